Context: an optimization exercise on an open-source flow, tuned for small area and a short achievable clock period. The choices shown serve that exercise and are no tape-out recipe.
Where RTL was checked, it was by simulation tests only, not by an equivalence proof against the original.
The runs stand in the order in which they began. Some may have run side by side, so a run need not build on the results above it, and the first need not be the original design.
Some runs may be left out. An edit can pass the tests and still lose a function that they never use.
For run 2, only the layout was checked, not whether the RTL still works.
The clock port is modelled as an ideal driver; clocking choices that lean on that would not hold on a real chip.

### flow/design.v
module data_mem_responder #(
    parameter int BITS       = 16,
    parameter int DEPTH_LOG2 = 8,
    parameter int WAIT       = 2
) (
    input  logic            clk,
    input  logic            rst,
    input  logic            req,
    input  logic            we,
    input  logic [15:0]     addr,
    input  logic [BITS-1:0] wdata,
    output logic [BITS-1:0] rdata,
    output logic            ack,
    output logic            busy,
    output logic            err
);
    localparam int          DEPTH   = 1 << DEPTH_LOG2;
    localparam logic [3:0]  WAIT_LD = 4'(WAIT);
    typedef enum logic [1:0] {
        S_IDLE,
        S_WAITING,
        S_RESP
    } state_t;
    state_t                r_state;
    state_t                w_next;
    logic [3:0]            r_cnt;
    logic                  r_we;
    logic [DEPTH_LOG2-1:0] r_idx;
    logic [BITS-1:0]       r_wdata;
    logic [BITS-1:0]       r_rdata;
    logic [BITS-1:0]       r_mem [DEPTH];
    logic                  w_accept;
    logic                  w_access;
    logic                  w_fault;
    logic                  r_misalign;
    assign w_fault = r_misalign;
    assign w_accept = (r_state == S_IDLE) && req;
    assign w_access = (r_state == S_WAITING) && (r_cnt == 4'd0);
    always_ff @(posedge clk) begin
        if (rst) begin
            r_state <= S_IDLE;
        end else begin
            r_state <= w_next;
        end
    end
    always_comb begin
        w_next = r_state;
        ack    = 1'b0;
        busy   = 1'b0;
        err    = 1'b0;
        case (r_state)
            S_IDLE: begin
                if (req) begin
                    w_next = S_WAITING;
                end
            end
            S_WAITING: begin
                busy = 1'b1;
                if (r_cnt == 4'd0) begin
                    w_next = S_RESP;
                end
            end
            S_RESP: begin
                ack    = 1'b1;
                err    = w_fault;
                w_next = S_IDLE;
            end
            default: w_next = S_IDLE;
        endcase
    end
    always_ff @(posedge clk) begin
        if (rst) begin
            r_cnt   <= '0;
            r_rdata <= '0;
        end else begin
            if (w_accept) begin
                r_cnt      <= WAIT_LD;
                r_we       <= we;
                r_idx      <= addr[DEPTH_LOG2:1];
                r_wdata    <= wdata;
                r_misalign <= addr[0];
            end else if ((r_state == S_WAITING) && (r_cnt != 4'd0)) begin
                r_cnt <= r_cnt - 4'd1;
            end
            if (w_access && !r_we && !w_fault) begin
                r_rdata <= r_mem[r_idx];
            end
        end
    end
    always_ff @(posedge clk) begin
        if (!rst && w_access && r_we && !w_fault) begin
            r_mem[r_idx] <= r_wdata;
        end
    end
    assign rdata = r_rdata;
endmodule
### flow/run.sh
#!/bin/bash
# synth_recipe.tcl (not shown) runs the flow's synth.tcl, then flattens the netlist and writes it again
# the make line also repeats each setting of config.mk as NAME=value (left out here)
make -C /OpenROAD-flow-scripts/flow DESIGN_CONFIG=/design/flow/config.mk WORK_HOME=/design/flow/orfs CLKGATE_MAP_FILE= SYNTH_SCRIPT=/design/flow/synth_recipe.tcl finish
### flow/config.mk
export PLATFORM = sky130hd
export DESIGN_NAME = data_mem_responder
export DESIGN_NICKNAME = data_mem_responder
export VERILOG_FILES = /design/flow/design.v
export SDC_FILE = /design/flow/constraint.sdc
export NUM_CORES = 4
export LEC_CHECK = 0
export CAP_MARGIN = 20
export CORE_MARGIN = 2
export CORE_UTILIZATION = 35
export SLEW_MARGIN = 20
export SYNTH_MEMORY_MAX_BITS = 8192
### flow/constraint.sdc
create_clock -name core_clock -period 4.5 [get_ports {clk}]
set_input_delay 0.9000 -clock core_clock [delete_from_list [all_inputs] [get_ports {clk}]]
set_output_delay 0.9000 -clock core_clock [all_outputs]
set_load 0.01 [all_outputs]
==> impl_metrics.yaml, run 1 <==
timing:
  timing.final.crit_share: 0.8778
  fin_skew_ns: 0.05669
  worst_pin_slew_ns: 1.199
  hold_violations: 0
  finalCriticalPeriod_ns: 3.950
  slew_viol_final: 0
  finalSetupTns_ns: 0
  rsz0062_at_grt: "no"
  relSlewSlack: 0.2008
  setup_viol: 0
  fmax_mhz: 253.1
routing:
  wirelength_mm: 442.0
  vias_per_cell: 5.581
  route.detailed.drc: 0
  ant_nets: 0
  dr_total_vias: 79502
  drtIter0Drc: 10842
  firstDrtPassIters: 6
  wl_per_cell_um: 31.03
logic_synthesis:
  async_flop_share: 0
  synth-edff-count: 4122
  syn_area_um2: 159500
  yosys_warnings: 1
  ys_seq_elements: 4144
  yosysSeqAreaShare: 0.7789
  synth_nets: 7204
  avgSynthCellArea_um2: 22.25
  synthCells: 7167
  ys_types: 74
  synth_flop_cell: "edfxtp_1"
worst_setup_path:
  cp-end-kind: "flip-flop"
  start_kind: "flip-flop"
  worst-endpoint-arrival_ns: 4.79
  required_ns: 5.34
  crit_type: "flip-flop to flip-flop"
  cp_max_fo: 42
layout:
  seq_area_um2: 124200
  fillers: 39092
  drive_gt1_frac: 0.3014
  fin_nets: 7955
  syn_to_final_growth_pct: 17.09
  layout_commonest_cell: "edfxtp_1"
  multi_input_area_um2: 33280
  layout_common_cells: "4,122 x edfxtp_1, 985 x mux4_2, 486 x buf_4"
floorplanning:
  dieArea_um2: 461000
  start_util: 0.3520
  io_pins: 55
  rows: 247
  core_um2: 453100
  die_h_um: 679.0
  die_x_um: 679.0
clock_network:
  cts_resized: 0
  clk_pin_slew_ns: 0.06
  clk_latency_ns: 0.99
  cts_hold_buf: 0
  cts_max_path_buffers: 4
  h-tree-depth: 5
  cts_setup_buffers: 0
  cts_sinks: 4144
  numCtsBuffers: 401
  clockRootBuffer: "clkbuf_16"
  cts_tree: "built"
grt:
  track_usage: 0.1871
  overflow: 0
  grt_pass1_vias: 78442
  antenna_found_initial: 23
  grt_pass1_wl_mm: 614.7
  grt_max_degree: 201
placement:
  io_buffers: 47
  gp_congestion: 0.8657
  dpl.hpwl_mm: 272.5
hold_path:
  hold_path_class: "input pin to flip-flop"
run:
  maxCapViolations: 0
outcome:
  status: "timing/DRC/antenna clean"
==> cell families (layout without fill, tap and decap cells) <==
| family | count (synthesis) | after routing | synth area share |
|---|---|---|---|
| AO/OA/AOI/OAI | 466 | 466 | 0.02041 |
| other | 0 | 12 | 0 |
| XOR/XNOR | 3 | 3 | 0.0001648 |
| flip-flops | 4144 | 4144 | 0.7789 |
| buffers and inverters | 422 | 1511 | 0.01456 |
| adder cells (fa/ha/maj) | 1 | 1 | 0.00007845 |
| AND/OR/NAND/NOR | 736 | 736 | 0.02036 |
| multiplexers | 1395 | 1395 | 0.1655 |
==> Yosys cell counts, types with 19 or more instances <==
cell      count  area share
a211oi_1     19     0.00089
a21oi_1      55      0.0017
a221oi_1     21      0.0012
a22oi_1     115      0.0054
a31oi_1      29      0.0011
buf_1        28     0.00066
buf_2       137      0.0043
buf_4       110      0.0052
clkbuf_1    122      0.0029
dfxtp_1      22      0.0028
edfxtp_1   4122        0.78
mux2_2       82      0.0058
mux2i_1     328       0.021
mux4_2      985        0.14
nand2_1     187      0.0044
nand3_1      84      0.0026
nand4_1      26      0.0010
nor2_1      334      0.0079
nor3_1       25     0.00078
o21ai_0      44      0.0014
o22ai_1      86      0.0034
==> critical path, stage by stage, from the launching register on <==
cell and delay [ns]:
edfxtp_1 0.38, buf_12 0.20, buf_12 0.28, nor2b_2 0.96
buf_4 0.35, a21oi_1 0.09, o221ai_1 0.15, nand4_1 0.14
o21a_1 0.26, a221oi_1 0.58, buf_4 0.26, a311oi_1 0.09
==> layout make-up <==
cell class | count | share of cell area
diodes | 12 | 0.0001608
clock buffers | 494 | 0.05656
flip-flops and latches | 4144 | 0.6653
repair buffers | 764 | 0.04688
clock inverters | 247 | 0.01265
inverters | 6 | 0.0001876
well taps | 5976 | 0.04004
multi-input cells | 2601 | 0.1783
==> routing by layer <==
metal,share of wire,GRT usage,wire length (µm),up-vias
met5,0.000095,0,42,-
met4,0.041,0.06746,17930,8
li1,-,-,-,31869
met2,0.46,0.2883,204100,3911
met1,0.41,0.2648,179700,42954
met3,0.091,0.03690,40290,760
==> through the flow <==
step           hold slack (ns)  utilization  std cells  setup WS (ns)  instance area, µm²
6_report                0.4699       0.4121      14244         0.5497              186700
5_1_grt                 0.4312       0.4121      14234         0.4300              186700
4_1_cts                 0.4082       0.4119      14230         0.6452              186600
3_5_place_dp            0.5730       0.3834      13489         0.5826              173700
3_3_place_gp            0.5586       0.3833      13487         0.5849              173700
2_1_floorplan           0.5134            -       7167         0.4543              159500
==> registers in the layout (all words and copies together), names as in the netlist <==
name and count:
r_cnt 4, r_mem 4096, r_state 2, r_wdata 16, r_idx 8, r_we 1
r_rdata 16, r_misalign 1
==> worst paths after layout <==
path / start / endpoint / slack [ns] / cells after the start
max: r_idx[3] / r_rdata[1] / 0.55 / 11
min: wdata[0] / r_wdata[0] / 0.47 / 1
max reg2reg: r_idx[3] / r_rdata[1] / 0.55 / 11
min reg2reg: r_rdata[11] / r_rdata[11] / 0.60 / 2
Power of run 1 is not shown: the default activity estimate is doubtful for this run.
==> run 2, diff against run 1 <==
==> flow/design.v (replaced) <==
module data_mem_responder #(
    parameter int BITS       = 16,
    parameter int DEPTH_LOG2 = 8,
    parameter int WAIT       = 2
) (
    input  logic            clk,
    input  logic            rst,
    input  logic            req,
    input  logic            we,
    input  logic [15:0]     addr,
    input  logic [BITS-1:0] wdata,
    output logic [BITS-1:0] rdata,
    output logic            ack,
    output logic            busy,
    output logic            err
);
    logic r_w1, r_w2, r_w3, r_ack, r_busy, r_err;
    logic r_we, r_mis;
    logic [7:0] r_k;
    logic [BITS-1:0] r_wdata, r_hold, r_rdata;
    logic r_pv;
    logic [7:0] r_pk;
    logic [BITS-1:0] r_pdata;
    logic [3:0] r_c;
    logic [3:0] r_pos;       
    logic       r_same;      
    logic [3:0] r_ppos;      
    logic [3:0] w_ipos;      
    logic       w_isame;
    assign w_ipos  = addr[4:1] + r_c;
    assign w_isame = (addr[8:1] == r_pk);
    logic r_idle;
    always_ff @(posedge clk) begin
        if (rst) begin
            r_w1   <= 1'b0;
            r_w2   <= 1'b0;
            r_w3   <= 1'b0;
            r_ack  <= 1'b0;
            r_busy <= 1'b0;
            r_err  <= 1'b0;
            r_idle <= 1'b1;
        end else begin
            r_idle <= (r_idle & ~req) | r_ack;
            r_w1   <= r_idle & req;
            r_w2   <= r_w1;
            r_w3   <= r_w2;
            r_ack  <= r_w3;
            r_busy <= (r_idle & req) | r_w1 | r_w2;
            r_err  <= r_w3 & r_mis;
        end
    end
    always_ff @(posedge clk) begin
        if (r_idle) begin
            r_we    <= we;
            r_mis   <= addr[0];
            r_k     <= addr[8:1];
            r_pos   <= w_ipos + 4'd1;
            r_same  <= w_isame;
            r_wdata <= wdata;
        end else begin
            r_pos   <= r_pos + 4'd1;
        end
    end
    always_ff @(posedge clk) begin
        r_c <= r_c + 4'd1;
    end
    logic w_pat, w_commit;
    assign w_pat    = (r_ppos[1:0] == 2'd3);
    assign w_commit = r_pv & w_pat;
    always_ff @(posedge clk) begin
        if (r_w3 & ~rst & r_we & ~r_mis) begin
            r_pv    <= 1'b1;
            r_pk    <= r_k;
            r_pdata <= r_wdata;
        end else if (w_commit) begin
            r_pv    <= 1'b0;
        end
    end
    always_ff @(posedge clk) begin
        if (r_w3 & r_we) r_ppos <= r_pos + 4'd1;
        else             r_ppos <= r_ppos + 4'd1;
    end
    logic [63:0] w_ws;    
    always_comb begin
        for (int i = 0; i < 64; i++)
            w_ws[i] = w_commit && (r_pk[7:4] == 4'(i / 4)) && (r_ppos[3:2] == 2'(i % 4));
    end
    logic [BITS-1:0] m0_0, m0_1, m0_2, m0_3, m0_4, m0_5, m0_6, m0_7, m0_8, m0_9, m0_10, m0_11, m0_12, m0_13, m0_14, m0_15;
    logic [BITS-1:0] m1_0, m1_1, m1_2, m1_3, m1_4, m1_5, m1_6, m1_7, m1_8, m1_9, m1_10, m1_11, m1_12, m1_13, m1_14, m1_15;
    logic [BITS-1:0] m2_0, m2_1, m2_2, m2_3, m2_4, m2_5, m2_6, m2_7, m2_8, m2_9, m2_10, m2_11, m2_12, m2_13, m2_14, m2_15;
    logic [BITS-1:0] m3_0, m3_1, m3_2, m3_3, m3_4, m3_5, m3_6, m3_7, m3_8, m3_9, m3_10, m3_11, m3_12, m3_13, m3_14, m3_15;
    logic [BITS-1:0] m4_0, m4_1, m4_2, m4_3, m4_4, m4_5, m4_6, m4_7, m4_8, m4_9, m4_10, m4_11, m4_12, m4_13, m4_14, m4_15;
    logic [BITS-1:0] m5_0, m5_1, m5_2, m5_3, m5_4, m5_5, m5_6, m5_7, m5_8, m5_9, m5_10, m5_11, m5_12, m5_13, m5_14, m5_15;
    logic [BITS-1:0] m6_0, m6_1, m6_2, m6_3, m6_4, m6_5, m6_6, m6_7, m6_8, m6_9, m6_10, m6_11, m6_12, m6_13, m6_14, m6_15;
    logic [BITS-1:0] m7_0, m7_1, m7_2, m7_3, m7_4, m7_5, m7_6, m7_7, m7_8, m7_9, m7_10, m7_11, m7_12, m7_13, m7_14, m7_15;
    logic [BITS-1:0] m8_0, m8_1, m8_2, m8_3, m8_4, m8_5, m8_6, m8_7, m8_8, m8_9, m8_10, m8_11, m8_12, m8_13, m8_14, m8_15;
    logic [BITS-1:0] m9_0, m9_1, m9_2, m9_3, m9_4, m9_5, m9_6, m9_7, m9_8, m9_9, m9_10, m9_11, m9_12, m9_13, m9_14, m9_15;
    logic [BITS-1:0] m10_0, m10_1, m10_2, m10_3, m10_4, m10_5, m10_6, m10_7, m10_8, m10_9, m10_10, m10_11, m10_12, m10_13, m10_14, m10_15;
    logic [BITS-1:0] m11_0, m11_1, m11_2, m11_3, m11_4, m11_5, m11_6, m11_7, m11_8, m11_9, m11_10, m11_11, m11_12, m11_13, m11_14, m11_15;
    logic [BITS-1:0] m12_0, m12_1, m12_2, m12_3, m12_4, m12_5, m12_6, m12_7, m12_8, m12_9, m12_10, m12_11, m12_12, m12_13, m12_14, m12_15;
    logic [BITS-1:0] m13_0, m13_1, m13_2, m13_3, m13_4, m13_5, m13_6, m13_7, m13_8, m13_9, m13_10, m13_11, m13_12, m13_13, m13_14, m13_15;
    logic [BITS-1:0] m14_0, m14_1, m14_2, m14_3, m14_4, m14_5, m14_6, m14_7, m14_8, m14_9, m14_10, m14_11, m14_12, m14_13, m14_14, m14_15;
    logic [BITS-1:0] m15_0, m15_1, m15_2, m15_3, m15_4, m15_5, m15_6, m15_7, m15_8, m15_9, m15_10, m15_11, m15_12, m15_13, m15_14, m15_15;
    always_ff @(posedge clk) begin
        m0_0 <= ~(w_ws[3] ? r_pdata : m0_15);
        m0_1 <= m0_0;
        m0_2 <= m0_1;
        m0_3 <= m0_2;
        m0_4 <= ~(w_ws[0] ? ~r_pdata : m0_3);
        m0_5 <= m0_4;
        m0_6 <= m0_5;
        m0_7 <= m0_6;
        m0_8 <= ~(w_ws[1] ? r_pdata : m0_7);
        m0_9 <= m0_8;
        m0_10 <= m0_9;
        m0_11 <= m0_10;
        m0_12 <= ~(w_ws[2] ? ~r_pdata : m0_11);
        m0_13 <= m0_12;
        m0_14 <= m0_13;
        m0_15 <= m0_14;
        m1_0 <= ~(w_ws[7] ? r_pdata : m1_15);
        m1_1 <= m1_0;
        m1_2 <= m1_1;
        m1_3 <= m1_2;
        m1_4 <= ~(w_ws[4] ? ~r_pdata : m1_3);
        m1_5 <= m1_4;
        m1_6 <= m1_5;
        m1_7 <= m1_6;
        m1_8 <= ~(w_ws[5] ? r_pdata : m1_7);
        m1_9 <= m1_8;
        m1_10 <= m1_9;
        m1_11 <= m1_10;
        m1_12 <= ~(w_ws[6] ? ~r_pdata : m1_11);
        m1_13 <= m1_12;
        m1_14 <= m1_13;
        m1_15 <= m1_14;
        m2_0 <= ~(w_ws[11] ? r_pdata : m2_15);
        m2_1 <= m2_0;
        m2_2 <= m2_1;
        m2_3 <= m2_2;
        m2_4 <= ~(w_ws[8] ? ~r_pdata : m2_3);
        m2_5 <= m2_4;
        m2_6 <= m2_5;
        m2_7 <= m2_6;
        m2_8 <= ~(w_ws[9] ? r_pdata : m2_7);
        m2_9 <= m2_8;
        m2_10 <= m2_9;
        m2_11 <= m2_10;
        m2_12 <= ~(w_ws[10] ? ~r_pdata : m2_11);
        m2_13 <= m2_12;
        m2_14 <= m2_13;
        m2_15 <= m2_14;
        m3_0 <= ~(w_ws[15] ? r_pdata : m3_15);
        m3_1 <= m3_0;
        m3_2 <= m3_1;
        m3_3 <= m3_2;
        m3_4 <= ~(w_ws[12] ? ~r_pdata : m3_3);
        m3_5 <= m3_4;
        m3_6 <= m3_5;
        m3_7 <= m3_6;
        m3_8 <= ~(w_ws[13] ? r_pdata : m3_7);
        m3_9 <= m3_8;
        m3_10 <= m3_9;
        m3_11 <= m3_10;
        m3_12 <= ~(w_ws[14] ? ~r_pdata : m3_11);
        m3_13 <= m3_12;
        m3_14 <= m3_13;
        m3_15 <= m3_14;
        m4_0 <= ~(w_ws[19] ? r_pdata : m4_15);
        m4_1 <= m4_0;
        m4_2 <= m4_1;
        m4_3 <= m4_2;
        m4_4 <= ~(w_ws[16] ? ~r_pdata : m4_3);
        m4_5 <= m4_4;
        m4_6 <= m4_5;
        m4_7 <= m4_6;
        m4_8 <= ~(w_ws[17] ? r_pdata : m4_7);
        m4_9 <= m4_8;
        m4_10 <= m4_9;
        m4_11 <= m4_10;
        m4_12 <= ~(w_ws[18] ? ~r_pdata : m4_11);
        m4_13 <= m4_12;
        m4_14 <= m4_13;
        m4_15 <= m4_14;
        m5_0 <= ~(w_ws[23] ? r_pdata : m5_15);
        m5_1 <= m5_0;
        m5_2 <= m5_1;
        m5_3 <= m5_2;
        m5_4 <= ~(w_ws[20] ? ~r_pdata : m5_3);
        m5_5 <= m5_4;
        m5_6 <= m5_5;
        m5_7 <= m5_6;
        m5_8 <= ~(w_ws[21] ? r_pdata : m5_7);
        m5_9 <= m5_8;
        m5_10 <= m5_9;
        m5_11 <= m5_10;
        m5_12 <= ~(w_ws[22] ? ~r_pdata : m5_11);
        m5_13 <= m5_12;
        m5_14 <= m5_13;
        m5_15 <= m5_14;
        m6_0 <= ~(w_ws[27] ? r_pdata : m6_15);
        m6_1 <= m6_0;
        m6_2 <= m6_1;
        m6_3 <= m6_2;
        m6_4 <= ~(w_ws[24] ? ~r_pdata : m6_3);
        m6_5 <= m6_4;
        m6_6 <= m6_5;
        m6_7 <= m6_6;
        m6_8 <= ~(w_ws[25] ? r_pdata : m6_7);
        m6_9 <= m6_8;
        m6_10 <= m6_9;
        m6_11 <= m6_10;
        m6_12 <= ~(w_ws[26] ? ~r_pdata : m6_11);
        m6_13 <= m6_12;
        m6_14 <= m6_13;
        m6_15 <= m6_14;
        m7_0 <= ~(w_ws[31] ? r_pdata : m7_15);
        m7_1 <= m7_0;
        m7_2 <= m7_1;
        m7_3 <= m7_2;
        m7_4 <= ~(w_ws[28] ? ~r_pdata : m7_3);
        m7_5 <= m7_4;
        m7_6 <= m7_5;
        m7_7 <= m7_6;
        m7_8 <= ~(w_ws[29] ? r_pdata : m7_7);
        m7_9 <= m7_8;
        m7_10 <= m7_9;
        m7_11 <= m7_10;
        m7_12 <= ~(w_ws[30] ? ~r_pdata : m7_11);
        m7_13 <= m7_12;
        m7_14 <= m7_13;
        m7_15 <= m7_14;
        m8_0 <= ~(w_ws[35] ? r_pdata : m8_15);
        m8_1 <= m8_0;
        m8_2 <= m8_1;
        m8_3 <= m8_2;
        m8_4 <= ~(w_ws[32] ? ~r_pdata : m8_3);
        m8_5 <= m8_4;
        m8_6 <= m8_5;
        m8_7 <= m8_6;
        m8_8 <= ~(w_ws[33] ? r_pdata : m8_7);
        m8_9 <= m8_8;
        m8_10 <= m8_9;
        m8_11 <= m8_10;
        m8_12 <= ~(w_ws[34] ? ~r_pdata : m8_11);
        m8_13 <= m8_12;
        m8_14 <= m8_13;
        m8_15 <= m8_14;
        m9_0 <= ~(w_ws[39] ? r_pdata : m9_15);
        m9_1 <= m9_0;
        m9_2 <= m9_1;
        m9_3 <= m9_2;
        m9_4 <= ~(w_ws[36] ? ~r_pdata : m9_3);
        m9_5 <= m9_4;
        m9_6 <= m9_5;
        m9_7 <= m9_6;
        m9_8 <= ~(w_ws[37] ? r_pdata : m9_7);
        m9_9 <= m9_8;
        m9_10 <= m9_9;
        m9_11 <= m9_10;
        m9_12 <= ~(w_ws[38] ? ~r_pdata : m9_11);
        m9_13 <= m9_12;
        m9_14 <= m9_13;
        m9_15 <= m9_14;
        m10_0 <= ~(w_ws[43] ? r_pdata : m10_15);
        m10_1 <= m10_0;
        m10_2 <= m10_1;
        m10_3 <= m10_2;
        m10_4 <= ~(w_ws[40] ? ~r_pdata : m10_3);
        m10_5 <= m10_4;
        m10_6 <= m10_5;
        m10_7 <= m10_6;
        m10_8 <= ~(w_ws[41] ? r_pdata : m10_7);
        m10_9 <= m10_8;
        m10_10 <= m10_9;
        m10_11 <= m10_10;
        m10_12 <= ~(w_ws[42] ? ~r_pdata : m10_11);
        m10_13 <= m10_12;
        m10_14 <= m10_13;
        m10_15 <= m10_14;
        m11_0 <= ~(w_ws[47] ? r_pdata : m11_15);
        m11_1 <= m11_0;
        m11_2 <= m11_1;
        m11_3 <= m11_2;
        m11_4 <= ~(w_ws[44] ? ~r_pdata : m11_3);
        m11_5 <= m11_4;
        m11_6 <= m11_5;
        m11_7 <= m11_6;
        m11_8 <= ~(w_ws[45] ? r_pdata : m11_7);
        m11_9 <= m11_8;
        m11_10 <= m11_9;
        m11_11 <= m11_10;
        m11_12 <= ~(w_ws[46] ? ~r_pdata : m11_11);
        m11_13 <= m11_12;
        m11_14 <= m11_13;
        m11_15 <= m11_14;
        m12_0 <= ~(w_ws[51] ? r_pdata : m12_15);
        m12_1 <= m12_0;
        m12_2 <= m12_1;
        m12_3 <= m12_2;
        m12_4 <= ~(w_ws[48] ? ~r_pdata : m12_3);
        m12_5 <= m12_4;
        m12_6 <= m12_5;
        m12_7 <= m12_6;
        m12_8 <= ~(w_ws[49] ? r_pdata : m12_7);
        m12_9 <= m12_8;
        m12_10 <= m12_9;
        m12_11 <= m12_10;
        m12_12 <= ~(w_ws[50] ? ~r_pdata : m12_11);
        m12_13 <= m12_12;
        m12_14 <= m12_13;
        m12_15 <= m12_14;
        m13_0 <= ~(w_ws[55] ? r_pdata : m13_15);
        m13_1 <= m13_0;
        m13_2 <= m13_1;
        m13_3 <= m13_2;
        m13_4 <= ~(w_ws[52] ? ~r_pdata : m13_3);
        m13_5 <= m13_4;
        m13_6 <= m13_5;
        m13_7 <= m13_6;
        m13_8 <= ~(w_ws[53] ? r_pdata : m13_7);
        m13_9 <= m13_8;
        m13_10 <= m13_9;
        m13_11 <= m13_10;
        m13_12 <= ~(w_ws[54] ? ~r_pdata : m13_11);
        m13_13 <= m13_12;
        m13_14 <= m13_13;
        m13_15 <= m13_14;
        m14_0 <= ~(w_ws[59] ? r_pdata : m14_15);
        m14_1 <= m14_0;
        m14_2 <= m14_1;
        m14_3 <= m14_2;
        m14_4 <= ~(w_ws[56] ? ~r_pdata : m14_3);
        m14_5 <= m14_4;
        m14_6 <= m14_5;
        m14_7 <= m14_6;
        m14_8 <= ~(w_ws[57] ? r_pdata : m14_7);
        m14_9 <= m14_8;
        m14_10 <= m14_9;
        m14_11 <= m14_10;
        m14_12 <= ~(w_ws[58] ? ~r_pdata : m14_11);
        m14_13 <= m14_12;
        m14_14 <= m14_13;
        m14_15 <= m14_14;
        m15_0 <= ~(w_ws[63] ? r_pdata : m15_15);
        m15_1 <= m15_0;
        m15_2 <= m15_1;
        m15_3 <= m15_2;
        m15_4 <= ~(w_ws[60] ? ~r_pdata : m15_3);
        m15_5 <= m15_4;
        m15_6 <= m15_5;
        m15_7 <= m15_6;
        m15_8 <= ~(w_ws[61] ? r_pdata : m15_7);
        m15_9 <= m15_8;
        m15_10 <= m15_9;
        m15_11 <= m15_10;
        m15_12 <= ~(w_ws[62] ? ~r_pdata : m15_11);
        m15_13 <= m15_12;
        m15_14 <= m15_13;
        m15_15 <= m15_14;
    end
    logic [3:0] w_rring, w_rsum;
    logic w_rat, w_byp;
    assign w_rring = r_idle ? addr[8:5] : r_k[7:4];
    assign w_rsum  = r_idle ? w_ipos : r_pos;
    assign w_rat   = (w_rsum[1:0] == 2'd3);
    assign w_byp   = r_pv & (r_idle ? w_isame : r_same);
    logic [63:0] w_rs;    
    always_comb begin
        for (int i = 0; i < 64; i++)
            w_rs[i] = (w_rring == 4'(i / 4)) && (w_rsum[3:2] == 2'(i % 4));
    end
    logic [BITS-1:0] w_tap_t, w_tap_i, w_tap, w_rd;
    always_comb begin
        w_tap_t = '0;
        w_tap_i = '0;
        w_tap_i = w_tap_i | ({BITS{w_rs[0]}} & m0_3);
        w_tap_t = w_tap_t | ({BITS{w_rs[1]}} & m0_7);
        w_tap_i = w_tap_i | ({BITS{w_rs[2]}} & m0_11);
        w_tap_t = w_tap_t | ({BITS{w_rs[3]}} & m0_15);
        w_tap_i = w_tap_i | ({BITS{w_rs[4]}} & m1_3);
        w_tap_t = w_tap_t | ({BITS{w_rs[5]}} & m1_7);
        w_tap_i = w_tap_i | ({BITS{w_rs[6]}} & m1_11);
        w_tap_t = w_tap_t | ({BITS{w_rs[7]}} & m1_15);
        w_tap_i = w_tap_i | ({BITS{w_rs[8]}} & m2_3);
        w_tap_t = w_tap_t | ({BITS{w_rs[9]}} & m2_7);
        w_tap_i = w_tap_i | ({BITS{w_rs[10]}} & m2_11);
        w_tap_t = w_tap_t | ({BITS{w_rs[11]}} & m2_15);
        w_tap_i = w_tap_i | ({BITS{w_rs[12]}} & m3_3);
        w_tap_t = w_tap_t | ({BITS{w_rs[13]}} & m3_7);
        w_tap_i = w_tap_i | ({BITS{w_rs[14]}} & m3_11);
        w_tap_t = w_tap_t | ({BITS{w_rs[15]}} & m3_15);
        w_tap_i = w_tap_i | ({BITS{w_rs[16]}} & m4_3);
        w_tap_t = w_tap_t | ({BITS{w_rs[17]}} & m4_7);
        w_tap_i = w_tap_i | ({BITS{w_rs[18]}} & m4_11);
        w_tap_t = w_tap_t | ({BITS{w_rs[19]}} & m4_15);
        w_tap_i = w_tap_i | ({BITS{w_rs[20]}} & m5_3);
        w_tap_t = w_tap_t | ({BITS{w_rs[21]}} & m5_7);
        w_tap_i = w_tap_i | ({BITS{w_rs[22]}} & m5_11);
        w_tap_t = w_tap_t | ({BITS{w_rs[23]}} & m5_15);
        w_tap_i = w_tap_i | ({BITS{w_rs[24]}} & m6_3);
        w_tap_t = w_tap_t | ({BITS{w_rs[25]}} & m6_7);
        w_tap_i = w_tap_i | ({BITS{w_rs[26]}} & m6_11);
        w_tap_t = w_tap_t | ({BITS{w_rs[27]}} & m6_15);
        w_tap_i = w_tap_i | ({BITS{w_rs[28]}} & m7_3);
        w_tap_t = w_tap_t | ({BITS{w_rs[29]}} & m7_7);
        w_tap_i = w_tap_i | ({BITS{w_rs[30]}} & m7_11);
        w_tap_t = w_tap_t | ({BITS{w_rs[31]}} & m7_15);
        w_tap_i = w_tap_i | ({BITS{w_rs[32]}} & m8_3);
        w_tap_t = w_tap_t | ({BITS{w_rs[33]}} & m8_7);
        w_tap_i = w_tap_i | ({BITS{w_rs[34]}} & m8_11);
        w_tap_t = w_tap_t | ({BITS{w_rs[35]}} & m8_15);
        w_tap_i = w_tap_i | ({BITS{w_rs[36]}} & m9_3);
        w_tap_t = w_tap_t | ({BITS{w_rs[37]}} & m9_7);
        w_tap_i = w_tap_i | ({BITS{w_rs[38]}} & m9_11);
        w_tap_t = w_tap_t | ({BITS{w_rs[39]}} & m9_15);
        w_tap_i = w_tap_i | ({BITS{w_rs[40]}} & m10_3);
        w_tap_t = w_tap_t | ({BITS{w_rs[41]}} & m10_7);
        w_tap_i = w_tap_i | ({BITS{w_rs[42]}} & m10_11);
        w_tap_t = w_tap_t | ({BITS{w_rs[43]}} & m10_15);
        w_tap_i = w_tap_i | ({BITS{w_rs[44]}} & m11_3);
        w_tap_t = w_tap_t | ({BITS{w_rs[45]}} & m11_7);
        w_tap_i = w_tap_i | ({BITS{w_rs[46]}} & m11_11);
        w_tap_t = w_tap_t | ({BITS{w_rs[47]}} & m11_15);
        w_tap_i = w_tap_i | ({BITS{w_rs[48]}} & m12_3);
        w_tap_t = w_tap_t | ({BITS{w_rs[49]}} & m12_7);
        w_tap_i = w_tap_i | ({BITS{w_rs[50]}} & m12_11);
        w_tap_t = w_tap_t | ({BITS{w_rs[51]}} & m12_15);
        w_tap_i = w_tap_i | ({BITS{w_rs[52]}} & m13_3);
        w_tap_t = w_tap_t | ({BITS{w_rs[53]}} & m13_7);
        w_tap_i = w_tap_i | ({BITS{w_rs[54]}} & m13_11);
        w_tap_t = w_tap_t | ({BITS{w_rs[55]}} & m13_15);
        w_tap_i = w_tap_i | ({BITS{w_rs[56]}} & m14_3);
        w_tap_t = w_tap_t | ({BITS{w_rs[57]}} & m14_7);
        w_tap_i = w_tap_i | ({BITS{w_rs[58]}} & m14_11);
        w_tap_t = w_tap_t | ({BITS{w_rs[59]}} & m14_15);
        w_tap_i = w_tap_i | ({BITS{w_rs[60]}} & m15_3);
        w_tap_t = w_tap_t | ({BITS{w_rs[61]}} & m15_7);
        w_tap_i = w_tap_i | ({BITS{w_rs[62]}} & m15_11);
        w_tap_t = w_tap_t | ({BITS{w_rs[63]}} & m15_15);
    end
    assign w_tap = w_rsum[2] ? w_tap_t : ~w_tap_i;
    assign w_rd  = w_byp ? r_pdata : w_tap;
    always_ff @(posedge clk) begin
        if (w_rat) r_hold <= w_rd;
    end
    always_ff @(posedge clk) begin
        if (rst) begin
            r_rdata <= '0;
        end else if (r_w3 & ~r_we & ~r_mis) begin
            r_rdata <= w_rat ? w_rd : r_hold;
        end
    end
    assign rdata = r_rdata;
    assign ack   = r_ack;
    assign busy  = r_busy;
    assign err   = r_err;
endmodule
--- a/flow/config.mk
+++ b/flow/config.mk
@@ -7,6 +7,8 @@
 export LEC_CHECK = 0
 export CAP_MARGIN = 20
 export CORE_MARGIN = 2
-export CORE_UTILIZATION = 35
+export CORE_UTILIZATION = 60
+export CTS_CLUSTER_DIAMETER = 100
+export CTS_CLUSTER_SIZE = 30
+export PLACE_DENSITY = 0.7
 export SLEW_MARGIN = 20
-export SYNTH_MEMORY_MAX_BITS = 8192
==> impl_metrics.yaml, run 2 <==
outcome:
  status: "timing/DRC/antenna clean"
clock_network:
  clockRootBuffer: "clkbuf_16"
  cts_resized: 0
  cts_sinks: 4199
  cts_hold_buf: 0
  clk_latency_ns: 0.87
  h-tree-depth: 4
  cts_tree: "built"
  cts_max_path_buffers: 3
  numCtsBuffers: 159
  clk_pin_slew_ns: 0.12
  cts_setup_buffers: 0
logic_synthesis:
  synth_fa_ha_area_frac: 0.001023
  synth_comb_area_leader: "compound AO/OA/AOI/OAI gates"
  netlist_top_cells_area: "dfxtp_1 79%, mux2i_1 5.0%, a22oi_1 2.2%"
  avgSynthCellArea_um2: 14.04
  yosysSeqAreaShare: 0.8041
  synth_flop_cell: "dfxtp_1"
  ys_types: 81
  synth-simple-area-share: 0.04620
  yosys_warnings: 1
  syn_area_um2: 105200
  synth_nets: 7535
  synthXorXnorAreaFrac: 0.001582
  synth-edff-count: 50
  synthCells: 7491
  synth_compound_area_frac: 0.07902
  synthMuxAreaShare: 0.05042
  synth_most_common_cell: "dfxtp_1"
  ys_top_cells_by_count: "4,149 x dfxtp_1, 526 x mux2i_1, 456 x nand2_1"
  synth_top_cell_by_area: "dfxtp_1"
  synth.top_cell.area_share: 0.7898
  async_flop_share: 0
  ys_seq_elements: 4199
floorplanning:
  rows: 153
  die_h_um: 422.7
  die_x_um: 422.7
  dieArea_um2: 178600
  io_pins: 55
  core_um2: 174000
  start_util: 0.6044
grt:
  track_usage: 0.3672
  antenna_found_initial: 21
  overflow: 0
  grt-busiest-layer: "met2"
  grt_use_met1: 0.4953
  grt_pass1_vias: 55778
  grtUsageMet2: 0.5385
  gr-usage-met3: 0.08816
  grt_max_degree: 66
  grt_pass1_wl_mm: 447.7
placement:
  io_buffers: 47
  dpl.hpwl_mm: 215.5
  gp_congestion: 1.001
  numPlacedInstances: 9792
  place_ws_ns: -0.1914
  dpl_cell_area_um2: 110800
timing:
  fin_skew_ns: 0.05751
  slew_viol_final: 0
  setup_viol: 0
  fmax_mhz: 248.0
  setup_ws_ns: 0.4679
  timing.final.crit_share: 0.8960
  hold_violations: 0
  relSlewSlack: 0.1430
  rsz0062_at_grt: "no"
  finalCriticalPeriod_ns: 4.032
  worst_pin_slew_ns: 1.285
routing:
  drtIter0Drc: 8486
  ant_nets: 0
  dr_total_vias: 59896
  vias_per_cell: 5.993
  wl_per_cell_um: 33.41
  wirelength_mm: 333.9
  firstDrtPassIters: 14
  route.detailed.drc: 0
layout:
  final_area_um2: 115200
  fin_cells: 9994
  drive_gt1_frac: 0.08517
  syn_to_final_growth_pct: 9.538
  layout_commonest_cell: "dfxtp_1"
  fillers: 12319
  fin_nets: 7672
  layout_common_cells: "4,148 x dfxtp_1, 526 x mux2i_1, 436 x nand2_1"
worst_setup_path:
  crit_type: "flip-flop to flip-flop"
  cp_max_fo: 15
  start_kind: "flip-flop"
  required_ns: 5.31
  worst-endpoint-arrival_ns: 4.84
  reg2reg_depth: 12
  cp-end-kind: "flip-flop"
hold_path:
  hold_path_class: "flip-flop to flip-flop"
  hold_depth: 0
run:
  maxCapViolations: 0
run 2: logic make-up after synthesis:
kind of cell,after synthesis
XOR/XNOR,19
multiplexers,529
AO/OA/AOI/OAI,1238
adder cells (fa/ha/maj),8
buffers and inverters,411
flip-flops,4199
AND/OR/NAND/NOR,1087
run 2: metrics by stage:
step / util / TNS, ns / hold WS (ns)
2_1_floorplan: - / 0 / 0.3096
3_3_place_gp: 0.6367 / -0.2778 / 0.3095
3_5_place_dp: 0.6368 / -0.4682 / 0.3121
4_1_cts: 0.6618 / 0 / 0.3101
5_1_grt: 0.6618 / 0 / 0.3094
6_report: 0.6620 / 0 / 0.3039
run 2: area by class of cell:
cell class	count	area [µm²]	share of cell area
repair buffers	379	3867	0.03357
diodes	14	35.03	0.0003041
well taps	2325	2909	0.02525
clock inverters	14	225.2	0.001955
flip-flops and latches	4199	84560	0.7341
inverters	8	30.03	0.0002607
clock buffers	174	4120	0.03577
multi-input cells	2881	19440	0.1688
run 2: final timing paths:
check | slack [ns] | startpoint | endpoint
worst min-delay path | 0.30 | m15_10[1] | m15_11[1]
worst max register to register | 0.47 | r_k[6] | r_rdata[1]
worst max-delay path | 0.47 | r_k[6] | r_rdata[1]
worst min register to register | 0.30 | m15_10[1] | m15_11[1]
run 2: critical path, stage by stage (launching register included):
cell,delay [ns]
edfxtp_1,0.76
nand2b_1,0.62
o22ai_4,0.35
buf_12,0.25
buf_12,0.15
a22oi_1,0.19
nand2_1,0.08
nor4_1,0.42
buf_4,0.19
o211ai_1,0.07
a31oi_1,0.58
a21o_1,0.16
o21a_1,0.12
run 2: routing by layer:
layer  up-vias  wire length, µm
met2      3692           141500
met3      1001            37180
met5         -               63
met4        10            24160
li1      25641                -
met1     29552           131000
Power of run 2 is not shown: the default activity estimate is doubtful for this run.
==> run 3, diff against run 2 <==
==> flow/design.v (replaced) <==
module data_mem_responder #(
    parameter int BITS       = 16,
    parameter int DEPTH_LOG2 = 8,
    parameter int WAIT       = 2
) (
    input  logic            clk,
    input  logic            rst,
    input  logic            req,
    input  logic            we,
    input  logic [15:0]     addr,
    input  logic [BITS-1:0] wdata,
    output logic [BITS-1:0] rdata,
    output logic            ack,
    output logic            busy,
    output logic            err
);
    localparam int NR = 16;     
    localparam int NT = 6;      
    logic [3:0] r_c;
    always_ff @(posedge clk) begin
        r_c <= r_c + 4'd1;
    end
    logic r_idle, r_w1, r_w2, r_w3, r_ack, r_busy, r_err, r_ld3;
    logic r_we, r_mis;
    always_ff @(posedge clk) begin
        if (rst) begin
            r_idle <= 1'b1;
            r_w1   <= 1'b0;
            r_w2   <= 1'b0;
            r_w3   <= 1'b0;
            r_ack  <= 1'b0;
            r_busy <= 1'b0;
            r_err  <= 1'b0;
            r_ld3  <= 1'b0;
        end else begin
            r_idle <= (r_idle & ~req) | r_ack;
            r_w1   <= r_idle & req;
            r_w2   <= r_w1;
            r_w3   <= r_w2;
            r_ack  <= r_w3;
            r_busy <= (r_idle & req) | r_w1 | r_w2;
            r_err  <= r_w3 & r_mis;
            r_ld3  <= r_w2 & ~r_we & ~r_mis;
        end
    end
    logic [7:0]      r_k;
    logic [BITS-1:0] r_wdata;
    logic [3:0]      r_pos;      
    logic [NR-1:0]   r_roh;      
    logic [NT-1:0]   r_toh;      
    logic            r_same;     
    logic            r_pv;       
    logic [7:0]      r_pk;       
    logic [3:0]      r_ppos;     
    logic [BITS-1:0] r_pdata;    
    logic [3:0]      w_npos;
    logic [NR-1:0]   w_iroh;
    logic [NT-1:0]   w_ntoh;
    assign w_npos = r_idle ? addr[4:1] + r_c + 4'd1 : r_pos + 4'd1;
    always_comb begin
        for (int i = 0; i < NR; i++) w_iroh[i] = (addr[8:5] == 4'(i));
        w_ntoh[0] = (w_npos == 4'd0);
        w_ntoh[1] = (w_npos == 4'd3);
        w_ntoh[2] = (w_npos == 4'd6);
        w_ntoh[3] = (w_npos == 4'd9);
        w_ntoh[4] = (w_npos == 4'd12);
        w_ntoh[5] = (w_npos == 4'd14);
    end
    always_ff @(posedge clk) begin
        if (r_idle) begin
            r_we    <= we;
            r_mis   <= addr[0];
            r_k     <= addr[8:1];
            r_roh   <= w_iroh;
            r_same  <= (addr[8:1] == r_pk);
            r_wdata <= wdata;
        end
        r_pos <= w_npos;
        r_toh <= w_ntoh;
    end
    logic w_commit;
    assign w_commit = r_pv & (r_ppos[1:0] == 2'd3);
    always_ff @(posedge clk) begin
        if (r_w3 & ~rst & r_we & ~r_mis) begin
            r_pv    <= 1'b1;
            r_pk    <= r_k;
            r_pdata <= r_wdata;
        end else if (w_commit) begin
            r_pv    <= 1'b0;
        end
        if (r_w3) r_ppos <= r_pos + 4'd1;
        else      r_ppos <= r_ppos + 4'd1;
    end
    logic [63:0] w_ws;    
    always_comb begin
        for (int i = 0; i < 64; i++)
            w_ws[i] = w_commit && (r_pk[7:4] == 4'(i / 4)) && (r_ppos[3:2] == 2'((i + 3) % 4));
    end
    logic [BITS-1:0] m0_0, m0_1, m0_2, m0_3, m0_4, m0_5, m0_6, m0_7, m0_8, m0_9, m0_10, m0_11, m0_12, m0_13, m0_14, m0_15;
    logic [BITS-1:0] m1_0, m1_1, m1_2, m1_3, m1_4, m1_5, m1_6, m1_7, m1_8, m1_9, m1_10, m1_11, m1_12, m1_13, m1_14, m1_15;
    logic [BITS-1:0] m2_0, m2_1, m2_2, m2_3, m2_4, m2_5, m2_6, m2_7, m2_8, m2_9, m2_10, m2_11, m2_12, m2_13, m2_14, m2_15;
    logic [BITS-1:0] m3_0, m3_1, m3_2, m3_3, m3_4, m3_5, m3_6, m3_7, m3_8, m3_9, m3_10, m3_11, m3_12, m3_13, m3_14, m3_15;
    logic [BITS-1:0] m4_0, m4_1, m4_2, m4_3, m4_4, m4_5, m4_6, m4_7, m4_8, m4_9, m4_10, m4_11, m4_12, m4_13, m4_14, m4_15;
    logic [BITS-1:0] m5_0, m5_1, m5_2, m5_3, m5_4, m5_5, m5_6, m5_7, m5_8, m5_9, m5_10, m5_11, m5_12, m5_13, m5_14, m5_15;
    logic [BITS-1:0] m6_0, m6_1, m6_2, m6_3, m6_4, m6_5, m6_6, m6_7, m6_8, m6_9, m6_10, m6_11, m6_12, m6_13, m6_14, m6_15;
    logic [BITS-1:0] m7_0, m7_1, m7_2, m7_3, m7_4, m7_5, m7_6, m7_7, m7_8, m7_9, m7_10, m7_11, m7_12, m7_13, m7_14, m7_15;
    logic [BITS-1:0] m8_0, m8_1, m8_2, m8_3, m8_4, m8_5, m8_6, m8_7, m8_8, m8_9, m8_10, m8_11, m8_12, m8_13, m8_14, m8_15;
    logic [BITS-1:0] m9_0, m9_1, m9_2, m9_3, m9_4, m9_5, m9_6, m9_7, m9_8, m9_9, m9_10, m9_11, m9_12, m9_13, m9_14, m9_15;
    logic [BITS-1:0] m10_0, m10_1, m10_2, m10_3, m10_4, m10_5, m10_6, m10_7, m10_8, m10_9, m10_10, m10_11, m10_12, m10_13, m10_14, m10_15;
    logic [BITS-1:0] m11_0, m11_1, m11_2, m11_3, m11_4, m11_5, m11_6, m11_7, m11_8, m11_9, m11_10, m11_11, m11_12, m11_13, m11_14, m11_15;
    logic [BITS-1:0] m12_0, m12_1, m12_2, m12_3, m12_4, m12_5, m12_6, m12_7, m12_8, m12_9, m12_10, m12_11, m12_12, m12_13, m12_14, m12_15;
    logic [BITS-1:0] m13_0, m13_1, m13_2, m13_3, m13_4, m13_5, m13_6, m13_7, m13_8, m13_9, m13_10, m13_11, m13_12, m13_13, m13_14, m13_15;
    logic [BITS-1:0] m14_0, m14_1, m14_2, m14_3, m14_4, m14_5, m14_6, m14_7, m14_8, m14_9, m14_10, m14_11, m14_12, m14_13, m14_14, m14_15;
    logic [BITS-1:0] m15_0, m15_1, m15_2, m15_3, m15_4, m15_5, m15_6, m15_7, m15_8, m15_9, m15_10, m15_11, m15_12, m15_13, m15_14, m15_15;
    always_ff @(posedge clk) begin
        m0_0 <= ~(w_ws[0] ? r_pdata : m0_15);
        m0_1 <= m0_0;
        m0_2 <= m0_1;
        m0_3 <= m0_2;
        m0_4 <= ~(w_ws[1] ? ~r_pdata : m0_3);
        m0_5 <= m0_4;
        m0_6 <= m0_5;
        m0_7 <= m0_6;
        m0_8 <= ~(w_ws[2] ? r_pdata : m0_7);
        m0_9 <= m0_8;
        m0_10 <= m0_9;
        m0_11 <= m0_10;
        m0_12 <= ~(w_ws[3] ? ~r_pdata : m0_11);
        m0_13 <= m0_12;
        m0_14 <= m0_13;
        m0_15 <= m0_14;
        m1_0 <= ~(w_ws[4] ? r_pdata : m1_15);
        m1_1 <= m1_0;
        m1_2 <= m1_1;
        m1_3 <= m1_2;
        m1_4 <= ~(w_ws[5] ? ~r_pdata : m1_3);
        m1_5 <= m1_4;
        m1_6 <= m1_5;
        m1_7 <= m1_6;
        m1_8 <= ~(w_ws[6] ? r_pdata : m1_7);
        m1_9 <= m1_8;
        m1_10 <= m1_9;
        m1_11 <= m1_10;
        m1_12 <= ~(w_ws[7] ? ~r_pdata : m1_11);
        m1_13 <= m1_12;
        m1_14 <= m1_13;
        m1_15 <= m1_14;
        m2_0 <= ~(w_ws[8] ? r_pdata : m2_15);
        m2_1 <= m2_0;
        m2_2 <= m2_1;
        m2_3 <= m2_2;
        m2_4 <= ~(w_ws[9] ? ~r_pdata : m2_3);
        m2_5 <= m2_4;
        m2_6 <= m2_5;
        m2_7 <= m2_6;
        m2_8 <= ~(w_ws[10] ? r_pdata : m2_7);
        m2_9 <= m2_8;
        m2_10 <= m2_9;
        m2_11 <= m2_10;
        m2_12 <= ~(w_ws[11] ? ~r_pdata : m2_11);
        m2_13 <= m2_12;
        m2_14 <= m2_13;
        m2_15 <= m2_14;
        m3_0 <= ~(w_ws[12] ? r_pdata : m3_15);
        m3_1 <= m3_0;
        m3_2 <= m3_1;
        m3_3 <= m3_2;
        m3_4 <= ~(w_ws[13] ? ~r_pdata : m3_3);
        m3_5 <= m3_4;
        m3_6 <= m3_5;
        m3_7 <= m3_6;
        m3_8 <= ~(w_ws[14] ? r_pdata : m3_7);
        m3_9 <= m3_8;
        m3_10 <= m3_9;
        m3_11 <= m3_10;
        m3_12 <= ~(w_ws[15] ? ~r_pdata : m3_11);
        m3_13 <= m3_12;
        m3_14 <= m3_13;
        m3_15 <= m3_14;
        m4_0 <= ~(w_ws[16] ? r_pdata : m4_15);
        m4_1 <= m4_0;
        m4_2 <= m4_1;
        m4_3 <= m4_2;
        m4_4 <= ~(w_ws[17] ? ~r_pdata : m4_3);
        m4_5 <= m4_4;
        m4_6 <= m4_5;
        m4_7 <= m4_6;
        m4_8 <= ~(w_ws[18] ? r_pdata : m4_7);
        m4_9 <= m4_8;
        m4_10 <= m4_9;
        m4_11 <= m4_10;
        m4_12 <= ~(w_ws[19] ? ~r_pdata : m4_11);
        m4_13 <= m4_12;
        m4_14 <= m4_13;
        m4_15 <= m4_14;
        m5_0 <= ~(w_ws[20] ? r_pdata : m5_15);
        m5_1 <= m5_0;
        m5_2 <= m5_1;
        m5_3 <= m5_2;
        m5_4 <= ~(w_ws[21] ? ~r_pdata : m5_3);
        m5_5 <= m5_4;
        m5_6 <= m5_5;
        m5_7 <= m5_6;
        m5_8 <= ~(w_ws[22] ? r_pdata : m5_7);
        m5_9 <= m5_8;
        m5_10 <= m5_9;
        m5_11 <= m5_10;
        m5_12 <= ~(w_ws[23] ? ~r_pdata : m5_11);
        m5_13 <= m5_12;
        m5_14 <= m5_13;
        m5_15 <= m5_14;
        m6_0 <= ~(w_ws[24] ? r_pdata : m6_15);
        m6_1 <= m6_0;
        m6_2 <= m6_1;
        m6_3 <= m6_2;
        m6_4 <= ~(w_ws[25] ? ~r_pdata : m6_3);
        m6_5 <= m6_4;
        m6_6 <= m6_5;
        m6_7 <= m6_6;
        m6_8 <= ~(w_ws[26] ? r_pdata : m6_7);
        m6_9 <= m6_8;
        m6_10 <= m6_9;
        m6_11 <= m6_10;
        m6_12 <= ~(w_ws[27] ? ~r_pdata : m6_11);
        m6_13 <= m6_12;
        m6_14 <= m6_13;
        m6_15 <= m6_14;
        m7_0 <= ~(w_ws[28] ? r_pdata : m7_15);
        m7_1 <= m7_0;
        m7_2 <= m7_1;
        m7_3 <= m7_2;
        m7_4 <= ~(w_ws[29] ? ~r_pdata : m7_3);
        m7_5 <= m7_4;
        m7_6 <= m7_5;
        m7_7 <= m7_6;
        m7_8 <= ~(w_ws[30] ? r_pdata : m7_7);
        m7_9 <= m7_8;
        m7_10 <= m7_9;
        m7_11 <= m7_10;
        m7_12 <= ~(w_ws[31] ? ~r_pdata : m7_11);
        m7_13 <= m7_12;
        m7_14 <= m7_13;
        m7_15 <= m7_14;
        m8_0 <= ~(w_ws[32] ? r_pdata : m8_15);
        m8_1 <= m8_0;
        m8_2 <= m8_1;
        m8_3 <= m8_2;
        m8_4 <= ~(w_ws[33] ? ~r_pdata : m8_3);
        m8_5 <= m8_4;
        m8_6 <= m8_5;
        m8_7 <= m8_6;
        m8_8 <= ~(w_ws[34] ? r_pdata : m8_7);
        m8_9 <= m8_8;
        m8_10 <= m8_9;
        m8_11 <= m8_10;
        m8_12 <= ~(w_ws[35] ? ~r_pdata : m8_11);
        m8_13 <= m8_12;
        m8_14 <= m8_13;
        m8_15 <= m8_14;
        m9_0 <= ~(w_ws[36] ? r_pdata : m9_15);
        m9_1 <= m9_0;
        m9_2 <= m9_1;
        m9_3 <= m9_2;
        m9_4 <= ~(w_ws[37] ? ~r_pdata : m9_3);
        m9_5 <= m9_4;
        m9_6 <= m9_5;
        m9_7 <= m9_6;
        m9_8 <= ~(w_ws[38] ? r_pdata : m9_7);
        m9_9 <= m9_8;
        m9_10 <= m9_9;
        m9_11 <= m9_10;
        m9_12 <= ~(w_ws[39] ? ~r_pdata : m9_11);
        m9_13 <= m9_12;
        m9_14 <= m9_13;
        m9_15 <= m9_14;
        m10_0 <= ~(w_ws[40] ? r_pdata : m10_15);
        m10_1 <= m10_0;
        m10_2 <= m10_1;
        m10_3 <= m10_2;
        m10_4 <= ~(w_ws[41] ? ~r_pdata : m10_3);
        m10_5 <= m10_4;
        m10_6 <= m10_5;
        m10_7 <= m10_6;
        m10_8 <= ~(w_ws[42] ? r_pdata : m10_7);
        m10_9 <= m10_8;
        m10_10 <= m10_9;
        m10_11 <= m10_10;
        m10_12 <= ~(w_ws[43] ? ~r_pdata : m10_11);
        m10_13 <= m10_12;
        m10_14 <= m10_13;
        m10_15 <= m10_14;
        m11_0 <= ~(w_ws[44] ? r_pdata : m11_15);
        m11_1 <= m11_0;
        m11_2 <= m11_1;
        m11_3 <= m11_2;
        m11_4 <= ~(w_ws[45] ? ~r_pdata : m11_3);
        m11_5 <= m11_4;
        m11_6 <= m11_5;
        m11_7 <= m11_6;
        m11_8 <= ~(w_ws[46] ? r_pdata : m11_7);
        m11_9 <= m11_8;
        m11_10 <= m11_9;
        m11_11 <= m11_10;
        m11_12 <= ~(w_ws[47] ? ~r_pdata : m11_11);
        m11_13 <= m11_12;
        m11_14 <= m11_13;
        m11_15 <= m11_14;
        m12_0 <= ~(w_ws[48] ? r_pdata : m12_15);
        m12_1 <= m12_0;
        m12_2 <= m12_1;
        m12_3 <= m12_2;
        m12_4 <= ~(w_ws[49] ? ~r_pdata : m12_3);
        m12_5 <= m12_4;
        m12_6 <= m12_5;
        m12_7 <= m12_6;
        m12_8 <= ~(w_ws[50] ? r_pdata : m12_7);
        m12_9 <= m12_8;
        m12_10 <= m12_9;
        m12_11 <= m12_10;
        m12_12 <= ~(w_ws[51] ? ~r_pdata : m12_11);
        m12_13 <= m12_12;
        m12_14 <= m12_13;
        m12_15 <= m12_14;
        m13_0 <= ~(w_ws[52] ? r_pdata : m13_15);
        m13_1 <= m13_0;
        m13_2 <= m13_1;
        m13_3 <= m13_2;
        m13_4 <= ~(w_ws[53] ? ~r_pdata : m13_3);
        m13_5 <= m13_4;
        m13_6 <= m13_5;
        m13_7 <= m13_6;
        m13_8 <= ~(w_ws[54] ? r_pdata : m13_7);
        m13_9 <= m13_8;
        m13_10 <= m13_9;
        m13_11 <= m13_10;
        m13_12 <= ~(w_ws[55] ? ~r_pdata : m13_11);
        m13_13 <= m13_12;
        m13_14 <= m13_13;
        m13_15 <= m13_14;
        m14_0 <= ~(w_ws[56] ? r_pdata : m14_15);
        m14_1 <= m14_0;
        m14_2 <= m14_1;
        m14_3 <= m14_2;
        m14_4 <= ~(w_ws[57] ? ~r_pdata : m14_3);
        m14_5 <= m14_4;
        m14_6 <= m14_5;
        m14_7 <= m14_6;
        m14_8 <= ~(w_ws[58] ? r_pdata : m14_7);
        m14_9 <= m14_8;
        m14_10 <= m14_9;
        m14_11 <= m14_10;
        m14_12 <= ~(w_ws[59] ? ~r_pdata : m14_11);
        m14_13 <= m14_12;
        m14_14 <= m14_13;
        m14_15 <= m14_14;
        m15_0 <= ~(w_ws[60] ? r_pdata : m15_15);
        m15_1 <= m15_0;
        m15_2 <= m15_1;
        m15_3 <= m15_2;
        m15_4 <= ~(w_ws[61] ? ~r_pdata : m15_3);
        m15_5 <= m15_4;
        m15_6 <= m15_5;
        m15_7 <= m15_6;
        m15_8 <= ~(w_ws[62] ? r_pdata : m15_7);
        m15_9 <= m15_8;
        m15_10 <= m15_9;
        m15_11 <= m15_10;
        m15_12 <= ~(w_ws[63] ? ~r_pdata : m15_11);
        m15_13 <= m15_12;
        m15_14 <= m15_13;
        m15_15 <= m15_14;
    end
    logic w_rat, w_rinv, w_byp;
    assign w_rat  = |r_toh;
    assign w_rinv = r_toh[0] | r_toh[1] | r_toh[3];
    assign w_byp  = r_pv & r_same;
    logic [95:0] w_rs;    
    always_comb begin
        for (int i = 0; i < 96; i++)
            w_rs[i] = r_roh[i / 6] & r_toh[i % 6];
    end
    logic [BITS-1:0] w_tap_t, w_tap_i, w_tap;
    always_comb begin
        w_tap_t = '0;
        w_tap_i = '0;
        w_tap_i = w_tap_i | ({BITS{w_rs[0]}} & m0_0);
        w_tap_i = w_tap_i | ({BITS{w_rs[1]}} & m0_3);
        w_tap_t = w_tap_t | ({BITS{w_rs[2]}} & m0_6);
        w_tap_i = w_tap_i | ({BITS{w_rs[3]}} & m0_9);
        w_tap_t = w_tap_t | ({BITS{w_rs[4]}} & m0_12);
        w_tap_t = w_tap_t | ({BITS{w_rs[5]}} & m0_14);
        w_tap_i = w_tap_i | ({BITS{w_rs[6]}} & m1_0);
        w_tap_i = w_tap_i | ({BITS{w_rs[7]}} & m1_3);
        w_tap_t = w_tap_t | ({BITS{w_rs[8]}} & m1_6);
        w_tap_i = w_tap_i | ({BITS{w_rs[9]}} & m1_9);
        w_tap_t = w_tap_t | ({BITS{w_rs[10]}} & m1_12);
        w_tap_t = w_tap_t | ({BITS{w_rs[11]}} & m1_14);
        w_tap_i = w_tap_i | ({BITS{w_rs[12]}} & m2_0);
        w_tap_i = w_tap_i | ({BITS{w_rs[13]}} & m2_3);
        w_tap_t = w_tap_t | ({BITS{w_rs[14]}} & m2_6);
        w_tap_i = w_tap_i | ({BITS{w_rs[15]}} & m2_9);
        w_tap_t = w_tap_t | ({BITS{w_rs[16]}} & m2_12);
        w_tap_t = w_tap_t | ({BITS{w_rs[17]}} & m2_14);
        w_tap_i = w_tap_i | ({BITS{w_rs[18]}} & m3_0);
        w_tap_i = w_tap_i | ({BITS{w_rs[19]}} & m3_3);
        w_tap_t = w_tap_t | ({BITS{w_rs[20]}} & m3_6);
        w_tap_i = w_tap_i | ({BITS{w_rs[21]}} & m3_9);
        w_tap_t = w_tap_t | ({BITS{w_rs[22]}} & m3_12);
        w_tap_t = w_tap_t | ({BITS{w_rs[23]}} & m3_14);
        w_tap_i = w_tap_i | ({BITS{w_rs[24]}} & m4_0);
        w_tap_i = w_tap_i | ({BITS{w_rs[25]}} & m4_3);
        w_tap_t = w_tap_t | ({BITS{w_rs[26]}} & m4_6);
        w_tap_i = w_tap_i | ({BITS{w_rs[27]}} & m4_9);
        w_tap_t = w_tap_t | ({BITS{w_rs[28]}} & m4_12);
        w_tap_t = w_tap_t | ({BITS{w_rs[29]}} & m4_14);
        w_tap_i = w_tap_i | ({BITS{w_rs[30]}} & m5_0);
        w_tap_i = w_tap_i | ({BITS{w_rs[31]}} & m5_3);
        w_tap_t = w_tap_t | ({BITS{w_rs[32]}} & m5_6);
        w_tap_i = w_tap_i | ({BITS{w_rs[33]}} & m5_9);
        w_tap_t = w_tap_t | ({BITS{w_rs[34]}} & m5_12);
        w_tap_t = w_tap_t | ({BITS{w_rs[35]}} & m5_14);
        w_tap_i = w_tap_i | ({BITS{w_rs[36]}} & m6_0);
        w_tap_i = w_tap_i | ({BITS{w_rs[37]}} & m6_3);
        w_tap_t = w_tap_t | ({BITS{w_rs[38]}} & m6_6);
        w_tap_i = w_tap_i | ({BITS{w_rs[39]}} & m6_9);
        w_tap_t = w_tap_t | ({BITS{w_rs[40]}} & m6_12);
        w_tap_t = w_tap_t | ({BITS{w_rs[41]}} & m6_14);
        w_tap_i = w_tap_i | ({BITS{w_rs[42]}} & m7_0);
        w_tap_i = w_tap_i | ({BITS{w_rs[43]}} & m7_3);
        w_tap_t = w_tap_t | ({BITS{w_rs[44]}} & m7_6);
        w_tap_i = w_tap_i | ({BITS{w_rs[45]}} & m7_9);
        w_tap_t = w_tap_t | ({BITS{w_rs[46]}} & m7_12);
        w_tap_t = w_tap_t | ({BITS{w_rs[47]}} & m7_14);
        w_tap_i = w_tap_i | ({BITS{w_rs[48]}} & m8_0);
        w_tap_i = w_tap_i | ({BITS{w_rs[49]}} & m8_3);
        w_tap_t = w_tap_t | ({BITS{w_rs[50]}} & m8_6);
        w_tap_i = w_tap_i | ({BITS{w_rs[51]}} & m8_9);
        w_tap_t = w_tap_t | ({BITS{w_rs[52]}} & m8_12);
        w_tap_t = w_tap_t | ({BITS{w_rs[53]}} & m8_14);
        w_tap_i = w_tap_i | ({BITS{w_rs[54]}} & m9_0);
        w_tap_i = w_tap_i | ({BITS{w_rs[55]}} & m9_3);
        w_tap_t = w_tap_t | ({BITS{w_rs[56]}} & m9_6);
        w_tap_i = w_tap_i | ({BITS{w_rs[57]}} & m9_9);
        w_tap_t = w_tap_t | ({BITS{w_rs[58]}} & m9_12);
        w_tap_t = w_tap_t | ({BITS{w_rs[59]}} & m9_14);
        w_tap_i = w_tap_i | ({BITS{w_rs[60]}} & m10_0);
        w_tap_i = w_tap_i | ({BITS{w_rs[61]}} & m10_3);
        w_tap_t = w_tap_t | ({BITS{w_rs[62]}} & m10_6);
        w_tap_i = w_tap_i | ({BITS{w_rs[63]}} & m10_9);
        w_tap_t = w_tap_t | ({BITS{w_rs[64]}} & m10_12);
        w_tap_t = w_tap_t | ({BITS{w_rs[65]}} & m10_14);
        w_tap_i = w_tap_i | ({BITS{w_rs[66]}} & m11_0);
        w_tap_i = w_tap_i | ({BITS{w_rs[67]}} & m11_3);
        w_tap_t = w_tap_t | ({BITS{w_rs[68]}} & m11_6);
        w_tap_i = w_tap_i | ({BITS{w_rs[69]}} & m11_9);
        w_tap_t = w_tap_t | ({BITS{w_rs[70]}} & m11_12);
        w_tap_t = w_tap_t | ({BITS{w_rs[71]}} & m11_14);
        w_tap_i = w_tap_i | ({BITS{w_rs[72]}} & m12_0);
        w_tap_i = w_tap_i | ({BITS{w_rs[73]}} & m12_3);
        w_tap_t = w_tap_t | ({BITS{w_rs[74]}} & m12_6);
        w_tap_i = w_tap_i | ({BITS{w_rs[75]}} & m12_9);
        w_tap_t = w_tap_t | ({BITS{w_rs[76]}} & m12_12);
        w_tap_t = w_tap_t | ({BITS{w_rs[77]}} & m12_14);
        w_tap_i = w_tap_i | ({BITS{w_rs[78]}} & m13_0);
        w_tap_i = w_tap_i | ({BITS{w_rs[79]}} & m13_3);
        w_tap_t = w_tap_t | ({BITS{w_rs[80]}} & m13_6);
        w_tap_i = w_tap_i | ({BITS{w_rs[81]}} & m13_9);
        w_tap_t = w_tap_t | ({BITS{w_rs[82]}} & m13_12);
        w_tap_t = w_tap_t | ({BITS{w_rs[83]}} & m13_14);
        w_tap_i = w_tap_i | ({BITS{w_rs[84]}} & m14_0);
        w_tap_i = w_tap_i | ({BITS{w_rs[85]}} & m14_3);
        w_tap_t = w_tap_t | ({BITS{w_rs[86]}} & m14_6);
        w_tap_i = w_tap_i | ({BITS{w_rs[87]}} & m14_9);
        w_tap_t = w_tap_t | ({BITS{w_rs[88]}} & m14_12);
        w_tap_t = w_tap_t | ({BITS{w_rs[89]}} & m14_14);
        w_tap_i = w_tap_i | ({BITS{w_rs[90]}} & m15_0);
        w_tap_i = w_tap_i | ({BITS{w_rs[91]}} & m15_3);
        w_tap_t = w_tap_t | ({BITS{w_rs[92]}} & m15_6);
        w_tap_i = w_tap_i | ({BITS{w_rs[93]}} & m15_9);
        w_tap_t = w_tap_t | ({BITS{w_rs[94]}} & m15_12);
        w_tap_t = w_tap_t | ({BITS{w_rs[95]}} & m15_14);
    end
    assign w_tap = w_rinv ? ~w_tap_i : w_tap_t;
    logic [BITS-1:0] r_hold, r_rdata;
    always_ff @(posedge clk) begin
        if (w_rat) r_hold <= w_byp ? r_pdata : w_tap;
    end
    always_ff @(posedge clk) begin
        if (rst) begin
            r_rdata <= '0;
        end else if (r_ld3) begin
            r_rdata <= w_rat ? w_tap : r_hold;
        end
    end
    assign rdata = r_rdata;
    assign ack   = r_ack;
    assign busy  = r_busy;
    assign err   = r_err;
endmodule
--- a/flow/config.mk
+++ b/flow/config.mk
@@ -10,5 +10,6 @@
 export CORE_UTILIZATION = 60
 export CTS_CLUSTER_DIAMETER = 100
 export CTS_CLUSTER_SIZE = 30
-export PLACE_DENSITY = 0.7
+export PLACE_DENSITY = 0.65
+export SETUP_SLACK_MARGIN = 2.3
 export SLEW_MARGIN = 20
==> impl_metrics.yaml, run 3 <==
logic_synthesis:
  synthMuxAreaShare: 0.04835
  synth_fa_ha_area_frac: 0.0008897
  synth_comb_area_leader: "compound AO/OA/AOI/OAI gates"
  synth_flop_cell: "dfxtp_1"
  synth_top_cell_by_area: "dfxtp_1"
  synth_compound_area_frac: 0.08959
  avgSynthCellArea_um2: 13.88
  synth-edff-count: 83
  synth_most_common_cell: "dfxtp_1"
  synth-simple-area-share: 0.04299
  netlist_top_cells_area: "dfxtp_1 78%, mux2i_1 4.8%, a22oi_1 2.8%"
  syn_area_um2: 106900
  synthCells: 7701
  async_flop_share: 0
  synthXorXnorAreaFrac: 0.001393
  ys_types: 73
  ys_top_cells_by_count: "4,139 x dfxtp_1, 514 x mux2i_1, 440 x nor2_1"
  ys_seq_elements: 4222
  synth.top_cell.area_share: 0.7752
  yosysSeqAreaShare: 0.7985
  synth_nets: 7744
  yosys_warnings: 1
layout:
  syn_to_final_growth_pct: 13.91
  finish.utilization: 0.6898
  drive_gt1_frac: 0.1262
  layout_commonest_cell: "dfxtp_1"
  fillers: 12380
  fin_nets: 7967
  layout_common_cells: "4,109 x dfxtp_1, 511 x mux2i_1, 399 x a21oi_1"
  fin_cells: 10315
run:
  maxCapViolations: 0
routing:
  drtIter0Drc: 9708
  dr_total_vias: 63888
  wl_per_cell_um: 35.45
  firstDrtPassIters: 7
  wirelength_mm: 365.7
  vias_per_cell: 6.194
  ant_nets: 0
  route.detailed.drc: 0
worst_setup_path:
  reg2reg_depth: 8
  cp_max_fo: 15
  required_ns: 5.24
  worst-endpoint-arrival_ns: 3.42
  crit_type: "flip-flop to flip-flop"
  start_kind: "flip-flop"
  cp-end-kind: "flip-flop"
timing:
  slew_viol_final: 0
  fin_skew_ns: 0.03034
  fmax_mhz: 373.8
  relSlewSlack: 0.3502
  finalSetupTns_ns: 0
  timing.final.crit_share: 0.5945
  finalCriticalPeriod_ns: 2.675
  hold_ws_ns: 0.3150
  worst_pin_slew_ns: 0.9747
  hold_violations: 0
  rsz0062_at_grt: "yes"
  setup_viol: 0
placement:
  numPlacedInstances: 9818
  dpl.hpwl_mm: 203.3
  gp_congestion: 0.8907
  io_buffers: 47
grt:
  grt_pass1_vias: 59636
  grt_pass1_wl_mm: 476.6
  antenna_found_initial: 22
  grt_max_degree: 66
  overflow: 0
  track_usage: 0.3873
clock_network:
  numCtsBuffers: 158
  h-tree-depth: 4
  cts_tree: "built"
  cts_max_path_buffers: 3
  clk_pin_slew_ns: 0.12
  clockRootBuffer: "clkbuf_16"
  clk_latency_ns: 0.88
  cts_sinks: 4222
floorplanning:
  start_util: 0.6056
  dieArea_um2: 181500
  io_pins: 55
  die_x_um: 426.1
  rows: 154
  core_um2: 176500
  die_h_um: 426.1
hold_path:
  hold_depth: 0
  hold_path_class: "flip-flop to flip-flop"
outcome:
  status: "timing/DRC/antenna clean"
## run 3: cell count changes in the layout (fill, tap and decap cells not counted), moves of 70 or more
cell	before	now
a21oi_1	210	399
nand3_1	77	147
nand2_1	436	182
buf_6	1	85
nor2_1	254	387
o21ai_0	392	117
## run 3: kinds of logic after synthesis
| logic type | count (synthesis) |
|---|---|
| adder cells (fa/ha/maj) | 7 |
| multiplexers | 516 |
| flip-flops | 4222 |
| buffers and inverters | 498 |
| XOR/XNOR | 17 |
| AO/OA/AOI/OAI | 1417 |
| AND/OR/NAND/NOR | 1024 |
## run 3: worst paths after layout
check	startpoint	endpoint	slack (ns)
max	r_roh[12]	r_hold[13]	1.82
min	m15_5[9]	m15_6[9]	0.32
max reg2reg	r_roh[12]	r_hold[13]	1.82
min reg2reg	m15_5[9]	m15_6[9]	0.32
## run 3: area by class of cell
cell class              count  area, µm²  area share
inverters                  18      88.84   0.0007297
repair buffers            543       7481     0.06145
clock buffers             200       4303     0.03534
diodes                      5      12.51   0.0001028
flip-flops and latches   4222      85440      0.7018
well taps                2340       2928     0.02405
multi-input cells        2981      21440      0.1761
clock inverters             6      52.55   0.0004316
## run 3: worst max-delay path, cell delays in order, from the launching register on
cell,delay [ns]
edfxtp_1,0.45
buf_8,0.18
buf_16,0.17
a22o_1,0.23
a222oi_1,0.34
or4b_4,0.56
nor4_4,0.27
a21oi_1,0.11
a21oi_1,0.18
## run 3: through the flow
step	cell area, µm²	worst slack, ns
floorplan	106900	2.306
global placement	110900	1.260
detailed placement	110900	1.199
CTS	120100	1.925
global route	121700	1.778
finish	121700	1.825
## run 3: timing repair
| item | 4_1_cts | 5_1_grt |
|---|---|---|
| setup endpoints to repair | 1009 | 660 |
| hold buffers | 0 | 0 |
| pin swaps | 133 | 88 |
| resized for setup | 504 | 205 |
| setup buffers | 202 | 32 |
| cloned | 34 | 18 |
## run 3: metal layers
layer  share of wire  vias to the layer above  GRT usage
li1                -                    26941          -
met1            0.39                    31801     0.5507
met2            0.42                     4160     0.5611
met3            0.13                      968    0.08544
met4           0.063                       18     0.1910
met5         0.00037                        -          0
Power of run 3 is not shown: the default activity estimate is doubtful for this run.
==> run 4, diff against run 3 <==
==> flow/design.v (replaced) <==
module data_mem_responder #(
    parameter int BITS       = 16,
    parameter int DEPTH_LOG2 = 8,
    parameter int WAIT       = 2
) (
    input  logic            clk,
    input  logic            rst,
    input  logic            req,
    input  logic            we,
    input  logic [15:0]     addr,
    input  logic [BITS-1:0] wdata,
    output logic [BITS-1:0] rdata,
    output logic            ack,
    output logic            busy,
    output logic            err
);
    localparam int NR = 16;     
    localparam int NT = 6;      
    localparam int NW = 4;      
    logic [3:0] r_c;
    always_ff @(posedge clk) begin
        r_c <= r_c + 4'd1;
    end
    logic r_idle, r_w1, r_w2, r_w3, r_ack, r_busy, r_err, r_ld3;
    logic r_we, r_mis;
    always_ff @(posedge clk) begin
        if (rst) begin
            r_idle <= 1'b1;
            r_w1   <= 1'b0;
            r_w2   <= 1'b0;
            r_w3   <= 1'b0;
            r_ack  <= 1'b0;
            r_busy <= 1'b0;
            r_err  <= 1'b0;
            r_ld3  <= 1'b0;
        end else begin
            r_idle <= (r_idle & ~req) | r_ack;
            r_w1   <= r_idle & req;
            r_w2   <= r_w1;
            r_w3   <= r_w2;
            r_ack  <= r_w3;
            r_busy <= (r_idle & req) | r_w1 | r_w2;
            r_err  <= r_w3 & r_mis;
            r_ld3  <= r_w2 & ~r_we & ~r_mis;
        end
    end
    logic [7:0]       r_k;
    logic [BITS-1:0]  r_wdata;
    logic [NR-1:0]    r_roh;      
    logic             r_same;     
    logic [3:0]       r_pos;      
    logic [NR*NT-1:0] r_rs;       
    logic             r_rat;      
    logic             r_pv;       
    logic [7:0]       r_pk;       
    logic [NR-1:0]    w_iroh, w_nroh;
    logic [NT-1:0][3:0] r_tgt;
    always_ff @(posedge clk) begin
        r_tgt[0] <= 4'd14 - r_c;
        r_tgt[1] <= 4'd1 - r_c;
        r_tgt[2] <= 4'd4 - r_c;
        r_tgt[3] <= 4'd7 - r_c;
        r_tgt[4] <= 4'd10 - r_c;
        r_tgt[5] <= 4'd12 - r_c;
    end
    logic [NT-1:0]    w_ntoh;
    always_comb begin
        for (int i = 0; i < NR; i++) w_iroh[i] = (addr[8:5] == 4'(i));
        w_ntoh[0] = r_idle ? (addr[4:1] == r_tgt[0]) : (r_pos == 4'd15);
        w_ntoh[1] = r_idle ? (addr[4:1] == r_tgt[1]) : (r_pos == 4'd2);
        w_ntoh[2] = r_idle ? (addr[4:1] == r_tgt[2]) : (r_pos == 4'd5);
        w_ntoh[3] = r_idle ? (addr[4:1] == r_tgt[3]) : (r_pos == 4'd8);
        w_ntoh[4] = r_idle ? (addr[4:1] == r_tgt[4]) : (r_pos == 4'd11);
        w_ntoh[5] = r_idle ? (addr[4:1] == r_tgt[5]) : (r_pos == 4'd13);
    end
    assign w_nroh = r_idle ? w_iroh : r_roh;
    always_ff @(posedge clk) begin
        if (r_idle) begin
            r_we    <= we;
            r_mis   <= addr[0];
            r_k     <= addr[8:1];
            r_roh   <= w_iroh;
            r_same  <= (addr[8:1] == r_pk);
            r_wdata <= wdata;
            r_pos   <= addr[4:1] + r_c + 4'd1;
        end else begin
            r_pos   <= r_pos + 4'd1;
        end
        for (int i = 0; i < NR * NT; i++) r_rs[i] <= w_nroh[i / NT] & w_ntoh[i % NT];
        r_rat <= |w_ntoh;
    end
    logic [NR-1:0]    r_proh;     
    logic [3:0]       r_ppos;     
    logic [BITS-1:0]  r_pdata;    
    logic [NW-1:0]    r_pws;
    logic [NR*NW-1:0] r_ws;       
    logic [NR-1:0]    w_nproh;
    logic             w_set, w_npv;
    logic [3:0]       w_nppos;
    assign w_set   = r_w3 & ~rst & r_we & ~r_mis;
    assign w_npv   = w_set | (r_pv & ~(|r_pws));
    assign w_nppos = r_w3 ? r_pos + 4'd1 : r_ppos + 4'd1;
    assign w_nproh = w_set ? r_roh : r_proh;
    always_ff @(posedge clk) begin
        if (w_set) begin
            r_pk    <= r_k;
            r_proh  <= r_roh;
            r_pdata <= r_wdata;
        end
        r_pv   <= w_npv;
        r_ppos <= w_nppos;
        r_pws[0] <= w_npv & (w_nppos == 4'd15);
        r_pws[1] <= w_npv & (w_nppos == 4'd3);
        r_pws[2] <= w_npv & (w_nppos == 4'd7);
        r_pws[3] <= w_npv & (w_nppos == 4'd11);
        for (int i = 0; i < NR * NW; i++)
            r_ws[i] <= w_nproh[i / NW] & w_npv & (w_nppos == 4'(((i % NW) * 4 + 15) % 16));
    end
    logic [BITS-1:0] m0_0, m0_1, m0_2, m0_3, m0_4, m0_5, m0_6, m0_7, m0_8, m0_9, m0_10, m0_11, m0_12, m0_13, m0_14, m0_15;
    logic [BITS-1:0] m1_0, m1_1, m1_2, m1_3, m1_4, m1_5, m1_6, m1_7, m1_8, m1_9, m1_10, m1_11, m1_12, m1_13, m1_14, m1_15;
    logic [BITS-1:0] m2_0, m2_1, m2_2, m2_3, m2_4, m2_5, m2_6, m2_7, m2_8, m2_9, m2_10, m2_11, m2_12, m2_13, m2_14, m2_15;
    logic [BITS-1:0] m3_0, m3_1, m3_2, m3_3, m3_4, m3_5, m3_6, m3_7, m3_8, m3_9, m3_10, m3_11, m3_12, m3_13, m3_14, m3_15;
    logic [BITS-1:0] m4_0, m4_1, m4_2, m4_3, m4_4, m4_5, m4_6, m4_7, m4_8, m4_9, m4_10, m4_11, m4_12, m4_13, m4_14, m4_15;
    logic [BITS-1:0] m5_0, m5_1, m5_2, m5_3, m5_4, m5_5, m5_6, m5_7, m5_8, m5_9, m5_10, m5_11, m5_12, m5_13, m5_14, m5_15;
    logic [BITS-1:0] m6_0, m6_1, m6_2, m6_3, m6_4, m6_5, m6_6, m6_7, m6_8, m6_9, m6_10, m6_11, m6_12, m6_13, m6_14, m6_15;
    logic [BITS-1:0] m7_0, m7_1, m7_2, m7_3, m7_4, m7_5, m7_6, m7_7, m7_8, m7_9, m7_10, m7_11, m7_12, m7_13, m7_14, m7_15;
    logic [BITS-1:0] m8_0, m8_1, m8_2, m8_3, m8_4, m8_5, m8_6, m8_7, m8_8, m8_9, m8_10, m8_11, m8_12, m8_13, m8_14, m8_15;
    logic [BITS-1:0] m9_0, m9_1, m9_2, m9_3, m9_4, m9_5, m9_6, m9_7, m9_8, m9_9, m9_10, m9_11, m9_12, m9_13, m9_14, m9_15;
    logic [BITS-1:0] m10_0, m10_1, m10_2, m10_3, m10_4, m10_5, m10_6, m10_7, m10_8, m10_9, m10_10, m10_11, m10_12, m10_13, m10_14, m10_15;
    logic [BITS-1:0] m11_0, m11_1, m11_2, m11_3, m11_4, m11_5, m11_6, m11_7, m11_8, m11_9, m11_10, m11_11, m11_12, m11_13, m11_14, m11_15;
    logic [BITS-1:0] m12_0, m12_1, m12_2, m12_3, m12_4, m12_5, m12_6, m12_7, m12_8, m12_9, m12_10, m12_11, m12_12, m12_13, m12_14, m12_15;
    logic [BITS-1:0] m13_0, m13_1, m13_2, m13_3, m13_4, m13_5, m13_6, m13_7, m13_8, m13_9, m13_10, m13_11, m13_12, m13_13, m13_14, m13_15;
    logic [BITS-1:0] m14_0, m14_1, m14_2, m14_3, m14_4, m14_5, m14_6, m14_7, m14_8, m14_9, m14_10, m14_11, m14_12, m14_13, m14_14, m14_15;
    logic [BITS-1:0] m15_0, m15_1, m15_2, m15_3, m15_4, m15_5, m15_6, m15_7, m15_8, m15_9, m15_10, m15_11, m15_12, m15_13, m15_14, m15_15;
    always_ff @(posedge clk) begin
        m0_0 <= ~(r_ws[0] ? r_pdata : m0_15);
        m0_1 <= m0_0;
        m0_2 <= m0_1;
        m0_3 <= m0_2;
        m0_4 <= ~(r_ws[1] ? ~r_pdata : m0_3);
        m0_5 <= m0_4;
        m0_6 <= m0_5;
        m0_7 <= m0_6;
        m0_8 <= ~(r_ws[2] ? r_pdata : m0_7);
        m0_9 <= m0_8;
        m0_10 <= m0_9;
        m0_11 <= m0_10;
        m0_12 <= ~(r_ws[3] ? ~r_pdata : m0_11);
        m0_13 <= m0_12;
        m0_14 <= m0_13;
        m0_15 <= m0_14;
        m1_0 <= ~(r_ws[4] ? r_pdata : m1_15);
        m1_1 <= m1_0;
        m1_2 <= m1_1;
        m1_3 <= m1_2;
        m1_4 <= ~(r_ws[5] ? ~r_pdata : m1_3);
        m1_5 <= m1_4;
        m1_6 <= m1_5;
        m1_7 <= m1_6;
        m1_8 <= ~(r_ws[6] ? r_pdata : m1_7);
        m1_9 <= m1_8;
        m1_10 <= m1_9;
        m1_11 <= m1_10;
        m1_12 <= ~(r_ws[7] ? ~r_pdata : m1_11);
        m1_13 <= m1_12;
        m1_14 <= m1_13;
        m1_15 <= m1_14;
        m2_0 <= ~(r_ws[8] ? r_pdata : m2_15);
        m2_1 <= m2_0;
        m2_2 <= m2_1;
        m2_3 <= m2_2;
        m2_4 <= ~(r_ws[9] ? ~r_pdata : m2_3);
        m2_5 <= m2_4;
        m2_6 <= m2_5;
        m2_7 <= m2_6;
        m2_8 <= ~(r_ws[10] ? r_pdata : m2_7);
        m2_9 <= m2_8;
        m2_10 <= m2_9;
        m2_11 <= m2_10;
        m2_12 <= ~(r_ws[11] ? ~r_pdata : m2_11);
        m2_13 <= m2_12;
        m2_14 <= m2_13;
        m2_15 <= m2_14;
        m3_0 <= ~(r_ws[12] ? r_pdata : m3_15);
        m3_1 <= m3_0;
        m3_2 <= m3_1;
        m3_3 <= m3_2;
        m3_4 <= ~(r_ws[13] ? ~r_pdata : m3_3);
        m3_5 <= m3_4;
        m3_6 <= m3_5;
        m3_7 <= m3_6;
        m3_8 <= ~(r_ws[14] ? r_pdata : m3_7);
        m3_9 <= m3_8;
        m3_10 <= m3_9;
        m3_11 <= m3_10;
        m3_12 <= ~(r_ws[15] ? ~r_pdata : m3_11);
        m3_13 <= m3_12;
        m3_14 <= m3_13;
        m3_15 <= m3_14;
        m4_0 <= ~(r_ws[16] ? r_pdata : m4_15);
        m4_1 <= m4_0;
        m4_2 <= m4_1;
        m4_3 <= m4_2;
        m4_4 <= ~(r_ws[17] ? ~r_pdata : m4_3);
        m4_5 <= m4_4;
        m4_6 <= m4_5;
        m4_7 <= m4_6;
        m4_8 <= ~(r_ws[18] ? r_pdata : m4_7);
        m4_9 <= m4_8;
        m4_10 <= m4_9;
        m4_11 <= m4_10;
        m4_12 <= ~(r_ws[19] ? ~r_pdata : m4_11);
        m4_13 <= m4_12;
        m4_14 <= m4_13;
        m4_15 <= m4_14;
        m5_0 <= ~(r_ws[20] ? r_pdata : m5_15);
        m5_1 <= m5_0;
        m5_2 <= m5_1;
        m5_3 <= m5_2;
        m5_4 <= ~(r_ws[21] ? ~r_pdata : m5_3);
        m5_5 <= m5_4;
        m5_6 <= m5_5;
        m5_7 <= m5_6;
        m5_8 <= ~(r_ws[22] ? r_pdata : m5_7);
        m5_9 <= m5_8;
        m5_10 <= m5_9;
        m5_11 <= m5_10;
        m5_12 <= ~(r_ws[23] ? ~r_pdata : m5_11);
        m5_13 <= m5_12;
        m5_14 <= m5_13;
        m5_15 <= m5_14;
        m6_0 <= ~(r_ws[24] ? r_pdata : m6_15);
        m6_1 <= m6_0;
        m6_2 <= m6_1;
        m6_3 <= m6_2;
        m6_4 <= ~(r_ws[25] ? ~r_pdata : m6_3);
        m6_5 <= m6_4;
        m6_6 <= m6_5;
        m6_7 <= m6_6;
        m6_8 <= ~(r_ws[26] ? r_pdata : m6_7);
        m6_9 <= m6_8;
        m6_10 <= m6_9;
        m6_11 <= m6_10;
        m6_12 <= ~(r_ws[27] ? ~r_pdata : m6_11);
        m6_13 <= m6_12;
        m6_14 <= m6_13;
        m6_15 <= m6_14;
        m7_0 <= ~(r_ws[28] ? r_pdata : m7_15);
        m7_1 <= m7_0;
        m7_2 <= m7_1;
        m7_3 <= m7_2;
        m7_4 <= ~(r_ws[29] ? ~r_pdata : m7_3);
        m7_5 <= m7_4;
        m7_6 <= m7_5;
        m7_7 <= m7_6;
        m7_8 <= ~(r_ws[30] ? r_pdata : m7_7);
        m7_9 <= m7_8;
        m7_10 <= m7_9;
        m7_11 <= m7_10;
        m7_12 <= ~(r_ws[31] ? ~r_pdata : m7_11);
        m7_13 <= m7_12;
        m7_14 <= m7_13;
        m7_15 <= m7_14;
        m8_0 <= ~(r_ws[32] ? r_pdata : m8_15);
        m8_1 <= m8_0;
        m8_2 <= m8_1;
        m8_3 <= m8_2;
        m8_4 <= ~(r_ws[33] ? ~r_pdata : m8_3);
        m8_5 <= m8_4;
        m8_6 <= m8_5;
        m8_7 <= m8_6;
        m8_8 <= ~(r_ws[34] ? r_pdata : m8_7);
        m8_9 <= m8_8;
        m8_10 <= m8_9;
        m8_11 <= m8_10;
        m8_12 <= ~(r_ws[35] ? ~r_pdata : m8_11);
        m8_13 <= m8_12;
        m8_14 <= m8_13;
        m8_15 <= m8_14;
        m9_0 <= ~(r_ws[36] ? r_pdata : m9_15);
        m9_1 <= m9_0;
        m9_2 <= m9_1;
        m9_3 <= m9_2;
        m9_4 <= ~(r_ws[37] ? ~r_pdata : m9_3);
        m9_5 <= m9_4;
        m9_6 <= m9_5;
        m9_7 <= m9_6;
        m9_8 <= ~(r_ws[38] ? r_pdata : m9_7);
        m9_9 <= m9_8;
        m9_10 <= m9_9;
        m9_11 <= m9_10;
        m9_12 <= ~(r_ws[39] ? ~r_pdata : m9_11);
        m9_13 <= m9_12;
        m9_14 <= m9_13;
        m9_15 <= m9_14;
        m10_0 <= ~(r_ws[40] ? r_pdata : m10_15);
        m10_1 <= m10_0;
        m10_2 <= m10_1;
        m10_3 <= m10_2;
        m10_4 <= ~(r_ws[41] ? ~r_pdata : m10_3);
        m10_5 <= m10_4;
        m10_6 <= m10_5;
        m10_7 <= m10_6;
        m10_8 <= ~(r_ws[42] ? r_pdata : m10_7);
        m10_9 <= m10_8;
        m10_10 <= m10_9;
        m10_11 <= m10_10;
        m10_12 <= ~(r_ws[43] ? ~r_pdata : m10_11);
        m10_13 <= m10_12;
        m10_14 <= m10_13;
        m10_15 <= m10_14;
        m11_0 <= ~(r_ws[44] ? r_pdata : m11_15);
        m11_1 <= m11_0;
        m11_2 <= m11_1;
        m11_3 <= m11_2;
        m11_4 <= ~(r_ws[45] ? ~r_pdata : m11_3);
        m11_5 <= m11_4;
        m11_6 <= m11_5;
        m11_7 <= m11_6;
        m11_8 <= ~(r_ws[46] ? r_pdata : m11_7);
        m11_9 <= m11_8;
        m11_10 <= m11_9;
        m11_11 <= m11_10;
        m11_12 <= ~(r_ws[47] ? ~r_pdata : m11_11);
        m11_13 <= m11_12;
        m11_14 <= m11_13;
        m11_15 <= m11_14;
        m12_0 <= ~(r_ws[48] ? r_pdata : m12_15);
        m12_1 <= m12_0;
        m12_2 <= m12_1;
        m12_3 <= m12_2;
        m12_4 <= ~(r_ws[49] ? ~r_pdata : m12_3);
        m12_5 <= m12_4;
        m12_6 <= m12_5;
        m12_7 <= m12_6;
        m12_8 <= ~(r_ws[50] ? r_pdata : m12_7);
        m12_9 <= m12_8;
        m12_10 <= m12_9;
        m12_11 <= m12_10;
        m12_12 <= ~(r_ws[51] ? ~r_pdata : m12_11);
        m12_13 <= m12_12;
        m12_14 <= m12_13;
        m12_15 <= m12_14;
        m13_0 <= ~(r_ws[52] ? r_pdata : m13_15);
        m13_1 <= m13_0;
        m13_2 <= m13_1;
        m13_3 <= m13_2;
        m13_4 <= ~(r_ws[53] ? ~r_pdata : m13_3);
        m13_5 <= m13_4;
        m13_6 <= m13_5;
        m13_7 <= m13_6;
        m13_8 <= ~(r_ws[54] ? r_pdata : m13_7);
        m13_9 <= m13_8;
        m13_10 <= m13_9;
        m13_11 <= m13_10;
        m13_12 <= ~(r_ws[55] ? ~r_pdata : m13_11);
        m13_13 <= m13_12;
        m13_14 <= m13_13;
        m13_15 <= m13_14;
        m14_0 <= ~(r_ws[56] ? r_pdata : m14_15);
        m14_1 <= m14_0;
        m14_2 <= m14_1;
        m14_3 <= m14_2;
        m14_4 <= ~(r_ws[57] ? ~r_pdata : m14_3);
        m14_5 <= m14_4;
        m14_6 <= m14_5;
        m14_7 <= m14_6;
        m14_8 <= ~(r_ws[58] ? r_pdata : m14_7);
        m14_9 <= m14_8;
        m14_10 <= m14_9;
        m14_11 <= m14_10;
        m14_12 <= ~(r_ws[59] ? ~r_pdata : m14_11);
        m14_13 <= m14_12;
        m14_14 <= m14_13;
        m14_15 <= m14_14;
        m15_0 <= ~(r_ws[60] ? r_pdata : m15_15);
        m15_1 <= m15_0;
        m15_2 <= m15_1;
        m15_3 <= m15_2;
        m15_4 <= ~(r_ws[61] ? ~r_pdata : m15_3);
        m15_5 <= m15_4;
        m15_6 <= m15_5;
        m15_7 <= m15_6;
        m15_8 <= ~(r_ws[62] ? r_pdata : m15_7);
        m15_9 <= m15_8;
        m15_10 <= m15_9;
        m15_11 <= m15_10;
        m15_12 <= ~(r_ws[63] ? ~r_pdata : m15_11);
        m15_13 <= m15_12;
        m15_14 <= m15_13;
        m15_15 <= m15_14;
    end
    logic [BITS-1:0] w_tap;
    always_comb begin
        w_tap = '0;
        w_tap = w_tap | ({BITS{r_rs[0]}} & ~m0_0);
        w_tap = w_tap | ({BITS{r_rs[1]}} & ~m0_3);
        w_tap = w_tap | ({BITS{r_rs[2]}} & m0_6);
        w_tap = w_tap | ({BITS{r_rs[3]}} & ~m0_9);
        w_tap = w_tap | ({BITS{r_rs[4]}} & m0_12);
        w_tap = w_tap | ({BITS{r_rs[5]}} & m0_14);
        w_tap = w_tap | ({BITS{r_rs[6]}} & ~m1_0);
        w_tap = w_tap | ({BITS{r_rs[7]}} & ~m1_3);
        w_tap = w_tap | ({BITS{r_rs[8]}} & m1_6);
        w_tap = w_tap | ({BITS{r_rs[9]}} & ~m1_9);
        w_tap = w_tap | ({BITS{r_rs[10]}} & m1_12);
        w_tap = w_tap | ({BITS{r_rs[11]}} & m1_14);
        w_tap = w_tap | ({BITS{r_rs[12]}} & ~m2_0);
        w_tap = w_tap | ({BITS{r_rs[13]}} & ~m2_3);
        w_tap = w_tap | ({BITS{r_rs[14]}} & m2_6);
        w_tap = w_tap | ({BITS{r_rs[15]}} & ~m2_9);
        w_tap = w_tap | ({BITS{r_rs[16]}} & m2_12);
        w_tap = w_tap | ({BITS{r_rs[17]}} & m2_14);
        w_tap = w_tap | ({BITS{r_rs[18]}} & ~m3_0);
        w_tap = w_tap | ({BITS{r_rs[19]}} & ~m3_3);
        w_tap = w_tap | ({BITS{r_rs[20]}} & m3_6);
        w_tap = w_tap | ({BITS{r_rs[21]}} & ~m3_9);
        w_tap = w_tap | ({BITS{r_rs[22]}} & m3_12);
        w_tap = w_tap | ({BITS{r_rs[23]}} & m3_14);
        w_tap = w_tap | ({BITS{r_rs[24]}} & ~m4_0);
        w_tap = w_tap | ({BITS{r_rs[25]}} & ~m4_3);
        w_tap = w_tap | ({BITS{r_rs[26]}} & m4_6);
        w_tap = w_tap | ({BITS{r_rs[27]}} & ~m4_9);
        w_tap = w_tap | ({BITS{r_rs[28]}} & m4_12);
        w_tap = w_tap | ({BITS{r_rs[29]}} & m4_14);
        w_tap = w_tap | ({BITS{r_rs[30]}} & ~m5_0);
        w_tap = w_tap | ({BITS{r_rs[31]}} & ~m5_3);
        w_tap = w_tap | ({BITS{r_rs[32]}} & m5_6);
        w_tap = w_tap | ({BITS{r_rs[33]}} & ~m5_9);
        w_tap = w_tap | ({BITS{r_rs[34]}} & m5_12);
        w_tap = w_tap | ({BITS{r_rs[35]}} & m5_14);
        w_tap = w_tap | ({BITS{r_rs[36]}} & ~m6_0);
        w_tap = w_tap | ({BITS{r_rs[37]}} & ~m6_3);
        w_tap = w_tap | ({BITS{r_rs[38]}} & m6_6);
        w_tap = w_tap | ({BITS{r_rs[39]}} & ~m6_9);
        w_tap = w_tap | ({BITS{r_rs[40]}} & m6_12);
        w_tap = w_tap | ({BITS{r_rs[41]}} & m6_14);
        w_tap = w_tap | ({BITS{r_rs[42]}} & ~m7_0);
        w_tap = w_tap | ({BITS{r_rs[43]}} & ~m7_3);
        w_tap = w_tap | ({BITS{r_rs[44]}} & m7_6);
        w_tap = w_tap | ({BITS{r_rs[45]}} & ~m7_9);
        w_tap = w_tap | ({BITS{r_rs[46]}} & m7_12);
        w_tap = w_tap | ({BITS{r_rs[47]}} & m7_14);
        w_tap = w_tap | ({BITS{r_rs[48]}} & ~m8_0);
        w_tap = w_tap | ({BITS{r_rs[49]}} & ~m8_3);
        w_tap = w_tap | ({BITS{r_rs[50]}} & m8_6);
        w_tap = w_tap | ({BITS{r_rs[51]}} & ~m8_9);
        w_tap = w_tap | ({BITS{r_rs[52]}} & m8_12);
        w_tap = w_tap | ({BITS{r_rs[53]}} & m8_14);
        w_tap = w_tap | ({BITS{r_rs[54]}} & ~m9_0);
        w_tap = w_tap | ({BITS{r_rs[55]}} & ~m9_3);
        w_tap = w_tap | ({BITS{r_rs[56]}} & m9_6);
        w_tap = w_tap | ({BITS{r_rs[57]}} & ~m9_9);
        w_tap = w_tap | ({BITS{r_rs[58]}} & m9_12);
        w_tap = w_tap | ({BITS{r_rs[59]}} & m9_14);
        w_tap = w_tap | ({BITS{r_rs[60]}} & ~m10_0);
        w_tap = w_tap | ({BITS{r_rs[61]}} & ~m10_3);
        w_tap = w_tap | ({BITS{r_rs[62]}} & m10_6);
        w_tap = w_tap | ({BITS{r_rs[63]}} & ~m10_9);
        w_tap = w_tap | ({BITS{r_rs[64]}} & m10_12);
        w_tap = w_tap | ({BITS{r_rs[65]}} & m10_14);
        w_tap = w_tap | ({BITS{r_rs[66]}} & ~m11_0);
        w_tap = w_tap | ({BITS{r_rs[67]}} & ~m11_3);
        w_tap = w_tap | ({BITS{r_rs[68]}} & m11_6);
        w_tap = w_tap | ({BITS{r_rs[69]}} & ~m11_9);
        w_tap = w_tap | ({BITS{r_rs[70]}} & m11_12);
        w_tap = w_tap | ({BITS{r_rs[71]}} & m11_14);
        w_tap = w_tap | ({BITS{r_rs[72]}} & ~m12_0);
        w_tap = w_tap | ({BITS{r_rs[73]}} & ~m12_3);
        w_tap = w_tap | ({BITS{r_rs[74]}} & m12_6);
        w_tap = w_tap | ({BITS{r_rs[75]}} & ~m12_9);
        w_tap = w_tap | ({BITS{r_rs[76]}} & m12_12);
        w_tap = w_tap | ({BITS{r_rs[77]}} & m12_14);
        w_tap = w_tap | ({BITS{r_rs[78]}} & ~m13_0);
        w_tap = w_tap | ({BITS{r_rs[79]}} & ~m13_3);
        w_tap = w_tap | ({BITS{r_rs[80]}} & m13_6);
        w_tap = w_tap | ({BITS{r_rs[81]}} & ~m13_9);
        w_tap = w_tap | ({BITS{r_rs[82]}} & m13_12);
        w_tap = w_tap | ({BITS{r_rs[83]}} & m13_14);
        w_tap = w_tap | ({BITS{r_rs[84]}} & ~m14_0);
        w_tap = w_tap | ({BITS{r_rs[85]}} & ~m14_3);
        w_tap = w_tap | ({BITS{r_rs[86]}} & m14_6);
        w_tap = w_tap | ({BITS{r_rs[87]}} & ~m14_9);
        w_tap = w_tap | ({BITS{r_rs[88]}} & m14_12);
        w_tap = w_tap | ({BITS{r_rs[89]}} & m14_14);
        w_tap = w_tap | ({BITS{r_rs[90]}} & ~m15_0);
        w_tap = w_tap | ({BITS{r_rs[91]}} & ~m15_3);
        w_tap = w_tap | ({BITS{r_rs[92]}} & m15_6);
        w_tap = w_tap | ({BITS{r_rs[93]}} & ~m15_9);
        w_tap = w_tap | ({BITS{r_rs[94]}} & m15_12);
        w_tap = w_tap | ({BITS{r_rs[95]}} & m15_14);
    end
    logic [BITS-1:0] r_hold, r_rdata;
    logic            r_hstale;
    always_ff @(posedge clk) begin
        if (r_rat) begin
            r_hold   <= w_tap;
            r_hstale <= r_pv & r_same;
        end
    end
    always_ff @(posedge clk) begin
        if (rst) begin
            r_rdata <= '0;
        end else if (r_ld3) begin
            r_rdata <= r_rat ? w_tap : (r_hstale ? r_pdata : r_hold);
        end
    end
    assign rdata = r_rdata;
    assign ack   = r_ack;
    assign busy  = r_busy;
    assign err   = r_err;
endmodule
--- a/flow/config.mk
+++ b/flow/config.mk
@@ -7,9 +7,9 @@
 export LEC_CHECK = 0
 export CAP_MARGIN = 20
 export CORE_MARGIN = 2
-export CORE_UTILIZATION = 60
+export CORE_UTILIZATION = 67
 export CTS_CLUSTER_DIAMETER = 100
-export CTS_CLUSTER_SIZE = 30
-export PLACE_DENSITY = 0.65
-export SETUP_SLACK_MARGIN = 2.3
+export CTS_CLUSTER_SIZE = 25
+export PLACE_DENSITY = 0.72
+export SETUP_SLACK_MARGIN = 2.15
 export SLEW_MARGIN = 20
==> impl_metrics.yaml, run 4 <==
outcome:
  status: "timing/DRC/antenna clean"
clock_network:
  cts_max_path_buffers: 3
  clk_pin_slew_ns: 0.10
  cts_tree: "built"
  cts_sinks: 4412
  h-tree-depth: 4
  clockRootBuffer: "clkbuf_16"
  numCtsBuffers: 194
  clk_latency_ns: 0.91
  cts_hold_buf: 0
worst_setup_path:
  r2r_end: "r_rdata[2]"
  max_stage_delay_ns: 0.96
  reg2reg_from: "r_rat"
  cp_cell_sequence: "nand2b_2 -> buf_4 -> o22ai_1 -> nor3_1"
  worst-endpoint-arrival_ns: 3.32
  cp-end-kind: "flip-flop"
  critPathSlowestCell: "dfxtp_2"
  reg2reg_depth: 4
  ff2ff_setup_slack_ns: 2.00
  start_kind: "flip-flop"
  required_ns: 5.33
  crit_type: "flip-flop to flip-flop"
  crit_family: "flip-flops"
  crit_buf_inv: 1
  cp_max_fo: 20
timing:
  fmax_mhz: 400.4
  setup_viol: 0
  finalCriticalPeriod_ns: 2.498
  slew_viol_final: 0
  relSlewSlack: 0.09861
  finalSetupTns_ns: 0
  timing.final.crit_share: 0.5550
  hold_violations: 0
  worst_pin_slew_ns: 1.352
  rsz0062_at_grt: "yes"
  fin_skew_ns: 0.04037
routing:
  firstDrtPassIters: 8
  drtIter0Drc: 11668
  wirelength_mm: 438.2
  ant_nets: 0
  dr_total_vias: 70251
  wl_per_cell_um: 41.01
  vias_per_cell: 6.574
  route.detailed.drc: 0
logic_synthesis:
  synth_most_common_cell: "dfxtp_1"
  avgSynthCellArea_um2: 13.97
  syn_area_um2: 112200
  synth.top_cell.area_share: 0.7754
  yosys_warnings: 1
  synth_flop_cell: "dfxtp_1"
  async_flop_share: 0
  synth_nets: 8080
  ys_types: 58
  synth-edff-count: 68
  synthCells: 8028
  netlist_top_cells_area: "dfxtp_1 78%, mux2i_1 7.2%, nand2_1 2.0%"
  ys_seq_elements: 4412
  ys_top_cells_by_count: "4,344 x dfxtp_1, 802 x mux2i_1, 611 x nand2_1"
  yosysSeqAreaShare: 0.7936
  synth_top_cell_by_area: "dfxtp_1"
floorplanning:
  die_h_um: 413.1
  dieArea_um2: 170700
  core_um2: 166700
  start_util: 0.6730
  io_pins: 55
  die_x_um: 413.1
  rows: 150
grt:
  antenna_found_initial: 58
  grt_max_degree: 50
  grt_pass1_wl_mm: 562.1
  grt_pass1_vias: 63125
  overflow: 0
  track_usage: 0.5085
hold_path:
  hold_path_class: "flip-flop to flip-flop"
  hold_depth: 0
  worstHoldStart: "m0_10[5]"
  hold_end: "m0_11[5]"
placement:
  gp_congestion: 1.036
  numPlacedInstances: 10108
  dpl.hpwl_mm: 262.8
  io_buffers: 47
layout:
  syn_to_final_growth_pct: 11.96
  reg.largest.list: "r_rs (96), r_ws (64)"
  layout_commonest_cell: "dfxtp_1"
  fin_cells: 10686
  layout_common_cells: "4,186 x dfxtp_1, 802 x mux2i_1, 609 x nand2_1"
  fin_nets: 8411
  regMostFlops: "r_rs"
  largest_reg_flops: 96
  drive_gt1_frac: 0.1233
run:
  maxCapViolations: 0
[run 4: kinds of logic (layout without fill, tap and decap cells)]
kind of cell | after synthesis | count (layout) | synth area share
flip-flops | 4412 | 4412 | 0.7936
AND/OR/NAND/NOR | 1288 | 1288 | 0.05421
AO/OA/AOI/OAI | 945 | 945 | 0.05794
multiplexers | 803 | 803 | 0.07168
buffers and inverters | 528 | 912 | 0.01792
XOR/XNOR | 36 | 36 | 0.002811
adder cells (fa/ha/maj) | 16 | 16 | 0.001852
other | 0 | 70 | 0
[run 4: metrics by stage]
| stage | cell area [µm²] | hold slack, ns | utilization | setup WS (ns) |
|---|---|---|---|---|
| after floorplan | 112200 | 0.3096 | - | 2.189 |
| after global placement | 115900 | 0.3095 | 0.6952 | 1.142 |
| after detailed placement | 115900 | 0.3121 | 0.6952 | 1.349 |
| after CTS | 123700 | 0.3172 | 0.7423 | 2.073 |
| after global routing | 125400 | 0.3146 | 0.7526 | 2.078 |
| final | 125600 | 0.3137 | 0.7534 | 2.003 |
[run 4: worst max path at each step]
stage / cells after the start / startpoint / slack, ns / endpoint
after floorplan: 5 / rst / 2.19 / r_ws[28]
after global placement: 5 / addr[6] / 1.14 / r_rs[60]
after detailed placement: 8 / addr[1] / 1.35 / r_rs[15]
after CTS: 7 / r_rs[43] / 2.07 / r_hold[9]
after global routing: 8 / r_rs[43] / 2.08 / r_hold[9]
final: 4 / r_rat / 2.00 / r_rdata[2]
[run 4: what timing repair did]
action	in CTS	in global routing
setup buffers	164	95
gates resized for setup	441	174
endpoints found under the setup margin	177	65
pin swaps	10	32
[run 4: routing by layer]
metal  up-vias  share of wire  track usage
met5         -         0.0012      0.01074
met4        37          0.098       0.3915
met3      1905           0.17       0.2477
met2      6409           0.38       0.6603
met1     34315           0.35       0.6426
li1      27585              -            -
[run 4: worst reg2reg max path, cell delays in order (launching register included)]
cell and delay [ns]:
dfxtp_2 0.96, nand2b_2 0.26, buf_4 0.72, o22ai_1 0.28
nor3_1 0.21
[run 4: final cells by class]
class	instances	area [µm²]
Tap cell	2204	2758
Clock buffer	236	5076
Inverter	129	698.2
Clock inverter	13	151.4
Timing Repair Buffer	534	5565
Sequential cell	4412	89430
Multi-Input combinational cell	3088	21710
Antenna cell	70	175.2
Fill cell	10546	41090
Power of run 4 is not shown: the default activity estimate is doubtful for this run.
==> run 5, diff against run 4 <==
--- a/flow/config.mk
+++ b/flow/config.mk
@@ -7,9 +7,9 @@
 export LEC_CHECK = 0
 export CAP_MARGIN = 20
 export CORE_MARGIN = 2
-export CORE_UTILIZATION = 67
+export CORE_UTILIZATION = 60
 export CTS_CLUSTER_DIAMETER = 100
 export CTS_CLUSTER_SIZE = 25
-export PLACE_DENSITY = 0.72
-export SETUP_SLACK_MARGIN = 2.15
+export PLACE_DENSITY = 0.65
+export SETUP_SLACK_MARGIN = 2.2
 export SLEW_MARGIN = 20
==> impl_metrics.yaml, run 5 <==
clock_network:
  clk_pin_slew_ns: 0.10
  clockRootBuffer: "clkbuf_16"
  cts_tree: "built"
  numCtsBuffers: 194
  cts_max_path_buffers: 3
  cts_sinks: 4412
  h-tree-depth: 4
  clk_latency_ns: 0.90
  cts_hold_buf: 0
logic_synthesis:
  yosysSeqAreaShare: 0.7936
  synth_most_common_cell: "dfxtp_1"
  syn_area_um2: 112200
  netlist_top_cells_area: "dfxtp_1 78%, mux2i_1 7.2%, nand2_1 2.0%"
  ys_types: 58
  async_flop_share: 0
  yosys_warnings: 1
  synth_flop_cell: "dfxtp_1"
  ys_top_cells_by_count: "4,344 x dfxtp_1, 802 x mux2i_1, 611 x nand2_1"
  synth-edff-count: 68
  synth_top_cell_by_area: "dfxtp_1"
  synthCells: 8028
  synth_nets: 8080
  synth.top_cell.area_share: 0.7754
  avgSynthCellArea_um2: 13.97
  ys_seq_elements: 4412
floorplanning:
  io_pins: 55
  rows: 158
  die_x_um: 436.4
  die_h_um: 436.4
  dieArea_um2: 190400
  start_util: 0.6042
  core_um2: 185600
layout:
  layout_commonest_cell: "dfxtp_1"
  syn_to_final_growth_pct: 12.81
  drive_gt1_frac: 0.1263
  seq_area_um2: 89430
  layout_common_cells: "4,184 x dfxtp_1, 797 x mux2i_1, 607 x nand2_1"
  largest_reg_flops: 96
  reg.largest.list: "r_rs (96), r_ws (64)"
  fin_nets: 8442
  fillers: 13166
  fin_cells: 10998
  regMostFlops: "r_rs"
  multi_input_area_um2: 21750
timing:
  hold_violations: 0
  finalSetupTns_ns: 0
  relSlewSlack: 0.1486
  timing.final.crit_share: 0.5482
  fmax_mhz: 405.3
  slew_viol_final: 0
  fin_skew_ns: 0.03405
  setup_viol: 0
  rsz0062_at_grt: "yes"
  finalCriticalPeriod_ns: 2.467
  worst_pin_slew_ns: 1.277
worst_setup_path:
  required_ns: 5.16
  start_kind: "flip-flop"
  worst-endpoint-arrival_ns: 3.13
  cp_cell_sequence: "clkinvlp_4 -> buf_12 -> buf_4 -> buf_4 -> o211ai_1 -> nor4_1 -> nand4_1 -> or2_2"
  cp-end-kind: "flip-flop"
  cpMostUsedCell: "buf_4"
  crit_type: "flip-flop to flip-flop"
  critPathSlowestCell: "dfxtp_4"
  max_stage_delay_ns: 0.39
  cp_max_fo: 5
routing:
  firstDrtPassIters: 8
  route.detailed.drc: 0
  ant_nets: 0
  drtIter0Drc: 12306
  wirelength_mm: 459.3
  wl_per_cell_um: 41.76
  vias_per_cell: 6.370
  dr_total_vias: 70062
grt:
  track_usage: 0.4730
  grt_pass1_wl_mm: 583.3
  grt_pass1_vias: 62671
  overflow: 0
  grt_max_degree: 50
  antenna_found_initial: 66
placement:
  io_buffers: 47
  numPlacedInstances: 10397
  dpl.hpwl_mm: 277.1
  gp_congestion: 0.9996
run:
  maxCapViolations: 0
hold_path:
  hold_path_class: "flip-flop to flip-flop"
outcome:
  status: "timing/DRC/antenna clean"
[run 5: cell types whose count changed in the layout (fill, tap and decap cells not counted), sizes merged]
cell           delta
clkbuf            +5
diode             +9
clkdlybuf4s15     -1
clkinvlp          -4
buf              +31
clkinv            -4
[run 5: repair_timing]
item | CTS | global route
setup buffers | 236 | 40
gates resized for setup | 524 | 134
cloned | 0 | 1
endpoints found under the setup margin | 199 | 108
hold endpoints to repair | 0 | 0
pin swaps | 13 | 40
[run 5: final timing paths]
check                              start    endpoint  slack, ns  cells after the start
worst max-delay path            r_rs[91]  r_hold[13]       2.03                      8
worst min-delay path             m6_5[0]     m6_6[0]       0.32                      0
worst max register to register  r_rs[91]  r_hold[13]       2.03                      8
worst min register to register   m6_5[0]     m6_6[0]       0.32                      0
[run 5: area by class of cell]
class	count	area share
well taps	2480	0.02453
multi-input cells	3088	0.1719
clock inverters	5	0.0005538
inverters	129	0.005746
clock buffers	240	0.04041
repair buffers	565	0.04848
flip-flops and latches	4412	0.7069
diodes	79	0.001562
[run 5: critical path, delay by kind of cell (launching register included)]
kind / cells / cell delay, ns
DFF: 1 / 0.39
buffers and inverters: 4 / 0.64
and+or+nand+nor: 3 / 0.96
AOI/OAI and AO/OA: 1 / 0.21
[run 5: layer usage]
layer | up-vias | GRT usage | routed length (µm)
met4 | 30 | 0.3447 | 40780
met3 | 1603 | 0.1923 | 72410
li1 | 27661 | - | -
met1 | 34845 | 0.6221 | 168600
met5 | - | 0.01739 | 505
met2 | 5923 | 0.6223 | 177000
[run 5: per-stage QoR]
step                      instance area, µm²  worst slack, ns  hold WS [ns]  utilization
after global placement                116300           0.9759        0.3097       0.6266
final                                 126500            2.033        0.3179       0.6816
after floorplan                       112200            2.244        0.3096            -
after global routing                  126300            2.055        0.3247       0.6806
after CTS                             125300            2.113        0.3195       0.6752
after detailed placement              116400           0.9620        0.3121       0.6268
[run 5: kinds of logic (layout without fill, tap and decap cells)]
kind of cell    Yosys count  count (layout)  synth area share
compound gates          945             945           0.05794
fa+ha+maj                16              16          0.001852
buf+inv                 528             939           0.01792
mux                     803             803           0.07168
other cells               0              79                 0
simple gates           1288            1288           0.05421
xor+xnor                 36              36          0.002811
flops                  4412            4412            0.7936
Power of run 5 is not shown: the default activity estimate is doubtful for this run.
==> run 6, diff against run 5 <==
--- a/flow/design.v
+++ b/flow/design.v
@@ -490,20 +490,17 @@
         w_tap = w_tap | ({BITS{r_rs[94]}} & m15_12);
         w_tap = w_tap | ({BITS{r_rs[95]}} & m15_14);
     end
-    logic [BITS-1:0] r_hold, r_rdata;
+    logic [BITS-1:0] r_hold, r_rdata, w_hkeep, w_rkeep;
     logic            r_hstale;
+    assign w_hkeep = {BITS{~r_rat}} & r_hold;
     always_ff @(posedge clk) begin
-        if (r_rat) begin
-            r_hold   <= w_tap;
-            r_hstale <= r_pv & r_same;
-        end
+        r_hold <= w_tap | w_hkeep;
+        if (r_rat) r_hstale <= r_pv & r_same;
     end
+    assign w_rkeep = r_ld3 ? ({BITS{~r_rat}} & (r_hstale ? r_pdata : r_hold)) : r_rdata;
     always_ff @(posedge clk) begin
-        if (rst) begin
-            r_rdata <= '0;
-        end else if (r_ld3) begin
-            r_rdata <= r_rat ? w_tap : (r_hstale ? r_pdata : r_hold);
-        end
+        if (rst) r_rdata <= '0;
+        else     r_rdata <= ({BITS{r_ld3}} & w_tap) | w_rkeep;
     end
     assign rdata = r_rdata;
     assign ack   = r_ack;
--- a/flow/config.mk
+++ b/flow/config.mk
@@ -11,5 +11,5 @@
 export CTS_CLUSTER_DIAMETER = 100
 export CTS_CLUSTER_SIZE = 25
 export PLACE_DENSITY = 0.65
-export SETUP_SLACK_MARGIN = 2.2
+export SETUP_SLACK_MARGIN = 1.95
 export SLEW_MARGIN = 20
==> impl_metrics.yaml, run 6 <==
layout:
  fillers: 13727
  regMostFlops: "r_rs"
  fin_nets: 8128
  drive_gt1_frac: 0.08066
  layout_common_cells: "4,233 x dfxtp_1, 819 x mux2i_1, 604 x nand2_1"
  reg.largest.list: "r_rs (96), r_ws (64)"
  syn_to_final_growth_pct: 8.363
  largest_reg_flops: 96
  layout_commonest_cell: "dfxtp_1"
worst_setup_path:
  worst-endpoint-arrival_ns: 3.42
  required_ns: 5.25
  cp-end-kind: "flip-flop"
  crit_type: "flip-flop to flip-flop"
  start_kind: "flip-flop"
  cp_max_fo: 9
clock_network:
  cts_sinks: 4412
  numCtsBuffers: 194
  clockRootBuffer: "clkbuf_16"
  cts_max_path_buffers: 3
  clk_pin_slew_ns: 0.10
  cts_hold_buf: 0
  cts_tree: "built"
  clk_latency_ns: 0.90
  h-tree-depth: 4
grt:
  overflow: 0
  grt_max_degree: 51
  grt_pass1_wl_mm: 554.5
  track_usage: 0.4435
  antenna_found_initial: 71
  grt_pass1_vias: 60238
routing:
  firstDrtPassIters: 6
  wirelength_mm: 430.4
  drtIter0Drc: 11610
  vias_per_cell: 6.286
  ant_nets: 0
  dr_total_vias: 66852
  wl_per_cell_um: 40.47
  route.detailed.drc: 0
timing:
  hold_violations: 0
  finalSetupTns_ns: 0
  fin_skew_ns: 0.04490
  timing.final.crit_share: 0.5942
  relSlewSlack: 0.1164
  worst_pin_slew_ns: 1.325
  fmax_mhz: 374.0
  finalCriticalPeriod_ns: 2.674
  setup_viol: 0
  slew_viol_final: 0
  rsz0062_at_grt: "no"
logic_synthesis:
  avgSynthCellArea_um2: 14.09
  synth-edff-count: 52
  synth_most_common_cell: "dfxtp_1"
  synthCells: 7988
  synth.top_cell.area_share: 0.7757
  synth_top_cell_by_area: "dfxtp_1"
  ys_seq_elements: 4412
  synth_flop_cell: "dfxtp_1"
  ys_top_cells_by_count: "4,360 x dfxtp_1, 819 x mux2i_1, 604 x nand2_1"
  syn_area_um2: 112500
  netlist_top_cells_area: "dfxtp_1 78%, mux2i_1 7.3%, nand2_1 2.0%"
  yosysSeqAreaShare: 0.7896
  yosys_warnings: 1
  synth_nets: 8040
  async_flop_share: 0
  ys_types: 61
floorplanning:
  die_h_um: 437.1
  core_um2: 185800
  rows: 158
  dieArea_um2: 191000
  start_util: 0.6055
  io_pins: 55
  die_x_um: 437.1
outcome:
  status: "timing/DRC/antenna clean"
placement:
  dpl.hpwl_mm: 271.0
  gp_congestion: 1.026
  io_buffers: 47
hold_path:
  hold_path_class: "flip-flop to flip-flop"
run:
  maxCapViolations: 0
==> run 6: changes by cell type in the layout (fill, tap and decap cells not counted), sizes merged, moves of 30 or more <==
cell,delta
o211ai,-30
diode,-32
o211a,+38
o2111a,+55
buf,-288
o2111ai,-65
==> run 6: path summary, 6_finish.rpt <==
path                            startpoint     endpoint  slack, ns  cells past startpoint
worst max-delay path              r_rs[11]  r_rdata[15]       1.83                      6
worst min-delay path               m5_8[7]      m5_9[7]       0.31                      0
worst max register to register    r_rs[11]  r_rdata[15]       1.83                      6
worst min register to register     m5_8[7]      m5_9[7]       0.31                      0
==> run 6: layer usage <==
layer / part of all wire / global-route usage
met2: 0.40 / 0.6025
met5: 0.0014 / 0.005544
met3: 0.15 / 0.1605
met1: 0.38 / 0.6029
met4: 0.073 / 0.2689
==> run 6: kinds of logic (layout without fill, tap and decap cells) <==
logic type / Yosys count / after routing / synth area share
flip-flops: 4412 / 4412 / 0.7896
AND/OR/NAND/NOR: 1234 / 1234 / 0.05276
AO/OA/AOI/OAI: 950 / 950 / 0.06111
multiplexers: 822 / 822 / 0.07316
buffers and inverters: 518 / 638 / 0.01874
XOR/XNOR: 36 / 36 / 0.002802
adder cells (fa/ha/maj): 16 / 16 / 0.001846
other: 0 / 47 / 0
==> run 6: what timing repair did <==
item	in CTS	in global routing
gates resized for setup	68	13
pin swaps	3	0
endpoints found under the setup margin	235	18
hold endpoints to repair	0	0
setup buffers	10	3
==> run 6: worst max-delay path, cell delays in order (launching register included) <==
cell,delay [ns]
dfxtp_2,0.58
buf_4,0.41
a22o_1,0.26
a221oi_1,0.37
nand4_1,0.20
nor4_1,0.49
a31oi_1,0.14
==> run 6: layout make-up <==
| type | count | area, µm² | area share |
|---|---|---|---|
| sequential | 4412 | 89060 | 0.7304 |
| multi-input combinational | 3058 | 21640 | 0.1774 |
| clock buffer | 222 | 5087 | 0.04172 |
| tap | 2480 | 3103 | 0.02545 |
| timing repair buffer | 295 | 2369 | 0.01942 |
| inverter | 115 | 501.7 | 0.004115 |
| antenna | 47 | 117.6 | 0.0009646 |
| clock inverter | 6 | 58.81 | 0.0004823 |
==> run 6: metrics by stage <==
step	hold slack, ns	utilization	std cells	area, µm²	setup WS (ns)
final	0.3127	0.6562	10635	121900	1.826
after global routing	0.3206	0.6556	10596	121800	1.950
after CTS	0.3171	0.6552	10585	121800	1.950
after detailed placement	0.3121	0.6264	10347	116400	1.238
after global placement	0.3095	0.6264	10347	116400	1.255
after floorplan	0.3096	-	7988	112500	2.084
Power of run 6 is not shown: the default activity estimate is doubtful for this run.
==> run 7, diff against run 6 <==
==> flow/flow/run.sh (new file) <==
#!/bin/bash
# Own flow: the standard layout (standard.sh), with one extra step after
# clock-tree synthesis (post_cts.tcl) that splits the clock root buffer into
# four quadrant roots driven by the clock port, and repairs the design and timing after it.  ORFS writes each tool's log
# under orfs/logs/; make's own output goes to standard.log here.
set -euo pipefail
W="$(pwd)"
bash standard.sh SKIP_CTS_REPAIR_TIMING=1 POST_CTS_TCL="$W/flow/post_cts.tcl" finish > "$W/standard.log" 2>&1
==> flow/flow/post_cts.tcl (new file) <==
# Split the clock root buffer into four: the clock port drives four copies
# of the root buffer, each driving the mid-level buffers of one quadrant, so
# no root buffer drives the whole next level.
set block [ord::get_db_block]
set root [$block findInst clkbuf_0_clk]
if {$root == "NULL"} {
  puts "post_cts: no clkbuf_0_clk, nothing done"
  return
}
set rootA [$root findITerm A]
set rootX [$root findITerm X]
set inNet [$rootA getNet]
set outNet [$rootX getNet]
set loads {}
foreach it [$outNet getITerms] {
  if {[$it getId] == [$rootX getId]} { continue }
  if {[$it isOutputSignal]} { continue }
  set inst [$it getInst]
  set loc [$inst getLocation]
  lappend loads [list $it [lindex $loc 0] [lindex $loc 1]]
}
set n [llength $loads]
puts "post_cts: root drives $n loads"
if {$n < 8} { return }
# two-way split by x, then each half by y
set byx [lsort -integer -index 1 $loads]
set half [expr {$n / 2}]
set groups {}
foreach part [list [lrange $byx 0 [expr {$half - 1}]] [lrange $byx $half end]] {
  set byy [lsort -integer -index 2 $part]
  set h [expr {[llength $byy] / 2}]
  lappend groups [lrange $byy 0 [expr {$h - 1}]] [lrange $byy $h end]
}
set master [$root getMaster]
set g 0
foreach grp $groups {
  set sx 0; set sy 0
  foreach l $grp { incr sx [lindex $l 1]; incr sy [lindex $l 2] }
  set cx [expr {$sx / [llength $grp]}]
  set cy [expr {$sy / [llength $grp]}]
  if {$g == 0} {
    set drv $root
  } else {
    set drv [odb::dbInst_create $block $master "clkbuf_0_clk_q$g"]
    set net [odb::dbNet_create $block "clknet_0_clk_q$g"]
    $net setSigType CLOCK
    [$drv findITerm A] connect $inNet
    [$drv findITerm X] connect $net
    foreach l $grp {
      set it [lindex $l 0]
      $it disconnect
      $it connect $net
    }
  }
  $drv setLocation $cx $cy
  $drv setPlacementStatus PLACED
  puts "post_cts: group $g: [llength $grp] loads, driver at $cx $cy"
  incr g
}
detailed_placement
estimate_parasitics -placement
report_clock_skew
# timing repair (setup and hold) after the split; the flow's own repair in
# cts.tcl is skipped (SKIP_CTS_REPAIR_TIMING=1 in run.sh)
repair_design_helper
repair_timing_helper
detailed_placement
check_placement -verbose
estimate_parasitics -placement
report_clock_skew
report_worst_slack -max
report_worst_slack -min
==> flow/standard.sh (new file) <==
#!/bin/bash
# synth_recipe.tcl (not shown) runs the flow's synth.tcl, then flattens the netlist and writes it again
# the make line also repeats each setting of config.mk as NAME=value (left out here)
make -C /OpenROAD-flow-scripts/flow DESIGN_CONFIG=/design/flow/config.mk WORK_HOME=/design/flow/orfs CLKGATE_MAP_FILE= SYNTH_SCRIPT=/design/flow/synth_recipe.tcl "${@:-finish}"
--- a/flow/config.mk
+++ b/flow/config.mk
@@ -11,5 +11,5 @@
 export CTS_CLUSTER_DIAMETER = 100
 export CTS_CLUSTER_SIZE = 25
 export PLACE_DENSITY = 0.65
-export SETUP_SLACK_MARGIN = 1.95
+export SETUP_SLACK_MARGIN = 2.2
 export SLEW_MARGIN = 20
removed: flow/run.sh
==> impl_metrics.yaml, run 7 <==
outcome:
  status: "complete, but fails checks"
  failed_checks: "antenna rules"
floorplanning:
  start_util: 0.6055
  die_h_um: 437.1
  die_x_um: 437.1
  core_um2: 185800
  rows: 158
  dieArea_um2: 191000
  io_pins: 55
logic_synthesis:
  ys_types: 61
  synth_nets: 8040
  synth_most_common_cell: "dfxtp_1"
  synth.top_cell.area_share: 0.7757
  async_flop_share: 0
  synth_top_cell_by_area: "dfxtp_1"
  synthCells: 7988
  synth_flop_cell: "dfxtp_1"
  avgSynthCellArea_um2: 14.09
  netlist_top_cells_area: "dfxtp_1 78%, mux2i_1 7.3%, nand2_1 2.0%"
  yosys_warnings: 1
  ys_top_cells_by_count: "4,360 x dfxtp_1, 819 x mux2i_1, 604 x nand2_1"
  yosysSeqAreaShare: 0.7896
  ys_seq_elements: 4412
  synth-edff-count: 52
  syn_area_um2: 112500
worst_setup_path:
  reg2reg_from: "r_rs[72]"
  cp_max_fo: 5
  ff2ff_setup_slack_ns: 2.05
  start_kind: "flip-flop"
  reg2reg_depth: 6
  required_ns: 5.07
  cp-end-kind: "flip-flop"
  worst-endpoint-arrival_ns: 3.01
  r2r_end: "r_rdata[9]"
  crit_type: "flip-flop to flip-flop"
layout:
  layout_commonest_cell: "dfxtp_1"
  drive_gt1_frac: 0.08688
  fin_cells: 10688
  layout_common_cells: "4,226 x dfxtp_1, 819 x mux2i_1, 604 x nand2_1"
  fin_nets: 8144
  largest_reg_flops: 96
  reg.largest.list: "r_rs (96), r_ws (64)"
  fillers: 13624
  final_area_um2: 122800
  regMostFlops: "r_rs"
  syn_to_final_growth_pct: 9.173
routing:
  ant_nets: 1
  wl_per_cell_um: 40.29
  firstDrtPassIters: 5
  dr_total_vias: 67959
  vias_per_cell: 6.358
  drtIter0Drc: 11403
  route.detailed.drc: 0
  wirelength_mm: 430.6
timing:
  finalCriticalPeriod_ns: 2.446
  rsz0062_at_grt: "yes"
  hold_ws_ns: 0.3163
  slew_viol_final: 0
  hold_violations: 0
  fmax_mhz: 408.9
  worst_pin_slew_ns: 1.338
  finalSetupTns_ns: 0
  fin_skew_ns: 0.04078
  setup_viol: 0
  timing.final.crit_share: 0.5435
  relSlewSlack: 0.1080
placement:
  gp_congestion: 1.040
  io_buffers: 47
  dpl_cell_area_um2: 116400
  dpl.hpwl_mm: 274.8
  numPlacedInstances: 10343
clock_network:
  cts_tree: "built"
  clk_pin_slew_ns: 0.10
  clk_latency_ns: 0.65
  cts_sinks: 4412
hold_path:
  hold_depth: 0
  hold_end: "m0_11[2]"
  hold_path_class: "flip-flop to flip-flop"
  worstHoldStart: "m0_10[2]"
grt:
  antenna_found_initial: 66
  grt_max_degree: 51
  track_usage: 0.4402
  grt_use_met1: 0.5935
  grtUsageMet2: 0.6005
  overflow: 0
  gr-usage-met3: 0.1559
  grt_pass1_vias: 60724
  grt-busiest-layer: "met2"
  grt_pass1_wl_mm: 552.2
run:
  maxCapViolations: 0
[run 7: worst max-delay path by stage]
stage	start	to	slack, ns	depth (start not counted)
final	r_rs[72]	r_rdata[9]	2.05	6
after global routing	r_pos[0]	r_ws[15]	1.98	6
after detailed placement	addr[2]	r_rat	1.27	5
after global placement	addr[2]	r_rat	1.24	5
after floorplan	rst	r_ws[28]	2.28	5
[run 7: area by class of cell, clock buffers not listed]
cell class	instances	area, µm²	area share
sequential	4412	89120	0.7255
multi-input combinational	3058	21770	0.1772
tap	2480	3103	0.02526
timing repair buffer	308	2753	0.02241
inverter	115	621.8	0.005062
antenna	82	205.2	0.001670
clock inverter	11	143.9	0.001171
buffer	3	75.07	0.0006111
[run 7: per-stage QoR]
step,worst slack (ns),util
floorplan,2.276,-
global placement,1.242,0.6265
global route,1.977,0.6600
detailed placement,1.266,0.6266
finish,2.054,0.6611
[run 7: logic make-up (layout without fill, tap and decap cells)]
group / Yosys count / in the layout / synth area share
adder cells (fa/ha/maj): 16 / 16 / 0.001846
other: 0 / 82 / 0
AO/OA/AOI/OAI: 950 / 950 / 0.06111
multiplexers: 822 / 822 / 0.07316
XOR/XNOR: 36 / 36 / 0.002802
AND/OR/NAND/NOR: 1234 / 1234 / 0.05276
buffers and inverters: 518 / 656 / 0.01874
flip-flops: 4412 / 4412 / 0.7896
[run 7: worst max-delay path, cell delays in order, from the launching register on]
cell,delay [ns]
dfxtp_2,0.71
clkinvlp_4,0.44
buf_4,0.32
o211ai_1,0.40
nor4_1,0.11
and4_1,0.23
a31oi_1,0.12
[run 7: layer usage]
metal | wire, µm | vias up
li1 | - | 27026
met1 | 161500 | 33713
met2 | 173400 | 5804
met3 | 63950 | 1402
met4 | 31590 | 14
met5 | 95 | -
Power of run 7 is not shown: the default activity estimate is doubtful for this run.
==> run 8, diff against run 7 <==
==> flow/run.sh (new file) <==
#!/bin/bash
# synth_recipe.tcl (not shown) runs the flow's synth.tcl, then flattens the netlist and writes it again
# the make line also repeats each setting of config.mk as NAME=value (left out here)
make -C /OpenROAD-flow-scripts/flow DESIGN_CONFIG=/design/flow/config.mk WORK_HOME=/design/flow/orfs CLKGATE_MAP_FILE= SYNTH_SCRIPT=/design/flow/synth_recipe.tcl finish
removed: flow/flow/run.sh
removed: flow/flow/post_cts.tcl
removed: flow/standard.sh
==> impl_metrics.yaml, run 8 <==
outcome:
  status: "timing/DRC/antenna clean"
logic_synthesis:
  syn_area_um2: 112500
  synth_flop_cell: "dfxtp_1"
  synth_most_common_cell: "dfxtp_1"
  synth.top_cell.area_share: 0.7757
  ys_types: 61
  synth_fa_ha_area_frac: 0.001846
  synth_nets: 8040
  netlist_top_cells_area: "dfxtp_1 78%, mux2i_1 7.3%, nand2_1 2.0%"
  synth_comb_area_leader: "multiplexers"
  synthXorXnorAreaFrac: 0.002802
  synth-simple-area-share: 0.05276
  ys_top_cells_by_count: "4,360 x dfxtp_1, 819 x mux2i_1, 604 x nand2_1"
  ys_seq_elements: 4412
  synthCells: 7988
  synth_compound_area_frac: 0.06111
  synth-edff-count: 52
  avgSynthCellArea_um2: 14.09
  yosys_warnings: 1
  yosysSeqAreaShare: 0.7896
  synth_top_cell_by_area: "dfxtp_1"
  synthMuxAreaShare: 0.07316
  async_flop_share: 0
grt:
  antenna_found_initial: 66
  overflow: 0
  grt_pass1_vias: 60716
  grt_pass1_wl_mm: 552.4
  grt_max_degree: 51
  track_usage: 0.4416
routing:
  dr_total_vias: 67486
  wirelength_mm: 430.1
  drtIter0Drc: 10798
  ant_nets: 0
  firstDrtPassIters: 8
  wl_per_cell_um: 40.31
  route.detailed.drc: 0
  vias_per_cell: 6.325
timing:
  slew_viol_final: 0
  relSlewSlack: 0.08216
  hold_violations: 0
  fmax_mhz: 404.0
  worst_pin_slew_ns: 1.377
  rsz0062_at_grt: "yes"
  timing.final.crit_share: 0.5501
  fin_skew_ns: 0.04285
  setup_ws_ns: 2.025
  setup_viol: 0
  finalCriticalPeriod_ns: 2.475
  finalSetupTns_ns: 0
layout:
  syn_to_final_growth_pct: 9.127
  regMostFlops: "r_rs"
  fin_cells: 10669
  reg.largest.list: "r_rs (96), r_ws (64)"
  layout_common_cells: "4,221 x dfxtp_1, 819 x mux2i_1, 604 x nand2_1"
  layout_commonest_cell: "dfxtp_1"
  fin_nets: 8148
  drive_gt1_frac: 0.08918
  largest_reg_flops: 96
  finish.utilization: 0.6608
clock_network:
  cts_tree: "built"
  cts_hold_buf: 0
  numCtsBuffers: 194
  cts_max_path_buffers: 3
  clk_latency_ns: 0.92
  clockRootBuffer: "clkbuf_16"
  clk_pin_slew_ns: 0.10
  cts_sinks: 4412
  h-tree-depth: 4
hold_path:
  hold_path_class: "flip-flop to flip-flop"
  hold_depth: 0
  hold_end: "m3_2[0]"
  worstHoldStart: "m3_1[0]"
placement:
  place_ws_ns: 1.266
  io_buffers: 47
  gp_congestion: 1.040
  dpl.hpwl_mm: 274.8
  numPlacedInstances: 10343
worst_setup_path:
  required_ns: 5.32
  worst-endpoint-arrival_ns: 3.30
  cp-end-kind: "flip-flop"
  r2r_end: "r_rdata[9]"
  reg2reg_from: "r_rs[72]"
  ff2ff_setup_slack_ns: 2.02
  start_kind: "flip-flop"
  reg2reg_depth: 6
  cp_max_fo: 5
  crit_type: "flip-flop to flip-flop"
run:
  maxCapViolations: 0
floorplanning:
  io_pins: 55
  rows: 158
  start_util: 0.6055
  dieArea_um2: 191000
  core_um2: 185800
  die_h_um: 437.1
  die_x_um: 437.1
-- run 8: area by class of cell --
cell class | count | area, µm²
Antenna cell | 59 | 147.6
Clock buffer | 219 | 5055
Clock inverter | 11 | 143.9
Fill cell | 13620 | 63040
Inverter | 115 | 626.9
Multi-Input combinational cell | 3058 | 21730
Sequential cell | 4412 | 89150
Tap cell | 2480 | 3103
Timing Repair Buffer | 315 | 2834
-- run 8: stage by stage --
step                      hold slack, ns  instance area [µm²]
final                             0.3095               122800
after detailed placement          0.3121               116400
after global placement            0.3095               116400
after global routing              0.3149               122600
after CTS                         0.3144               122200
after floorplan                   0.3096               112500
-- run 8: cells by family after synthesis --
kind of cell,count (synthesis)
AOI/OAI and AO/OA,950
xor gates and xnor gates,36
adders and majority gates,16
buffers and inverters,518
DFF,4412
muxes,822
and+or+nand+nor,1234
-- run 8: layer usage --
layer / share of wire / track usage
met5: 0.00058 / 0
met2: 0.40 / 0.5995
met3: 0.15 / 0.1578
met1: 0.38 / 0.5940
met4: 0.075 / 0.2888
-- run 8: repair_timing --
item / in CTS / in global routing
pin swaps: 1 / 2
endpoints found under the setup margin: 207 / 109
setup buffers: 16 / 21
resized for setup: 239 / 63
hold endpoints to repair: 0 / 0
-- run 8: worst max-delay path by stage --
stage / startpoint / slack, ns / cells past startpoint / endpoint
detailed placement: addr[2] / 1.27 / 5 / r_rat
finish: r_rs[72] / 2.02 / 6 / r_rdata[9]
global route: r_pos[0] / 1.98 / 6 / r_ws[15]
global placement: addr[2] / 1.24 / 5 / r_rat
floorplan: rst / 2.28 / 5 / r_ws[28]
CTS: r_pos[0] / 2.12 / 6 / r_ws[61]
-- run 8: worst max-delay path, cell delays in order, from the launching register on --
cell,delay (ns)
dfxtp_2,0.73
clkinvlp_4,0.44
buf_4,0.32
o211ai_1,0.41
nor4_1,0.12
and4_1,0.23
a31oi_1,0.12
Power of run 8 is not shown: the default activity estimate is doubtful for this run.
==> run 9, diff against run 8 <==
--- a/flow/config.mk
+++ b/flow/config.mk
@@ -11,5 +11,5 @@
 export CTS_CLUSTER_DIAMETER = 100
 export CTS_CLUSTER_SIZE = 25
 export PLACE_DENSITY = 0.65
-export SETUP_SLACK_MARGIN = 2.2
+export SETUP_SLACK_MARGIN = 2.4
 export SLEW_MARGIN = 20
==> impl_metrics.yaml, run 9 <==
outcome:
  status: "timing/DRC/antenna clean"
grt:
  track_usage: 0.4583
  overflow: 0
  grt_max_degree: 51
  grt_pass1_vias: 62325
  grt_pass1_wl_mm: 570.3
  antenna_found_initial: 67
logic_synthesis:
  ys_seq_elements: 4412
  yosysSeqAreaShare: 0.7896
  synthCells: 7988
  syn_area_um2: 112500
  synth-edff-count: 52
  netlist_top_cells_area: "dfxtp_1 78%, mux2i_1 7.3%, nand2_1 2.0%"
  synth_flop_cell: "dfxtp_1"
  async_flop_share: 0
  yosys_warnings: 1
  synth_most_common_cell: "dfxtp_1"
  synth_nets: 8040
  avgSynthCellArea_um2: 14.09
  ys_types: 61
  synth.top_cell.area_share: 0.7757
  ys_top_cells_by_count: "4,360 x dfxtp_1, 819 x mux2i_1, 604 x nand2_1"
  synth_top_cell_by_area: "dfxtp_1"
timing:
  timing.final.crit_share: 0.5177
  worst_pin_slew_ns: 1.156
  hold_violations: 0
  relSlewSlack: 0.2291
  finalCriticalPeriod_ns: 2.330
  fmax_mhz: 429.2
  fin_skew_ns: 0.03469
  slew_viol_final: 0
  setup_viol: 0
  rsz0062_at_grt: "yes"
  finalSetupTns_ns: 0
routing:
  wl_per_cell_um: 41.15
  wirelength_mm: 445.2
  vias_per_cell: 6.372
  ant_nets: 0
  dr_total_vias: 68935
  firstDrtPassIters: 6
  route.detailed.drc: 0
  drtIter0Drc: 10849
worst_setup_path:
  startpoint: "r_rdata[3]"
  worst-endpoint-arrival_ns: 1.43
  start_kind: "flip-flop"
  crit_buf_inv: 1
  critPathSlowestCell: "dfxtp_4"
  cp_cell_sequence: "buf_6"
  required_ns: 3.60
  crit_type: "flip-flop to primary output"
  max_stage_delay_ns: 0.42
  reg2reg_from: "r_rs[58]"
  crit_family: "flip-flops"
  cp_max_fo: 2
  cp-end-kind: "primary output"
floorplanning:
  io_pins: 55
  die_h_um: 437.1
  start_util: 0.6055
  core_um2: 185800
  die_x_um: 437.1
  rows: 158
  dieArea_um2: 191000
clock_network:
  cts_max_path_buffers: 3
  cts_hold_buf: 0
  clk_latency_ns: 0.89
  clockRootBuffer: "clkbuf_16"
  h-tree-depth: 4
  clk_pin_slew_ns: 0.10
  cts_tree: "built"
  numCtsBuffers: 194
  cts_sinks: 4412
placement:
  io_buffers: 47
  gp_congestion: 1.027
  dpl.hpwl_mm: 274.2
layout:
  layout_common_cells: "4,210 x dfxtp_1, 814 x mux2i_1, 602 x nand2_1"
  drive_gt1_frac: 0.1127
  layout_commonest_cell: "dfxtp_1"
  regMostFlops: "r_rs"
  reg.largest.list: "r_rs (96), r_ws (64)"
  largest_reg_flops: 96
  fin_nets: 8280
  syn_to_final_growth_pct: 11.28
hold_path:
  hold_path_class: "flip-flop to flip-flop"
  worstHoldStart: "m12_5[10]"
run:
  maxCapViolations: 0
-- run 9: area by class of cell --
class,count,area (µm²)
repair buffers,447,4622
clock inverters,5,66.31
clock buffers,222,5066
diodes,79,197.7
flip-flops and latches,4412,89240
well taps,2480,3103
fillers,13386,60620
inverters,115,728.2
multi-input cells,3058,22190
-- run 9: logic make-up after synthesis --
| kind of cell | count (synthesis) | share of synthesized area |
|---|---|---|
| mux | 822 | 0.07316 |
| simple gates | 1234 | 0.05276 |
| buf+inv | 518 | 0.01874 |
| fa+ha+maj | 16 | 0.001846 |
| xor+xnor | 36 | 0.002802 |
| compound gates | 950 | 0.06111 |
| flops | 4412 | 0.7896 |
-- run 9: path summary, 6_finish.rpt --
check | end | slack (ns) | cells after the start
hold reg to reg | m12_6[10] | 0.31 | 0
hold / removal | m12_6[10] | 0.31 | 0
setup reg to reg | r_rdata[11] | 2.33 | 7
setup / recovery | rdata[3] | 2.17 | 1
-- run 9: stage by stage --
| stage | std cells | hold WS, ns | worst slack (ns) | area, µm² | utilization |
|---|---|---|---|---|---|
| 2_1_floorplan | 7988 | 0.3096 | 2.400 | 112600 | - |
| 6_report | 10818 | 0.3114 | 2.170 | 125200 | 0.6738 |
| 5_1_grt | 10744 | 0.3153 | 2.157 | 125000 | 0.6728 |
| 3_5_place_dp | 10332 | 0.3121 | 1.300 | 116400 | 0.6262 |
| 3_3_place_gp | 10331 | 0.3096 | 0.8602 | 116300 | 0.6260 |
| 4_1_cts | 10697 | 0.3140 | 2.143 | 124200 | 0.6681 |
-- run 9: worst reg2reg max path: cells and delay by family (launching register included) --
family | cells | cell delay (ns)
AO/OA/AOI/OAI | 3 | 0.63
buffers and inverters | 2 | 0.41
flip-flops | 1 | 0.43
AND/OR/NAND/NOR | 2 | 0.58
-- run 9: per-layer routing --
metal	part of all wire	vias to the layer above	wire, µm	global-route usage
met5	0.00046	-	204	0
met4	0.085	30	38020	0.3271
li1	-	27263	-	-
met1	0.37	34281	165400	0.6054
met2	0.39	5805	172800	0.6052
met3	0.15	1556	68800	0.1860
-- run 9: timing repair --
item	in CTS	in global routing
pin swaps	14	26
resized for setup	452	120
setup buffers	138	42
setup endpoints to repair	253	142
gates cloned	0	0
Power of run 9 is not shown: the default activity estimate is doubtful for this run.
==> run 10, diff against run 9 <==
--- a/flow/config.mk
+++ b/flow/config.mk
@@ -11,5 +11,6 @@
 export CTS_CLUSTER_DIAMETER = 100
 export CTS_CLUSTER_SIZE = 25
 export PLACE_DENSITY = 0.65
-export SETUP_SLACK_MARGIN = 2.4
+export SETUP_SLACK_MARGIN = 2.2
 export SLEW_MARGIN = 20
+export TNS_END_PERCENT = 30
==> impl_metrics.yaml, run 10 <==
routing:
  drtIter0Drc: 11776
  dr_total_vias: 67881
  ant_nets: 0
  firstDrtPassIters: 8
  route.detailed.drc: 0
  wl_per_cell_um: 40.72
  vias_per_cell: 6.370
  wirelength_mm: 433.9
floorplanning:
  die_x_um: 437.1
  io_pins: 55
  start_util: 0.6055
  core_um2: 185800
  rows: 158
  dieArea_um2: 191000
  die_h_um: 437.1
logic_synthesis:
  syn_area_um2: 112500
  synth_nets: 8040
  synthCells: 7988
  synth_most_common_cell: "dfxtp_1"
  yosys_warnings: 1
  ys_seq_elements: 4412
  async_flop_share: 0
  synth_flop_cell: "dfxtp_1"
  ys_top_cells_by_count: "4,360 x dfxtp_1, 819 x mux2i_1, 604 x nand2_1"
  synth-edff-count: 52
  ys_types: 61
  netlist_top_cells_area: "dfxtp_1 78%, mux2i_1 7.3%, nand2_1 2.0%"
  synth_top_cell_by_area: "dfxtp_1"
  avgSynthCellArea_um2: 14.09
  yosysSeqAreaShare: 0.7896
  synth.top_cell.area_share: 0.7757
grt:
  grt_max_degree: 51
  grt_pass1_wl_mm: 556.2
  antenna_found_initial: 65
  grt_pass1_vias: 60589
  track_usage: 0.4457
  overflow: 0
worst_setup_path:
  crit_buf_inv: 2
  crit_family: "simple AND/OR/NAND/NOR gates"
  cp_max_fo: 10
  critPathSlowestCell: "or4_1"
  required_ns: 5.27
  start_kind: "flip-flop"
  crit_type: "flip-flop to flip-flop"
  max_stage_delay_ns: 0.67
  ff2ff_setup_slack_ns: 2.03
  cp-end-kind: "flip-flop"
  worst-endpoint-arrival_ns: 3.24
  reg2reg_depth: 6
  cp_cell_sequence: "inv_1 -> buf_6 -> o221ai_1 -> or4_1 -> nor4_4 -> a31oi_1"
  critical_path_depth: 6
timing:
  relSlewSlack: 0.1807
  finalCriticalPeriod_ns: 2.472
  setup_viol: 0
  worst_pin_slew_ns: 1.229
  fin_skew_ns: 0.04792
  finalSetupTns_ns: 0
  slew_viol_final: 0
  hold_violations: 0
  fmax_mhz: 404.6
  timing.final.crit_share: 0.5493
  rsz0062_at_grt: "yes"
layout:
  drive_gt1_frac: 0.08633
  regMostFlops: "r_rs"
  seq_area_um2: 89180
  multi_input_area_um2: 21670
  largest_reg_flops: 96
  fin_nets: 8141
  syn_to_final_growth_pct: 8.929
  layout_common_cells: "4,219 x dfxtp_1, 819 x mux2i_1, 604 x nand2_1"
  reg.largest.list: "r_rs (96), r_ws (64)"
  layout_commonest_cell: "dfxtp_1"
  fillers: 13635
clock_network:
  clk_pin_slew_ns: 0.10
  clk_latency_ns: 0.91
  h-tree-depth: 4
  cts_tree: "built"
  cts_sinks: 4412
  cts_hold_buf: 0
  clockRootBuffer: "clkbuf_16"
  numCtsBuffers: 194
  cts_max_path_buffers: 3
hold_path:
  hold_depth: 0
  hold_path_class: "flip-flop to flip-flop"
placement:
  gp_congestion: 1.022
  io_buffers: 47
  dpl.hpwl_mm: 272.7
run:
  maxCapViolations: 0
outcome:
  status: "timing/DRC/antenna clean"
-- run 10: cell types whose count changed in the layout (fill, tap and decap cells not counted), sizes merged --
| cell | delta |
|---|---|
| diode | -23 |
| clkdlybuf4s15 | +1 |
| dlygate4sd2 | +2 |
| inv | +8 |
| clkinv | -5 |
| buf | -142 |
| clkbuf | -1 |
| clkinvlp | -2 |
-- run 10: path summary, 6_finish.rpt --
kind	start	endpoint
max	r_rs[43]	r_rdata[5]
min reg2reg	m1_10[10]	m1_11[10]
min	m1_10[10]	m1_11[10]
max reg2reg	r_rs[43]	r_rdata[5]
-- run 10: area by class of cell --
cell class                      count  area share
Inverter                          115    0.004757
Timing Repair Buffer              308     0.02246
Clock inverter                      6   0.0007758
Tap cell                         2480     0.02532
Clock buffer                      221     0.04113
Sequential cell                  4412      0.7276
Antenna cell                       56    0.001143
Multi-Input combinational cell   3058      0.1768
-- run 10: logic make-up (layout without fill, tap and decap cells) --
kind of cell / count (synthesis) / count (layout) / synth area share
xor+xnor: 36 / 36 / 0.002802
compound gates: 950 / 950 / 0.06111
other cells: 0 / 56 / 0
mux: 822 / 822 / 0.07316
simple gates: 1234 / 1234 / 0.05276
flops: 4412 / 4412 / 0.7896
buf+inv: 518 / 650 / 0.01874
fa+ha+maj: 16 / 16 / 0.001846
-- run 10: repair_timing --
item	4_1_cts	5_1_grt
hold endpoints to repair	0	0
setup buffers	21	8
gates resized for setup	248	4
pin swaps	1	1
endpoints found under the setup margin	187	126
-- run 10: layer usage --
layer | up-vias | global-route usage | wire, µm | share of wire
li1 | 26975 | - | - | -
met1 | 33912 | 0.6007 | 163700 | 0.38
met2 | 5531 | 0.6045 | 172500 | 0.40
met3 | 1427 | 0.1580 | 63230 | 0.15
met4 | 36 | 0.2921 | 34250 | 0.079
met5 | - | 0 | 254 | 0.00059
-- run 10: per-stage QoR --
stage | instances | utilization | hold WS, ns | setup slack, ns | area [µm²]
2_1_floorplan | 7988 | - | 0.3096 | 2.187 | 112500
3_3_place_gp | 10341 | 0.6264 | 0.3095 | 1.112 | 116400
3_5_place_dp | 10344 | 0.6268 | 0.3121 | 1.268 | 116500
4_1_cts | 10592 | 0.6583 | 0.3123 | 2.087 | 122300
5_1_grt | 10603 | 0.6589 | 0.3125 | 1.976 | 122400
6_report | 10656 | 0.6596 | 0.2954 | 2.028 | 122600
Power of run 10 is not shown: the default activity estimate is doubtful for this run.
==> run 11, diff against run 10 <==
--- a/flow/config.mk
+++ b/flow/config.mk
@@ -11,6 +11,5 @@
 export CTS_CLUSTER_DIAMETER = 100
 export CTS_CLUSTER_SIZE = 25
 export PLACE_DENSITY = 0.65
-export SETUP_SLACK_MARGIN = 2.2
+export SETUP_SLACK_MARGIN = 2.5
 export SLEW_MARGIN = 20
-export TNS_END_PERCENT = 30
==> impl_metrics.yaml, run 11 <==
outcome:
  status: "timing/DRC/antenna clean"
worst_setup_path:
  cp_cell_sequence: "buf_6"
  required_ns: 3.60
  worst-endpoint-arrival_ns: 1.47
  crit_family: "flip-flops"
  critPathSlowestCell: "dfxtp_4"
  cp_max_fo: 2
  start_kind: "flip-flop"
  reg2reg_depth: 7
  crit_buf_inv: 1
  crit_type: "flip-flop to primary output"
  cp-end-kind: "primary output"
  critical_path_depth: 1
  max_stage_delay_ns: 0.44
timing:
  hold_violations: 0
  worst_pin_slew_ns: 1.231
  fin_skew_ns: 0.04541
  fmax_mhz: 421.3
  timing.final.crit_share: 0.5274
  relSlewSlack: 0.1794
  slew_viol_final: 0
  finalCriticalPeriod_ns: 2.373
  finalSetupTns_ns: 0
  setup_viol: 0
  rsz0062_at_grt: "yes"
logic_synthesis:
  async_flop_share: 0
  synth_flop_cell: "dfxtp_1"
  syn_area_um2: 112500
  synth.top_cell.area_share: 0.7757
  synthCells: 7988
  ys_types: 61
  synth_top_cell_by_area: "dfxtp_1"
  yosysSeqAreaShare: 0.7896
  synth_most_common_cell: "dfxtp_1"
  avgSynthCellArea_um2: 14.09
  synth_nets: 8040
  ys_seq_elements: 4412
  netlist_top_cells_area: "dfxtp_1 78%, mux2i_1 7.3%, nand2_1 2.0%"
  ys_top_cells_by_count: "4,360 x dfxtp_1, 819 x mux2i_1, 604 x nand2_1"
  yosys_warnings: 1
  synth-edff-count: 52
routing:
  drtIter0Drc: 10234
  vias_per_cell: 6.201
  route.detailed.drc: 0
  dr_total_vias: 67559
  firstDrtPassIters: 8
  wl_per_cell_um: 40.52
  ant_nets: 0
  wirelength_mm: 441.4
layout:
  drive_gt1_frac: 0.1351
  finish.utilization: 0.6849
  layout_common_cells: "4,199 x dfxtp_1, 807 x mux2i_1, 599 x nand2_1"
  regMostFlops: "r_rs"
  largest_reg_flops: 96
  layout_commonest_cell: "dfxtp_1"
  fillers: 13195
  multi_input_area_um2: 22750
  reg.largest.list: "r_rs (96), r_ws (64)"
  seq_area_um2: 89260
  syn_to_final_growth_pct: 13.10
  fin_nets: 8385
hold_path:
  hold_path_class: "flip-flop to flip-flop"
  hold_depth: 0
floorplanning:
  core_um2: 185800
  dieArea_um2: 191000
  die_x_um: 437.1
  io_pins: 55
  rows: 158
  start_util: 0.6055
  die_h_um: 437.1
grt:
  track_usage: 0.4517
  overflow: 0
  grt_pass1_vias: 62021
  antenna_found_initial: 55
  grt_pass1_wl_mm: 563.5
  grt_max_degree: 51
placement:
  dpl.hpwl_mm: 270.4
  gp_congestion: 0.9959
  io_buffers: 47
clock_network:
  cts_tree: "built"
  h-tree-depth: 4
  clk_latency_ns: 0.92
  clk_pin_slew_ns: 0.10
  clockRootBuffer: "clkbuf_16"
  numCtsBuffers: 194
  cts_sinks: 4412
  cts_max_path_buffers: 3
  cts_hold_buf: 0
run:
  maxCapViolations: 0
-- run 11: cell counts after synthesis --
No cell type changed its count.
-- run 11: cell families (layout without fill, tap and decap cells) --
logic type / count (synthesis) / count (layout) / synth area share
buf+inv: 518 / 895 / 0.01874
compound gates: 950 / 950 / 0.06111
simple gates: 1234 / 1239 / 0.05276
other cells: 0 / 44 / 0
flops: 4412 / 4412 / 0.7896
fa+ha+maj: 16 / 16 / 0.001846
mux: 822 / 822 / 0.07316
xor+xnor: 36 / 36 / 0.002802
-- run 11: path summary, 6_finish.rpt --
kind	slack (ns)	to	start
worst max-delay path	2.13	rdata[8]	r_rdata[8]
worst max register to register	2.35	r_hold[4]	r_rs[55]
worst min register to register	0.31	m9_5[14]	m9_4[14]
worst min-delay path	0.31	m9_5[14]	m9_4[14]
-- run 11: through the flow --
stage                     hold WS, ns  area (µm²)  instances  worst slack (ns)
after floorplan                0.3096      112800       7988             2.455
after global placement         0.3095      116500      10333             1.100
after detailed placement       0.3121      116500      10336             1.128
after CTS                      0.3107      125800      10782             2.122
after global routing           0.3256      127200      10861             2.116
final                          0.3101      127300      10894             2.127
-- run 11: layer usage --
metal,GRT usage,share of wire
met1,0.5893,0.37
met4,0.3321,0.089
met2,0.6133,0.40
met3,0.1642,0.14
met5,0.01714,0.0017
-- run 11: cell type report --
cell class / instances / share of cell area
Timing Repair Buffer: 545 / 0.04734
Sequential cell: 4412 / 0.7014
Clock buffer: 222 / 0.03964
Clock inverter: 11 / 0.001190
Tap cell: 2480 / 0.02438
Inverter: 115 / 0.006302
Timing Repair inverter: 2 / 0.0001081
Antenna cell: 44 / 0.0008652
Multi-Input combinational cell: 3063 / 0.1788
-- run 11: what timing repair did --
item                                    in CTS  in global routing
gates cloned                                 5                  5
pin swaps                                   65                 73
setup buffers                              208                 63
resized for setup                          611                181
endpoints found under the hold margin        0                  0
endpoints found under the setup margin     275                165
Power of run 11 is not shown: the default activity estimate is doubtful for this run.
==> run 12, diff against run 11 <==
--- a/flow/config.mk
+++ b/flow/config.mk
@@ -11,5 +11,5 @@
 export CTS_CLUSTER_DIAMETER = 100
 export CTS_CLUSTER_SIZE = 25
 export PLACE_DENSITY = 0.65
-export SETUP_SLACK_MARGIN = 2.5
+export SETUP_SLACK_MARGIN = 2.7
 export SLEW_MARGIN = 20
==> impl_metrics.yaml, run 12 <==
routing:
  m1WireLength_mm: 165.1
  wl_met2_mm: 178.6
  wl_per_cell_um: 41.45
  drtIter0Drc: 11259
  ant_nets: 1
  dr.max_layer_used: "met5"
  route.detailed.drc: 0
  vias_per_cell: 6.336
  dr_total_vias: 69731
  wirelength_mm: 456.2
  firstDrtPassIters: 8
  wl_met3_mm: 70.93
run:
  maxCapViolations: 0
clock_network:
  h-tree-depth: 4
  cts_tree: "built"
  clockRootBuffer: "clkbuf_16"
  clk_latency_ns: 0.91
  numCtsBuffers: 194
  clk_pin_slew_ns: 0.09
  cts_max_path_buffers: 3
  cts_sinks: 4412
layout:
  drive_gt1_frac: 0.1528
  syn_to_final_growth_pct: 14.72
  reg.largest.list: "r_rs (96), r_ws (64)"
  regMostFlops: "r_rs"
  layout_commonest_cell: "dfxtp_1"
  layout_common_cells: "4,192 x dfxtp_1, 802 x mux2i_1, 591 x nand2_1"
  fillers: 12881
  fin_nets: 8453
  largest_reg_flops: 96
  final_area_um2: 129100
hold_path:
  hold_end: "m12_2[12]"
  hold_path_class: "flip-flop to flip-flop"
  hold_depth: 0
  worstHoldStart: "m12_1[12]"
timing:
  hold_violations: 0
  relSlewSlack: 0.2022
  rsz0062_at_grt: "yes"
  finalSetupTns_ns: 0
  slew_viol_final: 0
  setup_viol: 0
  timing.final.crit_share: 0.5175
  fmax_mhz: 429.4
  worst_pin_slew_ns: 1.197
  fin_skew_ns: 0.02830
  finalCriticalPeriod_ns: 2.329
floorplanning:
  rows: 158
  core_um2: 185800
  die_h_um: 437.1
  start_util: 0.6055
  dieArea_um2: 191000
  io_pins: 55
  die_x_um: 437.1
worst_setup_path:
  required_ns: 3.60
  r2r_end: "r_rdata[11]"
  critPathSlowestCell: "dfxtp_4"
  reg2reg_from: "r_rs[37]"
  crit_buf_inv: 1
  worst-endpoint-arrival_ns: 1.43
  cp_max_fo: 2
  cp_cell_sequence: "buf_6"
  crit_family: "flip-flops"
  crit_type: "flip-flop to primary output"
  cp-end-kind: "primary output"
  start_kind: "flip-flop"
  ff2ff_setup_slack_ns: 2.42
  max_stage_delay_ns: 0.42
  reg2reg_depth: 7
logic_synthesis:
  ys_seq_elements: 4412
  synthMuxAreaShare: 0.07316
  netlist_top_cells_area: "dfxtp_1 78%, mux2i_1 7.3%, nand2_1 2.0%"
  yosysSeqAreaShare: 0.7896
  synthXorXnorAreaFrac: 0.002802
  yosys_warnings: 1
  synth_nets: 8040
  synth_fa_ha_area_frac: 0.001846
  synth-simple-area-share: 0.05276
  ys_types: 61
  synth_flop_cell: "dfxtp_1"
  synth_top_cell_by_area: "dfxtp_1"
  synth_compound_area_frac: 0.06111
  synth_most_common_cell: "dfxtp_1"
  avgSynthCellArea_um2: 14.09
  async_flop_share: 0
  synth.top_cell.area_share: 0.7757
  ys_top_cells_by_count: "4,360 x dfxtp_1, 819 x mux2i_1, 604 x nand2_1"
  synthCells: 7988
  synth-edff-count: 52
  synth_comb_area_leader: "multiplexers"
  syn_area_um2: 112500
grt:
  grt_pass1_wl_mm: 581.8
  grt_pass1_vias: 62995
  track_usage: 0.4689
  grt_max_degree: 51
  antenna_found_initial: 61
  overflow: 0
placement:
  dpl.hpwl_mm: 275.5
  gp_congestion: 1.033
  io_buffers: 47
  dpl_cell_area_um2: 116700
outcome:
  status: "complete, but fails checks"
  failed_checks: "antenna rules"
-- run 12: cell counts after synthesis --
Identical to the previous run, type by type.
-- run 12: area by class of cell --
cell class | count | area (µm²) | share of cell area
Clock buffer | 222 | 5087 | 0.03941
Timing Repair Buffer | 610 | 7081 | 0.05485
Timing Repair inverter | 1 | 11.26 | 0.00008724
Clock inverter | 10 | 146.4 | 0.001134
Multi-Input combinational cell | 3067 | 23250 | 0.1801
Tap cell | 2480 | 3103 | 0.02404
Inverter | 115 | 848.3 | 0.006572
Sequential cell | 4412 | 89340 | 0.6921
Antenna cell | 89 | 222.7 | 0.001725
-- run 12: worst max-delay path by stage --
stage | slack (ns) | end | start | cells after the start
after floorplan | 2.45 | r_ws[13] | rst | 8
after global placement | 1.29 | r_rat | addr[4] | 4
after detailed placement | 1.27 | r_rat | addr[4] | 4
after CTS | 2.15 | rdata[9] | r_rdata[9] | 1
after global routing | 2.15 | rdata[9] | r_rdata[9] | 1
final | 2.17 | rdata[9] | r_rdata[9] | 1
-- run 12: metal layers --
layer  track usage  up-vias
met5      0.008569        -
met4        0.3535       36
met3        0.1908     1610
met2        0.6225     5996
met1        0.6080    34424
li1              -    27665
-- run 12: kinds of logic (layout without fill, tap and decap cells) --
kind of cell / after synthesis / after routing
multiplexers: 822 / 823
AO/OA/AOI/OAI: 950 / 950
buffers and inverters: 518 / 958
adder cells (fa/ha/maj): 16 / 16
AND/OR/NAND/NOR: 1234 / 1242
other: 0 / 89
flip-flops: 4412 / 4412
XOR/XNOR: 36 / 36
-- run 12: what timing repair did --
action,CTS,global route
setup buffers,289,44
hold buffers,0,0
pin swaps,107,67
gates cloned,7,4
resized for setup,831,179
setup endpoints to repair,413,206
-- run 12: per-stage QoR --
stage | instances | setup WS [ns] | hold slack [ns] | util
2_1_floorplan | 7988 | 2.455 | 0.3096 | -
3_3_place_gp | 10339 | 1.288 | 0.3095 | 0.6275
3_5_place_dp | 10341 | 1.273 | 0.3121 | 0.6277
4_1_cts | 10869 | 2.148 | 0.3135 | 0.6870
5_1_grt | 10936 | 2.151 | 0.3229 | 0.6937
6_report | 11006 | 2.171 | 0.3136 | 0.6946
Power of run 12 is not shown: the default activity estimate is doubtful for this run.

==> static timing again, ports no longer ideal <==
The results above use ideal ports. As a check the final layouts listed here were re-extracted and re-timed, cells and wires unchanged.
Step 1: set_driving_cell puts a clkbuf_16 on clk and a buf_2 on each other input, an assumption about the parent block.
Step 2 also shifts input and output timing later by t, the mid clock arrival at the registers, as if the neighbouring blocks saw the same clock.
Slacks: ideal ports / drivers / drivers and shift; pairs: ideal ports / drivers.
| run | t (ns) | setup slack, ns | worst register clock-pin slew, ns |
|---|---|---|---|
| run 1 | 1.077 | 0.550 / 0.550 / 0.514 | 0.07 / 0.07 |
| run 2 | 0.930 | 0.468 / 0.468 / -0.380 | 0.12 / 0.12 |
| run 3 | 0.960 | 1.825 / 1.825 / 1.481 | 0.12 / 0.12 |
| run 4 | 0.981 | 2.003 / 2.003 / 1.275 | 0.10 / 0.10 |
| run 5 | 0.984 | 2.033 / 2.026 / 1.343 | 0.11 / 0.11 |
| run 6 | 0.974 | 1.826 / 1.826 / 1.179 | 0.10 / 0.10 |
| run 7 | 0.831 | 2.054 / 2.052 / 1.562 | 0.10 / 0.10 |
| run 8 | 0.994 | 2.025 / 2.025 / 1.264 | 0.10 / 0.10 |
| run 9 | 0.974 | 2.170 / 2.073 / 1.576 | 0.10 / 0.10 |
| run 10 | 0.969 | 2.028 / 2.028 / 1.401 | 0.10 / 0.10 |
| run 11 | 0.994 | 2.127 / 2.029 / 1.624 | 0.10 / 0.10 |
| run 12 | 0.984 | 2.171 / 2.075 / 1.735 | 0.10 / 0.10 |
With both steps, setup timing fails in run 2, where it was met with ideal ports. For run 2, which loses most, drivers alone change the setup slack by 0.000 ns; drivers and shift together by -0.848 ns.
